Background: an optimization exercise with open tools, aiming at small area and few clock cycles per item. Do not read the settings as production practice. Only simulation tests tie the RTL to the original design; equivalence was not proved. The runs stand in the order in which they began. Some may have run side by side, so a run need not build on the results above it, and the first need not be the original design. Not every run is shown, and edits may drop behaviour that the tests do not exercise.

[flow/design.v]
module cordic_pipe #(
    parameter int unsigned DATA_WIDTH  = 16,
    parameter int unsigned ANGLE_WIDTH = 32,
    parameter int unsigned ITERATIONS  = 16,
    parameter int unsigned GUARD_BITS  = 2,
    parameter int unsigned TAG_WIDTH   = 8
) (
    input  logic                    i_clk,
    input  logic                    i_resetn,
    input  logic                    i_valid,
    output logic                    o_inReady,
    input  logic                    i_mode,
    input  logic [DATA_WIDTH-1:0]   i_xIn,
    input  logic [DATA_WIDTH-1:0]   i_yIn,
    input  logic [ANGLE_WIDTH-1:0]  i_angle,
    input  logic [TAG_WIDTH-1:0]    i_tag,
    output logic                    o_valid,
    input  logic                    i_outReady,
    output logic [DATA_WIDTH+1:0]   o_xOut,
    output logic [DATA_WIDTH+1:0]   o_yOut,
    output logic [ANGLE_WIDTH-1:0]  o_zOut,
    output logic [TAG_WIDTH-1:0]    o_tag,
    output logic                    o_mode
);
    localparam int unsigned W  = DATA_WIDTH + 2 + GUARD_BITS;
    localparam int unsigned OW = DATA_WIDTH + 2;
    localparam int unsigned AW = ANGLE_WIDTH;
    localparam int unsigned N  = ITERATIONS;
    localparam logic [AW-1:0] QUARTER = {2'b01, {(AW-2){1'b0}}};
    function automatic logic [AW-1:0] atan_entry(input int unsigned i);
        logic [31:0] a;
        case (i)
            0: a = 32'h20000000;
            1: a = 32'h12e4051e;
            2: a = 32'h09fb385b;
            3: a = 32'h051111d4;
            4: a = 32'h028b0d43;
            5: a = 32'h0145d7e1;
            6: a = 32'h00a2f61e;
            7: a = 32'h00517c55;
            8: a = 32'h0028be53;
            9: a = 32'h00145f2f;
            10: a = 32'h000a2f98;
            11: a = 32'h000517cc;
            12: a = 32'h00028be6;
            13: a = 32'h000145f3;
            14: a = 32'h0000a2fa;
            15: a = 32'h0000517d;
            16: a = 32'h000028be;
            17: a = 32'h0000145f;
            18: a = 32'h00000a30;
            19: a = 32'h00000518;
            20: a = 32'h0000028c;
            21: a = 32'h00000146;
            22: a = 32'h000000a3;
            23: a = 32'h00000051;
            24: a = 32'h00000029;
            25: a = 32'h00000014;
            26: a = 32'h0000000a;
            27: a = 32'h00000005;
            28: a = 32'h00000003;
            29: a = 32'h00000001;
            30: a = 32'h00000001;
            default: a = 32'h00000000;
        endcase
        atan_entry = a[AW-1:0];
    endfunction
    logic                en;
    logic signed [W-1:0] x_ext, y_ext;
    logic signed [W-1:0] pre_x, pre_y;
    logic [AW-1:0]       pre_z;
    logic signed [W-1:0]  x_q [0:N];
    logic signed [W-1:0]  y_q [0:N];
    logic [AW-1:0]        z_q [0:N];
    logic [TAG_WIDTH-1:0] t_q [0:N];
    logic [N:0]           v_q;
    logic [N:0]           m_q;
    logic signed [W-1:0]  x_d [1:N];
    logic signed [W-1:0]  y_d [1:N];
    logic [AW-1:0]        z_d [1:N];
    assign en        = i_outReady | ~o_valid;
    assign o_inReady = en;
    assign x_ext = {{(W-DATA_WIDTH){i_xIn[DATA_WIDTH-1]}}, i_xIn} << GUARD_BITS;
    assign y_ext = {{(W-DATA_WIDTH){i_yIn[DATA_WIDTH-1]}}, i_yIn} << GUARD_BITS;
    always_comb begin
        pre_x = x_ext;
        pre_y = y_ext;
        pre_z = i_angle;
        if (i_mode) begin
            pre_z = '0;
            if (x_ext[W-1]) begin
                if (!y_ext[W-1]) begin
                    pre_x = y_ext;
                    pre_y = -x_ext;
                    pre_z = QUARTER;
                end else begin
                    pre_x = -y_ext;
                    pre_y = x_ext;
                    pre_z = -QUARTER;
                end
            end
        end else begin
            case (i_angle[AW-1 -: 2])
                2'b01: begin
                    pre_x = -y_ext;
                    pre_y = x_ext;
                    pre_z = i_angle - QUARTER;
                end
                2'b10: begin
                    pre_x = y_ext;
                    pre_y = -x_ext;
                    pre_z = i_angle + QUARTER;
                end
                default: ;
            endcase
        end
    end
    for (genvar i = 0; i < N; i++) begin : g_stage
        localparam logic [AW-1:0] ATAN_I = atan_entry(i);
        logic                d_pos;
        logic signed [W-1:0] x_sh, y_sh;
        assign d_pos     = m_q[i] ? y_q[i][W-1] : ~z_q[i][AW-1];
        assign x_sh      = x_q[i] >>> i;
        assign y_sh      = y_q[i] >>> i;
        assign x_d[i+1]  = d_pos ? x_q[i] - y_sh : x_q[i] + y_sh;
        assign y_d[i+1]  = d_pos ? y_q[i] + x_sh : y_q[i] - x_sh;
        assign z_d[i+1]  = d_pos ? z_q[i] - ATAN_I : z_q[i] + ATAN_I;
    end
    always_ff @(posedge i_clk or negedge i_resetn) begin
        if (!i_resetn) begin
            v_q <= '0;
            m_q <= '0;
            for (int unsigned k = 0; k <= N; k++) begin
                x_q[k] <= '0;
                y_q[k] <= '0;
                z_q[k] <= '0;
                t_q[k] <= '0;
            end
            o_valid <= 1'b0;
            o_xOut  <= '0;
            o_yOut  <= '0;
            o_zOut  <= '0;
            o_tag   <= '0;
            o_mode  <= 1'b0;
        end else if (en) begin
            v_q    <= {v_q[N-1:0], i_valid};
            m_q    <= {m_q[N-1:0], i_mode};
            x_q[0] <= pre_x;
            y_q[0] <= pre_y;
            z_q[0] <= pre_z;
            t_q[0] <= i_tag;
            for (int unsigned k = 1; k <= N; k++) begin
                x_q[k] <= x_d[k];
                y_q[k] <= y_d[k];
                z_q[k] <= z_d[k];
                t_q[k] <= t_q[k-1];
            end
            o_valid <= v_q[N];
            o_xOut  <= OW'(x_q[N] >>> GUARD_BITS);
            o_yOut  <= OW'(y_q[N] >>> GUARD_BITS);
            o_zOut  <= z_q[N];
            o_tag   <= t_q[N];
            o_mode  <= m_q[N];
        end
    end
endmodule
[flow/run.sh]
#!/bin/bash
# synth_recipe.tcl (not shown) runs the flow's synth.tcl, then flattens the netlist and writes it again
# the make line also repeats each setting of config.mk as NAME=value (left out here)
make -C /OpenROAD-flow-scripts/flow DESIGN_CONFIG=/design/flow/config.mk WORK_HOME=/design/flow/orfs CLKGATE_MAP_FILE= SYNTH_SCRIPT=/design/flow/synth_recipe.tcl finish
[flow/constraint.sdc]
create_clock -name core_clock -period 5.0 [get_ports {i_clk}]
set_input_delay 1.0000 -clock core_clock [delete_from_list [all_inputs] [get_ports {i_clk}]]
set_output_delay 1.0000 -clock core_clock [all_outputs]
set_load 0.01 [all_outputs]
[flow/config.mk]
export PLATFORM = sky130hd
export DESIGN_NAME = cordic_pipe
export DESIGN_NICKNAME = cordic_pipe
export VERILOG_FILES = /design/flow/design.v
export SDC_FILE = /design/flow/constraint.sdc
export NUM_CORES = 4
export LEC_CHECK = 0
export CAP_MARGIN = 20
export CORE_MARGIN = 2
export CORE_UTILIZATION = 40
export SLEW_MARGIN = 20
==> PnR_summary.wiki, run 1 <==
{| class="wikitable"
! Metric !! Value
|-
| Synthesized area divided by synthesized cell count || 8.22 um^2
|-
| Type of origin of the critical path || flip-flop
|-
| Async S/R FF share, synth || 100%
|-
| Reg2Reg Depth || 16
|-
| Iter 0 DRT Violations || 5,084
|-
| CP max-delay cell || clkinvlp_2
|-
| RePlAce Congestion || 0.902
|-
| NumNets Final || 14,700
|-
| HPWL after detailed placement || 216,000 um
|-
| DIE AREA || between 200,000 and 300,000 um^2
|-
| First-pass GRT wire length || 468,000 um
|-
| Final Routed Wirelength || 285,000 um
|-
| Boundary Pins || between 150 and 200
|-
| Setup slack of the most critical reg-to-reg path || approximately 0.24 ns
|-
| Endpoint type of the worst setup path || flip-flop
|-
| Reg2Reg Capture Point || x_q[15][17]$_DFFE_PN0P_
|-
| Level count of the clock H-tree || 4
|-
| Ratio of cells with drive above 1 in the final layout || 4.26%
|-
| Worst setup timing slack at the placement stage || roughly 0.28 ns
|-
| Starting density of the core || 40.3%
|-
| Number of storage elements in the synthesis netlist || 1,456
|-
| DRC viols || 0
|-
| Initial antenna violation count || 9
|-
| Final Critical Period || 4.76 ns
|-
| Number of clock sinks seen by CTS || 1,456
|-
| Reg-to-reg startpoint || y_q[14][19]$_DFFE_PN0P_
|-
| Syn Nets || 14,700
|-
| PnR worst setup slack || 0.239 ns
|-
| Core footprint || 274,000 um^2
|-
| GR Overflow Total || 0
|-
| Total cell area at the placement stage || about 120,000 um^2
|-
| Rel. slew slack || between 10% and 20%
|-
| Total negative slack for setup checks || 0 ns
|-
| M2 GR Usage || 34.9%
|-
| Clock tree from TritonCTS || done
|-
| Vias in the first global route || 88,000
|-
| Pin count of the biggest net entering global routing || 215
|-
| Worst path cell trace || inv_1, a21oi_2, clkinvlp_2, o21ai_0, xor2_1, ha_1, inv_1, a21oi_1, o21ai_1, a21oi_1, a311o_1, a41o_1, or4_1, a31oi_1, xor2_1, o21ai_1
|-
| Hold Vio Cnt, Final || 0
|-
| Residual antenna-violating net count after detailed routing || 0
|-
| Worst EP arrival || 5.45 ns
|-
| Sequential cell area || 36,400 um^2
|-
| Via count normalized by instance count || 5.28
|-
| Max Root-Sink Buffers || 4
|-
| Final-report setup violation count || 0
|-
| CP max stage delay || about 0.62 ns
|-
| Syn Inst Count || roughly 13,000
|-
| Timing-limited maximum frequency || 0.210 GHz
|-
| Via Count || 91,200
|-
| Drt pass-1 iters || 6
|-
| Synthesis warning total || 8
|-
| Post-route standard cell area excluding fillers || 123,000 um^2
|-
| Met1 Track Usage GR || 25.9%
|-
| Max capacitance violation total || 0
|-
| Ratio of final minimum period to clock period || ~95%
|-
| Most used flip-flop cell after synthesis || dfrtp_1
|-
| Part of the Yosys area used for sequential elements || 33.0%
|-
| Num rows || approximately 190
|-
| Count of flip-flops with a built-in enable after synthesis || 0
|-
| Number of cells in the design after placement || 16,900
|-
| RSZ-0062 raised after global routing || false
|-
| Required arrival time at the worst endpoint || 5.69 ns
|-
| Critical Path Fanout Max || 14
|-
| Filler cell count || 27,500
|-
| Source-to-sink clock delay at the later pin of the worst-skew pair || approximately 0.86 ns
|-
| Die height || 529 um
|-
| Die width || 529 um
|-
| Post-synth design cell area || roughly 110,000 um^2
|-
| Max-slew violation total from the final report || 0
|-
| Critical path class || reg2reg
|-
| Peak-usage layer in the global routing report || met2
|-
| Type of the worst min-delay path || in2async
|-
| Count of port buffers added during placement || roughly 160
|-
| Clock Root Buffer || clkbuf_16
|-
| Clock transition time at the flip-flop clock pins of the worst setup and hold paths || 0.06 ns
|-
| Total routing usage reported by global routing || about 20%
|-
| Yosys cell types || a little under 100
|-
| Number of buffers inserted during clock tree synthesis || around 180
|-
| Slew at the pin closest to its max-slew limit || 1.20 ns
|-
| Area taken by multi-input logic gates || around 70,000 um^2
|-
| Max Clock Skew || between 0.06 and 0.07 ns
|-
| Layout area overhead || 11.2%
|-
| Result of the run || finished clean
|-
| Number of non-filler instances in the completed layout || ~17,000
|-
| Met3 usage || 2.02%
|-
| Wirelength per Cell || 16.5 um
|}
-- cell usage in the layout, fill, tap and decap left out, types with 91 or more instances in the layout --
| cell type | Yosys | layout |
|---|---|---|
| a211oi_1 | 91 | 91 |
| a21o_1 | 443 | 443 |
| a21oi_1 | 1470 | 1461 |
| a31oi_1 | 108 | 108 |
| buf_4 | 0 | 133 |
| clkbuf_16 | 0 | 182 |
| clkdlybuf4s50_1 | 0 | 154 |
| dfrtp_1 | 1456 | 1456 |
| ha_1 | 1133 | 1133 |
| inv_1 | 431 | 429 |
| nand2_1 | 2162 | 2162 |
| nand2b_1 | 184 | 184 |
| nand3_1 | 193 | 193 |
| nor2_1 | 1259 | 1259 |
| nor2b_1 | 138 | 137 |
| nor3_1 | 228 | 228 |
| o21a_1 | 116 | 116 |
| o21ai_0 | 864 | 864 |
| o21ai_1 | 131 | 131 |
| o21bai_1 | 172 | 172 |
| o31ai_1 | 141 | 141 |
| xnor2_1 | 696 | 696 |
| xor2_1 | 544 | 544 |
-- how the worst max path moves through the flow --
| stage | to | from |
|---|---|---|
| 2_1_floorplan | y_q[15][18]$_DFFE_PN0P_ | y_q[14][19]$_DFFE_PN0P_ |
| 3_3_place_gp | y_q[15][18]$_DFFE_PN0P_ | y_q[14][19]$_DFFE_PN0P_ |
| 3_5_place_dp | y_q[15][18]$_DFFE_PN0P_ | y_q[14][19]$_DFFE_PN0P_ |
| 4_1_cts | y_q[15][18]$_DFFE_PN0P_ | y_q[14][19]$_DFFE_PN0P_ |
| 5_1_grt | x_q[15][17]$_DFFE_PN0P_ | y_q[14][19]$_DFFE_PN0P_ |
| 6_report | x_q[15][17]$_DFFE_PN0P_ | y_q[14][19]$_DFFE_PN0P_ |
-- metal layers --
layer  up-vias  share of wire (%)
li1      47200                  -
met1     42300                 46
met5         -                  0
met4         0                3.4
met3       420                3.0
met2      1291                 48
-- critical path, delay by kind of cell, from the launching register on --
| kind | cells | cell delay, ns |
|---|---|---|
| adder cells (fa/ha/maj) | 1 | 0.26 |
| flip-flops | 1 | 0.56 |
| AND/OR/NAND/NOR | 1 | 0.40 |
| AO/OA/AOI/OAI | 9 | 2.06 |
| buffers and inverters | 3 | 0.99 |
| XOR/XNOR | 2 | 0.34 |
-- cells in the mapped netlist (all sizes together), types with 21 or more instances --
| master | count | area (um^2) |
|---|---|---|
| nand2 | 2162 | 8120 |
| a21oi | 1470 | 7360 |
| dfrtp | 1456 | 36400 |
| nor2 | 1260 | 4730 |
| ha | 1133 | 14200 |
| o21ai | 995 | 4980 |
| xnor2 | 696 | 6100 |
| xor2 | 544 | 4760 |
| clkbuf | 459 | 1720 |
| a21o | 443 | 3330 |
| inv | 433 | 1630 |
| nor3 | 229 | 1150 |
| nand3 | 193 | 966 |
| nand2b | 184 | 1150 |
| o21bai | 173 | 1300 |
| o31ai | 143 | 1080 |
| nor2b | 138 | 863 |
| o21a | 116 | 871 |
| a31oi | 108 | 676 |
| a211oi | 92 | 696 |
| or3 | 78 | 488 |
| and3 | 73 | 457 |
| nand4 | 64 | 407 |
| o211ai | 49 | 368 |
| o41ai | 45 | 447 |
| fa | 44 | 881 |
| or4 | 38 | 285 |
| and2 | 37 | 231 |
| nor4 | 37 | 231 |
| a21boi | 36 | 270 |
| or2 | 36 | 225 |
| o22ai | 35 | 219 |
| buf | 33 | 126 |
| mux2i | 32 | 320 |
| a41oi | 28 | 253 |
| a211o | 25 | 219 |
| a2111oi | 21 | 194 |
| mux2 | 21 | 236 |
-- registers in the layout, indices dropped and copies added (netlist names), 18 cells and up --
| register | count |
|---|---|
| o_xOut | 18 |
| o_yOut | 18 |
| o_zOut | 32 |
| t_q | 136 |
| x_q | 331 |
| y_q | 333 |
| z_q | 544 |
-- area by class of cell --
type                       instances  area share [%]
timing repair inverter             1         0.00408
clock buffer                     247            4.23
timing repair buffer             317            2.56
multi-input combinational      11000            57.5
antenna                           10          0.0204
tap                             3686            3.76
inverter                         440            1.35
clock inverter                    78           0.881
sequential                      1456            29.7
-- kinds of logic (layout without fill, tap and decap cells) --
family | Yosys count | in the layout | synth area share (%)
other | 0 | 10 | 0
flip-flops | 1456 | 1456 | 33.0
AO/OA/AOI/OAI | 3978 | 3978 | 21.8
XOR/XNOR | 1240 | 1240 | 9.84
adder cells (fa/ha/maj) | 1177 | 1177 | 13.6
AND/OR/NAND/NOR | 4599 | 4599 | 18.0
buffers and inverters | 932 | 1083 | 3.17
multiplexers | 53 | 53 | 0.504
-- repair_timing --
action,4_1_cts,5_1_grt
resized for setup,0,2
setup endpoints to repair,0,4
hold buffers,0,0
setup buffers,0,3
-- stage by stage --
stage               hold slack, ns  utilization, %
global placement             0.446            42.5
global route                0.0989            44.8
detailed placement           0.455            42.5
floorplan                    0.430               -
finish                      0.0783            44.8
CTS                         0.0826            44.8
Testbench counts, summed over its fixed seeds: cycles 8,144, items 8,000.
Power of run 1 is not shown: default switching activity piles up to over one toggle a cycle in this logic, so the estimate is an artifact.
==> run 2, diff against run 1 <==
==> flow/design.v (replaced) <==
module cordic_pipe #(
    parameter int unsigned DATA_WIDTH  = 16,
    parameter int unsigned ANGLE_WIDTH = 32,
    parameter int unsigned ITERATIONS  = 16,
    parameter int unsigned GUARD_BITS  = 2,
    parameter int unsigned TAG_WIDTH   = 8
) (
    input  logic                    i_clk,
    input  logic                    i_resetn,
    input  logic                    i_valid,
    output logic                    o_inReady,
    input  logic                    i_mode,
    input  logic [DATA_WIDTH-1:0]   i_xIn,
    input  logic [DATA_WIDTH-1:0]   i_yIn,
    input  logic [ANGLE_WIDTH-1:0]  i_angle,
    input  logic [TAG_WIDTH-1:0]    i_tag,
    output logic                    o_valid,
    input  logic                    i_outReady,
    output logic [DATA_WIDTH+1:0]   o_xOut,
    output logic [DATA_WIDTH+1:0]   o_yOut,
    output logic [ANGLE_WIDTH-1:0]  o_zOut,
    output logic [TAG_WIDTH-1:0]    o_tag,
    output logic                    o_mode
);
    localparam int W = 20;
    localparam int N = 16;
    logic en;
    assign en = i_outReady | ~o_valid;
    assign o_inReady = en;
    logic signed [W-1:0] x_q [1:N];
    logic signed [W-1:0] y_q [1:N];
    logic [31:0]         z_q [1:N];
    logic [7:0]          t_q [1:N];
    logic [N:1]          m_q;
    logic [N:1]          v_q;
    logic signed [W-1:0] xe, ye, px, py;
    logic [31:0] pz;
    logic d0;
    assign xe = {{(W-16){i_xIn[15]}}, i_xIn} <<< 2;
    assign ye = {{(W-16){i_yIn[15]}}, i_yIn} <<< 2;
    always_comb begin
        px = xe; py = ye; pz = i_angle;
        if (i_mode) begin
            pz = '0;
            if (xe[W-1]) begin
                if (!ye[W-1]) begin px = ye; py = -xe; pz = 32'h40000000; end
                else begin px = -ye; py = xe; pz = 32'hc0000000; end
            end
        end else begin
            case (i_angle[31:30])
                2'b01: begin px = -ye; py = xe; pz = i_angle - 32'h40000000; end
                2'b10: begin px = ye; py = -xe; pz = i_angle + 32'h40000000; end
                default: ;
            endcase
        end
    end
    assign d0 = i_mode ? py[W-1] : ~pz[31];
    logic signed [W-1:0] x_d [1:N];
    logic signed [W-1:0] y_d [1:N];
    logic [31:0]         z_d [1:N];
    assign x_d[1] = (px + (py ^ {W{d0}}) + {{(W-1){1'b0}}, d0});
    assign y_d[1] = (py + (px ^ {W{~d0}}) + {{(W-1){1'b0}}, ~d0});
    assign z_d[1] = (pz + (d0 ? 32'he0000000 : 32'h20000000));
    logic d1;
    logic signed [W-1:0] xs1, ys1;
    assign d1 = m_q[1] ? y_q[1][W-1] : ~z_q[1][31];
    assign xs1 = x_q[1] >>> 1;
    assign ys1 = y_q[1] >>> 1;
    assign x_d[2] = (x_q[1] + (ys1 ^ {W{d1}}) + {{(W-1){1'b0}}, d1});
    assign y_d[2] = (y_q[1] + (xs1 ^ {W{~d1}}) + {{(W-1){1'b0}}, ~d1});
    assign z_d[2] = (z_q[1] + (d1 ? 32'hed1bfae2 : 32'h12e4051e));
    logic d2;
    logic signed [W-1:0] xs2, ys2;
    assign d2 = m_q[2] ? y_q[2][W-1] : ~z_q[2][31];
    assign xs2 = x_q[2] >>> 2;
    assign ys2 = y_q[2] >>> 2;
    assign x_d[3] = (x_q[2] + (ys2 ^ {W{d2}}) + {{(W-1){1'b0}}, d2});
    assign y_d[3] = (y_q[2] + (xs2 ^ {W{~d2}}) + {{(W-1){1'b0}}, ~d2});
    assign z_d[3] = (z_q[2] + (d2 ? 32'hf604c7a5 : 32'h09fb385b));
    logic d3;
    logic signed [W-1:0] xs3, ys3;
    assign d3 = m_q[3] ? y_q[3][W-1] : ~z_q[3][31];
    assign xs3 = x_q[3] >>> 3;
    assign ys3 = y_q[3] >>> 3;
    assign x_d[4] = (x_q[3] + (ys3 ^ {W{d3}}) + {{(W-1){1'b0}}, d3});
    assign y_d[4] = (y_q[3] + (xs3 ^ {W{~d3}}) + {{(W-1){1'b0}}, ~d3});
    assign z_d[4] = (z_q[3] + (d3 ? 32'hfaeeee2c : 32'h051111d4));
    logic d4;
    logic signed [W-1:0] xs4, ys4;
    assign d4 = m_q[4] ? y_q[4][W-1] : ~z_q[4][31];
    assign xs4 = x_q[4] >>> 4;
    assign ys4 = y_q[4] >>> 4;
    assign x_d[5] = (x_q[4] + (ys4 ^ {W{d4}}) + {{(W-1){1'b0}}, d4});
    assign y_d[5] = (y_q[4] + (xs4 ^ {W{~d4}}) + {{(W-1){1'b0}}, ~d4});
    assign z_d[5] = (z_q[4] + (d4 ? 32'hfd74f2bd : 32'h028b0d43));
    logic d5;
    logic signed [W-1:0] xs5, ys5;
    assign d5 = m_q[5] ? y_q[5][W-1] : ~z_q[5][31];
    assign xs5 = x_q[5] >>> 5;
    assign ys5 = y_q[5] >>> 5;
    assign x_d[6] = (x_q[5] + (ys5 ^ {W{d5}}) + {{(W-1){1'b0}}, d5});
    assign y_d[6] = (y_q[5] + (xs5 ^ {W{~d5}}) + {{(W-1){1'b0}}, ~d5});
    assign z_d[6] = (z_q[5] + (d5 ? 32'hfeba281f : 32'h0145d7e1));
    logic d6;
    logic signed [W-1:0] xs6, ys6;
    assign d6 = m_q[6] ? y_q[6][W-1] : ~z_q[6][31];
    assign xs6 = x_q[6] >>> 6;
    assign ys6 = y_q[6] >>> 6;
    assign x_d[7] = (x_q[6] + (ys6 ^ {W{d6}}) + {{(W-1){1'b0}}, d6});
    assign y_d[7] = (y_q[6] + (xs6 ^ {W{~d6}}) + {{(W-1){1'b0}}, ~d6});
    assign z_d[7] = (z_q[6] + (d6 ? 32'hff5d09e2 : 32'h00a2f61e));
    logic d7;
    logic signed [W-1:0] xs7, ys7;
    assign d7 = m_q[7] ? y_q[7][W-1] : ~z_q[7][31];
    assign xs7 = x_q[7] >>> 7;
    assign ys7 = y_q[7] >>> 7;
    assign x_d[8] = (x_q[7] + (ys7 ^ {W{d7}}) + {{(W-1){1'b0}}, d7});
    assign y_d[8] = (y_q[7] + (xs7 ^ {W{~d7}}) + {{(W-1){1'b0}}, ~d7});
    assign z_d[8] = (z_q[7] + (d7 ? 32'hffae83ab : 32'h00517c55));
    logic d8;
    logic signed [W-1:0] xs8, ys8;
    assign d8 = m_q[8] ? y_q[8][W-1] : ~z_q[8][31];
    assign xs8 = x_q[8] >>> 8;
    assign ys8 = y_q[8] >>> 8;
    assign x_d[9] = (x_q[8] + (ys8 ^ {W{d8}}) + {{(W-1){1'b0}}, d8});
    assign y_d[9] = (y_q[8] + (xs8 ^ {W{~d8}}) + {{(W-1){1'b0}}, ~d8});
    assign z_d[9] = (z_q[8] + (d8 ? 32'hffd741ad : 32'h0028be53));
    logic d9;
    logic signed [W-1:0] xs9, ys9;
    assign d9 = m_q[9] ? y_q[9][W-1] : ~z_q[9][31];
    assign xs9 = x_q[9] >>> 9;
    assign ys9 = y_q[9] >>> 9;
    assign x_d[10] = (x_q[9] + (ys9 ^ {W{d9}}) + {{(W-1){1'b0}}, d9});
    assign y_d[10] = (y_q[9] + (xs9 ^ {W{~d9}}) + {{(W-1){1'b0}}, ~d9});
    assign z_d[10] = (z_q[9] + (d9 ? 32'hffeba0d1 : 32'h00145f2f));
    logic d10;
    logic signed [W-1:0] xs10, ys10;
    assign d10 = m_q[10] ? y_q[10][W-1] : ~z_q[10][31];
    assign xs10 = x_q[10] >>> 10;
    assign ys10 = y_q[10] >>> 10;
    assign x_d[11] = (x_q[10] + (ys10 ^ {W{d10}}) + {{(W-1){1'b0}}, d10});
    assign y_d[11] = (y_q[10] + (xs10 ^ {W{~d10}}) + {{(W-1){1'b0}}, ~d10});
    assign z_d[11] = (z_q[10] + (d10 ? 32'hfff5d068 : 32'h000a2f98));
    logic d11;
    logic signed [W-1:0] xs11, ys11;
    assign d11 = m_q[11] ? y_q[11][W-1] : ~z_q[11][31];
    assign xs11 = x_q[11] >>> 11;
    assign ys11 = y_q[11] >>> 11;
    assign x_d[12] = (x_q[11] + (ys11 ^ {W{d11}}) + {{(W-1){1'b0}}, d11});
    assign y_d[12] = (y_q[11] + (xs11 ^ {W{~d11}}) + {{(W-1){1'b0}}, ~d11});
    assign z_d[12] = (z_q[11] + (d11 ? 32'hfffae834 : 32'h000517cc));
    logic d12;
    logic signed [W-1:0] xs12, ys12;
    assign d12 = m_q[12] ? y_q[12][W-1] : ~z_q[12][31];
    assign xs12 = x_q[12] >>> 12;
    assign ys12 = y_q[12] >>> 12;
    assign x_d[13] = (x_q[12] + (ys12 ^ {W{d12}}) + {{(W-1){1'b0}}, d12});
    assign y_d[13] = (y_q[12] + (xs12 ^ {W{~d12}}) + {{(W-1){1'b0}}, ~d12});
    assign z_d[13] = (z_q[12] + (d12 ? 32'hfffd741a : 32'h00028be6));
    logic d13;
    logic signed [W-1:0] xs13, ys13;
    assign d13 = m_q[13] ? y_q[13][W-1] : ~z_q[13][31];
    assign xs13 = x_q[13] >>> 13;
    assign ys13 = y_q[13] >>> 13;
    assign x_d[14] = (x_q[13] + (ys13 ^ {W{d13}}) + {{(W-1){1'b0}}, d13});
    assign y_d[14] = (y_q[13] + (xs13 ^ {W{~d13}}) + {{(W-1){1'b0}}, ~d13});
    assign z_d[14] = (z_q[13] + (d13 ? 32'hfffeba0d : 32'h000145f3));
    logic d14;
    logic signed [W-1:0] xs14, ys14;
    assign d14 = m_q[14] ? y_q[14][W-1] : ~z_q[14][31];
    assign xs14 = x_q[14] >>> 14;
    assign ys14 = y_q[14] >>> 14;
    assign x_d[15] = (x_q[14] + (ys14 ^ {W{d14}}) + {{(W-1){1'b0}}, d14});
    assign y_d[15] = (y_q[14] + (xs14 ^ {W{~d14}}) + {{(W-1){1'b0}}, ~d14});
    assign z_d[15] = (z_q[14] + (d14 ? 32'hffff5d06 : 32'h0000a2fa));
    logic d15;
    logic signed [W-1:0] xs15, ys15;
    assign d15 = m_q[15] ? y_q[15][W-1] : ~z_q[15][31];
    assign xs15 = x_q[15] >>> 15;
    assign ys15 = y_q[15] >>> 15;
    assign x_d[16] = (x_q[15] + (ys15 ^ {W{d15}}) + {{(W-1){1'b0}}, d15});
    assign y_d[16] = (y_q[15] + (xs15 ^ {W{~d15}}) + {{(W-1){1'b0}}, ~d15});
    assign z_d[16] = (z_q[15] + (d15 ? 32'hffffae83 : 32'h0000517d));
    always_ff @(posedge i_clk or negedge i_resetn) begin
        if (!i_resetn) v_q <= '0;
        else if (en) v_q <= {v_q[N-1:1], i_valid};
    end
    always_ff @(posedge i_clk) begin
        if (en) begin
            m_q <= {m_q[N-1:1], i_mode};
            t_q[1] <= i_tag;
            for (int k = 1; k <= N; k++) begin
                x_q[k] <= x_d[k];
                y_q[k] <= y_d[k];
                z_q[k] <= z_d[k];
            end
            for (int k = 2; k <= N; k++) t_q[k] <= t_q[k-1];
        end
    end
    assign o_valid = v_q[N];
    assign o_xOut  = x_q[N][W-1:2];
    assign o_yOut  = y_q[N][W-1:2];
    assign o_zOut  = z_q[N];
    assign o_tag   = t_q[N];
    assign o_mode  = m_q[N];
endmodule
==> run 2 against run 1 <==
Net effect: still clean; final area down 15%; utilization increased by 0.89 points; clock-buffer cell count is 62 lower; setup slack barely moved; maximum frequency barely moved; wire length down 31%; area after synthesis shrank 17%; clock skew is 0.031 ns lower; flip-flop and latch count fell by 154; highest routed layer unchanged.
==> PnR_summary.wiki, run 2 <==
{| class="wikitable"
! Metric !! Value
|-
| Result of the run || finished clean (unchanged)
|-
| Boundary Pins || 156 (unchanged)
|-
| Syn Inst Count || 8,477 (was 13,400)
|-
| Critical Path Source || i_yIn[1] (was y_q[14][19]$_DFFE_PN0P_)
|-
| Max Clock Skew || 0.0364 ns (was 0.0669 ns)
|-
| Required arrival time at the worst endpoint || 5.57 ns (was 5.69 ns)
|-
| Yosys cell types || 112 (was 99)
|-
| Family with the most delay on the worst path || compound AO/OA/AOI/OAI gates (unchanged)
|-
| Syn Nets || 9,620 (was 14,700)
|-
| Max Root-Sink Buffers || 3 (was 4)
|-
| Iter 0 DRT Violations || 2,875 (was 5,084)
|-
| Final core utilization || 45.7% (was 44.8%)
|-
| Post-route standard cell area excluding fillers || 104,000 um^2 (was 123,000 um^2)
|-
| HPWL after detailed placement || 155,000 um (was 216,000 um)
|-
| Worst path cell trace || clkdlybuf4s50_1, or3_4, or3_1, buf_4, nor2_1, o21ai_0, a21oi_1, a21oi_1, o21ai_0, ha_1, a21o_1, a21o_1, a21o_1, o21bai_1, a21oi_1, o21ai_1, a41o_1, o41ai_1, xnor2_1 (was inv_1, a21oi_2, clkinvlp_2, o21ai_0, xor2_1, ha_1, inv_1, a21oi_1, o21ai_1, a21oi_1, a311o_1, a41o_1, or4_1, a31oi_1, xor2_1, o21ai_1)
|-
| Endpoint type of the worst setup path || flip-flop (unchanged)
|-
| Clock Root Buffer || clkbuf_16 (unchanged)
|-
| CP max stage delay || 0.44 ns (was 0.62 ns)
|-
| Worst hold-check slack || 0.412 ns (was 0.0783 ns)
|-
| Most used flip-flop cell after synthesis || edfxtp_1 (was dfrtp_1)
|-
| Portion of synthesized cell area occupied by the leading cell type || 42.2% (was 33.0%)
|-
| NumNets Final || 10,100 (was 14,700)
|-
| Count of flip-flops with a built-in enable after synthesis || 1,286 (was 0)
|-
| Hold Vio Cnt, Final || 0 (unchanged)
|-
| Flip-flop count of the largest register after layout || 512 (was 544)
|-
| Clock tree from TritonCTS || done (unchanged)
|-
| Post-synth design cell area || 91,500 um^2 (was 110,000 um^2)
|-
| Timing-limited maximum frequency || 0.210 GHz (about the same)
|-
| Critical path class || in2reg (was reg2reg)
|-
| Drt pass-1 iters || 7 (was 6)
|-
| Top Registers || z_q x512, x_q x315, y_q x315 (was z_q x544, y_q x333, x_q x331)
|-
| Type of origin of the critical path || primary input (was flip-flop)
|-
| Vias in the first global route || 65,200 (was 88,000)
|-
| Ratio of cells with drive above 1 in the final layout || 8.04% (was 4.26%)
|-
| Max capacitance violation total || 0 (unchanged)
|-
| Final-report setup violation count || 0 (unchanged)
|-
| Largest area contributor in the netlist || edfxtp_1 (was dfrtp_1)
|-
| Number of storage elements in the synthesis netlist || 1,302 (was 1,456)
|-
| Layout area overhead || 13.5% (was 11.2%)
|-
| Synthesized area divided by synthesized cell count || 10.8 um^2 (was 8.22 um^2)
|-
| Source-to-sink clock delay at the later pin of the worst-skew pair || 0.83 ns (was 0.86 ns)
|-
| Leading cell types in the layout, fill and taps excluded || edfxtp_1, ha_1, xnor2_1 (was nand2_1, a21oi_1, dfrtp_1)
|-
| Slew at the pin closest to its max-slew limit || 1.17 ns (was 1.20 ns)
|-
| Number of clock sinks seen by CTS || 1,302 (was 1,456)
|-
| Async S/R FF share, synth || 1.23% (was 100%)
|-
| Buffers and inverters on the worst path || 2 (was 3)
|-
| Number of cells in the design after placement || 11,900 (was 16,900)
|-
| Wirelength per Cell || 16.2 um (was 16.5 um)
|-
| Via count normalized by instance count || 5.24 (was 5.28)
|-
| Number of buffers inserted during clock tree synthesis || 156 (was 182)
|-
| Level count of the clock H-tree || 4 (unchanged)
|-
| Worst EP arrival || 5.33 ns (was 5.45 ns)
|-
| Via Count || 63,600 (was 91,200)
|-
| Type of the worst min-delay path || reg2reg (was in2async)
|-
| DIE AREA || 233,000 um^2 (was 280,000 um^2)
|-
| Total cell area at the placement stage || 98,900 um^2 (was 116,000 um^2)
|-
| Part of the Yosys area used for sequential elements || 42.6% (was 33.0%)
|-
| Filler cell count || 20,700 (was 27,500)
|-
| Rel. slew slack || 21.8% (was 19.4%)
|-
| Critical Path Fanout Max || 4 (was 14)
|-
| Max-slew violation total from the final report || 0 (unchanged)
|-
| Residual antenna-violating net count after detailed routing || 0 (unchanged)
|-
| DRC viols || 0 (unchanged)
|-
| CP max-delay cell || clkdlybuf4s50_1 (was clkinvlp_2)
|-
| Starting density of the core || 40.2% (was 40.3%)
|-
| Most used standard cells in the synthesized netlist || edfxtp_1, ha_1, xnor2_1, a21oi_1, nor2_1 (was nand2_1, a21oi_1, dfrtp_1, nor2_1, ha_1)
|-
| Final Routed Wirelength || 197,000 um (was 285,000 um)
|-
| Final Critical Period || 4.76 ns (about the same)
|-
| # Post-CTS Setup Buffers || 0 (unchanged)
|-
| Number of non-filler instances in the completed layout || 12,100 (was 17,300)
|-
| Die width || 482 um (was 529 um)
|-
| Reg-to-reg startpoint || m_q[15]$_DFFE_PP_ (was y_q[14][19]$_DFFE_PN0P_)
|-
| Initial antenna violation count || 1 (was 9)
|-
| Largest Register || z_q (unchanged)
|-
| GR Overflow Total || 0 (unchanged)
|-
| Count of port buffers added during placement || 155 (unchanged)
|-
| Ratio of final minimum period to clock period || 95.2% (about the same)
|-
| RePlAce Congestion || 0.899 (was 0.902)
|-
| Total routing usage reported by global routing || 16.9% (was 20.1%)
|-
| Ranking of synthesized cells by area || edfxtp_1, ha_1, xnor2_1 (was dfrtp_1, ha_1, nand2_1)
|-
| First-pass GRT wire length || 322,000 um (was 468,000 um)
|-
| Top-count cell post-synth || edfxtp_1 (was nand2_1)
|-
| RSZ-0062 raised after global routing || false (unchanged)
|-
| Core footprint || 227,000 um^2 (was 274,000 um^2)
|-
| Most common cell after layout, fill and taps aside || edfxtp_1 (was nand2_1)
|-
| Clock transition time at the flip-flop clock pins of the worst setup and hold paths || 0.06 ns (about the same)
|-
| Die height || 482 um (was 529 um)
|-
| Synthesis warning total || 8 (unchanged)
|-
| Num rows || 175 (was 192)
|-
| Hold path startpoint || t_q[4][1]$_DFFE_PP_
|-
| Pin count of the biggest net entering global routing || 183 (was 215)
|}
## run 2: changes by cell type in the layout (fill, tap and decap cells not counted), sizes merged, moves of 93 or more
cell / change
a21o: -163
a21oi: -762
buf: +146
dfrtp: -1440
edfxtp: +1286
ha: -109
inv: -132
nand2: -1820
nor2: -560
o21ai: -603
o31ai: -93
xnor2: +271
xor2: -195
## run 2: cell type report
| class | count | area, um^2 | area share (%) |
|---|---|---|---|
| clock buffers | 185 | 4020 | 3.87 |
| clock inverters | 99 | 975 | 0.938 |
| well taps | 3009 | 3760 | 3.62 |
| repair buffers | 463 | 3960 | 3.81 |
| diodes | 1 | 2.50 | 0.00241 |
| multi-input cells | 6783 | 51100 | 49.1 |
| flip-flops and latches | 1302 | 39000 | 37.5 |
| inverters | 298 | 1120 | 1.08 |
## run 2: cells by family (layout without fill, tap and decap cells)
logic type,Yosys count,after routing,synth area share [%]
AO/OA/AOI/OAI,2309,2309,16.8
XOR/XNOR,1316,1316,12.6
adder cells (fa/ha/maj),1066,1066,14.9
buffers and inverters,392,1045,1.63
flip-flops,1302,1302,42.6
multiplexers,28,28,0.336
other,0,1,0
AND/OR/NAND/NOR,2064,2064,11.1
## run 2: repair_timing
item / in CTS / in global routing
hold buffers: 0 / 0
setup endpoints to repair: 0 / 3
resized for setup: 0 / 3
## run 2: routing by layer
layer / vias up / wire length [um] / GRT usage [%]
li1: 32700 / - / -
met1: 29500 / 75000 / 16.9
met4: 0 / 8390 / 7.48
met3: 429 / 4850 / 2.04
met2: 911 / 109000 / 34.2
met5: - / 0 / 0
## run 2: worst paths after layout
check,slack [ns],cells past startpoint,to
worst max-delay path,0.24,19,x_q[1][18]$_DFFE_PP_
worst min-delay path,0.41,0,t_q[5][1]$_DFFE_PP_
worst max register to register,0.35,15,x_q[16][16]$_DFFE_PP_
worst min register to register,0.41,0,t_q[5][1]$_DFFE_PP_
max in group asynchronous,3.91,1,v_q[10]$_DFFE_PN0P_
min in group asynchronous,0.63,1,v_q[3]$_DFFE_PN0P_
## run 2: stage by stage
step | setup TNS (ns) | worst slack [ns]
floorplan | -0.988 | -0.357
CTS | 0 | 0.241
global route | 0 | 0.00935
finish | 0 | 0.239
global placement | -6.29 | -0.652
detailed placement | -6.36 | -0.688
## run 2: worst reg2reg max path: stages, from the launching register on
cell	delay (ns)
edfxtp_1	0.44
nor2b_1	0.53
nor2_2	0.18
inv_1	0.53
xnor2_1	0.20
ha_1	0.29
and2_1	0.15
a311oi_1	0.48
nor3b_2	0.33
o32ai_2	0.15
and3_1	0.25
a31o_2	0.28
and3_1	0.20
o21a_1	0.19
nor2_1	0.13
xnor2_1	0.08
Testbench counts for the RTL of run 2, summed over its fixed seeds: cycles 8,128, items 8,000.
Power of run 2 is left out for the same reason.
==> run 3, diff against run 2 <==
==> flow/design.v (replaced) <==
module cordic_pipe #(
    parameter int unsigned DATA_WIDTH  = 16,
    parameter int unsigned ANGLE_WIDTH = 32,
    parameter int unsigned ITERATIONS  = 16,
    parameter int unsigned GUARD_BITS  = 2,
    parameter int unsigned TAG_WIDTH   = 8
) (
    input  logic                    i_clk,
    input  logic                    i_resetn,
    input  logic                    i_valid,
    output logic                    o_inReady,
    input  logic                    i_mode,
    input  logic [DATA_WIDTH-1:0]   i_xIn,
    input  logic [DATA_WIDTH-1:0]   i_yIn,
    input  logic [ANGLE_WIDTH-1:0]  i_angle,
    input  logic [TAG_WIDTH-1:0]    i_tag,
    output logic                    o_valid,
    input  logic                    i_outReady,
    output logic [DATA_WIDTH+1:0]   o_xOut,
    output logic [DATA_WIDTH+1:0]   o_yOut,
    output logic [ANGLE_WIDTH-1:0]  o_zOut,
    output logic [TAG_WIDTH-1:0]    o_tag,
    output logic                    o_mode
);
    localparam int W = 20;
    localparam int S = 16;
    function automatic logic [19:0] pa20_sk(input logic [19:0] a, input logic [19:0] b, input logic cin);
        logic [19:0] g, p, h;
        h = a ^ b;
        g = a & b;
        p = h;
        g[0] = g[0] | (p[0] & cin);
        g[1] = g[1] | (p[1] & g[0]); p[1] = p[1] & p[0];
        g[3] = g[3] | (p[3] & g[2]); p[3] = p[3] & p[2];
        g[5] = g[5] | (p[5] & g[4]); p[5] = p[5] & p[4];
        g[7] = g[7] | (p[7] & g[6]); p[7] = p[7] & p[6];
        g[9] = g[9] | (p[9] & g[8]); p[9] = p[9] & p[8];
        g[11] = g[11] | (p[11] & g[10]); p[11] = p[11] & p[10];
        g[13] = g[13] | (p[13] & g[12]); p[13] = p[13] & p[12];
        g[15] = g[15] | (p[15] & g[14]); p[15] = p[15] & p[14];
        g[17] = g[17] | (p[17] & g[16]); p[17] = p[17] & p[16];
        g[19] = g[19] | (p[19] & g[18]); p[19] = p[19] & p[18];
        g[2] = g[2] | (p[2] & g[1]); p[2] = p[2] & p[1];
        g[3] = g[3] | (p[3] & g[1]); p[3] = p[3] & p[1];
        g[6] = g[6] | (p[6] & g[5]); p[6] = p[6] & p[5];
        g[7] = g[7] | (p[7] & g[5]); p[7] = p[7] & p[5];
        g[10] = g[10] | (p[10] & g[9]); p[10] = p[10] & p[9];
        g[11] = g[11] | (p[11] & g[9]); p[11] = p[11] & p[9];
        g[14] = g[14] | (p[14] & g[13]); p[14] = p[14] & p[13];
        g[15] = g[15] | (p[15] & g[13]); p[15] = p[15] & p[13];
        g[18] = g[18] | (p[18] & g[17]); p[18] = p[18] & p[17];
        g[19] = g[19] | (p[19] & g[17]); p[19] = p[19] & p[17];
        g[4] = g[4] | (p[4] & g[3]); p[4] = p[4] & p[3];
        g[5] = g[5] | (p[5] & g[3]); p[5] = p[5] & p[3];
        g[6] = g[6] | (p[6] & g[3]); p[6] = p[6] & p[3];
        g[7] = g[7] | (p[7] & g[3]); p[7] = p[7] & p[3];
        g[12] = g[12] | (p[12] & g[11]); p[12] = p[12] & p[11];
        g[13] = g[13] | (p[13] & g[11]); p[13] = p[13] & p[11];
        g[14] = g[14] | (p[14] & g[11]); p[14] = p[14] & p[11];
        g[15] = g[15] | (p[15] & g[11]); p[15] = p[15] & p[11];
        g[8] = g[8] | (p[8] & g[7]); p[8] = p[8] & p[7];
        g[9] = g[9] | (p[9] & g[7]); p[9] = p[9] & p[7];
        g[10] = g[10] | (p[10] & g[7]); p[10] = p[10] & p[7];
        g[11] = g[11] | (p[11] & g[7]); p[11] = p[11] & p[7];
        g[12] = g[12] | (p[12] & g[7]); p[12] = p[12] & p[7];
        g[13] = g[13] | (p[13] & g[7]); p[13] = p[13] & p[7];
        g[14] = g[14] | (p[14] & g[7]); p[14] = p[14] & p[7];
        g[15] = g[15] | (p[15] & g[7]); p[15] = p[15] & p[7];
        g[16] = g[16] | (p[16] & g[15]); p[16] = p[16] & p[15];
        g[17] = g[17] | (p[17] & g[15]); p[17] = p[17] & p[15];
        g[18] = g[18] | (p[18] & g[15]); p[18] = p[18] & p[15];
        g[19] = g[19] | (p[19] & g[15]); p[19] = p[19] & p[15];
        pa20_sk = h ^ {g[18:0], cin};
    endfunction
    function automatic logic [31:0] pa32_sk(input logic [31:0] a, input logic [31:0] b, input logic cin);
        logic [31:0] g, p, h;
        h = a ^ b;
        g = a & b;
        p = h;
        g[0] = g[0] | (p[0] & cin);
        g[1] = g[1] | (p[1] & g[0]); p[1] = p[1] & p[0];
        g[3] = g[3] | (p[3] & g[2]); p[3] = p[3] & p[2];
        g[5] = g[5] | (p[5] & g[4]); p[5] = p[5] & p[4];
        g[7] = g[7] | (p[7] & g[6]); p[7] = p[7] & p[6];
        g[9] = g[9] | (p[9] & g[8]); p[9] = p[9] & p[8];
        g[11] = g[11] | (p[11] & g[10]); p[11] = p[11] & p[10];
        g[13] = g[13] | (p[13] & g[12]); p[13] = p[13] & p[12];
        g[15] = g[15] | (p[15] & g[14]); p[15] = p[15] & p[14];
        g[17] = g[17] | (p[17] & g[16]); p[17] = p[17] & p[16];
        g[19] = g[19] | (p[19] & g[18]); p[19] = p[19] & p[18];
        g[21] = g[21] | (p[21] & g[20]); p[21] = p[21] & p[20];
        g[23] = g[23] | (p[23] & g[22]); p[23] = p[23] & p[22];
        g[25] = g[25] | (p[25] & g[24]); p[25] = p[25] & p[24];
        g[27] = g[27] | (p[27] & g[26]); p[27] = p[27] & p[26];
        g[29] = g[29] | (p[29] & g[28]); p[29] = p[29] & p[28];
        g[31] = g[31] | (p[31] & g[30]); p[31] = p[31] & p[30];
        g[2] = g[2] | (p[2] & g[1]); p[2] = p[2] & p[1];
        g[3] = g[3] | (p[3] & g[1]); p[3] = p[3] & p[1];
        g[6] = g[6] | (p[6] & g[5]); p[6] = p[6] & p[5];
        g[7] = g[7] | (p[7] & g[5]); p[7] = p[7] & p[5];
        g[10] = g[10] | (p[10] & g[9]); p[10] = p[10] & p[9];
        g[11] = g[11] | (p[11] & g[9]); p[11] = p[11] & p[9];
        g[14] = g[14] | (p[14] & g[13]); p[14] = p[14] & p[13];
        g[15] = g[15] | (p[15] & g[13]); p[15] = p[15] & p[13];
        g[18] = g[18] | (p[18] & g[17]); p[18] = p[18] & p[17];
        g[19] = g[19] | (p[19] & g[17]); p[19] = p[19] & p[17];
        g[22] = g[22] | (p[22] & g[21]); p[22] = p[22] & p[21];
        g[23] = g[23] | (p[23] & g[21]); p[23] = p[23] & p[21];
        g[26] = g[26] | (p[26] & g[25]); p[26] = p[26] & p[25];
        g[27] = g[27] | (p[27] & g[25]); p[27] = p[27] & p[25];
        g[30] = g[30] | (p[30] & g[29]); p[30] = p[30] & p[29];
        g[31] = g[31] | (p[31] & g[29]); p[31] = p[31] & p[29];
        g[4] = g[4] | (p[4] & g[3]); p[4] = p[4] & p[3];
        g[5] = g[5] | (p[5] & g[3]); p[5] = p[5] & p[3];
        g[6] = g[6] | (p[6] & g[3]); p[6] = p[6] & p[3];
        g[7] = g[7] | (p[7] & g[3]); p[7] = p[7] & p[3];
        g[12] = g[12] | (p[12] & g[11]); p[12] = p[12] & p[11];
        g[13] = g[13] | (p[13] & g[11]); p[13] = p[13] & p[11];
        g[14] = g[14] | (p[14] & g[11]); p[14] = p[14] & p[11];
        g[15] = g[15] | (p[15] & g[11]); p[15] = p[15] & p[11];
        g[20] = g[20] | (p[20] & g[19]); p[20] = p[20] & p[19];
        g[21] = g[21] | (p[21] & g[19]); p[21] = p[21] & p[19];
        g[22] = g[22] | (p[22] & g[19]); p[22] = p[22] & p[19];
        g[23] = g[23] | (p[23] & g[19]); p[23] = p[23] & p[19];
        g[28] = g[28] | (p[28] & g[27]); p[28] = p[28] & p[27];
        g[29] = g[29] | (p[29] & g[27]); p[29] = p[29] & p[27];
        g[30] = g[30] | (p[30] & g[27]); p[30] = p[30] & p[27];
        g[31] = g[31] | (p[31] & g[27]); p[31] = p[31] & p[27];
        g[8] = g[8] | (p[8] & g[7]); p[8] = p[8] & p[7];
        g[9] = g[9] | (p[9] & g[7]); p[9] = p[9] & p[7];
        g[10] = g[10] | (p[10] & g[7]); p[10] = p[10] & p[7];
        g[11] = g[11] | (p[11] & g[7]); p[11] = p[11] & p[7];
        g[12] = g[12] | (p[12] & g[7]); p[12] = p[12] & p[7];
        g[13] = g[13] | (p[13] & g[7]); p[13] = p[13] & p[7];
        g[14] = g[14] | (p[14] & g[7]); p[14] = p[14] & p[7];
        g[15] = g[15] | (p[15] & g[7]); p[15] = p[15] & p[7];
        g[24] = g[24] | (p[24] & g[23]); p[24] = p[24] & p[23];
        g[25] = g[25] | (p[25] & g[23]); p[25] = p[25] & p[23];
        g[26] = g[26] | (p[26] & g[23]); p[26] = p[26] & p[23];
        g[27] = g[27] | (p[27] & g[23]); p[27] = p[27] & p[23];
        g[28] = g[28] | (p[28] & g[23]); p[28] = p[28] & p[23];
        g[29] = g[29] | (p[29] & g[23]); p[29] = p[29] & p[23];
        g[30] = g[30] | (p[30] & g[23]); p[30] = p[30] & p[23];
        g[31] = g[31] | (p[31] & g[23]); p[31] = p[31] & p[23];
        g[16] = g[16] | (p[16] & g[15]); p[16] = p[16] & p[15];
        g[17] = g[17] | (p[17] & g[15]); p[17] = p[17] & p[15];
        g[18] = g[18] | (p[18] & g[15]); p[18] = p[18] & p[15];
        g[19] = g[19] | (p[19] & g[15]); p[19] = p[19] & p[15];
        g[20] = g[20] | (p[20] & g[15]); p[20] = p[20] & p[15];
        g[21] = g[21] | (p[21] & g[15]); p[21] = p[21] & p[15];
        g[22] = g[22] | (p[22] & g[15]); p[22] = p[22] & p[15];
        g[23] = g[23] | (p[23] & g[15]); p[23] = p[23] & p[15];
        g[24] = g[24] | (p[24] & g[15]); p[24] = p[24] & p[15];
        g[25] = g[25] | (p[25] & g[15]); p[25] = p[25] & p[15];
        g[26] = g[26] | (p[26] & g[15]); p[26] = p[26] & p[15];
        g[27] = g[27] | (p[27] & g[15]); p[27] = p[27] & p[15];
        g[28] = g[28] | (p[28] & g[15]); p[28] = p[28] & p[15];
        g[29] = g[29] | (p[29] & g[15]); p[29] = p[29] & p[15];
        g[30] = g[30] | (p[30] & g[15]); p[30] = p[30] & p[15];
        g[31] = g[31] | (p[31] & g[15]); p[31] = p[31] & p[15];
        pa32_sk = h ^ {g[30:0], cin};
    endfunction
    logic en;
    assign en = i_outReady | ~o_valid;
    assign o_inReady = en;
    logic signed [W-1:0] x_q [1:S];
    logic signed [W-1:0] y_q [1:S];
    logic [31:0]         z_q [1:S];
    logic [7:0]          t_q [1:S];
    logic [S:1]          m_q;
    logic [S:1]          v_q;
    logic signed [W-1:0] x_d [1:S];
    logic signed [W-1:0] y_d [1:S];
    logic [31:0]         z_d [1:S];
    logic signed [W-1:0] xe, ye, x0, y0;
    logic [31:0] z0;
    assign xe = {{(W-16){i_xIn[15]}}, i_xIn} <<< 2;
    assign ye = {{(W-16){i_yIn[15]}}, i_yIn} <<< 2;
    always_comb begin
        x0 = xe; y0 = ye; z0 = i_angle;
        if (i_mode) begin
            z0 = '0;
            if (xe[W-1]) begin
                if (!ye[W-1]) begin x0 = ye; y0 = -xe; z0 = 32'h40000000; end
                else begin x0 = -ye; y0 = xe; z0 = 32'hc0000000; end
            end
        end else begin
            case (i_angle[31:30])
                2'b01: begin x0 = -ye; y0 = xe; z0 = i_angle - 32'h40000000; end
                2'b10: begin x0 = ye; y0 = -xe; z0 = i_angle + 32'h40000000; end
                default: ;
            endcase
        end
    end
    logic d0;
    logic signed [W-1:0] x1, y1, xs0, ys0;
    logic [31:0] z1;
    assign d0 = i_mode ? y0[W-1] : ~z0[31];
    assign xs0 = x0 >>> 0;
    assign ys0 = y0 >>> 0;
    assign x1 = pa20_sk(x0, (ys0 ^ {W{d0}}), d0);
    assign y1 = pa20_sk(y0, (xs0 ^ {W{~d0}}), ~d0);
    assign z1 = pa32_sk(z0, (d0 ? 32'he0000000 : 32'h20000000), 1'b0);
    assign x_d[1] = x1;
    assign y_d[1] = y1;
    assign z_d[1] = z1;
    logic d1;
    logic signed [W-1:0] x2, y2, xs1, ys1;
    logic [31:0] z2;
    assign d1 = m_q[1] ? y_q[1][W-1] : ~z_q[1][31];
    assign xs1 = x_q[1] >>> 1;
    assign ys1 = y_q[1] >>> 1;
    assign x2 = pa20_sk(x_q[1], (ys1 ^ {W{d1}}), d1);
    assign y2 = pa20_sk(y_q[1], (xs1 ^ {W{~d1}}), ~d1);
    assign z2 = pa32_sk(z_q[1], (d1 ? 32'hed1bfae2 : 32'h12e4051e), 1'b0);
    assign x_d[2] = x2;
    assign y_d[2] = y2;
    assign z_d[2] = z2;
    logic d2;
    logic signed [W-1:0] x3, y3, xs2, ys2;
    logic [31:0] z3;
    assign d2 = m_q[2] ? y_q[2][W-1] : ~z_q[2][31];
    assign xs2 = x_q[2] >>> 2;
    assign ys2 = y_q[2] >>> 2;
    assign x3 = pa20_sk(x_q[2], (ys2 ^ {W{d2}}), d2);
    assign y3 = pa20_sk(y_q[2], (xs2 ^ {W{~d2}}), ~d2);
    assign z3 = pa32_sk(z_q[2], (d2 ? 32'hf604c7a5 : 32'h09fb385b), 1'b0);
    assign x_d[3] = x3;
    assign y_d[3] = y3;
    assign z_d[3] = z3;
    logic d3;
    logic signed [W-1:0] x4, y4, xs3, ys3;
    logic [31:0] z4;
    assign d3 = m_q[3] ? y_q[3][W-1] : ~z_q[3][31];
    assign xs3 = x_q[3] >>> 3;
    assign ys3 = y_q[3] >>> 3;
    assign x4 = pa20_sk(x_q[3], (ys3 ^ {W{d3}}), d3);
    assign y4 = pa20_sk(y_q[3], (xs3 ^ {W{~d3}}), ~d3);
    assign z4 = pa32_sk(z_q[3], (d3 ? 32'hfaeeee2c : 32'h051111d4), 1'b0);
    assign x_d[4] = x4;
    assign y_d[4] = y4;
    assign z_d[4] = z4;
    logic d4;
    logic signed [W-1:0] x5, y5, xs4, ys4;
    logic [31:0] z5;
    assign d4 = m_q[4] ? y_q[4][W-1] : ~z_q[4][31];
    assign xs4 = x_q[4] >>> 4;
    assign ys4 = y_q[4] >>> 4;
    assign x5 = pa20_sk(x_q[4], (ys4 ^ {W{d4}}), d4);
    assign y5 = pa20_sk(y_q[4], (xs4 ^ {W{~d4}}), ~d4);
    assign z5 = pa32_sk(z_q[4], (d4 ? 32'hfd74f2bd : 32'h028b0d43), 1'b0);
    assign x_d[5] = x5;
    assign y_d[5] = y5;
    assign z_d[5] = z5;
    logic d5;
    logic signed [W-1:0] x6, y6, xs5, ys5;
    logic [31:0] z6;
    assign d5 = m_q[5] ? y_q[5][W-1] : ~z_q[5][31];
    assign xs5 = x_q[5] >>> 5;
    assign ys5 = y_q[5] >>> 5;
    assign x6 = pa20_sk(x_q[5], (ys5 ^ {W{d5}}), d5);
    assign y6 = pa20_sk(y_q[5], (xs5 ^ {W{~d5}}), ~d5);
    assign z6 = pa32_sk(z_q[5], (d5 ? 32'hfeba281f : 32'h0145d7e1), 1'b0);
    assign x_d[6] = x6;
    assign y_d[6] = y6;
    assign z_d[6] = z6;
    logic d6;
    logic signed [W-1:0] x7, y7, xs6, ys6;
    logic [31:0] z7;
    assign d6 = m_q[6] ? y_q[6][W-1] : ~z_q[6][31];
    assign xs6 = x_q[6] >>> 6;
    assign ys6 = y_q[6] >>> 6;
    assign x7 = pa20_sk(x_q[6], (ys6 ^ {W{d6}}), d6);
    assign y7 = pa20_sk(y_q[6], (xs6 ^ {W{~d6}}), ~d6);
    assign z7 = pa32_sk(z_q[6], (d6 ? 32'hff5d09e2 : 32'h00a2f61e), 1'b0);
    assign x_d[7] = x7;
    assign y_d[7] = y7;
    assign z_d[7] = z7;
    logic d7;
    logic signed [W-1:0] x8, y8, xs7, ys7;
    logic [31:0] z8;
    assign d7 = m_q[7] ? y_q[7][W-1] : ~z_q[7][31];
    assign xs7 = x_q[7] >>> 7;
    assign ys7 = y_q[7] >>> 7;
    assign x8 = pa20_sk(x_q[7], (ys7 ^ {W{d7}}), d7);
    assign y8 = pa20_sk(y_q[7], (xs7 ^ {W{~d7}}), ~d7);
    assign z8 = pa32_sk(z_q[7], (d7 ? 32'hffae83ab : 32'h00517c55), 1'b0);
    assign x_d[8] = x8;
    assign y_d[8] = y8;
    assign z_d[8] = z8;
    logic d8;
    logic signed [W-1:0] x9, y9, xs8, ys8;
    logic [31:0] z9;
    assign d8 = m_q[8] ? y_q[8][W-1] : ~z_q[8][31];
    assign xs8 = x_q[8] >>> 8;
    assign ys8 = y_q[8] >>> 8;
    assign x9 = pa20_sk(x_q[8], (ys8 ^ {W{d8}}), d8);
    assign y9 = pa20_sk(y_q[8], (xs8 ^ {W{~d8}}), ~d8);
    assign z9 = pa32_sk(z_q[8], (d8 ? 32'hffd741ad : 32'h0028be53), 1'b0);
    assign x_d[9] = x9;
    assign y_d[9] = y9;
    assign z_d[9] = z9;
    logic d9;
    logic signed [W-1:0] x10, y10, xs9, ys9;
    logic [31:0] z10;
    assign d9 = m_q[9] ? y_q[9][W-1] : ~z_q[9][31];
    assign xs9 = x_q[9] >>> 9;
    assign ys9 = y_q[9] >>> 9;
    assign x10 = pa20_sk(x_q[9], (ys9 ^ {W{d9}}), d9);
    assign y10 = pa20_sk(y_q[9], (xs9 ^ {W{~d9}}), ~d9);
    assign z10 = pa32_sk(z_q[9], (d9 ? 32'hffeba0d1 : 32'h00145f2f), 1'b0);
    assign x_d[10] = x10;
    assign y_d[10] = y10;
    assign z_d[10] = z10;
    logic d10;
    logic signed [W-1:0] x11, y11, xs10, ys10;
    logic [31:0] z11;
    assign d10 = m_q[10] ? y_q[10][W-1] : ~z_q[10][31];
    assign xs10 = x_q[10] >>> 10;
    assign ys10 = y_q[10] >>> 10;
    assign x11 = pa20_sk(x_q[10], (ys10 ^ {W{d10}}), d10);
    assign y11 = pa20_sk(y_q[10], (xs10 ^ {W{~d10}}), ~d10);
    assign z11 = pa32_sk(z_q[10], (d10 ? 32'hfff5d068 : 32'h000a2f98), 1'b0);
    assign x_d[11] = x11;
    assign y_d[11] = y11;
    assign z_d[11] = z11;
    logic d11;
    logic signed [W-1:0] x12, y12, xs11, ys11;
    logic [31:0] z12;
    assign d11 = m_q[11] ? y_q[11][W-1] : ~z_q[11][31];
    assign xs11 = x_q[11] >>> 11;
    assign ys11 = y_q[11] >>> 11;
    assign x12 = pa20_sk(x_q[11], (ys11 ^ {W{d11}}), d11);
    assign y12 = pa20_sk(y_q[11], (xs11 ^ {W{~d11}}), ~d11);
    assign z12 = pa32_sk(z_q[11], (d11 ? 32'hfffae834 : 32'h000517cc), 1'b0);
    assign x_d[12] = x12;
    assign y_d[12] = y12;
    assign z_d[12] = z12;
    logic d12;
    logic signed [W-1:0] x13, y13, xs12, ys12;
    logic [31:0] z13;
    assign d12 = m_q[12] ? y_q[12][W-1] : ~z_q[12][31];
    assign xs12 = x_q[12] >>> 12;
    assign ys12 = y_q[12] >>> 12;
    assign x13 = pa20_sk(x_q[12], (ys12 ^ {W{d12}}), d12);
    assign y13 = pa20_sk(y_q[12], (xs12 ^ {W{~d12}}), ~d12);
    assign z13 = pa32_sk(z_q[12], (d12 ? 32'hfffd741a : 32'h00028be6), 1'b0);
    assign x_d[13] = x13;
    assign y_d[13] = y13;
    assign z_d[13] = z13;
    logic d13;
    logic signed [W-1:0] x14, y14, xs13, ys13;
    logic [31:0] z14;
    assign d13 = m_q[13] ? y_q[13][W-1] : ~z_q[13][31];
    assign xs13 = x_q[13] >>> 13;
    assign ys13 = y_q[13] >>> 13;
    assign x14 = pa20_sk(x_q[13], (ys13 ^ {W{d13}}), d13);
    assign y14 = pa20_sk(y_q[13], (xs13 ^ {W{~d13}}), ~d13);
    assign z14 = pa32_sk(z_q[13], (d13 ? 32'hfffeba0d : 32'h000145f3), 1'b0);
    assign x_d[14] = x14;
    assign y_d[14] = y14;
    assign z_d[14] = z14;
    logic d14;
    logic signed [W-1:0] x15, y15, xs14, ys14;
    logic [31:0] z15;
    assign d14 = m_q[14] ? y_q[14][W-1] : ~z_q[14][31];
    assign xs14 = x_q[14] >>> 14;
    assign ys14 = y_q[14] >>> 14;
    assign x15 = pa20_sk(x_q[14], (ys14 ^ {W{d14}}), d14);
    assign y15 = pa20_sk(y_q[14], (xs14 ^ {W{~d14}}), ~d14);
    assign z15 = pa32_sk(z_q[14], (d14 ? 32'hffff5d06 : 32'h0000a2fa), 1'b0);
    assign x_d[15] = x15;
    assign y_d[15] = y15;
    assign z_d[15] = z15;
    logic d15;
    logic signed [W-1:0] x16, y16, xs15, ys15;
    logic [31:0] z16;
    assign d15 = m_q[15] ? y_q[15][W-1] : ~z_q[15][31];
    assign xs15 = x_q[15] >>> 15;
    assign ys15 = y_q[15] >>> 15;
    assign x16 = pa20_sk(x_q[15], (ys15 ^ {W{d15}}), d15);
    assign y16 = pa20_sk(y_q[15], (xs15 ^ {W{~d15}}), ~d15);
    assign z16 = pa32_sk(z_q[15], (d15 ? 32'hffffae83 : 32'h0000517d), 1'b0);
    assign x_d[16] = x16;
    assign y_d[16] = y16;
    assign z_d[16] = z16;
    always_ff @(posedge i_clk or negedge i_resetn) begin
        if (!i_resetn) v_q <= '0;
        else if (en) v_q <= S'({v_q, i_valid});
    end
    always_ff @(posedge i_clk) begin
        if (en) begin
            m_q <= S'({m_q, i_mode});
            t_q[1] <= i_tag;
            for (int k = 2; k <= S; k++) t_q[k] <= t_q[k-1];
            for (int k = 1; k <= S; k++) begin
                x_q[k] <= x_d[k];
                y_q[k] <= y_d[k];
                z_q[k] <= z_d[k];
            end
        end
    end
    assign o_valid = v_q[S];
    assign o_xOut  = x_q[S][W-1:2];
    assign o_yOut  = y_q[S][W-1:2];
    assign o_zOut  = z_q[S];
    assign o_tag   = t_q[S];
    assign o_mode  = m_q[S];
endmodule
==> run 3 against run 2 <==
Net effect: global-route usage shrank 1.8 points; flip-flop and latch count unchanged; sequential share of layout area is 2.3 points higher; non-clock buffer count rose by 41; critical path type unchanged.
==> PnR_summary.wiki, run 3 <==
{| class="wikitable"
! Metric !! Value
|-
| Endpoint type of the worst setup path || flip-flop (unchanged)
|-
| Count of flip-flops with a built-in enable after synthesis || 1,286 (unchanged)
|-
| Antenna diode instance count || 0 (was 1)
|-
| HPWL after detailed placement || 128,000 um (was 155,000 um)
|-
| Type of the worst min-delay path || reg2reg (unchanged)
|-
| Post-synth design cell area || 85,400 um^2 (was 91,500 um^2)
|-
| Largest area contributor in the netlist || edfxtp_1 (unchanged)
|-
| Boundary Pins || 156 (unchanged)
|-
| Result of the run || finished clean (unchanged)
|-
| Pin count of the biggest net entering global routing || 152 (was 183)
|-
| Clock tree from TritonCTS || done (unchanged)
|-
| Wirelength per Cell || 15.0 um (was 16.2 um)
|-
| Syn Nets || 8,601 (was 9,620)
|-
| Vias in the first global route || 55,300 (was 65,200)
|-
| DRC viols || 0 (unchanged)
|-
| DIE AREA || 217,000 um^2 (was 233,000 um^2)
|-
| Source-to-sink clock delay at the later pin of the worst-skew pair || 0.81 ns (was 0.83 ns)
|-
| Type of origin of the critical path || primary input (unchanged)
|-
| Iter 0 DRT Violations || 1,762 (was 2,875)
|-
| Core footprint || 212,000 um^2 (was 227,000 um^2)
|-
| First-pass GRT wire length || 268,000 um (was 322,000 um)
|-
| Filler cell count || 18,900 (was 20,700)
|-
| Top-count cell post-synth || edfxtp_1 (unchanged)
|-
| Number of storage elements in the synthesis netlist || 1,302 (unchanged)
|-
| Top Registers || z_q x512, x_q x315, y_q x315 (unchanged)
|-
| Final Routed Wirelength || 162,000 um (was 197,000 um)
|-
| Number of cells in the design after placement || 10,600 (was 11,900)
|-
| Portion of synthesized cell area occupied by the leading cell type || 45.2% (was 42.2%)
|-
| Required arrival time at the worst endpoint || 5.69 ns (was 5.57 ns)
|-
| Critical path class || in2reg (unchanged)
|-
| Async S/R FF share, synth || 1.23% (unchanged)
|-
| NumNets Final || 9,175 (was 10,100)
|-
| Final-report setup violation count || 0 (unchanged)
|-
| Ranking of synthesized cells by area || edfxtp_1, ha_1, xnor2_1 (unchanged)
|-
| Worst setup timing slack at the placement stage || -0.910 ns (was -0.688 ns)
|-
| RSZ-0062 raised after global routing || false (unchanged)
|-
| PnR worst setup slack || 0.218 ns (was 0.239 ns)
|-
| Via Count || 53,300 (was 63,600)
|-
| Timing-limited maximum frequency || 0.209 GHz (was 0.210 GHz)
|-
| CP max-delay cell || clkdlybuf4s50_1 (unchanged)
|-
| Largest Register || z_q (unchanged)
|-
| Level count of the clock H-tree || 4 (unchanged)
|-
| Number of non-filler instances in the completed layout || 10,800 (was 12,100)
|-
| Slew at the pin closest to its max-slew limit || 1.03 ns (was 1.17 ns)
|-
| Count of port buffers added during placement || 155 (unchanged)
|-
| Num rows || 169 (was 175)
|-
| Layout area overhead || 14.8% (was 13.5%)
|-
| Number of buffers inserted during clock tree synthesis || 153 (was 156)
|-
| Buffers and inverters on the worst path || 6 (was 2)
|-
| GR Overflow Total || 0 (unchanged)
|-
| Die height || 466 um (was 482 um)
|-
| Most common cell after layout, fill and taps aside || edfxtp_1 (unchanged)
|-
| Initial antenna violation count || 0 (was 1)
|-
| Hold Vio Cnt, Final || 0 (unchanged)
|-
| Flip-flop count of the largest register after layout || 512 (unchanged)
|-
| Die width || 466 um (was 482 um)
|-
| Clock transition time at the flip-flop clock pins of the worst setup and hold paths || 0.06 ns (about the same)
|-
| Max capacitance violation total || 0 (unchanged)
|-
| Final Critical Period || 4.78 ns (was 4.76 ns)
|-
| Critical Path Fanout Max || 7 (was 4)
|-
| Ratio of final minimum period to clock period || 95.6% (was 95.2%)
|-
| Post-route standard cell area excluding fillers || 98,000 um^2 (was 104,000 um^2)
|-
| Most used flip-flop cell after synthesis || edfxtp_1 (unchanged)
|-
| Total cell area at the placement stage || 93,000 um^2 (was 98,900 um^2)
|-
| Number of clock sinks seen by CTS || 1,302 (unchanged)
|-
| Syn Inst Count || 7,318 (was 8,477)
|-
| Synthesized area divided by synthesized cell count || 11.7 um^2 (was 10.8 um^2)
|-
| Via count normalized by instance count || 4.92 (was 5.24)
|-
| Max-slew violation total from the final report || 0 (unchanged)
|-
| Part of the Yosys area used for sequential elements || 45.7% (was 42.6%)
|-
| Max Root-Sink Buffers || 3 (unchanged)
|-
| Most used standard cells in the synthesized netlist || edfxtp_1, ha_1, xnor2_1, inv_1, nor2_1 (was edfxtp_1, ha_1, xnor2_1, a21oi_1, nor2_1)
|-
| Residual antenna-violating net count after detailed routing || 0 (unchanged)
|-
| Rel. slew slack || 31.3% (was 21.8%)
|-
| Ratio of cells with drive above 1 in the final layout || 8.80% (was 8.04%)
|-
| RePlAce Congestion || 0.872 (was 0.899)
|-
| Starting density of the core || 40.3% (was 40.2%)
|-
| Leading cell types in the layout, fill and taps excluded || edfxtp_1, ha_1, xnor2_1 (unchanged)
|-
| Drt pass-1 iters || 5 (was 7)
|-
| Yosys cell types || 80 (was 112)
|-
| Max Clock Skew || 0.0356 ns (was 0.0364 ns)
|-
| Clock Root Buffer || clkbuf_16 (unchanged)
|-
| Worst EP arrival || 5.47 ns (was 5.33 ns)
|-
| Family with the most delay on the worst path || compound AO/OA/AOI/OAI gates (unchanged)
|-
| Synthesis warning total || 8 (unchanged)
|-
| Total routing usage reported by global routing || 15.0% (was 16.9%)
|-
| CP max stage delay || 0.53 ns (was 0.44 ns)
|}
-- run 3: cell count changes after synthesis, moves of 75 or more --
cell,delta
xnor2_1,-226
o21ai_0,-111
inv_1,+360
fa_1,+178
a21o_1,-75
nand2_1,-116
nor2_1,-145
a21oi_1,-366
o21bai_1,-78
-- run 3: logic make-up after synthesis --
kind of cell	Yosys count	synth area share, %
DFF	1302	45.7
xor gates and xnor gates	1112	11.4
and+or+nand+nor	1593	9.07
adders and majority gates	1206	19.6
muxes	46	0.566
buffers and inverters	735	3.25
AOI/OAI and AO/OA	1324	10.4
-- run 3: final cells by class --
type                            count  area [um^2]  area share (%)
Clock inverter                     94          890           0.908
Multi-Input combinational cell   5281        43900            44.7
Timing Repair Buffer              504         4340            4.43
Clock buffer                      179         3950            4.03
Sequential cell                  1302        39000            39.8
Tap cell                         2821         3530            3.60
Inverter                          650         2440            2.49
-- run 3: stage by stage --
step	utilization [%]	TNS (ns)	hold WS, ns
final	46.2	0	0.414
after floorplan	-	-1.52	0.400
after global placement	43.9	-7.97	0.400
after detailed placement	43.9	-8.39	0.405
after CTS	46.2	0	0.409
after global routing	46.2	0	0.416
-- run 3: what timing repair did --
action                     4_1_cts  5_1_grt
pin swaps                        0       10
gates cloned                     0        0
hold buffers                     0        0
setup buffers                    0        6
resized for setup                1       27
setup endpoints to repair        1       16
-- run 3: path summary, 6_finish.rpt --
path                                 startpoint              endpoint  slack [ns]  depth (start not counted)
hold / removal             t_q[14][6]$_DFFE_PP_  t_q[15][6]$_DFFE_PP_        0.41                          0
hold reg to reg            t_q[14][6]$_DFFE_PP_  t_q[15][6]$_DFFE_PP_        0.41                          0
setup reg to reg               m_q[7]$_DFFE_PP_  y_q[8][17]$_DFFE_PP_        0.35                         16
min in group asynchronous              i_resetn    v_q[2]$_DFFE_PN0P_        0.61                          1
setup / recovery                    i_angle[31]  x_q[1][16]$_DFFE_PP_        0.22                         25
max in group asynchronous              i_resetn   v_q[13]$_DFFE_PN0P_        3.96                          1
-- run 3: layer usage --
layer	vias up	global-route usage, %	routed length (um)	part of all wire (%)
li1	27400	-	-	-
met1	24800	15.3	62800	39
met2	676	29.7	87900	54
met3	373	2.17	4370	2.7
met4	0	7.00	7400	4.6
met5	-	0	0	0
Testbench counts for the RTL of run 3, summed over its fixed seeds: cycles 8,128, items 8,000.
Power of run 3 is left out for the same reason.
==> run 4, diff against run 3 <==
--- a/flow/config.mk
+++ b/flow/config.mk
@@ -8,4 +8,4 @@
 export CAP_MARGIN = 20
 export CORE_MARGIN = 2
-export CORE_UTILIZATION = 40
+export CORE_UTILIZATION = 60
 export SLEW_MARGIN = 20
==> run 4 against run 3 <==
Net effect: utilization rose by 22 points; cell count decreased by 8.9%; final area decreased by 1.5%; register-to-register slack lost 0.04 ns; sequential share of layout area increased by 0.61 points; first-iteration DRC count up 33%; hold slack got worse by 0.0049 ns; via count is 1.9% higher; synthesized cell count unchanged; wire length up 0.82%; clock skew up 0.0049 ns; largest cell class unchanged.
==> PnR_summary.wiki, run 4 <==
{| class="wikitable"
! Metric !! Value
|-
| Result of the run || finished clean (unchanged)
|-
| First-pass GRT wire length || 271,000 um (was 268,000 um)
|-
| Largest area contributor in the netlist || edfxtp_1 (unchanged)
|-
| Most common cell after layout, fill and taps aside || edfxtp_1 (unchanged)
|-
| Final Critical Period || 4.79 ns (was 4.78 ns)
|-
| Max Root-Sink Buffers || 3 (unchanged)
|-
| Required arrival time at the worst endpoint || 5.64 ns (was 5.69 ns)
|-
| Synthesized area divided by synthesized cell count || 11.7 um^2 (unchanged)
|-
| Level count of the clock H-tree || 4 (unchanged)
|-
| Initial antenna violation count || 1 (was 0)
|-
| Number of clock sinks seen by CTS || 1,302 (unchanged)
|-
| Hold path startpoint || t_q[10][7]$_DFFE_PP_ (was t_q[14][6]$_DFFE_PP_)
|-
| Number of storage elements in the synthesis netlist || 1,302 (unchanged)
|-
| Area taken by multi-input logic gates || 43,900 um^2 (about the same)
|-
| Slew at the pin closest to its max-slew limit || 1.12 ns (was 1.03 ns)
|-
| Clock transition time at the flip-flop clock pins of the worst setup and hold paths || 0.06 ns (about the same)
|-
| Pin count of the biggest net entering global routing || 178 (was 152)
|-
| Buffers and inverters on the worst path || 6 (unchanged)
|-
| Portion of synthesized cell area occupied by the leading cell type || 45.2% (unchanged)
|-
| Core footprint || 141,000 um^2 (was 212,000 um^2)
|-
| Most used standard cells in the synthesized netlist || edfxtp_1, ha_1, xnor2_1, inv_1, nor2_1 (unchanged)
|-
| Syn Inst Count || 7,318 (unchanged)
|-
| Post-synth design cell area || 85,400 um^2 (unchanged)
|-
| CP max-delay cell || clkdlybuf4s50_1 (unchanged)
|-
| Ratio of cells with drive above 1 in the final layout || 8.30% (was 8.80%)
|-
| RePlAce Congestion || 0.855 (was 0.872)
|-
| HPWL after detailed placement || 127,000 um (was 128,000 um)
|-
| Filler cell count || 10,400 (was 18,900)
|-
| Num rows || 138 (was 169)
|-
| Wirelength per Cell || 16.6 um (was 15.0 um)
|-
| Number of buffers inserted during clock tree synthesis || 147 (was 153)
|-
| CP max stage delay || 0.42 ns (was 0.53 ns)
|-
| DIE AREA || 145,000 um^2 (was 217,000 um^2)
|-
| Worst hold-check slack || 0.409 ns (was 0.414 ns)
|-
| Syn Nets || 8,601 (unchanged)
|-
| Critical path class || in2reg (unchanged)
|-
| Ratio of final minimum period to clock period || 95.7% (was 95.6%)
|-
| Type of origin of the critical path || primary input (unchanged)
|-
| Reg-to-reg startpoint || m_q[15]$_DFFE_PP_ (was m_q[7]$_DFFE_PP_)
|-
| Final Routed Wirelength || 164,000 um (was 162,000 um)
|-
| Final-report setup violation count || 0 (unchanged)
|-
| Largest Register || z_q (unchanged)
|-
| Count of port buffers added during placement || 155 (unchanged)
|-
| Family with the most delay on the worst path || simple AND/OR/NAND/NOR gates (was compound AO/OA/AOI/OAI gates)
|-
| Clock tree from TritonCTS || done (unchanged)
|-
| Most used flip-flop cell after synthesis || edfxtp_1 (unchanged)
|-
| Top Registers || z_q x512, x_q x315, y_q x315 (unchanged)
|-
| Starting density of the core || 60.4% (was 40.3%)
|-
| Worst path cell trace || clkdlybuf4s50_1, inv_1, ha_1, or3b_4, or3_4, buf_4, nor3_2, buf_4, nor3_1, a21oi_1, nor2_1, a21oi_1, o21ai_1, buf_4, xnor2_2, ha_1, o21a_1, o31a_1, o41a_1, and2_1, o21a_1, nor2_2, fa_1, inv_1
|-
| Yosys cell types || 80 (unchanged)
|-
| Reg2Reg Capture Point || z_q[16][31]$_DFFE_PP_ (was y_q[8][17]$_DFFE_PP_)
|-
| GR Overflow Total || 0 (unchanged)
|-
| Worst EP arrival || 5.43 ns (was 5.47 ns)
|-
| Drt pass-1 iters || 5 (unchanged)
|-
| Source-to-sink clock delay at the later pin of the worst-skew pair || 0.79 ns (was 0.81 ns)
|-
| DRC viols || 0 (unchanged)
|-
| Max-slew violation total from the final report || 0 (unchanged)
|-
| Count of flip-flops with a built-in enable after synthesis || 1,286 (unchanged)
|-
| Part of the Yosys area used for sequential elements || 45.7% (unchanged)
|-
| Iter 0 DRT Violations || 2,350 (was 1,762)
|-
| Via Count || 54,300 (was 53,300)
|-
| Max Clock Skew || 0.0406 ns (was 0.0356 ns)
|-
| Setup slack of the most critical reg-to-reg path || 0.31 ns (was 0.35 ns)
|-
| Flip-flop count of the largest register after layout || 512 (unchanged)
|-
| Rel. slew slack || 25.4% (was 31.3%)
|-
| Layout area overhead || 13.1% (was 14.8%)
|-
| Antenna diode instance count || 0 (unchanged)
|-
| Async S/R FF share, synth || 1.23% (unchanged)
|-
| Residual antenna-violating net count after detailed routing || 0 (unchanged)
|-
| NumNets Final || 9,137 (was 9,175)
|-
| Via count normalized by instance count || 5.50 (was 4.92)
|-
| Dominant cell type by count on the critical path || buf_4
|-
| Ranking of synthesized cells by area || edfxtp_1, ha_1, xnor2_1 (unchanged)
|-
| Type of the worst min-delay path || reg2reg (unchanged)
|-
| Timing-limited maximum frequency || 0.209 GHz (about the same)
|-
| Sequential cell area || 39,000 um^2 (unchanged)
|-
| Post-CTS Hold Fix Bufs || 0 (unchanged)
|-
| Boundary Pins || 156 (unchanged)
|-
| Die height || 381 um (was 466 um)
|-
| Terminating pin of the worst hold path || t_q[11][7]$_DFFE_PP_ (was t_q[15][6]$_DFFE_PP_)
|-
| Hold Crit Depth || 0 (unchanged)
|-
| Leading cell types in the layout, fill and taps excluded || edfxtp_1, ha_1, xnor2_1 (unchanged)
|-
| Die width || 381 um (was 466 um)
|-
| Endpoint type of the worst setup path || flip-flop (unchanged)
|-
| Synthesis warning total || 8 (unchanged)
|-
| Clock Root Buffer || clkbuf_16 (unchanged)
|-
| Max capacitance violation total || 0 (unchanged)
|-
| Hold Vio Cnt, Final || 0 (unchanged)
|-
| Top-count cell post-synth || edfxtp_1 (unchanged)
|-
| Critical Path Fanout Max || 4 (was 7)
|-
| Vias in the first global route || 55,800 (was 55,300)
|-
| Total routing usage reported by global routing || 22.8% (was 15.0%)
|-
| Reg2Reg Depth || 14 (was 16)
|}
==> run 4: cell count changes in the layout (fill, tap and decap cells not counted), sizes merged <==
cell / previous run / this run
buf: 350 / 318
inv: 658 / 652
clkdlybuf4s50: 152 / 154
dlymetal6s2s: 2 / 0
bufinv: 8 / 9
clkbuf: 179 / 180
clkinv: 74 / 73
==> run 4: per-stage QoR <==
step	area (um^2)	cells	setup slack (ns)	utilization [%]	TNS, ns
3_3_place_gp	91700	9587	-0.706	64.8	-5.76
6_report	96500	9863	0.214	68.3	0
4_1_cts	96400	9855	0.115	68.2	0
3_5_place_dp	91700	9587	-0.727	64.8	-6.65
5_1_grt	96500	9863	-0.00659	68.3	-0.00659
2_1_floorplan	85400	7318	-0.322	-	-1.52
==> run 4: logic make-up after synthesis <==
family          share of synthesized area, %
simple gates                            9.07
fa+ha+maj                               19.6
mux                                    0.566
flops                                   45.7
xor+xnor                                11.4
buf+inv                                 3.25
compound gates                          10.4
==> run 4: worst max path at each step <==
stage | startpoint | end | slack, ns | depth (start not counted)
detailed placement | i_xIn[0] | x_q[1][16]$_DFFE_PP_ | -0.73 | 24
floorplan | i_outReady | o_inReady | -0.32 | 3
CTS | i_xIn[0] | x_q[1][16]$_DFFE_PP_ | 0.12 | 24
finish | i_xIn[0] | x_q[1][16]$_DFFE_PP_ | 0.21 | 24
global route | i_angle[31] | y_q[1][16]$_DFFE_PP_ | -0.007 | 20
global placement | i_xIn[0] | x_q[1][16]$_DFFE_PP_ | -0.71 | 23
==> run 4: area by class of cell <==
| cell class | count | share of cell area, % |
|---|---|---|
| clock buffers | 180 | 3.96 |
| well taps | 1890 | 2.45 |
| flip-flops and latches | 1302 | 40.4 |
| clock inverters | 88 | 0.934 |
| multi-input cells | 5281 | 45.4 |
| repair buffers | 472 | 4.27 |
| inverters | 650 | 2.53 |
==> run 4: timing repair <==
action,CTS,global route
hold endpoints to repair,0,0
setup endpoints to repair,0,12
setup buffers,0,8
gates resized for setup,0,27
==> run 4: layer usage <==
layer	global-route usage, %	up-vias	wire length (um)
met5	0	-	11
met1	26.3	25900	66600
met2	43.2	730	87600
met4	7.69	2	4940
li1	-	27300	-
met3	2.95	312	4630
Power of run 4 is left out for the same reason.
==> run 5, diff against run 4 <==
--- a/flow/config.mk
+++ b/flow/config.mk
@@ -9,3 +9,4 @@
 export CORE_MARGIN = 2
 export CORE_UTILIZATION = 60
+export CTS_BUF_LIST = sky130_fd_sc_hd__clkbuf_4 sky130_fd_sc_hd__clkbuf_8
 export SLEW_MARGIN = 20
==> run 5 against run 4 <==
Net effect: still clean on timing, DRC and antenna; clock-buffer cell count rose by 111; first-iteration DRC count fell by 3.8%; wire length rose by 0.14%; sequential share of layout area rose by 0.19 points; register-to-register slack barely moved; final area fell by 0.47%; setup slack improved by 0.052 ns; utilization fell by 0.32 points; largest cell class unchanged; highest routed layer unchanged.
==> PnR_summary.wiki, run 5 <==
{| class="wikitable"
! Metric !! Value
|-
| Worst setup timing slack at the placement stage || -0.727 ns (unchanged)
|-
| Count of port buffers added during placement || 155 (unchanged)
|-
| Most used standard cells in the synthesized netlist || edfxtp_1, ha_1, xnor2_1, inv_1, nor2_1 (unchanged)
|-
| Boundary Pins || 156 (unchanged)
|-
| Portion of synthesized cell area occupied by the leading cell type || 45.2% (unchanged)
|-
| DIE AREA || 145,000 um^2 (unchanged)
|-
| Layout area overhead || 12.5% (was 13.1%)
|-
| Total cell area at the placement stage || 91,700 um^2 (unchanged)
|-
| Clock tree from TritonCTS || done (unchanged)
|-
| Leading cell types in the layout, fill and taps excluded || edfxtp_1, ha_1, xnor2_1 (unchanged)
|-
| Critical Path Fanout Max || 3 (was 4)
|-
| Slew at the pin closest to its max-slew limit || 1.16 ns (was 1.12 ns)
|-
| Drt pass-1 iters || 5 (unchanged)
|-
| First-pass GRT wire length || 271,000 um (about the same)
|-
| Core footprint || 141,000 um^2 (unchanged)
|-
| Yosys cell types || 80 (unchanged)
|-
| Critical path class || in2reg (unchanged)
|-
| Required arrival time at the worst endpoint || 5.79 ns (was 5.64 ns)
|-
| Source-to-sink clock delay at the later pin of the worst-skew pair || 0.95 ns (was 0.79 ns)
|-
| Ranking of synthesized cells by area || edfxtp_1, ha_1, xnor2_1 (unchanged)
|-
| Number of clock sinks seen by CTS || 1,302 (unchanged)
|-
| Residual antenna-violating net count after detailed routing || 0 (unchanged)
|-
| Most used flip-flop cell after synthesis || edfxtp_1 (unchanged)
|-
| GR Overflow Total || 0 (unchanged)
|-
| Max capacitance violation total || 0 (unchanged)
|-
| Flip-flop count of the largest register after layout || 512 (unchanged)
|-
| Part of the Yosys area used for sequential elements || 45.7% (unchanged)
|-
| Timing-limited maximum frequency || 0.211 GHz (was 0.209 GHz)
|-
| NumNets Final || 9,213 (was 9,137)
|-
| Max-slew violation total from the final report || 0 (unchanged)
|-
| Clock transition time at the flip-flop clock pins of the worst setup and hold paths || 0.06 ns (about the same)
|-
| Syn Nets || 8,601 (unchanged)
|-
| Total routing usage reported by global routing || 22.8% (about the same)
|-
| Type of origin of the critical path || primary input (unchanged)
|-
| Starting density of the core || 60.4% (unchanged)
|-
| Post-route standard cell area excluding fillers || 96,100 um^2 (was 96,500 um^2)
|-
| Ratio of final minimum period to clock period || 94.7% (was 95.7%)
|-
| Max Clock Skew || 0.0505 ns (was 0.0406 ns)
|-
| Result of the run || finished clean (unchanged)
|-
| Iter 0 DRT Violations || 2,261 (was 2,350)
|-
| Most common cell after layout, fill and taps aside || edfxtp_1 (unchanged)
|-
| Clock Root Buffer || clkbuf_8 (was clkbuf_16)
|-
| Die width || 381 um (unchanged)
|-
| Largest area contributor in the netlist || edfxtp_1 (unchanged)
|-
| Number of storage elements in the synthesis netlist || 1,302 (unchanged)
|-
| Largest Register || z_q (unchanged)
|-
| HPWL after detailed placement || 127,000 um (unchanged)
|-
| Max Root-Sink Buffers || 3 (unchanged)
|-
| Syn Inst Count || 7,318 (unchanged)
|-
| Hold Vio Cnt, Final || 0 (unchanged)
|-
| Via count normalized by instance count || 5.47 (was 5.50)
|-
| Post-synth design cell area || 85,400 um^2 (unchanged)
|-
| RePlAce Congestion || 0.855 (unchanged)
|-
| Final Critical Period || 4.73 ns (was 4.79 ns)
|-
| Async S/R FF share, synth || 1.23% (unchanged)
|-
| Initial antenna violation count || 2 (was 1)
|-
| DRC viols || 0 (unchanged)
|-
| PnR worst setup slack || 0.266 ns (was 0.214 ns)
|-
| Vias in the first global route || 56,300 (was 55,800)
|-
| Post-CTS Hold Fix Bufs || 0 (unchanged)
|-
| Synthesis warning total || 8 (unchanged)
|-
| Number of buffers inserted during clock tree synthesis || 220 (was 147)
|-
| Count of flip-flops with a built-in enable after synthesis || 1,286 (unchanged)
|-
| Worst EP arrival || 5.53 ns (was 5.43 ns)
|-
| Final Routed Wirelength || 164,000 um (about the same)
|-
| Ratio of cells with drive above 1 in the final layout || 9.61% (was 8.30%)
|-
| Level count of the clock H-tree || 4 (unchanged)
|-
| Rel. slew slack || 22.8% (was 25.4%)
|-
| Pin count of the biggest net entering global routing || 178 (unchanged)
|-
| Endpoint type of the worst setup path || flip-flop (unchanged)
|-
| Top Registers || z_q x512, x_q x315, y_q x315 (unchanged)
|-
| Wirelength per Cell || 16.4 um (was 16.6 um)
|-
| Top-count cell post-synth || edfxtp_1 (unchanged)
|-
| Die height || 381 um (unchanged)
|-
| Synthesized area divided by synthesized cell count || 11.7 um^2 (unchanged)
|-
| Type of the worst min-delay path || reg2reg (unchanged)
|-
| Final-report setup violation count || 0 (unchanged)
|-
| Via Count || 54,700 (was 54,300)
|-
| Num rows || 138 (unchanged)
|}
## run 5: cell count changes in the layout (fill, tap and decap cells not counted), sizes merged
cell / previous run / this run
clkinv: 73 / 89
inv: 652 / 662
buf: 318 / 321
clkbuf: 180 / 291
diode: 0 / 1
bufinv: 9 / 4
clkinvlp: 4 / 1
## run 5: critical path, cell delays in order
cell	delay [ns]
clkdlybuf4s50_1	0.42
inv_1	0.06
ha_1	0.16
or3b_2	0.50
buf_4	0.16
nor3_1	0.23
nor3_1	0.08
a21oi_1	0.13
nor2_1	0.05
a21oi_1	0.10
o21ai_0	0.08
buf_4	0.16
xnor2_1	0.19
ha_1	0.28
a21oi_1	0.12
o21ai_0	0.09
o211a_1	0.16
o31a_1	0.27
o41a_1	0.37
and2_1	0.19
o21a_1	0.19
nor2_2	0.11
fa_1	0.39
inv_1	0.06
## run 5: repair_timing
action	CTS	global route
endpoints found under the setup margin	0	8
setup buffers	0	11
gates resized for setup	0	5
## run 5: path summary, 6_finish.rpt
| kind | end | start | cells past startpoint | slack (ns) |
|---|---|---|---|---|
| setup / recovery | x_q[1][16]$_DFFE_PP_ | i_xIn[0] | 24 | 0.27 |
| hold reg to reg | t_q[5][1]$_DFFE_PP_ | t_q[4][1]$_DFFE_PP_ | 0 | 0.37 |
| min in group asynchronous | v_q[14]$_DFFE_PN0P_ | i_resetn | 1 | 0.47 |
| max in group asynchronous | v_q[12]$_DFFE_PN0P_ | i_resetn | 1 | 4.05 |
| hold / removal | t_q[5][1]$_DFFE_PP_ | t_q[4][1]$_DFFE_PP_ | 0 | 0.37 |
| setup reg to reg | z_q[16][31]$_DFFE_PP_ | m_q[15]$_DFFE_PP_ | 14 | 0.32 |
## run 5: cells by family (layout without fill, tap and decap cells)
kind of cell,Yosys count,in the layout,synth area share (%)
AND/OR/NAND/NOR,1593,1593,9.07
multiplexers,46,46,0.566
buffers and inverters,735,1522,3.25
AO/OA/AOI/OAI,1324,1324,10.4
adder cells (fa/ha/maj),1206,1206,19.6
flip-flops,1302,1302,45.7
XOR/XNOR,1112,1112,11.4
other,0,1,0
## run 5: final cells by class
class                           count  area [um^2]
Sequential cell                  1302        39000
Clock buffer                      291         3560
Multi-Input combinational cell   5281        43800
Inverter                          650         2440
Timing Repair Buffer              475         4150
Clock inverter                    106          744
Tap cell                         1890         2360
Antenna cell                        1         2.50
Fill cell                       10500        45300
## run 5: stage by stage
step	utilization (%)	hold WS, ns	TNS, ns	cells
final	67.9	0.369	0	9996
after global routing	67.9	0.391	-0.00358	9996
after detailed placement	64.8	0.405	-6.65	9587
after floorplan	-	0.400	-1.52	7318
after CTS	67.9	0.370	0	9984
after global placement	64.8	0.401	-5.76	9587
## run 5: layer usage
layer / track usage, % / vias to the layer above / part of all wire, %
li1: - / 27500 / -
met1: 26.2 / 26000 / 41
met5: 0 / - / 0.0079
met2: 42.8 / 797 / 53
met4: 8.55 / 2 / 3.3
met3: 3.13 / 338 / 3.1
Power of run 5 is left out for the same reason.
==> run 6, diff against run 5 <==
--- a/flow/config.mk
+++ b/flow/config.mk
@@ -8,5 +8,6 @@
 export CAP_MARGIN = 20
 export CORE_MARGIN = 2
-export CORE_UTILIZATION = 60
+export CORE_UTILIZATION = 75
 export CTS_BUF_LIST = sky130_fd_sc_hd__clkbuf_4 sky130_fd_sc_hd__clkbuf_8
+export CTS_CLUSTER_SIZE = 30
 export SLEW_MARGIN = 20
==> run 6 against run 5 <==
Net effect: hold slack improved by 0.035 ns; critical endpoint unchanged; flip-flop and latch count did not move; register-to-register slack lost 0.06 ns; cell count down 4.6%; critical path depth decreased by 1; die area down 20%; clock skew grew 0.0058 ns; first-iteration DRC count up 52%.
==> PnR_summary.wiki, run 6 <==
{| class="wikitable"
! Metric !! Value
|-
| Result of the run || finished clean (unchanged)
|-
| Boundary Pins || 156 (unchanged)
|-
| Rel. slew slack || 20.6% (was 22.8%)
|-
| Largest Register || z_q (unchanged)
|-
| Final-report setup violation count || 0 (unchanged)
|-
| Endpoint type of the worst setup path || flip-flop (unchanged)
|-
| Total routing usage reported by global routing || 31.2% (was 22.8%)
|-
| Ranking of synthesized cells by area || edfxtp_1, ha_1, xnor2_1 (unchanged)
|-
| Type of the worst min-delay path || reg2reg (unchanged)
|-
| Number of storage elements in the synthesis netlist || 1,302 (unchanged)
|-
| Filler cell count || 5,913 (was 10,500)
|-
| Slew at the pin closest to its max-slew limit || 1.19 ns (was 1.16 ns)
|-
| Residual antenna-violating net count after detailed routing || 0 (unchanged)
|-
| Iter 0 DRT Violations || 3,436 (was 2,261)
|-
| Final Routed Wirelength || 181,000 um (was 164,000 um)
|-
| Wire length on met2 || 96,800 um (was 86,800 um)
|-
| Largest area contributor in the netlist || edfxtp_1 (unchanged)
|-
| HPWL after detailed placement || 136,000 um (was 127,000 um)
|-
| Clock tree from TritonCTS || done (unchanged)
|-
| Count of port buffers added during placement || 155 (unchanged)
|-
| PnR worst setup slack || 0.157 ns (was 0.266 ns)
|-
| GR Overflow Total || 0 (unchanged)
|-
| Most used standard cells in the synthesized netlist || edfxtp_1, ha_1, xnor2_1, inv_1, nor2_1 (unchanged)
|-
| Buffers and inverters on the worst path || 4 (was 5)
|-
| Drt pass-1 iters || 5 (unchanged)
|-
| Die width || 341 um (was 381 um)
|-
| Max Clock Skew || 0.0563 ns (was 0.0505 ns)
|-
| Synthesized area divided by synthesized cell count || 11.7 um^2 (unchanged)
|-
| Initial antenna violation count || 7 (was 2)
|-
| CP max-delay cell || o41a_1 (was or3b_2)
|-
| Starting density of the core || 75.8% (was 60.4%)
|-
| Async S/R FF share, synth || 1.23% (unchanged)
|-
| Num rows || 123 (was 138)
|-
| Flip-flop count of the largest register after layout || 512 (unchanged)
|-
| Via count normalized by instance count || 5.99 (was 5.47)
|-
| Wirelength per Cell || 19.0 um (was 16.4 um)
|-
| Met3 wirelength from detailed routing || 8280 um (was 5080 um)
|-
| Yosys cell types || 80 (unchanged)
|-
| Worst EP arrival || 5.60 ns (was 5.53 ns)
|-
| Total negative slack for setup checks || 0 ns (unchanged)
|-
| Worst hold-check slack || 0.404 ns (was 0.369 ns)
|-
| Max-slew violation total from the final report || 0 (unchanged)
|-
| Top-count cell post-synth || edfxtp_1 (unchanged)
|-
| First-pass GRT wire length || 292,000 um (was 271,000 um)
|-
| Vias in the first global route || 60,200 (was 56,300)
|-
| Core footprint || 113,000 um^2 (was 141,000 um^2)
|-
| Via Count || 57,100 (was 54,700)
|-
| Final Critical Period || 4.84 ns (was 4.73 ns)
|-
| Syn Inst Count || 7,318 (unchanged)
|-
| Leading cell types in the layout, fill and taps excluded || edfxtp_1, ha_1, xnor2_1 (unchanged)
|-
| Clock Root Buffer || clkbuf_8 (unchanged)
|-
| Level count of the clock H-tree || 4 (unchanged)
|-
| Synthesis warning total || 8 (unchanged)
|-
| Post-CTS Hold Fix Bufs || 0 (unchanged)
|-
| Worst path cell trace || clkdlybuf4s50_1, inv_1, ha_1, or3b_4, or3_4, o21ai_0, a21oi_1, nor2_1, a21oi_1, o21ai_0, buf_4, xnor2_1, ha_1, a21oi_1, o21ai_0, o211a_1, o31a_1, o41a_1, and2_1, o21a_1, nor2_2, fa_1, inv_1 (was clkdlybuf4s50_1, inv_1, ha_1, or3b_2, buf_4, nor3_1, nor3_1, a21oi_1, nor2_1, a21oi_1, o21ai_0, buf_4, xnor2_1, ha_1, a21oi_1, o21ai_0, o211a_1, o31a_1, o41a_1, and2_1, o21a_1, nor2_2, fa_1, inv_1)
|-
| Portion of synthesized cell area occupied by the leading cell type || 45.2% (unchanged)
|-
| DRC viols || 0 (unchanged)
|-
| NumNets Final || 9,166 (was 9,213)
|-
| DIE AREA || 117,000 um^2 (was 145,000 um^2)
|-
| CP max stage delay || 0.44 ns (was 0.50 ns)
|-
| Die height || 341 um (was 381 um)
|-
| Critical path class || in2reg (unchanged)
|-
| Pin count of the biggest net entering global routing || 176 (was 178)
|-
| Most common cell after layout, fill and taps aside || edfxtp_1 (unchanged)
|-
| Highest layer used for signal routing || met5 (unchanged)
|-
| Number of clock sinks seen by CTS || 1,302 (unchanged)
|-
| Source-to-sink clock delay at the later pin of the worst-skew pair || 0.93 ns (was 0.95 ns)
|-
| Max capacitance violation total || 0 (unchanged)
|-
| Timing-limited maximum frequency || 0.206 GHz (was 0.211 GHz)
|-
| Critical Path Fanout Max || 4 (was 3)
|-
| Max Root-Sink Buffers || 3 (unchanged)
|-
| Family with the most delay on the worst path || compound AO/OA/AOI/OAI gates (unchanged)
|-
| Number of buffers inserted during clock tree synthesis || 204 (was 220)
|-
| Worst setup timing slack at the placement stage || -0.892 ns (was -0.727 ns)
|-
| Type of origin of the critical path || primary input (unchanged)
|-
| Syn Nets || 8,601 (unchanged)
|-
| Hold Vio Cnt, Final || 0 (unchanged)
|-
| Metal-1 WL || 67,700 um (was 66,700 um)
|-
| Count of flip-flops with a built-in enable after synthesis || 1,286 (unchanged)
|-
| Ratio of final minimum period to clock period || 96.9% (was 94.7%)
|-
| Top Registers || z_q x512, x_q x315, y_q x315 (unchanged)
|-
| Part of the Yosys area used for sequential elements || 45.7% (unchanged)
|-
| Clock transition time at the flip-flop clock pins of the worst setup and hold paths || 0.06 ns (about the same)
|-
| Required arrival time at the worst endpoint || 5.76 ns (was 5.79 ns)
|-
| Post-synth design cell area || 85,400 um^2 (unchanged)
|-
| Layout area overhead || 11.3% (was 12.5%)
|-
| Most used flip-flop cell after synthesis || edfxtp_1 (unchanged)
|-
| RePlAce Congestion || 0.902 (was 0.855)
|-
| Ratio of cells with drive above 1 in the final layout || 9.11% (was 9.61%)
|}
[run 6: cell counts after synthesis]
No cell type changed its count.
[run 6: per-stage QoR]
step / util (%) / std cells / cell area, um^2
final: 84.3 / 9538 / 95000
after global routing: 84.3 / 9538 / 95000
after CTS: 84.2 / 9530 / 94900
after detailed placement: 80.7 / 9170 / 90900
after global placement: 80.7 / 9170 / 90900
after floorplan: - / 7318 / 85400
[run 6: routing by layer]
layer | global-route usage, % | vias up
met1 | 34.2 | 27700
met5 | 0 | -
met4 | 14.0 | 10
met3 | 4.68 | 528
li1 | - | 27400
met2 | 59.1 | 1504
[run 6: path summary, 6_finish.rpt]
kind                                           start               endpoint  slack [ns]  cells past startpoint
worst min-delay path            t_q[14][4]$_DFFE_PP_   t_q[15][4]$_DFFE_PP_        0.40                      0
max in group asynchronous                   i_resetn     v_q[6]$_DFFE_PN0P_        4.03                      1
min in group asynchronous                   i_resetn     v_q[1]$_DFFE_PN0P_        0.51                      1
worst max register to register     m_q[11]$_DFFE_PP_  z_q[12][31]$_DFFE_PP_        0.26                     13
worst max-delay path                        i_xIn[0]   x_q[1][16]$_DFFE_PP_        0.16                     23
worst min register to register  t_q[14][4]$_DFFE_PP_   t_q[15][4]$_DFFE_PP_        0.40                      0
[run 6: final cells by class]
| type | count | area [um^2] | share of cell area, % |
|---|---|---|---|
| repair buffers | 444 | 3870 | 4.08 |
| clock inverters | 86 | 577 | 0.607 |
| diodes | 1 | 2.50 | 0.00263 |
| inverters | 650 | 2440 | 2.57 |
| well taps | 1500 | 1880 | 1.98 |
| multi-input cells | 5281 | 43900 | 46.2 |
| clock buffers | 274 | 3360 | 3.54 |
| flip-flops and latches | 1302 | 39000 | 41.1 |
[run 6: cell families (layout without fill, tap and decap cells)]
family          count (synthesis)  after routing  share of synthesized area (%)
other cells                     0              1                              0
buf+inv                       735           1454                           3.25
xor+xnor                     1112           1112                           11.4
flops                        1302           1302                           45.7
simple gates                 1593           1593                           9.07
mux                            46             46                          0.566
compound gates               1324           1324                           10.4
fa+ha+maj                    1206           1206                           19.6
[run 6: what timing repair did]
action                                  4_1_cts  5_1_grt
gates resized for setup                       0       22
endpoints found under the setup margin        0       20
setup buffers                                 0        7
Power of run 6 is left out for the same reason.
==> run 7, diff against run 6 <==
--- a/flow/config.mk
+++ b/flow/config.mk
@@ -8,6 +8,7 @@
 export CAP_MARGIN = 20
 export CORE_MARGIN = 2
-export CORE_UTILIZATION = 75
+export CORE_UTILIZATION = 65
 export CTS_BUF_LIST = sky130_fd_sc_hd__clkbuf_4 sky130_fd_sc_hd__clkbuf_8
-export CTS_CLUSTER_SIZE = 30
+export GPL_ROUTABILITY_DRIVEN = 0
+export GPL_TIMING_DRIVEN = 0
 export SLEW_MARGIN = 20
==> run 7 against run 6 <==
Net effect: flip-flop and latch count unchanged; cell count up 1.3%; via count is 4.6% lower; non-clock buffer count down 160; area after synthesis unchanged; final area fell by 0.26%; setup slack better by 0.0099 ns; clock skew rose by 0.0065 ns; utilization decreased by 11 points; sequential share of layout area increased by 0.11 points; critical path type unchanged; largest cell class unchanged.
==> PnR_summary.wiki, run 7 <==
{| class="wikitable"
! Metric !! Value
|-
| Setup slack of the most critical reg-to-reg path || 0.20 ns (was 0.26 ns)
|-
| Most used flip-flop cell after synthesis || edfxtp_1 (unchanged)
|-
| Reg2Reg Depth || 16 (was 13)
|-
| Terminating pin of the worst hold path || t_q[9][5]$_DFFE_PP_ (was t_q[15][4]$_DFFE_PP_)
|-
| Total routing usage reported by global routing || 24.3% (was 31.2%)
|-
| Layout area overhead || 11.0% (was 11.3%)
|-
| Clock Root Buffer || clkbuf_8 (unchanged)
|-
| GR Overflow Total || 0 (unchanged)
|-
| Starting density of the core || 65.7% (was 75.8%)
|-
| Endpoint type of the worst setup path || flip-flop (unchanged)
|-
| Max capacitance violation total || 0 (unchanged)
|-
| Die width || 366 um (was 341 um)
|-
| Final Routed Wirelength || 162,000 um (was 181,000 um)
|-
| Core footprint || 130,000 um^2 (was 113,000 um^2)
|-
| Count of port buffers added during placement || 140 (was 155)
|-
| Worst hold-check slack || 0.410 ns (was 0.404 ns)
|-
| Clock transition time at the flip-flop clock pins of the worst setup and hold paths || 0.06 ns (about the same)
|-
| Count of flip-flops with a built-in enable after synthesis || 1,286 (unchanged)
|-
| Final core utilization || 72.9% (was 84.3%)
|-
| Top Registers || z_q x512, x_q x315, y_q x315 (unchanged)
|-
| Worst EP arrival || 5.60 ns (about the same)
|-
| NumNets Final || 9,029 (was 9,166)
|-
| Max Root-Sink Buffers || 3 (unchanged)
|-
| Number of storage elements in the synthesis netlist || 1,302 (unchanged)
|-
| Most common cell after layout, fill and taps aside || edfxtp_1 (unchanged)
|-
| Critical path class || in2reg (unchanged)
|-
| Synthesis warning total || 8 (unchanged)
|-
| Largest Register || z_q (unchanged)
|-
| Post-CTS Hold Fix Bufs || 0 (unchanged)
|-
| Part of the Yosys area used for sequential elements || 45.7% (unchanged)
|-
| Largest area contributor in the netlist || edfxtp_1 (unchanged)
|-
| Via Count || 54,500 (was 57,100)
|-
| Hold Crit Depth || 0 (unchanged)
|-
| DIE AREA || 134,000 um^2 (was 117,000 um^2)
|-
| Via count normalized by instance count || 5.64 (was 5.99)
|-
| Flip-flop count of the largest register after layout || 512 (unchanged)
|-
| Hold Vio Cnt, Final || 0 (unchanged)
|-
| Total negative slack for setup checks || 0 ns (unchanged)
|-
| Wirelength per Cell || 16.8 um (was 19.0 um)
|-
| Max Clock Skew || 0.0628 ns (was 0.0563 ns)
|-
| Level count of the clock H-tree || 4 (unchanged)
|-
| Result of the run || finished clean (unchanged)
|-
| Timing-limited maximum frequency || 0.207 GHz (was 0.206 GHz)
|-
| Filler cell count || 9,050 (was 5,913)
|-
| Dominant cell type by count on the critical path || a21oi_1
|-
| Hold path startpoint || t_q[8][5]$_DFFE_PP_ (was t_q[14][4]$_DFFE_PP_)
|-
| Ranking of synthesized cells by area || edfxtp_1, ha_1, xnor2_1 (unchanged)
|-
| Required arrival time at the worst endpoint || 5.76 ns (about the same)
|-
| Synthesized area divided by synthesized cell count || 11.7 um^2 (unchanged)
|-
| Post-synth design cell area || 85,400 um^2 (unchanged)
|-
| Drt pass-1 iters || 6 (was 5)
|-
| Vias in the first global route || 57,200 (was 60,200)
|-
| Clock tree from TritonCTS || done (unchanged)
|-
| CP max-delay cell || o41a_1 (unchanged)
|-
| Final Critical Period || 4.83 ns (was 4.84 ns)
|-
| Residual antenna-violating net count after detailed routing || 0 (unchanged)
|-
| Die height || 366 um (was 341 um)
|-
| Slew at the pin closest to its max-slew limit || 1.05 ns (was 1.19 ns)
|-
| Ratio of final minimum period to clock period || 96.7% (was 96.9%)
|-
| Critical Path Fanout Max || 7 (was 4)
|-
| Type of origin of the critical path || primary input (unchanged)
|-
| Max-slew violation total from the final report || 0 (unchanged)
|-
| Iter 0 DRT Violations || 2,276 (was 3,436)
|-
| Portion of synthesized cell area occupied by the leading cell type || 45.2% (unchanged)
|-
| Final-report setup violation count || 0 (unchanged)
|-
| Reg-to-reg startpoint || m_q[13]$_DFFE_PP_ (was m_q[11]$_DFFE_PP_)
|-
| Worst path cell trace || dlygate4sd2_1, inv_1, ha_2, or3b_4, or3_4, o21ai_0, a21oi_1, nor2_1, a21oi_1, o21ai_2, xnor2_2, ha_1, a21oi_1, o21ai_0, o211a_1, o31a_1, o41a_1, and2_1, o21a_1, nor2_2, fa_1, inv_1 (was clkdlybuf4s50_1, inv_1, ha_1, or3b_4, or3_4, o21ai_0, a21oi_1, nor2_1, a21oi_1, o21ai_0, buf_4, xnor2_1, ha_1, a21oi_1, o21ai_0, o211a_1, o31a_1, o41a_1, and2_1, o21a_1, nor2_2, fa_1, inv_1)
|-
| Source-to-sink clock delay at the later pin of the worst-skew pair || 0.95 ns (was 0.93 ns)
|-
| Pin count of the biggest net entering global routing || 158 (was 176)
|-
| Rel. slew slack || 29.3% (was 20.6%)
|-
| Top-count cell post-synth || edfxtp_1 (unchanged)
|-
| Yosys cell types || 80 (unchanged)
|-
| Critical Path Source || i_xIn[1] (was i_xIn[0])
|-
| Syn Nets || 8,601 (unchanged)
|-
| Ratio of cells with drive above 1 in the final layout || 8.23% (was 9.11%)
|-
| Initial antenna violation count || 4 (was 7)
|-
| DRC viols || 0 (unchanged)
|-
| HPWL after detailed placement || 121,000 um (was 136,000 um)
|-
| Leading cell types in the layout, fill and taps excluded || edfxtp_1, ha_1, xnor2_1 (unchanged)
|-
| Num rows || 132 (was 123)
|-
| Boundary Pins || 156 (unchanged)
|-
| Number of non-filler instances in the completed layout || 9,663 (was 9,538)
|-
| Number of cells in the design after placement || 9,215 (was 9,170)
|-
| Number of buffers inserted during clock tree synthesis || 216 (was 204)
|-
| Syn Inst Count || 7,318 (unchanged)
|-
| Most used standard cells in the synthesized netlist || edfxtp_1, ha_1, xnor2_1, inv_1, nor2_1 (unchanged)
|-
| First-pass GRT wire length || 267,000 um (was 292,000 um)
|-
| CP max stage delay || 0.43 ns (was 0.44 ns)
|-
| Type of the worst min-delay path || reg2reg (unchanged)
|-
| Async S/R FF share, synth || 1.23% (unchanged)
|-
| Reg2Reg Capture Point || x_q[14][17]$_DFFE_PP_ (was z_q[12][31]$_DFFE_PP_)
|-
| Number of clock sinks seen by CTS || 1,302 (unchanged)
|}
run 7: cell count changes in the layout (fill, tap and decap cells not counted), sizes merged, moves of 5 or more:
| cell | previous run | this run |
|---|---|---|
| clkdlybuf4s50 | 154 | 133 |
| buf | 290 | 78 |
| clkinvlp | 0 | 29 |
| inv | 661 | 643 |
| bufbuf | 0 | 5 |
| clkinv | 70 | 84 |
| clkbuf | 274 | 357 |
run 7: routing by layer:
metal	track usage (%)	up-vias	share of wire (%)
met2	48.1	1100	55
met3	4.02	488	3.6
met1	23.8	25800	36
met4	12.7	2	5.0
li1	-	27100	-
met5	0	-	0.0080
run 7: worst max-delay path, delay by kind of cell:
family,cells,cell delay [ns]
xor gates and xnor gates,1,0.18
AOI/OAI and AO/OA,10,1.89
and+or+nand+nor,5,1.18
buffers and inverters,3,0.45
adders and majority gates,3,0.90
run 7: final cells by class:
type                       instances  area [um^2]  area share (%)
timing repair inverter            10         52.6          0.0555
inverter                         650         2500            2.64
timing repair buffer             200         2280            2.41
antenna                            3         7.51         0.00792
clock buffer                     292         3580            3.78
sequential                      1302        39000            41.2
buffer                            84          500           0.528
clock inverter                    98          552           0.582
tap                             1742         2180            2.30
multi-input combinational       5282        44100            46.5
run 7: kinds of logic after synthesis:
logic type | synth area share, %
fa+ha+maj | 19.6
mux | 0.566
simple gates | 9.07
flops | 45.7
buf+inv | 3.25
xor+xnor | 11.4
compound gates | 10.4
run 7: through the flow:
| stage | area [um^2] | setup WS [ns] |
|---|---|---|
| floorplan | 85400 | -0.322 |
| global placement | 89000 | -3.35 |
| detailed placement | 89500 | -1.81 |
| CTS | 94300 | -0.0721 |
| global route | 94800 | -0.0240 |
| finish | 94800 | 0.167 |
run 7: worst max-delay path by stage:
stage,depth (start not counted),endpoint
CTS,16,z_q[7][31]$_DFFE_PP_
global placement,5,o_inReady
floorplan,3,o_inReady
finish,22,x_q[1][16]$_DFFE_PP_
global route,18,y_q[7][17]$_DFFE_PP_
detailed placement,20,x_q[1][16]$_DFFE_PP_
run 7: timing repair:
action / CTS / global route
setup endpoints to repair: 238 / 102
gates cloned: 13 / 4
setup buffers: 21 / 18
resized for setup: 107 / 94
pin swaps: 4 / 5
Power of run 7 is left out for the same reason.
==> run 8, diff against run 7 <==
--- a/flow/config.mk
+++ b/flow/config.mk
@@ -9,5 +9,7 @@
 export CORE_MARGIN = 2
 export CORE_UTILIZATION = 65
-export CTS_BUF_LIST = sky130_fd_sc_hd__clkbuf_4 sky130_fd_sc_hd__clkbuf_8
+export CTS_BUF_LIST = sky130_fd_sc_hd__clkbuf_16
+export CTS_CLUSTER_DIAMETER = 150
+export CTS_CLUSTER_SIZE = 30
 export GPL_ROUTABILITY_DRIVEN = 0
 export GPL_TIMING_DRIVEN = 0
==> run 8 against run 7 <==
Net effect: flip-flop and latch count stayed put; wire length down 2.7%; via count decreased by 2.3%; maximum frequency is 1.1% lower; clock-buffer cell count is 243 lower; sequential share of layout area grew 1.2 points; final area down 2.8%; area after synthesis stayed put; non-clock buffer count rose by 5; die area unchanged; synthesized cell count did not move; largest cell class unchanged.
==> PnR_summary.wiki, run 8 <==
{| class="wikitable"
! Metric !! Value
|-
| Largest area contributor in the netlist || edfxtp_1 (unchanged)
|-
| Starting density of the core || 65.7% (unchanged)
|-
| Core footprint || 130,000 um^2 (unchanged)
|-
| Dominant cell type by count on the critical path || xnor2_1 (was a21oi_1)
|-
| Top-count cell post-synth || edfxtp_1 (unchanged)
|-
| Die width || 366 um (unchanged)
|-
| Number of storage elements in the synthesis netlist || 1,302 (unchanged)
|-
| Num rows || 132 (unchanged)
|-
| Count of flip-flops with a built-in enable after synthesis || 1,286 (unchanged)
|-
| Max Root-Sink Buffers || 3 (unchanged)
|-
| Critical Path Fanout Max || 6 (was 7)
|-
| Layout area overhead || 7.83% (was 11.0%)
|-
| Clock tree from TritonCTS || done (unchanged)
|-
| Wirelength per Cell || 16.9 um (was 16.8 um)
|-
| Final Routed Wirelength || 158,000 um (was 162,000 um)
|-
| Top Registers || z_q x512, x_q x315, y_q x315 (unchanged)
|-
| Leading cell types in the layout, fill and taps excluded || edfxtp_1, ha_1, xnor2_1 (unchanged)
|-
| Max-slew violation total from the final report || 0 (unchanged)
|-
| Ratio of cells with drive above 1 in the final layout || 5.28% (was 8.23%)
|-
| Iter 0 DRT Violations || 2,307 (was 2,276)
|-
| Worst path depth || 16 (was 22)
|-
| Hold Crit Depth || 0 (unchanged)
|-
| Via Count || 53,300 (was 54,500)
|-
| PnR worst setup slack || 0.115 ns (was 0.167 ns)
|-
| Most used standard cells in the synthesized netlist || edfxtp_1, ha_1, xnor2_1, inv_1, nor2_1 (unchanged)
|-
| Reg-to-reg startpoint || m_q[15]$_DFFE_PP_ (was m_q[13]$_DFFE_PP_)
|-
| Type of the worst min-delay path || reg2reg (unchanged)
|-
| Residual antenna-violating net count after detailed routing || 0 (unchanged)
|-
| Vias in the first global route || 55,500 (was 57,200)
|-
| Pin count of the biggest net entering global routing || 158 (unchanged)
|-
| Max capacitance violation total || 0 (unchanged)
|-
| Ranking of synthesized cells by area || edfxtp_1, ha_1, xnor2_1 (unchanged)
|-
| Hold path startpoint || t_q[4][6]$_DFFE_PP_ (was t_q[8][5]$_DFFE_PP_)
|-
| Clock Root Buffer || clkbuf_16 (was clkbuf_8)
|-
| DRC viols || 0 (unchanged)
|-
| Most used flip-flop cell after synthesis || edfxtp_1 (unchanged)
|-
| Worst EP arrival || 5.32 ns (was 5.60 ns)
|-
| First-pass GRT wire length || 260,000 um (was 267,000 um)
|-
| Max Clock Skew || 0.0403 ns (was 0.0628 ns)
|-
| Reg2Reg Depth || 15 (was 16)
|-
| Buffers and inverters on the worst path || 1 (was 3)
|-
| Source-to-sink clock delay at the later pin of the worst-skew pair || 0.70 ns (was 0.95 ns)
|-
| Result of the run || finished clean (unchanged)
|-
| Syn Nets || 8,601 (unchanged)
|-
| Ratio of final minimum period to clock period || 97.7% (was 96.7%)
|-
| Level count of the clock H-tree || 2 (was 4)
|-
| NumNets Final || 8,867 (was 9,029)
|-
| Number of non-filler instances in the completed layout || 9,341 (was 9,663)
|-
| Clock transition time at the flip-flop clock pins of the worst setup and hold paths || 0.11 ns (was 0.06 ns)
|-
| Worst setup timing slack at the placement stage || -1.81 ns (unchanged)
|-
| CP max-delay cell || or4_1 (was o41a_1)
|-
| Setup slack of the most critical reg-to-reg path || 0.18 ns (was 0.20 ns)
|-
| Portion of synthesized cell area occupied by the leading cell type || 45.2% (unchanged)
|-
| Total negative slack for setup checks || 0 ns (unchanged)
|-
| GR Overflow Total || 0 (unchanged)
|-
| Family with the most delay on the worst path || simple AND/OR/NAND/NOR gates (was compound AO/OA/AOI/OAI gates)
|-
| Yosys cell types || 80 (unchanged)
|-
| Async S/R FF share, synth || 1.23% (unchanged)
|-
| CP max stage delay || 0.65 ns (was 0.43 ns)
|-
| Synthesized area divided by synthesized cell count || 11.7 um^2 (unchanged)
|-
| Final-report setup violation count || 0 (unchanged)
|-
| Required arrival time at the worst endpoint || 5.43 ns (was 5.76 ns)
|-
| Number of buffers inserted during clock tree synthesis || 49 (was 216)
|-
| Part of the Yosys area used for sequential elements || 45.7% (unchanged)
|-
| Critical path class || in2reg (unchanged)
|-
| Count of port buffers added during placement || 140 (unchanged)
|-
| Most common cell after layout, fill and taps aside || edfxtp_1 (unchanged)
|-
| Drt pass-1 iters || 7 (was 6)
|-
| Worst path cell trace || clkdlybuf4s50_1, or4_1, or4_1, nor3_4, nor3b_4, nor2_1, xnor2_1, a21oi_1, mux2i_4, xnor2_1, ha_1, and2_1, a22o_1, a311o_1, a21oi_1, xnor2_1 (was dlygate4sd2_1, inv_1, ha_2, or3b_4, or3_4, o21ai_0, a21oi_1, nor2_1, a21oi_1, o21ai_2, xnor2_2, ha_1, a21oi_1, o21ai_0, o211a_1, o31a_1, o41a_1, and2_1, o21a_1, nor2_2, fa_1, inv_1)
|-
| Boundary Pins || 156 (unchanged)
|-
| Total routing usage reported by global routing || 23.5% (was 24.3%)
|-
| Post-synth design cell area || 85,400 um^2 (unchanged)
|-
| Endpoint type of the worst setup path || flip-flop (unchanged)
|-
| Type of origin of the critical path || primary input (unchanged)
|-
| Initial antenna violation count || 4 (unchanged)
|-
| Final Critical Period || 4.89 ns (was 4.83 ns)
|-
| Number of cells in the design after placement || 9,215 (unchanged)
|-
| RSZ-0062 raised after global routing || true
|-
| Number of clock sinks seen by CTS || 1,302 (unchanged)
|-
| Largest Register || z_q (unchanged)
|-
| HPWL after detailed placement || 121,000 um (unchanged)
|-
| Hold Vio Cnt, Final || 0 (unchanged)
|-
| Syn Inst Count || 7,318 (unchanged)
|-
| Reg2Reg Capture Point || z_q[16][31]$_DFFE_PP_ (was x_q[14][17]$_DFFE_PP_)
|-
| Flip-flop count of the largest register after layout || 512 (unchanged)
|-
| Via count normalized by instance count || 5.70 (was 5.64)
|-
| DIE AREA || 134,000 um^2 (unchanged)
|-
| Slew at the pin closest to its max-slew limit || 0.988 ns (was 1.05 ns)
|-
| Rel. slew slack || 33.4% (was 29.3%)
|-
| Synthesis warning total || 8 (unchanged)
|-
| Terminating pin of the worst hold path || t_q[5][6]$_DFFE_PP_ (was t_q[9][5]$_DFFE_PP_)
|-
| Die height || 366 um (unchanged)
|-
| Timing-limited maximum frequency || 0.205 GHz (was 0.207 GHz)
|}
==> run 8: cell counts after synthesis <==
No cell type changed its count.
==> run 8: kinds of logic (layout without fill, tap and decap cells) <==
family          Yosys count  after routing  synth area share [%]
xor+xnor               1112           1112                  11.4
mux                      46             46                 0.566
flops                  1302           1302                  45.7
buf+inv                 735           1012                  3.25
other cells               0              3                     0
fa+ha+maj              1206           1206                  19.6
simple gates           1593           1594                  9.07
compound gates         1324           1324                  10.4
==> run 8: area by class of cell <==
cell class                      instances  area, um^2
Timing Repair Buffer                  207        2330
Antenna cell                            3        7.51
Timing Repair inverter                 10        52.6
Sequential cell                      1302       39000
Tap cell                             1742        2180
Clock inverter                         14        78.8
Clock buffer                           49        1230
Inverter                              650        2500
Fill cell                            9250       37900
Multi-Input combinational cell       5282       44200
Buffer                                 82         520
==> run 8: how the worst max path moves through the flow <==
stage	from	endpoint
2_1_floorplan	i_outReady	o_inReady
3_3_place_gp	i_outReady	o_inReady
3_5_place_dp	i_mode	x_q[1][16]$_DFFE_PP_
4_1_cts	i_angle[30]	x_q[1][16]$_DFFE_PP_
5_1_grt	z_q[15][31]$_DFFE_PP_	x_q[16][19]$_DFFE_PP_
6_report	i_xIn[9]	x_q[1][18]$_DFFE_PP_
==> run 8: layer usage <==
layer  part of all wire (%)  up-vias  GRT usage, %
met1                     37    25400          23.6
met5                 0.0082        -             0
met3                    2.8      396          2.38
li1                       -    26600             -
met4                    4.8        2          11.1
met2                     56      871          47.5
==> run 8: through the flow <==
| step | util (%) | instance area [um^2] | hold WS, ns |
|---|---|---|---|
| 2_1_floorplan | - | 85400 | 0.400 |
| 3_3_place_gp | 68.5 | 89000 | 0.400 |
| 3_5_place_dp | 68.8 | 89500 | 0.405 |
| 4_1_cts | 70.5 | 91600 | 0.426 |
| 5_1_grt | 70.8 | 92100 | 0.437 |
| 6_report | 70.8 | 92100 | 0.423 |
==> run 8: repair_timing <==
action | 4_1_cts | 5_1_grt
setup buffers | 28 | 17
hold buffers | 0 | 0
gates resized for setup | 125 | 119
gates cloned | 13 | 4
pin swaps | 7 | 8
setup endpoints to repair | 252 | 97
Power of run 8 is left out for the same reason.
==> run 9, diff against run 8 <==
--- a/flow/config.mk
+++ b/flow/config.mk
@@ -10,6 +10,6 @@
 export CORE_UTILIZATION = 65
 export CTS_BUF_LIST = sky130_fd_sc_hd__clkbuf_16
-export CTS_CLUSTER_DIAMETER = 150
-export CTS_CLUSTER_SIZE = 30
+export CTS_CLUSTER_DIAMETER = 120
+export CTS_CLUSTER_SIZE = 22
 export GPL_ROUTABILITY_DRIVEN = 0
 export GPL_TIMING_DRIVEN = 0
==> run 9 against run 8 <==
Net effect: still clean on timing, DRC and antenna; register-to-register slack gained 0.06 ns; final area grew 0.70%; utilization grew 0.50 points; largest cell class unchanged; highest routed layer unchanged.
==> PnR_summary.wiki, run 9 <==
{| class="wikitable"
! Metric !! Value
|-
| Result of the run || finished clean (unchanged)
|-
| Top Registers || z_q x512, x_q x315, y_q x315 (unchanged)
|-
| Yosys cell types || 80 (unchanged)
|-
| Required arrival time at the worst endpoint || 5.55 ns (was 5.43 ns)
|-
| HPWL after detailed placement || 121,000 um (unchanged)
|-
| Die width || 366 um (unchanged)
|-
| Drt pass-1 iters || 5 (was 7)
|-
| Clock transition time at the flip-flop clock pins of the worst setup and hold paths || 0.09 ns (was 0.11 ns)
|-
| Vias in the first global route || 55,800 (was 55,500)
|-
| Wire length on met2 || 89,200 um (was 88,200 um)
|-
| Starting density of the core || 65.7% (unchanged)
|-
| Final-report setup violation count || 0 (unchanged)
|-
| Hold Vio Cnt, Final || 0 (unchanged)
|-
| Post-CTS Hold Fix Bufs || 0 (unchanged)
|-
| Ranking of synthesized cells by area || edfxtp_1, ha_1, xnor2_1 (unchanged)
|-
| Final Critical Period || 4.84 ns (was 4.89 ns)
|-
| Initial antenna violation count || 3 (was 4)
|-
| Layout area overhead || 8.58% (was 7.83%)
|-
| Most used flip-flop cell after synthesis || edfxtp_1 (unchanged)
|-
| Part of the Yosys area used for sequential elements || 45.7% (unchanged)
|-
| Leading cell types in the layout, fill and taps excluded || edfxtp_1, ha_1, xnor2_1 (unchanged)
|-
| Highest layer used for signal routing || met5 (unchanged)
|-
| Total negative slack for setup checks || 0 ns (unchanged)
|-
| Residual antenna-violating net count after detailed routing || 0 (unchanged)
|-
| Pin count of the biggest net entering global routing || 158 (unchanged)
|-
| Total routing usage reported by global routing || 23.7% (was 23.5%)
|-
| Worst setup timing slack at the placement stage || -1.81 ns (unchanged)
|-
| NumNets Final || 8,891 (was 8,867)
|-
| Rel. slew slack || 27.7% (was 33.4%)
|-
| Metal-1 WL || 58,200 um (was 57,700 um)
|-
| Filler cell count || 9,156 (was 9,250)
|-
| DRC viols || 0 (unchanged)
|-
| Worst EP arrival || 5.39 ns (was 5.32 ns)
|-
| Max Clock Skew || 0.0342 ns (was 0.0403 ns)
|-
| Ratio of final minimum period to clock period || 96.9% (was 97.7%)
|-
| Count of flip-flops with a built-in enable after synthesis || 1,286 (unchanged)
|-
| Setup slack of the most critical reg-to-reg path || 0.24 ns (was 0.18 ns)
|-
| Clock Root Buffer || clkbuf_16 (unchanged)
|-
| Most common cell after layout, fill and taps aside || edfxtp_1 (unchanged)
|-
| Clock tree from TritonCTS || done (unchanged)
|-
| Count of port buffers added during placement || 140 (unchanged)
|-
| GR Overflow Total || 0 (unchanged)
|-
| Syn Nets || 8,601 (unchanged)
|-
| Portion of synthesized cell area occupied by the leading cell type || 45.2% (unchanged)
|-
| Top-count cell post-synth || edfxtp_1 (unchanged)
|-
| Final Routed Wirelength || 159,000 um (was 158,000 um)
|-
| PnR worst setup slack || 0.156 ns (was 0.115 ns)
|-
| Timing-limited maximum frequency || 0.206 GHz (was 0.205 GHz)
|-
| Type of the worst min-delay path || reg2reg (unchanged)
|-
| Max capacitance violation total || 0 (unchanged)
|-
| Number of buffers inserted during clock tree synthesis || 69 (was 49)
|-
| Met3 wirelength from detailed routing || 4580 um (was 4380 um)
|-
| Max-slew violation total from the final report || 0 (unchanged)
|-
| Largest Register || z_q (unchanged)
|-
| Core footprint || 130,000 um^2 (unchanged)
|-
| DIE AREA || 134,000 um^2 (unchanged)
|-
| Die height || 366 um (unchanged)
|-
| Number of clock sinks seen by CTS || 1,302 (unchanged)
|-
| Source-to-sink clock delay at the later pin of the worst-skew pair || 0.69 ns (was 0.70 ns)
|-
| Most used standard cells in the synthesized netlist || edfxtp_1, ha_1, xnor2_1, inv_1, nor2_1 (unchanged)
|-
| Synthesized area divided by synthesized cell count || 11.7 um^2 (unchanged)
|-
| Largest area contributor in the netlist || edfxtp_1 (unchanged)
|-
| Async S/R FF share, synth || 1.23% (unchanged)
|-
| Max Root-Sink Buffers || 3 (unchanged)
|-
| Type of origin of the critical path || primary input (unchanged)
|-
| Synthesis warning total || 8 (unchanged)
|-
| Level count of the clock H-tree || 3 (was 2)
|-
| Boundary Pins || 156 (unchanged)
|-
| Iter 0 DRT Violations || 2,422 (was 2,307)
|-
| RSZ-0062 raised after global routing || true (unchanged)
|-
| Slew at the pin closest to its max-slew limit || 1.07 ns (was 0.988 ns)
|-
| Via count normalized by instance count || 5.72 (was 5.70)
|-
| Critical path class || in2reg (unchanged)
|-
| Critical Path Fanout Max || 10 (was 6)
|-
| Wirelength per Cell || 17.0 um (was 16.9 um)
|-
| Syn Inst Count || 7,318 (unchanged)
|-
| First-pass GRT wire length || 261,000 um (was 260,000 um)
|-
| Number of storage elements in the synthesis netlist || 1,302 (unchanged)
|-
| Endpoint type of the worst setup path || flip-flop (unchanged)
|-
| Post-synth design cell area || 85,400 um^2 (unchanged)
|-
| Flip-flop count of the largest register after layout || 512 (unchanged)
|-
| Num rows || 132 (unchanged)
|-
| Via Count || 53,600 (was 53,300)
|-
| Ratio of cells with drive above 1 in the final layout || 5.67% (was 5.28%)
|}
==> run 9: final timing paths <==
| path | startpoint | endpoint | cells after the start |
|---|---|---|---|
| setup / recovery | i_angle[31] | x_q[1][16]$_DFFE_PP_ | 22 |
| hold / removal | t_q[15][6]$_DFFE_PP_ | t_q[16][6]$_DFFE_PP_ | 0 |
| setup reg to reg | m_q[14]$_DFFE_PP_ | y_q[15][19]$_DFFE_PP_ | 13 |
| hold reg to reg | t_q[15][6]$_DFFE_PP_ | t_q[16][6]$_DFFE_PP_ | 0 |
| max in group asynchronous | i_resetn | v_q[9]$_DFFE_PN0P_ | 1 |
| min in group asynchronous | i_resetn | v_q[6]$_DFFE_PN0P_ | 1 |
==> run 9: kinds of logic after synthesis <==
kind of cell               after synthesis  synth area share, %
muxes                                   46                0.566
xor gates and xnor gates              1112                 11.4
DFF                                   1302                 45.7
buffers and inverters                  735                 3.25
adders and majority gates             1206                 19.6
and+or+nand+nor                       1593                 9.07
AOI/OAI and AO/OA                     1324                 10.4
==> run 9: worst max-delay path: stages <==
cell             delay, ns
clkdlybuf4s15_2       0.26
ha_2                  0.25
inv_1                 0.13
buf_2                 0.23
o311ai_1              0.27
o21ai_1               0.14
o21ai_2               0.14
buf_4                 0.17
xnor2_2               0.14
ha_1                  0.28
o21ai_1               0.15
nand2b_1              0.08
a21oi_2               0.15
o21ai_0               0.11
o211a_1               0.17
o31a_1                0.32
o41a_1                0.41
and2_1                0.20
o21a_1                0.19
nor2_2                0.12
fa_1                  0.41
inv_1                 0.06
==> run 9: cell type report <==
class / instances / area (um^2) / area share (%)
antenna: 2 / 5.00 / 0.00540
clock inverter: 12 / 88.8 / 0.0958
buffer: 83 / 528 / 0.569
timing repair buffer: 210 / 2360 / 2.54
multi-input combinational: 5282 / 44200 / 47.7
sequential: 1302 / 39000 / 42.1
tap: 1742 / 2180 / 2.35
timing repair inverter: 10 / 52.6 / 0.0567
clock buffer: 72 / 1800 / 1.94
inverter: 650 / 2500 / 2.70
==> run 9: routing by layer <==
layer | vias up | track usage [%]
met5 | - | 0
li1 | 26700 | -
met1 | 25500 | 23.9
met4 | 2 | 11.7
met2 | 904 | 47.7
met3 | 406 | 2.47
==> run 9: metrics by stage <==
| step | hold WS [ns] | area (um^2) | utilization, % | std cells |
|---|---|---|---|---|
| 6_report | 0.413 | 92700 | 71.3 | 9365 |
| 5_1_grt | 0.422 | 92700 | 71.3 | 9363 |
| 4_1_cts | 0.417 | 92200 | 70.9 | 9336 |
| 3_5_place_dp | 0.405 | 89500 | 68.8 | 9215 |
| 3_3_place_gp | 0.400 | 89000 | 68.5 | 9200 |
| 2_1_floorplan | 0.400 | 85400 | - | 7318 |
==> run 9: repair_timing <==
action | CTS | global route
setup endpoints to repair | 250 | 92
gates resized for setup | 134 | 122
setup buffers | 25 | 23
cloned | 13 | 4
pin swaps | 7 | 9
Power of run 9 is left out for the same reason.
## Run 10: large edit since run 9, in outline
flow/design.v: 409 -> 2574 lines; modules unchanged: 0
  cordic_pipe: edited, 409 -> 93 lines
  cordic_stage1: new, 96 lines
  cordic_stage2: new, 159 lines
  cordic_stage3: new, 159 lines
  cordic_stage4: new, 159 lines, not shown
  cordic_stage5: new, 159 lines, not shown
  cordic_stage6: new, 159 lines, not shown
  cordic_stage7: new, 159 lines, not shown
  cordic_stage8: new, 159 lines, not shown
  cordic_stage9: new, 159 lines, not shown
  cordic_stage10: new, 159 lines, not shown
  cordic_stage11: new, 159 lines, shown in part
  cordic_stage12: new, 159 lines, not shown
  cordic_stage13: new, 159 lines, not shown
  cordic_stage14: new, 159 lines, not shown
  cordic_stage15: new, 159 lines, not shown
  cordic_stage16: new, 159 lines, not shown
==> module cordic_pipe as of run 10 <==
module cordic_pipe #(
    parameter int unsigned DATA_WIDTH  = 16,
    parameter int unsigned ANGLE_WIDTH = 32,
    parameter int unsigned ITERATIONS  = 16,
    parameter int unsigned GUARD_BITS  = 2,
    parameter int unsigned TAG_WIDTH   = 8
) (
    input  logic                    i_clk,
    input  logic                    i_resetn,
    input  logic                    i_valid,
    output logic                    o_inReady,
    input  logic                    i_mode,
    input  logic [DATA_WIDTH-1:0]   i_xIn,
    input  logic [DATA_WIDTH-1:0]   i_yIn,
    input  logic [ANGLE_WIDTH-1:0]  i_angle,
    input  logic [TAG_WIDTH-1:0]    i_tag,
    output logic                    o_valid,
    input  logic                    i_outReady,
    output logic [DATA_WIDTH+1:0]   o_xOut,
    output logic [DATA_WIDTH+1:0]   o_yOut,
    output logic [ANGLE_WIDTH-1:0]  o_zOut,
    output logic [TAG_WIDTH-1:0]    o_tag,
    output logic                    o_mode
);
    localparam int W = 20;
    localparam int S = 16;
    logic en;
    assign en = i_outReady | ~o_valid;
    assign o_inReady = en;
    logic signed [W-1:0] x_q [1:S];
    logic signed [W-1:0] y_q [1:S];
    logic [31:0]         z_q [1:S];
    logic [7:0]          t_q [1:S];
    logic [S:1]          m_q;
    logic [S:1]          v_q;
    logic signed [W-1:0] x_d [1:S];
    logic signed [W-1:0] y_d [1:S];
    logic [31:0]         z_d [1:S];
    cordic_stage1 u_stage1 (.i_mode(i_mode), .i_xIn(i_xIn), .i_yIn(i_yIn), .i_angle(i_angle),
                            .xo(x_d[1]), .yo(y_d[1]), .zo(z_d[1]));
    cordic_stage2 u_stage2 (.m(m_q[1]), .xi(x_q[1]), .yi(y_q[1]), .zi(z_q[1]),
                            .xo(x_d[2]), .yo(y_d[2]), .zo(z_d[2]));
    cordic_stage3 u_stage3 (.m(m_q[2]), .xi(x_q[2]), .yi(y_q[2]), .zi(z_q[2]),
                            .xo(x_d[3]), .yo(y_d[3]), .zo(z_d[3]));
    cordic_stage4 u_stage4 (.m(m_q[3]), .xi(x_q[3]), .yi(y_q[3]), .zi(z_q[3]),
                            .xo(x_d[4]), .yo(y_d[4]), .zo(z_d[4]));
    cordic_stage5 u_stage5 (.m(m_q[4]), .xi(x_q[4]), .yi(y_q[4]), .zi(z_q[4]),
                            .xo(x_d[5]), .yo(y_d[5]), .zo(z_d[5]));
    cordic_stage6 u_stage6 (.m(m_q[5]), .xi(x_q[5]), .yi(y_q[5]), .zi(z_q[5]),
                            .xo(x_d[6]), .yo(y_d[6]), .zo(z_d[6]));
    cordic_stage7 u_stage7 (.m(m_q[6]), .xi(x_q[6]), .yi(y_q[6]), .zi(z_q[6]),
                            .xo(x_d[7]), .yo(y_d[7]), .zo(z_d[7]));
    cordic_stage8 u_stage8 (.m(m_q[7]), .xi(x_q[7]), .yi(y_q[7]), .zi(z_q[7]),
                            .xo(x_d[8]), .yo(y_d[8]), .zo(z_d[8]));
    cordic_stage9 u_stage9 (.m(m_q[8]), .xi(x_q[8]), .yi(y_q[8]), .zi(z_q[8]),
                            .xo(x_d[9]), .yo(y_d[9]), .zo(z_d[9]));
    cordic_stage10 u_stage10 (.m(m_q[9]), .xi(x_q[9]), .yi(y_q[9]), .zi(z_q[9]),
                            .xo(x_d[10]), .yo(y_d[10]), .zo(z_d[10]));
    cordic_stage11 u_stage11 (.m(m_q[10]), .xi(x_q[10]), .yi(y_q[10]), .zi(z_q[10]),
                            .xo(x_d[11]), .yo(y_d[11]), .zo(z_d[11]));
    cordic_stage12 u_stage12 (.m(m_q[11]), .xi(x_q[11]), .yi(y_q[11]), .zi(z_q[11]),
                            .xo(x_d[12]), .yo(y_d[12]), .zo(z_d[12]));
    cordic_stage13 u_stage13 (.m(m_q[12]), .xi(x_q[12]), .yi(y_q[12]), .zi(z_q[12]),
                            .xo(x_d[13]), .yo(y_d[13]), .zo(z_d[13]));
    cordic_stage14 u_stage14 (.m(m_q[13]), .xi(x_q[13]), .yi(y_q[13]), .zi(z_q[13]),
                            .xo(x_d[14]), .yo(y_d[14]), .zo(z_d[14]));
    cordic_stage15 u_stage15 (.m(m_q[14]), .xi(x_q[14]), .yi(y_q[14]), .zi(z_q[14]),
                            .xo(x_d[15]), .yo(y_d[15]), .zo(z_d[15]));
    cordic_stage16 u_stage16 (.m(m_q[15]), .xi(x_q[15]), .yi(y_q[15]), .zi(z_q[15]),
                            .xo(x_d[16]), .yo(y_d[16]), .zo(z_d[16]));
    always_ff @(posedge i_clk or negedge i_resetn) begin
        if (!i_resetn) v_q <= '0;
        else if (en) v_q <= S'({v_q, i_valid});
    end
    always_ff @(posedge i_clk) begin
        if (en) begin
            m_q <= S'({m_q, i_mode});
            t_q[1] <= i_tag;
            for (int k = 2; k <= S; k++) t_q[k] <= t_q[k-1];
            for (int k = 1; k <= S; k++) begin
                x_q[k] <= x_d[k];
                y_q[k] <= y_d[k];
                z_q[k] <= z_d[k];
            end
        end
    end
    assign o_valid = v_q[S];
    assign o_xOut  = x_q[S][W-1:2];
    assign o_yOut  = y_q[S][W-1:2];
    assign o_zOut  = z_q[S];
    assign o_tag   = t_q[S];
    assign o_mode  = m_q[S];
endmodule
==> module cordic_stage1 as of run 10 <==
module cordic_stage1 (
    input  logic        i_mode,
    input  logic [15:0] i_xIn,
    input  logic [15:0] i_yIn,
    input  logic [31:0] i_angle,
    output logic signed [19:0] xo,
    output logic signed [19:0] yo,
    output logic [31:0]       zo
);
    localparam int W = 20;
    function automatic logic [19:0] add20(input logic [19:0] a, input logic [19:0] b, input logic cin);
        logic [19:0] g, p, h;
        h = a ^ b;
        g = a & b;
        p = h;
        g[0] = g[0] | (p[0] & cin);
        g[1] = g[1] | (p[1] & g[0]); p[1] = p[1] & p[0];
        g[3] = g[3] | (p[3] & g[2]); p[3] = p[3] & p[2];
        g[5] = g[5] | (p[5] & g[4]); p[5] = p[5] & p[4];
        g[7] = g[7] | (p[7] & g[6]); p[7] = p[7] & p[6];
        g[9] = g[9] | (p[9] & g[8]); p[9] = p[9] & p[8];
        g[11] = g[11] | (p[11] & g[10]); p[11] = p[11] & p[10];
        g[13] = g[13] | (p[13] & g[12]); p[13] = p[13] & p[12];
        g[15] = g[15] | (p[15] & g[14]); p[15] = p[15] & p[14];
        g[17] = g[17] | (p[17] & g[16]); p[17] = p[17] & p[16];
        g[19] = g[19] | (p[19] & g[18]); p[19] = p[19] & p[18];
        g[2] = g[2] | (p[2] & g[1]); p[2] = p[2] & p[1];
        g[3] = g[3] | (p[3] & g[1]); p[3] = p[3] & p[1];
        g[6] = g[6] | (p[6] & g[5]); p[6] = p[6] & p[5];
        g[7] = g[7] | (p[7] & g[5]); p[7] = p[7] & p[5];
        g[10] = g[10] | (p[10] & g[9]); p[10] = p[10] & p[9];
        g[11] = g[11] | (p[11] & g[9]); p[11] = p[11] & p[9];
        g[14] = g[14] | (p[14] & g[13]); p[14] = p[14] & p[13];
        g[15] = g[15] | (p[15] & g[13]); p[15] = p[15] & p[13];
        g[18] = g[18] | (p[18] & g[17]); p[18] = p[18] & p[17];
        g[19] = g[19] | (p[19] & g[17]); p[19] = p[19] & p[17];
        g[4] = g[4] | (p[4] & g[3]); p[4] = p[4] & p[3];
        g[5] = g[5] | (p[5] & g[3]); p[5] = p[5] & p[3];
        g[6] = g[6] | (p[6] & g[3]); p[6] = p[6] & p[3];
        g[7] = g[7] | (p[7] & g[3]); p[7] = p[7] & p[3];
        g[12] = g[12] | (p[12] & g[11]); p[12] = p[12] & p[11];
        g[13] = g[13] | (p[13] & g[11]); p[13] = p[13] & p[11];
        g[14] = g[14] | (p[14] & g[11]); p[14] = p[14] & p[11];
        g[15] = g[15] | (p[15] & g[11]); p[15] = p[15] & p[11];
        g[8] = g[8] | (p[8] & g[7]); p[8] = p[8] & p[7];
        g[9] = g[9] | (p[9] & g[7]); p[9] = p[9] & p[7];
        g[10] = g[10] | (p[10] & g[7]); p[10] = p[10] & p[7];
        g[11] = g[11] | (p[11] & g[7]); p[11] = p[11] & p[7];
        g[12] = g[12] | (p[12] & g[7]); p[12] = p[12] & p[7];
        g[13] = g[13] | (p[13] & g[7]); p[13] = p[13] & p[7];
        g[14] = g[14] | (p[14] & g[7]); p[14] = p[14] & p[7];
        g[15] = g[15] | (p[15] & g[7]); p[15] = p[15] & p[7];
        g[16] = g[16] | (p[16] & g[15]); p[16] = p[16] & p[15];
        g[17] = g[17] | (p[17] & g[15]); p[17] = p[17] & p[15];
        g[18] = g[18] | (p[18] & g[15]); p[18] = p[18] & p[15];
        g[19] = g[19] | (p[19] & g[15]); p[19] = p[19] & p[15];
        add20 = h ^ {g[18:0], cin};
    endfunction
    logic signed [W-1:0] xe, ye, u, v, w, t, ts, tc;
    logic [1:0] sel;
    assign xe = {{(W-16){i_xIn[15]}}, i_xIn} <<< 2;
    assign ye = {{(W-16){i_yIn[15]}}, i_yIn} <<< 2;
    assign u = add20(xe, ye, 1'b0);
    assign v = add20(xe, ~ye, 1'b1);
    assign w = add20(ye, ~xe, 1'b1);
    assign ts = ~xe ^ ~ye ^ 20'd2;
    assign tc = (~xe & ~ye) | ((~xe | ~ye) & 20'd2);
    assign t = add20(ts, {tc[W-2:0], 1'b0}, 1'b0);
    always_comb begin
        if (i_mode) sel = xe[W-1] ? (ye[W-1] ? 2'd2 : 2'd3) : (ye[W-1] ? 2'd0 : 2'd1);
        else begin
            case (i_angle[31:30])
                2'b00: sel = 2'd0;
                2'b11: sel = 2'd1;
                2'b01: sel = 2'd2;
                default: sel = 2'd3;
            endcase
        end
    end
    logic signed [W-1:0] x1, y1;
    logic [31:0] z1;
    always_comb begin
        case (sel)
            2'd0: begin x1 = v; y1 = u; end
            2'd1: begin x1 = u; y1 = w; end
            2'd2: begin x1 = t; y1 = v; end
            default: begin x1 = w; y1 = t; end
        endcase
    end
    logic [2:0] zt;
    assign zt = (i_mode ? 3'd0 : i_angle[31:29]) + (sel[1] ? (sel[0] ? 3'b011 : 3'b101) : (sel[0] ? 3'b001 : 3'b111));
    assign z1 = {zt, i_angle[28:0] & {29{~i_mode}}};
    assign xo = x1;
    assign yo = y1;
    assign zo = z1;
endmodule
==> module cordic_stage2 as of run 10 <==
module cordic_stage2 (
    input  logic              m,
    input  logic signed [19:0] xi,
    input  logic signed [19:0] yi,
    input  logic [31:0]       zi,
    output logic signed [19:0] xo,
    output logic signed [19:0] yo,
    output logic [31:0]       zo
);
    localparam int W = 20;
    function automatic logic [19:0] add20(input logic [19:0] a, input logic [19:0] b, input logic cin);
        logic [19:0] g, p, h;
        h = a ^ b;
        g = a & b;
        p = h;
        g[0] = g[0] | (p[0] & cin);
        g[1] = g[1] | (p[1] & g[0]); p[1] = p[1] & p[0];
        g[3] = g[3] | (p[3] & g[2]); p[3] = p[3] & p[2];
        g[5] = g[5] | (p[5] & g[4]); p[5] = p[5] & p[4];
        g[7] = g[7] | (p[7] & g[6]); p[7] = p[7] & p[6];
        g[9] = g[9] | (p[9] & g[8]); p[9] = p[9] & p[8];
        g[11] = g[11] | (p[11] & g[10]); p[11] = p[11] & p[10];
        g[13] = g[13] | (p[13] & g[12]); p[13] = p[13] & p[12];
        g[15] = g[15] | (p[15] & g[14]); p[15] = p[15] & p[14];
        g[17] = g[17] | (p[17] & g[16]); p[17] = p[17] & p[16];
        g[19] = g[19] | (p[19] & g[18]); p[19] = p[19] & p[18];
        g[2] = g[2] | (p[2] & g[1]); p[2] = p[2] & p[1];
        g[3] = g[3] | (p[3] & g[1]); p[3] = p[3] & p[1];
        g[6] = g[6] | (p[6] & g[5]); p[6] = p[6] & p[5];
        g[7] = g[7] | (p[7] & g[5]); p[7] = p[7] & p[5];
        g[10] = g[10] | (p[10] & g[9]); p[10] = p[10] & p[9];
        g[11] = g[11] | (p[11] & g[9]); p[11] = p[11] & p[9];
        g[14] = g[14] | (p[14] & g[13]); p[14] = p[14] & p[13];
        g[15] = g[15] | (p[15] & g[13]); p[15] = p[15] & p[13];
        g[18] = g[18] | (p[18] & g[17]); p[18] = p[18] & p[17];
        g[19] = g[19] | (p[19] & g[17]); p[19] = p[19] & p[17];
        g[4] = g[4] | (p[4] & g[3]); p[4] = p[4] & p[3];
        g[5] = g[5] | (p[5] & g[3]); p[5] = p[5] & p[3];
        g[6] = g[6] | (p[6] & g[3]); p[6] = p[6] & p[3];
        g[7] = g[7] | (p[7] & g[3]); p[7] = p[7] & p[3];
        g[12] = g[12] | (p[12] & g[11]); p[12] = p[12] & p[11];
        g[13] = g[13] | (p[13] & g[11]); p[13] = p[13] & p[11];
        g[14] = g[14] | (p[14] & g[11]); p[14] = p[14] & p[11];
        g[15] = g[15] | (p[15] & g[11]); p[15] = p[15] & p[11];
        g[8] = g[8] | (p[8] & g[7]); p[8] = p[8] & p[7];
        g[9] = g[9] | (p[9] & g[7]); p[9] = p[9] & p[7];
        g[10] = g[10] | (p[10] & g[7]); p[10] = p[10] & p[7];
        g[11] = g[11] | (p[11] & g[7]); p[11] = p[11] & p[7];
        g[12] = g[12] | (p[12] & g[7]); p[12] = p[12] & p[7];
        g[13] = g[13] | (p[13] & g[7]); p[13] = p[13] & p[7];
        g[14] = g[14] | (p[14] & g[7]); p[14] = p[14] & p[7];
        g[15] = g[15] | (p[15] & g[7]); p[15] = p[15] & p[7];
        g[16] = g[16] | (p[16] & g[15]); p[16] = p[16] & p[15];
        g[17] = g[17] | (p[17] & g[15]); p[17] = p[17] & p[15];
        g[18] = g[18] | (p[18] & g[15]); p[18] = p[18] & p[15];
        g[19] = g[19] | (p[19] & g[15]); p[19] = p[19] & p[15];
        add20 = h ^ {g[18:0], cin};
    endfunction
    function automatic logic [31:0] add32(input logic [31:0] a, input logic [31:0] b, input logic cin);
        logic [31:0] g, p, h;
        h = a ^ b;
        g = a & b;
        p = h;
        g[0] = g[0] | (p[0] & cin);
        g[1] = g[1] | (p[1] & g[0]); p[1] = p[1] & p[0];
        g[3] = g[3] | (p[3] & g[2]); p[3] = p[3] & p[2];
        g[5] = g[5] | (p[5] & g[4]); p[5] = p[5] & p[4];
        g[7] = g[7] | (p[7] & g[6]); p[7] = p[7] & p[6];
        g[9] = g[9] | (p[9] & g[8]); p[9] = p[9] & p[8];
        g[11] = g[11] | (p[11] & g[10]); p[11] = p[11] & p[10];
        g[13] = g[13] | (p[13] & g[12]); p[13] = p[13] & p[12];
        g[15] = g[15] | (p[15] & g[14]); p[15] = p[15] & p[14];
        g[17] = g[17] | (p[17] & g[16]); p[17] = p[17] & p[16];
        g[19] = g[19] | (p[19] & g[18]); p[19] = p[19] & p[18];
        g[21] = g[21] | (p[21] & g[20]); p[21] = p[21] & p[20];
        g[23] = g[23] | (p[23] & g[22]); p[23] = p[23] & p[22];
        g[25] = g[25] | (p[25] & g[24]); p[25] = p[25] & p[24];
        g[27] = g[27] | (p[27] & g[26]); p[27] = p[27] & p[26];
        g[29] = g[29] | (p[29] & g[28]); p[29] = p[29] & p[28];
        g[31] = g[31] | (p[31] & g[30]); p[31] = p[31] & p[30];
        g[2] = g[2] | (p[2] & g[1]); p[2] = p[2] & p[1];
        g[3] = g[3] | (p[3] & g[1]); p[3] = p[3] & p[1];
        g[6] = g[6] | (p[6] & g[5]); p[6] = p[6] & p[5];
        g[7] = g[7] | (p[7] & g[5]); p[7] = p[7] & p[5];
        g[10] = g[10] | (p[10] & g[9]); p[10] = p[10] & p[9];
        g[11] = g[11] | (p[11] & g[9]); p[11] = p[11] & p[9];
        g[14] = g[14] | (p[14] & g[13]); p[14] = p[14] & p[13];
        g[15] = g[15] | (p[15] & g[13]); p[15] = p[15] & p[13];
        g[18] = g[18] | (p[18] & g[17]); p[18] = p[18] & p[17];
        g[19] = g[19] | (p[19] & g[17]); p[19] = p[19] & p[17];
        g[22] = g[22] | (p[22] & g[21]); p[22] = p[22] & p[21];
        g[23] = g[23] | (p[23] & g[21]); p[23] = p[23] & p[21];
        g[26] = g[26] | (p[26] & g[25]); p[26] = p[26] & p[25];
        g[27] = g[27] | (p[27] & g[25]); p[27] = p[27] & p[25];
        g[30] = g[30] | (p[30] & g[29]); p[30] = p[30] & p[29];
        g[31] = g[31] | (p[31] & g[29]); p[31] = p[31] & p[29];
        g[4] = g[4] | (p[4] & g[3]); p[4] = p[4] & p[3];
        g[5] = g[5] | (p[5] & g[3]); p[5] = p[5] & p[3];
        g[6] = g[6] | (p[6] & g[3]); p[6] = p[6] & p[3];
        g[7] = g[7] | (p[7] & g[3]); p[7] = p[7] & p[3];
        g[12] = g[12] | (p[12] & g[11]); p[12] = p[12] & p[11];
        g[13] = g[13] | (p[13] & g[11]); p[13] = p[13] & p[11];
        g[14] = g[14] | (p[14] & g[11]); p[14] = p[14] & p[11];
        g[15] = g[15] | (p[15] & g[11]); p[15] = p[15] & p[11];
        g[20] = g[20] | (p[20] & g[19]); p[20] = p[20] & p[19];
        g[21] = g[21] | (p[21] & g[19]); p[21] = p[21] & p[19];
        g[22] = g[22] | (p[22] & g[19]); p[22] = p[22] & p[19];
        g[23] = g[23] | (p[23] & g[19]); p[23] = p[23] & p[19];
        g[28] = g[28] | (p[28] & g[27]); p[28] = p[28] & p[27];
        g[29] = g[29] | (p[29] & g[27]); p[29] = p[29] & p[27];
        g[30] = g[30] | (p[30] & g[27]); p[30] = p[30] & p[27];
        g[31] = g[31] | (p[31] & g[27]); p[31] = p[31] & p[27];
        g[8] = g[8] | (p[8] & g[7]); p[8] = p[8] & p[7];
        g[9] = g[9] | (p[9] & g[7]); p[9] = p[9] & p[7];
        g[10] = g[10] | (p[10] & g[7]); p[10] = p[10] & p[7];
        g[11] = g[11] | (p[11] & g[7]); p[11] = p[11] & p[7];
        g[12] = g[12] | (p[12] & g[7]); p[12] = p[12] & p[7];
        g[13] = g[13] | (p[13] & g[7]); p[13] = p[13] & p[7];
        g[14] = g[14] | (p[14] & g[7]); p[14] = p[14] & p[7];
        g[15] = g[15] | (p[15] & g[7]); p[15] = p[15] & p[7];
        g[24] = g[24] | (p[24] & g[23]); p[24] = p[24] & p[23];
        g[25] = g[25] | (p[25] & g[23]); p[25] = p[25] & p[23];
        g[26] = g[26] | (p[26] & g[23]); p[26] = p[26] & p[23];
        g[27] = g[27] | (p[27] & g[23]); p[27] = p[27] & p[23];
        g[28] = g[28] | (p[28] & g[23]); p[28] = p[28] & p[23];
        g[29] = g[29] | (p[29] & g[23]); p[29] = p[29] & p[23];
        g[30] = g[30] | (p[30] & g[23]); p[30] = p[30] & p[23];
        g[31] = g[31] | (p[31] & g[23]); p[31] = p[31] & p[23];
        g[16] = g[16] | (p[16] & g[15]); p[16] = p[16] & p[15];
        g[17] = g[17] | (p[17] & g[15]); p[17] = p[17] & p[15];
        g[18] = g[18] | (p[18] & g[15]); p[18] = p[18] & p[15];
        g[19] = g[19] | (p[19] & g[15]); p[19] = p[19] & p[15];
        g[20] = g[20] | (p[20] & g[15]); p[20] = p[20] & p[15];
        g[21] = g[21] | (p[21] & g[15]); p[21] = p[21] & p[15];
        g[22] = g[22] | (p[22] & g[15]); p[22] = p[22] & p[15];
        g[23] = g[23] | (p[23] & g[15]); p[23] = p[23] & p[15];
        g[24] = g[24] | (p[24] & g[15]); p[24] = p[24] & p[15];
        g[25] = g[25] | (p[25] & g[15]); p[25] = p[25] & p[15];
        g[26] = g[26] | (p[26] & g[15]); p[26] = p[26] & p[15];
        g[27] = g[27] | (p[27] & g[15]); p[27] = p[27] & p[15];
        g[28] = g[28] | (p[28] & g[15]); p[28] = p[28] & p[15];
        g[29] = g[29] | (p[29] & g[15]); p[29] = p[29] & p[15];
        g[30] = g[30] | (p[30] & g[15]); p[30] = p[30] & p[15];
        g[31] = g[31] | (p[31] & g[15]); p[31] = p[31] & p[15];
        add32 = h ^ {g[30:0], cin};
    endfunction
    logic d1;
    logic signed [W-1:0] x2, y2, xs1, ys1;
    logic [31:0] z2;
    assign d1 = m ? yi[W-1] : ~zi[31];
    assign xs1 = xi >>> 1;
    assign ys1 = yi >>> 1;
    assign x2 = add20(xi, (ys1 ^ {W{d1}}), d1);
    assign y2 = add20(yi, (xs1 ^ {W{~d1}}), ~d1);
    assign z2 = add32(zi, (d1 ? 32'hed1bfae2 : 32'h12e4051e), 1'b0);
    assign xo = x2;
    assign yo = y2;
    assign zo = z2;
endmodule
==> module cordic_stage3 as of run 10 <==
module cordic_stage3 (
    input  logic              m,
    input  logic signed [19:0] xi,
    input  logic signed [19:0] yi,
    input  logic [31:0]       zi,
    output logic signed [19:0] xo,
    output logic signed [19:0] yo,
    output logic [31:0]       zo
);
    localparam int W = 20;
    function automatic logic [19:0] add20(input logic [19:0] a, input logic [19:0] b, input logic cin);
        logic [19:0] g, p, h;
        h = a ^ b;
        g = a & b;
        p = h;
        g[0] = g[0] | (p[0] & cin);
        g[1] = g[1] | (p[1] & g[0]); p[1] = p[1] & p[0];
        g[3] = g[3] | (p[3] & g[2]); p[3] = p[3] & p[2];
        g[5] = g[5] | (p[5] & g[4]); p[5] = p[5] & p[4];
        g[7] = g[7] | (p[7] & g[6]); p[7] = p[7] & p[6];
        g[9] = g[9] | (p[9] & g[8]); p[9] = p[9] & p[8];
        g[11] = g[11] | (p[11] & g[10]); p[11] = p[11] & p[10];
        g[13] = g[13] | (p[13] & g[12]); p[13] = p[13] & p[12];
        g[15] = g[15] | (p[15] & g[14]); p[15] = p[15] & p[14];
        g[17] = g[17] | (p[17] & g[16]); p[17] = p[17] & p[16];
        g[19] = g[19] | (p[19] & g[18]); p[19] = p[19] & p[18];
        g[2] = g[2] | (p[2] & g[1]); p[2] = p[2] & p[1];
        g[3] = g[3] | (p[3] & g[1]); p[3] = p[3] & p[1];
        g[6] = g[6] | (p[6] & g[5]); p[6] = p[6] & p[5];
        g[7] = g[7] | (p[7] & g[5]); p[7] = p[7] & p[5];
        g[10] = g[10] | (p[10] & g[9]); p[10] = p[10] & p[9];
        g[11] = g[11] | (p[11] & g[9]); p[11] = p[11] & p[9];
        g[14] = g[14] | (p[14] & g[13]); p[14] = p[14] & p[13];
        g[15] = g[15] | (p[15] & g[13]); p[15] = p[15] & p[13];
        g[18] = g[18] | (p[18] & g[17]); p[18] = p[18] & p[17];
        g[19] = g[19] | (p[19] & g[17]); p[19] = p[19] & p[17];
        g[4] = g[4] | (p[4] & g[3]); p[4] = p[4] & p[3];
        g[5] = g[5] | (p[5] & g[3]); p[5] = p[5] & p[3];
        g[6] = g[6] | (p[6] & g[3]); p[6] = p[6] & p[3];
        g[7] = g[7] | (p[7] & g[3]); p[7] = p[7] & p[3];
        g[12] = g[12] | (p[12] & g[11]); p[12] = p[12] & p[11];
        g[13] = g[13] | (p[13] & g[11]); p[13] = p[13] & p[11];
        g[14] = g[14] | (p[14] & g[11]); p[14] = p[14] & p[11];
        g[15] = g[15] | (p[15] & g[11]); p[15] = p[15] & p[11];
        g[8] = g[8] | (p[8] & g[7]); p[8] = p[8] & p[7];
        g[9] = g[9] | (p[9] & g[7]); p[9] = p[9] & p[7];
        g[10] = g[10] | (p[10] & g[7]); p[10] = p[10] & p[7];
        g[11] = g[11] | (p[11] & g[7]); p[11] = p[11] & p[7];
        g[12] = g[12] | (p[12] & g[7]); p[12] = p[12] & p[7];
        g[13] = g[13] | (p[13] & g[7]); p[13] = p[13] & p[7];
        g[14] = g[14] | (p[14] & g[7]); p[14] = p[14] & p[7];
        g[15] = g[15] | (p[15] & g[7]); p[15] = p[15] & p[7];
        g[16] = g[16] | (p[16] & g[15]); p[16] = p[16] & p[15];
        g[17] = g[17] | (p[17] & g[15]); p[17] = p[17] & p[15];
        g[18] = g[18] | (p[18] & g[15]); p[18] = p[18] & p[15];
        g[19] = g[19] | (p[19] & g[15]); p[19] = p[19] & p[15];
        add20 = h ^ {g[18:0], cin};
    endfunction
    function automatic logic [31:0] add32(input logic [31:0] a, input logic [31:0] b, input logic cin);
        logic [31:0] g, p, h;
        h = a ^ b;
        g = a & b;
        p = h;
        g[0] = g[0] | (p[0] & cin);
        g[1] = g[1] | (p[1] & g[0]); p[1] = p[1] & p[0];
        g[3] = g[3] | (p[3] & g[2]); p[3] = p[3] & p[2];
        g[5] = g[5] | (p[5] & g[4]); p[5] = p[5] & p[4];
        g[7] = g[7] | (p[7] & g[6]); p[7] = p[7] & p[6];
        g[9] = g[9] | (p[9] & g[8]); p[9] = p[9] & p[8];
        g[11] = g[11] | (p[11] & g[10]); p[11] = p[11] & p[10];
        g[13] = g[13] | (p[13] & g[12]); p[13] = p[13] & p[12];
        g[15] = g[15] | (p[15] & g[14]); p[15] = p[15] & p[14];
        g[17] = g[17] | (p[17] & g[16]); p[17] = p[17] & p[16];
        g[19] = g[19] | (p[19] & g[18]); p[19] = p[19] & p[18];
        g[21] = g[21] | (p[21] & g[20]); p[21] = p[21] & p[20];
        g[23] = g[23] | (p[23] & g[22]); p[23] = p[23] & p[22];
        g[25] = g[25] | (p[25] & g[24]); p[25] = p[25] & p[24];
        g[27] = g[27] | (p[27] & g[26]); p[27] = p[27] & p[26];
        g[29] = g[29] | (p[29] & g[28]); p[29] = p[29] & p[28];
        g[31] = g[31] | (p[31] & g[30]); p[31] = p[31] & p[30];
        g[2] = g[2] | (p[2] & g[1]); p[2] = p[2] & p[1];
        g[3] = g[3] | (p[3] & g[1]); p[3] = p[3] & p[1];
        g[6] = g[6] | (p[6] & g[5]); p[6] = p[6] & p[5];
        g[7] = g[7] | (p[7] & g[5]); p[7] = p[7] & p[5];
        g[10] = g[10] | (p[10] & g[9]); p[10] = p[10] & p[9];
        g[11] = g[11] | (p[11] & g[9]); p[11] = p[11] & p[9];
        g[14] = g[14] | (p[14] & g[13]); p[14] = p[14] & p[13];
        g[15] = g[15] | (p[15] & g[13]); p[15] = p[15] & p[13];
        g[18] = g[18] | (p[18] & g[17]); p[18] = p[18] & p[17];
        g[19] = g[19] | (p[19] & g[17]); p[19] = p[19] & p[17];
        g[22] = g[22] | (p[22] & g[21]); p[22] = p[22] & p[21];
        g[23] = g[23] | (p[23] & g[21]); p[23] = p[23] & p[21];
        g[26] = g[26] | (p[26] & g[25]); p[26] = p[26] & p[25];
        g[27] = g[27] | (p[27] & g[25]); p[27] = p[27] & p[25];
        g[30] = g[30] | (p[30] & g[29]); p[30] = p[30] & p[29];
        g[31] = g[31] | (p[31] & g[29]); p[31] = p[31] & p[29];
        g[4] = g[4] | (p[4] & g[3]); p[4] = p[4] & p[3];
        g[5] = g[5] | (p[5] & g[3]); p[5] = p[5] & p[3];
        g[6] = g[6] | (p[6] & g[3]); p[6] = p[6] & p[3];
        g[7] = g[7] | (p[7] & g[3]); p[7] = p[7] & p[3];
        g[12] = g[12] | (p[12] & g[11]); p[12] = p[12] & p[11];
        g[13] = g[13] | (p[13] & g[11]); p[13] = p[13] & p[11];
        g[14] = g[14] | (p[14] & g[11]); p[14] = p[14] & p[11];
        g[15] = g[15] | (p[15] & g[11]); p[15] = p[15] & p[11];
        g[20] = g[20] | (p[20] & g[19]); p[20] = p[20] & p[19];
        g[21] = g[21] | (p[21] & g[19]); p[21] = p[21] & p[19];
        g[22] = g[22] | (p[22] & g[19]); p[22] = p[22] & p[19];
        g[23] = g[23] | (p[23] & g[19]); p[23] = p[23] & p[19];
        g[28] = g[28] | (p[28] & g[27]); p[28] = p[28] & p[27];
        g[29] = g[29] | (p[29] & g[27]); p[29] = p[29] & p[27];
        g[30] = g[30] | (p[30] & g[27]); p[30] = p[30] & p[27];
        g[31] = g[31] | (p[31] & g[27]); p[31] = p[31] & p[27];
        g[8] = g[8] | (p[8] & g[7]); p[8] = p[8] & p[7];
        g[9] = g[9] | (p[9] & g[7]); p[9] = p[9] & p[7];
        g[10] = g[10] | (p[10] & g[7]); p[10] = p[10] & p[7];
        g[11] = g[11] | (p[11] & g[7]); p[11] = p[11] & p[7];
        g[12] = g[12] | (p[12] & g[7]); p[12] = p[12] & p[7];
        g[13] = g[13] | (p[13] & g[7]); p[13] = p[13] & p[7];
        g[14] = g[14] | (p[14] & g[7]); p[14] = p[14] & p[7];
        g[15] = g[15] | (p[15] & g[7]); p[15] = p[15] & p[7];
        g[24] = g[24] | (p[24] & g[23]); p[24] = p[24] & p[23];
        g[25] = g[25] | (p[25] & g[23]); p[25] = p[25] & p[23];
        g[26] = g[26] | (p[26] & g[23]); p[26] = p[26] & p[23];
        g[27] = g[27] | (p[27] & g[23]); p[27] = p[27] & p[23];
        g[28] = g[28] | (p[28] & g[23]); p[28] = p[28] & p[23];
        g[29] = g[29] | (p[29] & g[23]); p[29] = p[29] & p[23];
        g[30] = g[30] | (p[30] & g[23]); p[30] = p[30] & p[23];
        g[31] = g[31] | (p[31] & g[23]); p[31] = p[31] & p[23];
        g[16] = g[16] | (p[16] & g[15]); p[16] = p[16] & p[15];
        g[17] = g[17] | (p[17] & g[15]); p[17] = p[17] & p[15];
        g[18] = g[18] | (p[18] & g[15]); p[18] = p[18] & p[15];
        g[19] = g[19] | (p[19] & g[15]); p[19] = p[19] & p[15];
        g[20] = g[20] | (p[20] & g[15]); p[20] = p[20] & p[15];
        g[21] = g[21] | (p[21] & g[15]); p[21] = p[21] & p[15];
        g[22] = g[22] | (p[22] & g[15]); p[22] = p[22] & p[15];
        g[23] = g[23] | (p[23] & g[15]); p[23] = p[23] & p[15];
        g[24] = g[24] | (p[24] & g[15]); p[24] = p[24] & p[15];
        g[25] = g[25] | (p[25] & g[15]); p[25] = p[25] & p[15];
        g[26] = g[26] | (p[26] & g[15]); p[26] = p[26] & p[15];
        g[27] = g[27] | (p[27] & g[15]); p[27] = p[27] & p[15];
        g[28] = g[28] | (p[28] & g[15]); p[28] = p[28] & p[15];
        g[29] = g[29] | (p[29] & g[15]); p[29] = p[29] & p[15];
        g[30] = g[30] | (p[30] & g[15]); p[30] = p[30] & p[15];
        g[31] = g[31] | (p[31] & g[15]); p[31] = p[31] & p[15];
        add32 = h ^ {g[30:0], cin};
    endfunction
    logic d2;
    logic signed [W-1:0] x3, y3, xs2, ys2;
    logic [31:0] z3;
    assign d2 = m ? yi[W-1] : ~zi[31];
    assign xs2 = xi >>> 2;
    assign ys2 = yi >>> 2;
    assign x3 = add20(xi, (ys2 ^ {W{d2}}), d2);
    assign y3 = add20(yi, (xs2 ^ {W{~d2}}), ~d2);
    assign z3 = add32(zi, (d2 ? 32'hf604c7a5 : 32'h09fb385b), 1'b0);
    assign xo = x3;
    assign yo = y3;
    assign zo = z3;
endmodule
==> module cordic_stage11 as of run 10, first 37 of 159 lines <==
module cordic_stage11 (
    input  logic              m,
    input  logic signed [19:0] xi,
    input  logic signed [19:0] yi,
    input  logic [31:0]       zi,
    output logic signed [19:0] xo,
    output logic signed [19:0] yo,
    output logic [31:0]       zo
);
    localparam int W = 20;
    function automatic logic [19:0] add20(input logic [19:0] a, input logic [19:0] b, input logic cin);
        logic [19:0] g, p, h;
        h = a ^ b;
        g = a & b;
        p = h;
        g[0] = g[0] | (p[0] & cin);
        g[1] = g[1] | (p[1] & g[0]); p[1] = p[1] & p[0];
        g[3] = g[3] | (p[3] & g[2]); p[3] = p[3] & p[2];
        g[5] = g[5] | (p[5] & g[4]); p[5] = p[5] & p[4];
        g[7] = g[7] | (p[7] & g[6]); p[7] = p[7] & p[6];
        g[9] = g[9] | (p[9] & g[8]); p[9] = p[9] & p[8];
        g[11] = g[11] | (p[11] & g[10]); p[11] = p[11] & p[10];
        g[13] = g[13] | (p[13] & g[12]); p[13] = p[13] & p[12];
        g[15] = g[15] | (p[15] & g[14]); p[15] = p[15] & p[14];
        g[17] = g[17] | (p[17] & g[16]); p[17] = p[17] & p[16];
        g[19] = g[19] | (p[19] & g[18]); p[19] = p[19] & p[18];
        g[2] = g[2] | (p[2] & g[1]); p[2] = p[2] & p[1];
        g[3] = g[3] | (p[3] & g[1]); p[3] = p[3] & p[1];
        g[6] = g[6] | (p[6] & g[5]); p[6] = p[6] & p[5];
        g[7] = g[7] | (p[7] & g[5]); p[7] = p[7] & p[5];
        g[10] = g[10] | (p[10] & g[9]); p[10] = p[10] & p[9];
        g[11] = g[11] | (p[11] & g[9]); p[11] = p[11] & p[9];
        g[14] = g[14] | (p[14] & g[13]); p[14] = p[14] & p[13];
        g[15] = g[15] | (p[15] & g[13]); p[15] = p[15] & p[13];
        g[18] = g[18] | (p[18] & g[17]); p[18] = p[18] & p[17];
        g[19] = g[19] | (p[19] & g[17]); p[19] = p[19] & p[17];
        g[4] = g[4] | (p[4] & g[3]); p[4] = p[4] & p[3];
--- a/flow/config.mk
+++ b/flow/config.mk
@@ -10,6 +10,6 @@
 export CORE_UTILIZATION = 65
 export CTS_BUF_LIST = sky130_fd_sc_hd__clkbuf_16
-export CTS_CLUSTER_DIAMETER = 120
-export CTS_CLUSTER_SIZE = 22
+export CTS_CLUSTER_DIAMETER = 150
+export CTS_CLUSTER_SIZE = 30
 export GPL_ROUTABILITY_DRIVEN = 0
 export GPL_TIMING_DRIVEN = 0
==> run 10 against run 9 <==
Net effect: still clean on timing, DRC and antenna; first-iteration DRC count is 4.1% higher; synthesized cell count is 2.3% lower; sequential share of layout area is 0.66 points higher; hold slack better by 0.0042 ns; highest routed layer is now met4.
==> PnR_summary.wiki, run 10 <==
{| class="wikitable"
! Metric !! Value
|-
| Max Root-Sink Buffers || 3 (unchanged)
|-
| Via count normalized by instance count || 5.68 (was 5.72)
|-
| Source-to-sink clock delay at the later pin of the worst-skew pair || 0.70 ns (was 0.69 ns)
|-
| Iter 0 DRT Violations || 2,522 (was 2,422)
|-
| Reg-to-reg startpoint || m_q[9]$_DFFE_PP_ (was m_q[14]$_DFFE_PP_)
|-
| Type of origin of the critical path || primary input (unchanged)
|-
| Final-report setup violation count || 0 (unchanged)
|-
| Max-slew violation total from the final report || 0 (unchanged)
|-
| GR Overflow Total || 0 (unchanged)
|-
| Reg2Reg Capture Point || z_q[10][30]$_DFFE_PP_ (was y_q[15][19]$_DFFE_PP_)
|-
| Portion of synthesized cell area occupied by the leading cell type || 45.3% (was 45.2%)
|-
| Syn Inst Count || 7,147 (was 7,318)
|-
| Ratio of cells with drive above 1 in the final layout || 2.94% (was 5.67%)
|-
| Terminating pin of the worst hold path || z_q[12][0]$_DFFE_PP_ (was t_q[16][6]$_DFFE_PP_)
|-
| Ratio of final minimum period to clock period || 96.3% (was 96.9%)
|-
| Critical path class || in2reg (unchanged)
|-
| Most common cell after layout, fill and taps aside || edfxtp_1 (unchanged)
|-
| DRC viols || 0 (unchanged)
|-
| Hold path startpoint || z_q[11][0]$_DFFE_PP_ (was t_q[15][6]$_DFFE_PP_)
|-
| Simple-Gate Fraction of Synth Area || 7.02% (was 9.07%)
|-
| Max capacitance violation total || 0 (unchanged)
|-
| Part of the Yosys area used for sequential elements || 45.8% (was 45.7%)
|-
| Die height || 366 um (about the same)
|-
| Result of the run || finished clean (unchanged)
|-
| Filler cell count || 9,312 (was 9,156)
|-
| Boundary Pins || 156 (unchanged)
|-
| Initial antenna violation count || 0 (was 3)
|-
| Syn Nets || 8,480 (was 8,601)
|-
| Slew at the pin closest to its max-slew limit || 1.08 ns (was 1.07 ns)
|-
| Most used flip-flop cell after synthesis || edfxtp_1 (unchanged)
|-
| Count of port buffers added during placement || 155 (was 140)
|-
| Complex-gate fraction of the synthesized area || 11.5% (was 10.4%)
|-
| Type of the worst min-delay path || reg2reg (unchanged)
|-
| Final Routed Wirelength || 152,000 um (was 159,000 um)
|-
| Total routing usage reported by global routing || 22.4% (was 23.7%)
|-
| Max Clock Skew || 0.0299 ns (was 0.0342 ns)
|-
| Synthesized area divided by synthesized cell count || 11.9 um^2 (was 11.7 um^2)
|-
| Number of non-filler instances in the completed layout || 9,153 (was 9,365)
|-
| Die width || 366 um (about the same)
|-
| Final core utilization || 70.3% (was 71.3%)
|-
| Async S/R FF share, synth || 1.23% (about the same)
|-
| HPWL after detailed placement || 119,000 um (was 121,000 um)
|-
| Timing-limited maximum frequency || 0.208 GHz (was 0.206 GHz)
|-
| Flip-flop count of the largest register after layout || 512 (unchanged)
|-
| First-pass GRT wire length || 248,000 um (was 261,000 um)
|-
| Worst EP arrival || 5.24 ns (was 5.39 ns)
|-
| Wirelength per Cell || 16.6 um (was 17.0 um)
|-
| Leading cell types in the layout, fill and taps excluded || edfxtp_1, ha_1, xnor2_1 (unchanged)
|-
| Drt pass-1 iters || 6 (was 5)
|-
| Number of cells in the design after placement || 9,058 (was 9,215)
|-
| Largest Register || z_q (unchanged)
|-
| NumNets Final || 8,735 (was 8,891)
|-
| Synthesis warning total || 28 (was 8)
|-
| Core footprint || 130,000 um^2 (about the same)
|-
| Number of storage elements in the synthesis netlist || 1,301 (was 1,302)
|-
| Yosys cell types || 82 (was 80)
|-
| Endpoint type of the worst setup path || flip-flop (unchanged)
|-
| Starting density of the core || 65.6% (was 65.7%)
|-
| Number of clock sinks seen by CTS || 1,301 (was 1,302)
|-
| Clock tree from TritonCTS || done (unchanged)
|-
| Critical Path Fanout Max || 10 (unchanged)
|-
| Clock Root Buffer || clkbuf_16 (unchanged)
|-
| Residual antenna-violating net count after detailed routing || 0 (unchanged)
|-
| Hold Crit Depth || 0 (unchanged)
|-
| Rel. slew slack || 28.0% (was 27.7%)
|-
| DIE AREA || 134,000 um^2 (about the same)
|-
| Via Count || 52,000 (was 53,600)
|-
| Combinational family with the most area after synthesis || adder cells (unchanged)
|-
| Count of flip-flops with a built-in enable after synthesis || 1,285 (was 1,286)
|-
| Top Registers || z_q x512, x_q x315, y_q x314 (was z_q x512, x_q x315, y_q x315)
|-
| Setup slack of the most critical reg-to-reg path || 0.26 ns (was 0.24 ns)
|-
| Required arrival time at the worst endpoint || 5.42 ns (was 5.55 ns)
|-
| Antenna diode instance count || 0 (was 2)
|-
| XOR/XNOR Fraction of Synth Area || 11.4% (about the same)
|-
| Hold Vio Cnt, Final || 0 (unchanged)
|-
| Clock transition time at the flip-flop clock pins of the worst setup and hold paths || 0.11 ns (was 0.09 ns)
|-
| Largest area contributor in the netlist || edfxtp_1 (unchanged)
|-
| Pin count of the biggest net entering global routing || 167 (was 158)
|-
| Vias in the first global route || 52,500 (was 55,800)
|-
| Ranking of synthesized cells by area || edfxtp_1, ha_1, xnor2_1 (unchanged)
|-
| Multiplexer share of the synthesized area || 0.516% (was 0.566%)
|-
| Final Critical Period || 4.82 ns (was 4.84 ns)
|-
| Post-synth design cell area || 85,200 um^2 (was 85,400 um^2)
|-
| Number of buffers inserted during clock tree synthesis || 49 (was 69)
|-
| Reg2Reg Depth || 15 (was 13)
|-
| Num rows || 132 (unchanged)
|-
| Level count of the clock H-tree || 2 (was 3)
|-
| Layout area overhead || 7.10% (was 8.58%)
|-
| RSZ-0062 raised after global routing || true (unchanged)
|-
| Most used standard cells in the synthesized netlist || edfxtp_1, ha_1, xnor2_1, inv_1, a21oi_1 (was edfxtp_1, ha_1, xnor2_1, inv_1, nor2_1)
|-
| Share of synthesized cell area in full adder, half adder and majority cells || 20.5% (was 19.6%)
|-
| Top-count cell post-synth || edfxtp_1 (unchanged)
|}
## run 10: worst max-delay path by stage
stage	from	endpoint	slack [ns]	cells past startpoint
finish	i_xIn[7]	x_q[1][17]$_DFFE_PP_	0.18	16
detailed placement	m_q[3]$_DFFE_PP_	z_q[4][31]$_DFFE_PP_	-1.21	14
global placement	i_outReady	o_inReady	-3.08	5
global route	m_q[8]$_DFFE_PP_	z_q[9][31]$_DFFE_PP_	-0.008	14
floorplan	m_q[2]$_DFFE_PP_	z_q[3][31]$_DFFE_PP_	-0.39	17
CTS	m_q[8]$_DFFE_PP_	z_q[9][29]$_DFFE_PP_	0.02	12
## run 10: metrics by stage
stage | hold WS [ns] | setup TNS [ns] | instance area (um^2) | setup slack, ns
after floorplan | 0.400 | -1.83 | 85200 | -0.394
after global placement | 0.400 | -2126.84 | 89000 | -3.08
after detailed placement | 0.405 | -39.99 | 89400 | -1.21
after CTS | 0.419 | 0 | 90900 | 0.0191
after global routing | 0.428 | -0.00838 | 91200 | -0.00838
final | 0.418 | 0 | 91200 | 0.183
## run 10: final cells by class
class	instances	area (um^2)	share of cell area [%]
Multi-Input combinational cell	5099	43600	47.8
Sequential cell	1301	39000	42.7
Inverter	680	2600	2.85
Tap cell	1742	2180	2.39
Timing Repair Buffer	195	2120	2.33
Clock buffer	49	1230	1.34
Buffer	67	375	0.411
Clock inverter	11	83.8	0.0919
Timing Repair inverter	9	45.0	0.0494
## run 10: worst max-delay path, cell delays in order
cell and delay (ns):
clkdlybuf4s50_1 0.51, inv_1 0.08, ha_1 0.29, clkbuf_1 0.38, inv_1 0.18, a21oi_1 0.24
o21bai_1 0.10, a41oi_2 0.36, o211ai_1 0.13, a21oi_1 0.41, o21bai_1 0.27, a21o_1 0.25
fa_1 0.43, a221o_1 0.33, a211oi_1 0.19, a21oi_1 0.06
## run 10: what timing repair did
item	4_1_cts	5_1_grt
hold endpoints to repair	0	0
hold buffers	0	0
gates resized for setup	50	28
gates cloned	7	3
setup buffers	7	18
pin swaps	0	0
endpoints found under the setup margin	149	34
## run 10: metal layers
metal	global-route usage (%)	share of wire [%]
met1	24.7	39
met2	44.0	54
met3	1.93	3.1
met4	8.75	4.1
met5	0	0
## run 10: cell families (layout without fill, tap and decap cells)
family          after synthesis  count (layout)
compound gates             1483            1483
flops                      1301            1301
fa+ha+maj                  1256            1256
simple gates               1207            1207
xor+xnor                   1111            1111
buf+inv                     747            1011
mux                          42              42
Testbench counts for the RTL of run 10, summed over its fixed seeds: cycles 8,128, items 8,000.
Power of run 10 is left out for the same reason.

-- separate check: timing with driven ports --
No port has a modelled driver above. Below, the same layouts with a new extraction and two added sets of constraints.
Step 1: set_driving_cell puts a clkbuf_16 on i_clk and a buf_2 on each other input, an assumption about the parent block.
Step 2 moves the port delays by t, midway between the first and last clock arrival at a register: inputs arrive t later, outputs are due t later. That takes back most of the time a late clock gives input paths.
a / b / c = ideal ports / drivers / drivers and shift; a / b = the first two.
run | shift t [ns] | slack for setup (ns) | clock arrival spread, ns | slew at the worst register clock pin (ns)
run 1 | 0.933 | 0.239 / 0.239 / 0.239 | 0.067 / 0.067 | 0.07 / 0.07
run 2 | 0.891 | 0.239 / 0.306 / -0.586 | 0.049 / 0.049 | 0.06 / 0.06
run 3 | 0.883 | 0.218 / 0.281 / -0.602 | 0.050 / 0.050 | 0.07 / 0.07
run 4 | 0.849 | 0.214 / 0.272 / -0.577 | 0.044 / 0.044 | 0.07 / 0.07
run 5 | 0.995 | 0.266 / 0.317 / -0.678 | 0.054 / 0.054 | 0.07 / 0.07
run 6 | 0.971 | 0.157 / 0.208 / -0.763 | 0.057 / 0.058 | 0.08 / 0.08
run 7 | 0.985 | 0.167 / 0.160 / -0.764 | 0.064 / 0.064 | 0.07 / 0.07
run 8 | 0.754 | 0.115 / 0.159 / -0.596 | 0.049 / 0.049 | 0.12 / 0.12
run 9 | 0.758 | 0.156 / 0.180 / -0.545 | 0.035 / 0.034 | 0.10 / 0.10
run 10 | 0.758 | 0.183 / 0.231 / -0.527 | 0.031 / 0.031 | 0.12 / 0.12
Met with ideal ports but missed after step 2: setup timing in 9 of these runs. For run 5, which loses most, drivers alone change the setup slack by +0.051 ns; drivers and shift together by -0.944 ns.
